This design comes from an exercise in tuning for small area and a short achievable clock period on the open sky130 flow, not from production work.
At most, simulation tests tie the RTL to the original design; equivalence was not proved.
Order is by start time. A run may have started before the one above it ended, and the first run may already hold edits.
Some runs may be left out. An edit can pass the tests and still lose a function that they never use.
For runs 10, 19, 20, 23 and 24, only the layout was checked, not whether the RTL still works.
No activity file was given, so power comes from the tool's default toggle rates.

$ cat config.mk
export PLATFORM = sky130hd
export DESIGN_NAME = insn_fetch
export DESIGN_NICKNAME = insn_fetch
export VERILOG_FILES = /design/flow/design.v
export SDC_FILE = /design/flow/constraint.sdc
export NUM_CORES = 4
export LEC_CHECK = 0
export CAP_MARGIN = 20
export CORE_MARGIN = 2
export CORE_UTILIZATION = 30
export PLACE_DENSITY = 0.5
export SETUP_SLACK_MARGIN = 0.3
export SLEW_MARGIN = 20
$ cat run.sh
#!/bin/bash
# synth_recipe.tcl (not shown) runs the flow's synth.tcl, then flattens the netlist and writes it again
# the make line also repeats each setting of config.mk as NAME=value (left out here)
make -C /OpenROAD-flow-scripts/flow DESIGN_CONFIG=/design/flow/config.mk WORK_HOME=/design/flow/orfs CLKGATE_MAP_FILE= SYNTH_SCRIPT=/design/flow/synth_recipe.tcl finish
$ cat design.v
`timescale 1ns/1ps
`default_nettype none
module lane_predecode (
    input  logic [32-1:0] insn,
    input  logic             present,     
    input  logic [32-1:0] pc,
    output logic             jal,
    output logic             jalr,
    output logic             cond_branch,
    output logic [32-1:0] target       
);
    logic [32-1:0] j_imm;
    logic [32-1:0] b_imm;
    logic             funct3_ok;
    assign j_imm = {{(32-20){insn[31]}},
                    insn[19:12],
                    insn[20],
                    insn[30:21],
                    1'b0};
    assign b_imm = {{(32-12){insn[31]}},
                    insn[7],
                    insn[30:25],
                    insn[11:8],
                    1'b0};
    assign funct3_ok = (insn[14:13] != 2'b01);
    always_comb begin
        jal         = 1'b0;
        jalr        = 1'b0;
        cond_branch = 1'b0;
        target      = '0;
        if (present) begin
            case (insn[6:0])     
                7'b1101111: begin
                    jal    = 1'b1;
                    target = pc + j_imm;
                end
                7'b1100111: begin
                    jalr = 1'b1;
                end
                7'b1100011: begin
                    if (funct3_ok) begin
                        cond_branch = 1'b1;
                        target      = pc + b_imm;
                    end
                end
                default: begin
                end
            endcase
        end
    end
endmodule
`default_nettype wire
`timescale 1ns/1ps
`default_nettype none
module fetch_window (
    input  logic                            clock,
    input  logic                            reset,
    input  logic [2*64-1:0]        data_read,     
    input  logic [1:0]                      return_valid,
    input  logic [32-1:0]                npc,           
    input  logic [32-1:0]                pc,            
    input  logic                            stall,
    input  logic                            resolve_valid,
    output logic [4-1:0]         lane_valid,
    output logic [4*32-1:0]   lane_insn,
    output logic [4*32-1:0]   lane_pc,
    output logic [4*32-1:0]   lane_npc,
    output logic [4*32-1:0]   lane_pred_pc,
    output logic [4-1:0]         lane_jal,
    output logic [4-1:0]         lane_jalr,
    output logic [4-1:0]         lane_branch,
    output logic [4*32-1:0]   lane_target
);
    logic [32-1:0]                    lo0;
    logic [32-1:0]                    hi0;
    logic [32-1:0]                    lo1;
    logic [32-1:0]                    hi1;
    logic [4-1:0][32-1:0]  word_d;
    logic [4-1:0]             present_d;
    logic [4-1:0][32-1:0]  word;
    logic [4-1:0]             present;
    logic [4-1:0]             is_ctrl;
    logic [4-1:0]             valid;
    assign lo0 = data_read[32-1:0];
    assign hi0 = data_read[2*32-1:32];
    assign lo1 = data_read[3*32-1:2*32];
    assign hi1 = data_read[4*32-1:3*32];
    always_comb begin
        word_d    = '0;
        present_d = '0;
        if (return_valid[0]) begin
            present_d[0] = 1'b1;
            present_d[1] = npc[2] ? return_valid[1] : 1'b1;
            word_d[0]    = npc[2] ? hi0 : lo0;
            word_d[1]    = npc[2] ? lo1 : hi0;
        end
        if (return_valid[1]) begin
            present_d[2] = 1'b1;
            present_d[3] = !npc[2];              
            word_d[2]    = npc[2] ? hi1 : lo1;
            word_d[3]    = npc[2] ? '0 : hi1;
        end
    end
    always_ff @(posedge clock) begin
        if (reset) begin
            present <= '0;
        end else begin
            present <= present_d;
        end
    end
    always_ff @(posedge clock) begin
        word <= word_d;
    end
    for (genvar k = 0; k < 4; k++) begin : g_lane
        logic [32-1:0] pc_k;
        logic             jal;
        logic             jalr;
        logic             cond_branch;
        logic [32-1:0] target;
        assign pc_k = pc + 4 * k;
        lane_predecode lane_predecode_i (
            .insn        (word[k]),
            .present     (present[k]),
            .pc          (pc_k),
            .jal         (jal),
            .jalr        (jalr),
            .cond_branch (cond_branch),
            .target      (target)
        );
        assign is_ctrl[k] = jal | jalr | cond_branch;
        assign lane_insn[32*k +: 32]   = word[k];
        assign lane_pc[32*k +: 32]     = pc_k;
        assign lane_npc[32*k +: 32]    = pc_k + 4;
        assign lane_jal[k]                   = jal;
        assign lane_jalr[k]                  = jalr;
        assign lane_branch[k]                = cond_branch;
        assign lane_target[32*k +: 32] = target;
        always_comb begin
            if (jal) begin
                lane_pred_pc[32*k +: 32] = target;
            end else if (cond_branch) begin
                lane_pred_pc[32*k +: 32] = pc_k + 4;      
            end else begin
                lane_pred_pc[32*k +: 32] = '0;
            end
        end
    end
    always_comb begin
        for (int k = 0; k < 4; k++) begin
            valid[k] = (|word[k]) & present[k] & !stall & !resolve_valid;
        end
        for (int k = 1; k < 4; k++) begin
            valid[k] = valid[k] & valid[k-1] & !is_ctrl[k-1];
        end
        valid[4-1] = valid[4-1] & !pc[2];
    end
    assign lane_valid = valid;
endmodule
`default_nettype wire
`timescale 1ns/1ps
`default_nettype none
module branch_hold (
    input  logic                    clock,
    input  logic                    reset,
    input  logic [2:0]              insn_taken,
    input  logic [4-1:0] lane_valid,
    input  logic [4-1:0] lane_jalr,
    input  logic [4-1:0] lane_branch,
    input  logic                    resolve_valid,
    output logic                    stall
);
    localparam int IDX_W = $clog2(4);
    logic [IDX_W-1:0] last_idx;
    logic             any_taken;
    logic             hold_set;
    assign last_idx  = IDX_W'(insn_taken - 1'b1);
    assign any_taken = (insn_taken != '0);
    assign hold_set = any_taken & lane_valid[last_idx] &
                      (lane_jalr[last_idx] | lane_branch[last_idx]);
    always_ff @(posedge clock) begin
        if (reset) begin
            stall <= 1'b0;
        end else if (resolve_valid) begin
            stall <= 1'b0;       
        end else if (hold_set) begin
            stall <= 1'b1;
        end
    end
endmodule
`default_nettype wire
`timescale 1ns/1ps
`default_nettype none
module pc_sequencer (
    input  logic                          clock,
    input  logic                          reset,
    input  logic [2:0]                    insn_taken,
    input  logic [4-1:0]       lane_jal,
    input  logic [4*32-1:0] lane_target,
    input  logic                          stall,
    input  logic                          resolve_valid,
    input  logic [32-1:0]              resolve_target,
    output logic [32-1:0]              pc,
    output logic [32-1:0]              npc,
    output logic [32-1:0]              read_addr,
    output logic                          read_valid
);
    localparam int IDX_W  = $clog2(4);
    localparam int PAD_W  = 32 - 3 - 2;
    logic [IDX_W-1:0] last_idx;
    logic             jal_taken;
    logic [32-1:0] jal_target;
    logic [32-1:0] seq_pc;
    assign last_idx   = IDX_W'(insn_taken - 1'b1);
    assign jal_taken  = (insn_taken != '0) & lane_jal[last_idx];
    assign jal_target = lane_target[32*last_idx +: 32];
    assign seq_pc = pc + {{PAD_W{1'b0}}, insn_taken, 2'b00};
    always_comb begin
        if (resolve_valid) begin
            npc = resolve_target;
        end else if (stall) begin
            npc = pc;                            
        end else if (jal_taken) begin
            npc = jal_target;
        end else begin
            npc = seq_pc;
        end
    end
    always_ff @(posedge clock) begin
        if (reset) begin
            pc <= '0;
        end else begin
            pc <= npc;
        end
    end
    assign read_addr  = {npc[32-1:3], 3'b000};
    assign read_valid = !stall;
endmodule
`default_nettype wire
`timescale 1ns/1ps
`default_nettype none
module insn_fetch (
    input  logic                          clock,
    input  logic                          reset,
    input  logic [2*64-1:0]      data_read,       
    input  logic [1:0]                    return_valid,
    input  logic [2:0]                    insn_taken,      
    input  logic                          resolve_valid,   
    input  logic [32-1:0]              resolve_target,
    output logic [4-1:0]       lane_valid,
    output logic [4*32-1:0] lane_insn,       
    output logic [4*32-1:0] lane_pc,
    output logic [4*32-1:0] lane_npc,
    output logic [4*32-1:0] lane_pred_pc,
    output logic [4-1:0]       lane_jal,
    output logic [4-1:0]       lane_jalr,
    output logic [4-1:0]       lane_branch,
    output logic [4*32-1:0] lane_target,
    output logic [32-1:0]              read_addr,
    output logic                          read_valid
);
    logic [32-1:0] pc;
    logic [32-1:0] npc;
    logic             stall;
    fetch_window fetch_window_i (
        .clock         (clock),
        .reset         (reset),
        .data_read     (data_read),
        .return_valid  (return_valid),
        .npc           (npc),
        .pc            (pc),
        .stall         (stall),
        .resolve_valid (resolve_valid),
        .lane_valid    (lane_valid),
        .lane_insn     (lane_insn),
        .lane_pc       (lane_pc),
        .lane_npc      (lane_npc),
        .lane_pred_pc  (lane_pred_pc),
        .lane_jal      (lane_jal),
        .lane_jalr     (lane_jalr),
        .lane_branch   (lane_branch),
        .lane_target   (lane_target)
    );
    branch_hold branch_hold_i (
        .clock         (clock),
        .reset         (reset),
        .insn_taken    (insn_taken),
        .lane_valid    (lane_valid),
        .lane_jalr     (lane_jalr),
        .lane_branch   (lane_branch),
        .resolve_valid (resolve_valid),
        .stall         (stall)
    );
    pc_sequencer pc_sequencer_i (
        .clock          (clock),
        .reset          (reset),
        .insn_taken     (insn_taken),
        .lane_jal       (lane_jal),
        .lane_target    (lane_target),
        .stall          (stall),
        .resolve_valid  (resolve_valid),
        .resolve_target (resolve_target),
        .pc             (pc),
        .npc            (npc),
        .read_addr      (read_addr),
        .read_valid     (read_valid)
    );
endmodule
`default_nettype wire
$ cat constraint.sdc
create_clock -name core_clock -period 8.0 [get_ports {clock}]
set_input_delay 1.6000 -clock core_clock [delete_from_list [all_inputs] [get_ports {clock}]]
set_output_delay 1.6000 -clock core_clock [all_outputs]
set_load 0.01 [all_outputs]
==> results of run 1 <==
per-layer routing:
layer	wire (µm)	GRT usage (%)	part of all wire, %	vias up
met2	92200	65.7	43	2514
met3	22000	11.2	10	506
li1	-	-	-	16825
met1	89700	56.5	41	18971
met4	12600	20.5	5.8	16
met5	219	0	0.10	-
worst paths after layout:
kind | cells past startpoint | slack [ns] | start | to
worst max register to register | 18 | 2.75 | pc_sequencer_i.pc[20] | pc_sequencer_i.pc[29]
worst max-delay path | 19 | 0.21 | pc_sequencer_i.pc[20] | read_addr[29]
worst min-delay path | 3 | 0.86 | branch_hold_i.stall | branch_hold_i.stall
worst min register to register | 3 | 0.86 | branch_hold_i.stall | branch_hold_i.stall
cell usage after synthesis, drive strengths merged (68+ instances only):
master  count  area share, %
nand2     598            8.0
nor2      383            5.1
a21oi     305            5.5
o21ai     263            4.7
clkbuf    241            3.2
ha        185            8.3
xnor2     181            5.7
dfxtp     165             12
inv       146            2.0
buf       143            3.3
a21boi    120            3.2
nand3     103            1.9
nor3      100            1.9
nand4      95            2.1
xor2       90            2.8
a21o       81            2.2
nor4       70            1.7
and3       68            1.5
through the flow:
stage | power (mW) | instance area (µm²) | worst slack [ns] | TNS, ns | std cells
finish | 4.02 | 39700 | 0.215 | 0 | 6256
global route | 4.14 | 39700 | 0.140 | 0 | 6251
CTS | 3.94 | 39200 | 0.241 | 0 | 6238
detailed placement | 3.02 | 38300 | -0.780 | -1.30 | 6201
global placement | 3.03 | 38300 | -0.756 | -0.891 | 6201
floorplan | 1.99 | 28000 | 0.936 | 0 | 4223
worst max-delay path, stage by stage, from the launching register on:
cell,delay [ns]
dfxtp_1,0.59
buf_4,0.31
and3_1,0.22
nand3_1,0.27
nor2_1,0.33
xnor2_2,0.26
inv_1,0.25
ha_1,0.36
a21o_1,0.20
a211oi_1,0.33
o31ai_1,0.12
a221o_1,0.45
a211o_1,0.33
o31a_1,0.13
nor3b_1,0.15
o21a_1,0.21
buf_4,0.15
a211oi_4,0.36
nor2_1,0.14
clkdlybuf4s50_1,0.50
final cells by class:
cell class,count,area (µm²)
Fill cell,9804,52200
Multi-Input combinational cell,3525,23000
Timing Repair Buffer,1133,10600
Sequential cell,165,3320
Tap cell,1243,1560
Inverter,149,559
Clock buffer,17,425
Clock inverter,15,194
Antenna cell,9,22.5
repair_timing:
| action | CTS | global route |
|---|---|---|
| setup buffers | 5 | 9 |
| setup endpoints to repair | 33 | 27 |
| hold endpoints to repair | 0 | 0 |
| pin swaps | 6 | 8 |
| resized for setup | 46 | 99 |
registers in the layout, indices dropped and copies added, names as in the netlist:
signal                  flops
fetch_window_i.word       128
pc_sequencer_i.pc          32
fetch_window_i.present      4
branch_hold_i.stall         1
kinds of logic (layout without fill, tap and decap cells):
group / after synthesis / after routing / synth area share [%]
other: 1 / 12 / 0.0134
xor gates and xnor gates: 271 / 271 / 8.49
buffers and inverters: 533 / 1314 / 8.58
muxes: 46 / 46 / 1.76
AOI/OAI and AO/OA: 1335 / 1335 / 31.8
adders and majority gates: 194 / 194 / 8.93
and+or+nand+nor: 1676 / 1676 / 28.6
DFF: 165 / 165 / 11.8
power by group through the flow:
| stage | clock, mW | sequential (mW) | combinational, mW |
|---|---|---|---|
| CTS | 0.923 | 1.04 | 1.98 |
| detailed placement | 0 | 1.05 | 1.96 |
| global placement | 0 | 1.06 | 1.98 |
| finish | 0.919 | 1.05 | 2.05 |
| global route | 0.953 | 1.04 | 2.14 |
| floorplan | 0 | 0.993 | 1.00 |
==> reports/metrics.cfg, run 1 <==
[run_status]
status=timing/DRC/antenna clean

[clocking]
cts_buffers=17
htreeDepth=4
root_buffer=clkbuf_16
cts_tree=done
clk_pin_slew_ns=0.11
clockBufferDepth=2
numClockSinks=165
clock_latency_ns=0.51
cts_hold_buffers=0

[detailed_routing]
drc=0
wl_per_cell_um=34.6
drtIter0Drc=5259
dr_total_vias=38832
route.antenna.remaining_nets=0
dr.pass1.iters=6
wl_mm=217
vias_per_cell=6.21

[power]
p_int_mw=2.12
vdd_drop_max_v=0.000174
seqPwrFrac_pct=26.1
combPwrFrac_pct=51.1
leakagePower_nw=15.2
switching_power_mw=1.90
powerDensity_mw_per_mm2=101
clockPowerShare_pct=22.8
p_sw_share_pct=47.3

[die]
die_w_um=309
die_area_mm2=0.0956
core_area_mm2=0.0919
rows=111
ioPinCount=857
initial_core_util_pct=30.4
die_y_um=309

[global_route]
grt_first_pass_wirelength_mm=292
overflow=0
track_usage_pct=43.1
grt_max_degree=96
antenna_found_initial=23
grt_pass1_vias=35607

[layout]
layout_common_cells=clkdlybuf4s50_1 (847), nand2_1 (594), nor2_1 (376)
layout_commonest_cell=clkdlybuf4s50_1
syn2layout_area_growth_pct=42.1
drive_gt1_share_pct=10.1
final_nets=5353
postLayoutCoreUtil_pct=43.2

[timing]
fmax_ghz=0.128
hold_viol_final=0
fin_crit_sh_pct=97.3
rsz0062_at_grt=true
finalSetupViolations=0
whs_ns=0.863
fin_crit_ns=7.79
worst_pin_slew_ns=1.29
slew_headroom_pct=12.9
slew_viol_final=0
fin_skew_ns=0.0357

[logic_synthesis]
synth_cells=4221
synth_ff_type=dfxtp_1
synth_area_per_cell_um2=6.62
yosysSeqAreaShare_pct=11.8
async_reset_ff_share_pct=0
ys_ff_latch=165
synth_edf_count=0
netlist_area_mm2=0.0279
yosys_warnings=4
synth_cell_type_count=95

[placement]
gp_congestion=1.09
port_buffers=853
hpwl_mm=180

[worst_setup_path]
path_class=register to output port
critPathLaunchType=register
worstPathRequired_ns=6.40
critPathCaptureType=output port
cp_max_fo=10
critPathArrivalTime_ns=6.19

[hold_path]
min_path_type=register to register

[job]
cap_violations=0

==> run 2, diff against run 1 <==
==> design.v (replaced) <==
`timescale 1ns/1ps
`default_nettype none
module lane_predecode (
    input  logic [32-1:0] insn,
    output logic             jal,
    output logic             jalr,
    output logic             cond_branch
);
    assign jal         = insn[6:0] == 7'b1101111;
    assign jalr        = insn[6:0] == 7'b1100111;
    assign cond_branch = (insn[6:0] == 7'b1100011) & (insn[14:13] != 2'b01);
endmodule
`default_nettype wire
`timescale 1ns/1ps
`default_nettype none
module sk_add #(
    parameter int W = 32
) (
    input  logic [W-1:0] a,
    input  logic [W-1:0] b,
    output logic [W-1:0] y
);
    localparam int L = $clog2(W);
    logic [W-1:0] p [0:L];
    logic [W-1:0] g [0:L];
    assign p[0] = a ^ b;
    assign g[0] = a & b;
    for (genvar l = 0; l < L; l++) begin : g_lvl
        for (genvar i = 0; i < W; i++) begin : g_bit
            if (((i >> l) & 1) == 1) begin : g_op
                localparam int J = ((i >> l) << l) - 1;
                assign g[l+1][i] = g[l][i] | (p[l][i] & g[l][J]);
                assign p[l+1][i] = p[l][i] & p[l][J];
            end else begin : g_pass
                assign g[l+1][i] = g[l][i];
                assign p[l+1][i] = p[l][i];
            end
        end
    end
    assign y = p[0] ^ {g[L][W-2:0], 1'b0};
endmodule
module sk_inc #(
    parameter int W = 32
) (
    input  logic [W-1:0] a,
    input  logic         ci,
    output logic [W-1:0] y
);
    localparam int L = $clog2(W);
    logic [W-1:0] c [0:L];
    assign c[0] = a;
    for (genvar l = 0; l < L; l++) begin : g_lvl
        for (genvar i = 0; i < W; i++) begin : g_bit
            if (((i >> l) & 1) == 1) begin : g_op
                localparam int J = ((i >> l) << l) - 1;
                assign c[l+1][i] = c[l][i] & c[l][J];
            end else begin : g_pass
                assign c[l+1][i] = c[l][i];
            end
        end
    end
    assign y = a ^ ({c[L][W-2:0], 1'b1} & {W{ci}});
endmodule
`default_nettype wire
`timescale 1ns/1ps
`default_nettype none
module insn_fetch (
    input  logic                          clock,
    input  logic                          reset,
    input  logic [2*64-1:0]      data_read,       
    input  logic [1:0]                    return_valid,
    input  logic [2:0]                    insn_taken,      
    input  logic                          resolve_valid,   
    input  logic [32-1:0]              resolve_target,
    output logic [4-1:0]       lane_valid,
    output logic [4*32-1:0] lane_insn,       
    output logic [4*32-1:0] lane_pc,
    output logic [4*32-1:0] lane_npc,
    output logic [4*32-1:0] lane_pred_pc,
    output logic [4-1:0]       lane_jal,
    output logic [4-1:0]       lane_jalr,
    output logic [4-1:0]       lane_branch,
    output logic [4*32-1:0] lane_target,
    output logic [32-1:0]              read_addr,
    output logic                          read_valid
);
    logic [32-1:1] pc_q;
    logic [32-1:0] pc;
    logic [32-1:0] npc;
    logic             stall;
    logic [1:0]       rv_q;           
    logic [3:0][31:0] word;
    assign pc = {pc_q, 1'b0};
    logic [32-1:4] pc_hi;
    logic [32-1:4] pc_hi_inc;
    logic [3:0][31:0] lpc;            
    logic [3:0][31:0] lnpc;           
    assign pc_hi     = pc[32-1:4];
    sk_inc #(.W(32-4)) pc_hi_inc_i (.a(pc_hi), .ci(1'b1), .y(pc_hi_inc));
    logic [2:0] c_m;                  
    assign c_m[0] = pc[3] & pc[2];
    assign c_m[1] = pc[3];
    assign c_m[2] = pc[3] | pc[2];
    assign lpc[0]  = pc;
    assign lpc[1]  = {c_m[0] ? pc_hi_inc : pc_hi, pc[3] ^ pc[2], ~pc[2], pc[1:0]};
    assign lpc[2]  = {c_m[1] ? pc_hi_inc : pc_hi, ~pc[3], pc[2], pc[1:0]};
    assign lpc[3]  = {c_m[2] ? pc_hi_inc : pc_hi, ~(pc[3] ^ pc[2]), ~pc[2], pc[1:0]};
    assign lnpc[0] = lpc[1];
    assign lnpc[1] = lpc[2];
    assign lnpc[2] = lpc[3];
    assign lnpc[3] = {pc_hi_inc, pc[3:0]};
    logic [3:0] jal, jalr, br, ctrl, nz;
    for (genvar k = 0; k < 4; k++) begin : g_lane
        lane_predecode lane_predecode_i (
            .insn        (word[k]),
            .jal         (jal[k]),
            .jalr        (jalr[k]),
            .cond_branch (br[k])
        );
        assign ctrl[k] = jal[k] | jalr[k] | br[k];
        assign nz[k]   = |word[k];
    end
    logic [21:1] immj_q;
    logic [31:0] tgt;
    logic [31:1] tgt_hi;
    sk_add #(.W(31)) tgt_add_i (
        .a ({pc[31:3], 1'b0, pc[1]}),
        .b ({{10{immj_q[21]}}, immj_q}),
        .y (tgt_hi)
    );
    assign tgt = {tgt_hi, 1'b0};
    for (genvar k = 0; k < 4; k++) begin : g_out
        assign lane_insn[32*k +: 32]    = word[k];
        assign lane_pc[32*k +: 32]      = lpc[k];
        assign lane_npc[32*k +: 32]     = lnpc[k];
        assign lane_target[32*k +: 32]  = tgt;
        assign lane_pred_pc[32*k +: 32] = ({32{jal[k]}} & tgt) | ({32{br[k]}} & lnpc[k]);
    end
    assign lane_jal    = jal;
    assign lane_jalr   = jalr;
    assign lane_branch = br;
    logic       go;
    logic [3:0] valid;
    assign go       = ~stall & ~resolve_valid;
    assign valid[0] = go & rv_q[0] & nz[0];
    assign valid[1] = valid[0] & ~ctrl[0] & nz[1] & (~pc[2] | rv_q[1]);
    assign valid[2] = valid[1] & ~ctrl[1] & nz[2] & rv_q[1];
    assign valid[3] = valid[2] & ~ctrl[2] & nz[3] & ~pc[2];
    assign lane_valid = valid;
    logic [3:0] last;                 
    assign last[0] = insn_taken == 3'd1;
    assign last[1] = insn_taken == 3'd2;
    assign last[2] = insn_taken == 3'd3;
    assign last[3] = insn_taken == 3'd4;
    logic hold_set;
    assign hold_set  = |(last & (jalr | br));
    logic [4:0]      itk;             
    logic [4:0]      k_t;             
    logic [4:0]      k_i;             
    logic [4:0][1:0] k_lo;            
    logic            sel_r, sel_t, sel_i, sel_p;
    logic [1:0]      seq_lo;
    for (genvar k = 0; k < 5; k++) begin : g_itk
        assign itk[k] = insn_taken == 3'(k);
    end
    assign k_t = {jal, 1'b0};
    assign k_i = {1'b1, c_m, 1'b0} & ~k_t;
    assign k_lo[0] = pc[3:2];
    assign k_lo[1] = {pc[3] ^ pc[2], ~pc[2]};
    assign k_lo[2] = {~pc[3], pc[2]};
    assign k_lo[3] = {~(pc[3] ^ pc[2]), ~pc[2]};
    assign k_lo[4] = pc[3:2];
    assign sel_r = resolve_valid;
    assign sel_t = ~resolve_valid & |(itk & k_t);
    assign sel_i = ~resolve_valid & |(itk & k_i);
    assign sel_p = ~resolve_valid & ~|(itk & (k_t | k_i));
    always_comb begin
        seq_lo = '0;
        for (int k = 0; k < 5; k++) seq_lo |= {2{itk[k]}} & k_lo[k];
    end
    assign npc[31:4] = ({28{sel_r}} & resolve_target[31:4]) | ({28{sel_t}} & tgt[31:4]) |
                       ({28{sel_i}} & pc_hi_inc) | ({28{sel_p}} & pc_hi);
    assign npc[3:2]  = ({2{sel_r}} & resolve_target[3:2]) | ({2{sel_t}} & tgt[3:2]) |
                       ({2{~sel_r & ~sel_t}} & seq_lo);
    assign npc[1:0]  = ({2{sel_r}} & resolve_target[1:0]) | ({2{sel_t}} & tgt[1:0]) |
                       ({2{~sel_r & ~sel_t}} & pc[1:0]);
    assign read_addr  = {npc[32-1:3], 3'b000};
    assign read_valid = ~stall;
    logic [3:0][31:0] raw;
    logic [3:0]       raw_ctrl;
    logic [3:1]       jsel;
    logic [31:0]      jword;
    logic [1:0]       jidx;
    logic [31:0]      jimm;
    logic [31:0]      imm0;
    logic [21:1]      immj1;
    logic [21:1]      immj_d;
    assign raw = data_read;
    for (genvar j = 0; j < 4; j++) begin : g_raw
        logic r_jal, r_jalr, r_br;
        lane_predecode raw_predecode_i (
            .insn        (raw[j]),
            .jal         (r_jal),
            .jalr        (r_jalr),
            .cond_branch (r_br)
        );
        assign raw_ctrl[j] = r_jal | r_jalr | r_br;
    end
    assign jsel[1] = raw_ctrl[1];
    assign jsel[2] = raw_ctrl[2] & ~raw_ctrl[1];
    assign jsel[3] = raw_ctrl[3] & ~raw_ctrl[2] & ~raw_ctrl[1];
    always_comb begin
        jword = '0;
        for (int j = 1; j < 4; j++) jword |= {32{jsel[j]}} & raw[j];
    end
    assign jidx = {jsel[3] | jsel[2], jsel[3] | jsel[1]};
    assign jimm = jword[3] ? {{12{jword[31]}}, jword[19:12], jword[20], jword[30:21], 1'b0}
                           : {{20{jword[31]}}, jword[7], jword[30:25], jword[11:8], 1'b0};
    assign imm0 = raw[0][3] ? {{12{raw[0][31]}}, raw[0][19:12], raw[0][20], raw[0][30:21], 1'b0}
                            : {{20{raw[0][31]}}, raw[0][7], raw[0][30:25], raw[0][11:8], 1'b0};
    logic [4:2] jlo;
    logic [21:4] jhi;
    assign jlo = {1'b0, jimm[3:2]} + {1'b0, jidx};
    sk_inc #(.W(18)) jhi_inc_i (.a(jimm[21:4]), .ci(jlo[4]), .y(jhi));
    assign immj1 = {jhi, jlo[3:2], jimm[1]};
    assign immj_d = (raw_ctrl[0] & ~npc[2]) ? imm0[21:1] : immj1;
    always_ff @(posedge clock) begin
        immj_q <= immj_d;
    end
    always_ff @(posedge clock) begin
        if (reset) begin
            pc_q  <= '0;
            stall <= 1'b0;
            rv_q  <= '0;
        end else begin
            pc_q  <= npc[32-1:1];
            stall <= resolve_valid ? 1'b0 : (stall | hold_set);
            rv_q  <= return_valid;
        end
    end
    always_ff @(posedge clock) begin
        word[0] <= npc[2] ? data_read[63:32]  : data_read[31:0];
        word[1] <= npc[2] ? data_read[95:64]  : data_read[63:32];
        word[2] <= npc[2] ? data_read[127:96] : data_read[95:64];
        word[3] <= data_read[127:96];
    end
endmodule
`default_nettype wire
==> flow/run.sh (new file) <==
#!/bin/bash
set -euo pipefail
echo 'export BUFFER_PORTS_ARGS = -buffer_cell sky130_fd_sc_hd__buf_1' >> config.mk
echo 'export CTS_ARGS = -sink_clustering_enable -repair_clock_nets -sink_clustering_size 20 -sink_clustering_max_diameter 60 -buf_list sky130_fd_sc_hd__clkbuf_8 -root_buf sky130_fd_sc_hd__clkbuf_16 -dont_use_dummy_load' >> config.mk
bash standard.sh > make.log 2>&1
==> standard.sh (new file) <==
#!/bin/bash
# synth_recipe.tcl (not shown) runs the flow's synth.tcl, then flattens the netlist and writes it again
# the make line also repeats each setting of config.mk as NAME=value (left out here)
make -C /OpenROAD-flow-scripts/flow DESIGN_CONFIG=/design/flow/config.mk WORK_HOME=/design/flow/orfs CLKGATE_MAP_FILE= SYNTH_SCRIPT=/design/flow/synth_recipe.tcl "${@:-finish}"
==> config.mk (replaced) <==
export PLATFORM = sky130hd
export DESIGN_NAME = insn_fetch
export DESIGN_NICKNAME = insn_fetch
export VERILOG_FILES = /design/flow/design.v
export SDC_FILE = /design/flow/constraint.sdc
export NUM_CORES = 4
export LEC_CHECK = 0
export ABC_AREA = 1
export CAP_MARGIN = 20
export CORE_AREA = 3 3 537 59
export DIE_AREA = 0 0 540 62
export PLACE_DENSITY = 0.6
export SETUP_SLACK_MARGIN = 2.9
export SLEW_MARGIN = 20
export BUFFER_PORTS_ARGS = -buffer_cell sky130_fd_sc_hd__buf_1
export CTS_ARGS = -sink_clustering_enable -repair_clock_nets -sink_clustering_size 20 -sink_clustering_max_diameter 60 -buf_list sky130_fd_sc_hd__clkbuf_8 -root_buf sky130_fd_sc_hd__clkbuf_16 -dont_use_dummy_load
removed: run.sh
==> reports/metrics.cfg, run 2 <==
[run_status]
status=timing/DRC/antenna clean

[placement]
port_buffers=836
dp_cells=3182
dpl-instance-area_mm2=0.0159
gp_congestion=1.00
hpwl_mm=52.8

[global_route]
grt_max_degree=68
track_usage_pct=37.9
antenna_found_initial=4
grt_first_pass_wirelength_mm=90.9
grt_pass1_vias=13989
overflow=0

[logic_synthesis]
synth_common_cells=nand2_1 (676), buf_4 (263), inv_1 (238), o21ai_0 (236), dfxtp_1 (183)
yosysMostFrequentCell=nand2_1
synthTopCellsByArea=dfxtp_1 (25%), nand2_1 (18%), buf_4 (14%), o21ai_0 (8.2%), inv_1 (6.2%)
synth_ff_type=dfxtp_1
post-synth-top-area-fraction_pct=25.4
synth_top_area_cell=dfxtp_1
yosys_warnings=8
netlist_area_mm2=0.0144
async_reset_ff_share_pct=0
synth_area_per_cell_um2=6.38
synth_cell_type_count=59
ys_ff_latch=183
synth_cells=2258
yosysSeqAreaShare_pct=25.4
synth_edf_count=0

[clocking]
clk_pin_slew_ns=0.08
clockBufferDepth=3
numClockSinks=183
cts_tree=done
cts_hold_buffers=0
root_buffer=clkbuf_16
cts_buffers=25
clock_latency_ns=0.52
htreeDepth=4

[layout]
postLayoutCoreUtil_pct=61.1
layout_commonest_cell=buf_1
multi_input_area_mm2=0.00764
largest_register_ffs=128
final_nets=3041
fill_cells=2942
layout_common_cells=buf_1 (829), nand2_1 (672), o21ai_0 (233)
drive_gt1_share_pct=6.15
syn2layout_area_growth_pct=17.1
layout.cells.non_filler=3229
largest-register=word
design_area_mm2=0.0169
reg_top3=word x128, pc_q x31, immj_q x21
seq_area_mm2=0.00367

[die]
rows=19
die_w_um=540
ioPinCount=857
die_y_um=62
initial_core_util_pct=52.2
core_area_mm2=0.0276
die_area_mm2=0.0335

[worst_setup_path]
critPathTopFamily=buffers and inverters
slowest_delay_ns=0.24
r2r-end=word[84]
cp_max_fo=14
worstPathRequired_ns=6.40
cp_cell_sequence=buf_1 > inv_1 > nor2_1 > nand2_1 > nor2_2 > nand2_1 > o21ai_0 > o21ai_2 > buf_12 > clkinvlp_4 > buf_4 > nand2_1 > o2111ai_1 > buf_1
worstRegToRegCells=14
r2r_setup_slack_ns=3.70
worstReg2RegStart=word[101]
critPathCaptureType=output port
path_buf_inv=6
critPathArrivalTime_ns=3.51
path_class=input pin to output port
slowest_stage=buf_4
critPathLaunchType=input pin
cpMostUsedCell=nand2_1

[timing]
fin_crit_ns=5.11
fmax_ghz=0.196
finalSetupViolations=0
fin_skew_ns=0.0390
rsz0062_at_grt=true
slew_viol_final=0
fin_crit_sh_pct=63.8
worst_pin_slew_ns=1.22
final.setup.tns_ns=0
hold_viol_final=0
slew_headroom_pct=17.8

[detailed_routing]
wl_per_cell_um=20.9
dr.pass1.iters=6
wl_mm=67.5
vias_per_cell=5.36
drtIter0Drc=2374
dr_total_vias=17297
drc=0
route.antenna.remaining_nets=0

[power]
combPwrFrac_pct=29.3
powerDensity_mw_per_mm2=163
p_total_mw=2.76
leakagePower_nw=7.53
p_sw_share_pct=38.8
seqPwrFrac_pct=38.6
switching_power_mw=1.07
vdd_drop_max_v=0.000112
clockPowerShare_pct=32.1
p_int_mw=1.69

[hold_path]
hold-path-endpoint=stall
min_path_type=register to register
hold-path-cell-count=1
hp-start=stall

[job]
cap_violations=0

[run 2: cell types whose count changed after synthesis, sizes merged, moves of 68 or more]
cell and delta:
nor2 -283, a21oi -250, clkbuf -185, xnor2 -177
buf +149, ha -146, a21boi -119, inv +104
nand2 +86, xor2 -77, a21o -76, nor3 -74
nand4 -69, and3 -68
[run 2: per-layer routing]
layer | part of all wire [%] | wire (µm) | track usage (%)
met1 | 43 | 29300 | 54.1
met2 | 37 | 24900 | 47.9
met3 | 19 | 12800 | 22.6
met4 | 0.60 | 402 | 3.41
met5 | 0.12 | 79 | 0
[run 2: cells by family (layout without fill, tap and decap cells)]
| family | count (synthesis) | in the layout | share of synthesized area (%) |
|---|---|---|---|
| simple gates | 983 | 984 | 29.4 |
| buf+inv | 602 | 1152 | 23.1 |
| compound gates | 427 | 427 | 16.8 |
| flops | 183 | 183 | 25.4 |
| fa+ha+maj | 44 | 44 | 4.08 |
| xor+xnor | 17 | 17 | 1.09 |
| other cells | 1 | 22 | 0.0260 |
| mux | 1 | 1 | 0.0695 |
[run 2: layout make-up]
class                           instances  area share (%)
Timing Repair Buffer                  873            20.8
Inverter                              254            5.86
Tap cell                              399            2.96
Clock buffer                           25            3.18
Antenna cell                            3          0.0445
Multi-Input combinational cell       1492            45.3
Sequential cell                       183            21.8
[run 2: how the worst max path moves through the flow]
stage                       start            end  slack, ns  cells after the start
global placement    resolve_valid  read_addr[27]       1.26                     11
global route              pc_q[6]  read_addr[17]       2.82                     13
detailed placement  resolve_valid  read_addr[27]       1.23                     11
CTS                       pc_q[1]  read_addr[17]       2.88                     13
floorplan           resolve_valid   read_addr[8]       3.43                     10
finish              insn_taken[1]   read_addr[6]       2.89                     14
[run 2: power groups by stage]
stage	combinational (mW)	sequential (mW)	clock, mW
after floorplan	0.534	1.10	0
after global placement	0.760	1.08	0
after detailed placement	0.761	1.08	0
after CTS	0.775	1.06	0.870
after global routing	0.877	1.07	0.917
final	0.807	1.06	0.884
[run 2: per-stage QoR]
step / setup WS [ns] / hold slack [ns]
6_report: 2.89 / 0.521
5_1_grt: 2.82 / 0.540
4_1_cts: 2.88 / 0.523
3_5_place_dp: 1.23 / 0.504
3_3_place_gp: 1.26 / 0.508
2_1_floorplan: 3.43 / 0.484
[run 2: timing repair]
action	in CTS	in global routing
gates cloned	0	1
setup endpoints to repair	87	113
pin swaps	3	7
setup buffers	8	10
gates resized for setup	29	38
==> run 3, diff against run 2 <==
==> flow/run.sh (replaced) <==
#!/bin/bash
# Standard ORFS layout, with plain buf_1 cells as the port buffers and a clock
# tree of clkbuf_8 cells. Each ORFS step writes its own log under orfs/logs/;
# make's output goes to make.log.
set -euo pipefail
cat >> config.mk <<'EOC'
export BUFFER_PORTS_ARGS = -buffer_cell sky130_fd_sc_hd__buf_1
export CTS_ARGS = -sink_clustering_enable -repair_clock_nets -sink_clustering_size 24 -sink_clustering_max_diameter 80 -buf_list sky130_fd_sc_hd__clkbuf_8 -dont_use_dummy_load
EOC
bash standard.sh > make.log 2>&1
==> config.mk (replaced) <==
export PLATFORM = sky130hd
export DESIGN_NAME = insn_fetch
export DESIGN_NICKNAME = insn_fetch
export VERILOG_FILES = /design/flow/design.v
export SDC_FILE = /design/flow/constraint.sdc
export NUM_CORES = 4
export LEC_CHECK = 0
export ABC_AREA = 1
export CAP_MARGIN = 20
export CORE_AREA = 3 3 497 81
export DIE_AREA = 0 0 500 84
export PLACE_DENSITY = 0.6
export SETUP_SLACK_MARGIN = 2.9
export SLEW_MARGIN = 20
export BUFFER_PORTS_ARGS = -buffer_cell sky130_fd_sc_hd__buf_1
export CTS_ARGS = -sink_clustering_enable -repair_clock_nets -sink_clustering_size 24 -sink_clustering_max_diameter 80 -buf_list sky130_fd_sc_hd__clkbuf_8 -dont_use_dummy_load
==> reports/metrics.cfg, run 3 <==
[power]
leakagePower_nw=7.46
p_int_mw=1.41
p_total_mw=2.47
p_sw_share_pct=42.9
clockPowerShare_pct=22.0
switching_power_mw=1.06
seqPwrFrac_pct=43.8
combPwrFrac_pct=34.2
powerDensity_mw_per_mm2=146
vdd_drop_max_v=0.000123

[timing]
final.setup.tns_ns=0
rsz0062_at_grt=true
finalSetupViolations=0
slew_viol_final=0
fin_crit_ns=5.02
fin_skew_ns=0.0439
slew_headroom_pct=32.6
fmax_ghz=0.199
hold_viol_final=0
timing.final.ws_setup_ns=2.98
whs_ns=0.545
worst_pin_slew_ns=1.00
fin_crit_sh_pct=62.8

[layout]
fill_cells=3999
design_area_mm2=0.0169
layout_commonest_cell=buf_1
reg_top3=word x128, pc_q x31, immj_q x21
drive_gt1_share_pct=6.99
syn2layout_area_growth_pct=17.1
layout_common_cells=buf_1 (827), nand2_1 (668), inv_1 (235)
largest-register=word
layout.cells.non_filler=3330
largest_register_ffs=128
final_nets=3034
postLayoutCoreUtil_pct=46.5

[detailed_routing]
wl_mm=78.5
wl_per_cell_um=23.6
dr.pass1.iters=7
dr_total_vias=18107
drtIter0Drc=2426
route.antenna.remaining_nets=0
vias_per_cell=5.44
drc=0

[worst_setup_path]
path_class=register to output port
worstPathRequired_ns=6.40
critPathCaptureType=output port
cp_max_fo=10
critPathLaunchType=register
critPathArrivalTime_ns=3.42

[logic_synthesis]
ys_ff_latch=183
synth_area_per_cell_um2=6.38
post-synth-top-area-fraction_pct=25.4
synthTopCellsByArea=dfxtp_1 (25%), nand2_1 (18%), buf_4 (14%), o21ai_0 (8.2%), inv_1 (6.2%)
yosys_warnings=8
synth_cells=2258
synth_top_area_cell=dfxtp_1
yosysMostFrequentCell=nand2_1
yosysSeqAreaShare_pct=25.4
async_reset_ff_share_pct=0
synth_ff_type=dfxtp_1
synth_cell_type_count=59
netlist_area_mm2=0.0144
synth_edf_count=0
synth_common_cells=nand2_1 (676), buf_4 (263), inv_1 (238), o21ai_0 (236), dfxtp_1 (183)

[clocking]
clk_pin_slew_ns=0.11
clockBufferDepth=2
numClockSinks=183
cts_tree=done
clock_latency_ns=0.52
root_buffer=clkbuf_8
cts_hold_buffers=0
cts_buffers=17
htreeDepth=4

[placement]
gp_congestion=1.02
pre_cts_ws_ns=1.74
dpl-instance-area_mm2=0.0160
dp_cells=3287
port_buffers=836
hpwl_mm=62.6

[die]
die_w_um=500
rows=27
die_area_mm2=0.0420
ioPinCount=857
initial_core_util_pct=39.7
core_area_mm2=0.0362
die_y_um=84

[job]
cap_violations=0

[global_route]
grt_first_pass_wirelength_mm=109
track_usage_pct=35.2
grt_max_degree=89
grt_pass1_vias=15575
antenna_found_initial=1
overflow=0

[run_status]
status=timing/DRC/antenna clean

[hold_path]
min_path_type=register to register

run 3: area by class of cell:
type                            instances  area [µm²]  area share, %
Tap cell                              507         634           3.76
Timing Repair Buffer                  873        3490           20.7
Multi-Input combinational cell       1493        7840           46.5
Sequential cell                       183        3680           21.8
Clock buffer                           17         234           1.39
Inverter                              254         975           5.78
Antenna cell                            3        7.51         0.0445
run 3: worst paths after layout:
kind / from / slack [ns] / end / cells past startpoint
worst min-delay path: stall / 0.55 / stall / 1
worst min register to register: stall / 0.55 / stall / 1
worst max-delay path: pc_q[1] / 2.98 / lane_pred_pc[113] / 12
worst max register to register: word[69] / 3.92 / immj_q[21] / 13
run 3: cells by family after synthesis:
kind of cell / synth area share [%]
other cells: 0.0260
fa+ha+maj: 4.08
flops: 25.4
buf+inv: 23.1
simple gates: 29.4
mux: 0.0695
xor+xnor: 1.09
compound gates: 16.8
run 3: per-layer routing:
metal | global-route usage, % | wire, µm
met1 | 50.9 | 34200
met2 | 48.3 | 31600
met3 | 15.1 | 11800
met4 | 4.78 | 852
met5 | 0 | 101
run 3: what timing repair did:
item	CTS	global route
gates resized for setup	52	59
endpoints found under the setup margin	259	147
gates cloned	1	1
setup buffers	8	13
pin swaps	5	8
run 3: power groups by stage:
stage | logic (mW) | clock network (mW) | registers, mW
after floorplan | 0.534 | 0 | 1.10
after global routing | 0.904 | 0.579 | 1.09
after CTS | 0.808 | 0.542 | 1.08
after detailed placement | 0.791 | 0 | 1.10
final | 0.845 | 0.542 | 1.08
after global placement | 0.787 | 0 | 1.10
run 3: critical path, cell delays in order, from the launching register on:
cell,delay (ns)
dfxtp_2,0.39
ha_1,0.21
ha_1,0.21
inv_1,0.10
nor2_1,0.08
a211oi_4,0.33
o31ai_4,0.12
nand3_2,0.17
nand2_4,0.15
fa_2,0.57
inv_1,0.10
o22ai_1,0.27
clkbuf_2,0.19
==> run 4, diff against run 3 <==
--- a/config.mk
+++ b/config.mk
@@ -12,5 +12,6 @@
 export PLACE_DENSITY = 0.6
 export SETUP_SLACK_MARGIN = 2.9
 export SLEW_MARGIN = 20
+export TNS_END_PERCENT = 5
 export BUFFER_PORTS_ARGS = -buffer_cell sky130_fd_sc_hd__buf_1
 export CTS_ARGS = -sink_clustering_enable -repair_clock_nets -sink_clustering_size 24 -sink_clustering_max_diameter 80 -buf_list sky130_fd_sc_hd__clkbuf_8 -dont_use_dummy_load
==> reports/metrics.cfg, run 4 <==
[timing]
finalSetupViolations=0
hold_viol_final=0
slew_viol_final=0
fin_crit_ns=5.05
slew_headroom_pct=20.3
rsz0062_at_grt=true
fmax_ghz=0.198
worst_pin_slew_ns=1.18
fin_skew_ns=0.0413
final.setup.tns_ns=0
fin_crit_sh_pct=63.1

[worst_setup_path]
worstPathRequired_ns=6.40
worstRegToRegCells=14
cp_max_fo=8
critPathLaunch=pc_q[15]
r2r-end=immj_q[21]
path_class=register to output port
r2r_setup_slack_ns=3.74
worstReg2RegStart=word[101]
critPathArrivalTime_ns=3.45
crit_end=lane_pred_pc[113]
critPathLaunchType=register
critPathCaptureType=output port

[logic_synthesis]
synthTopCellsByArea=dfxtp_1 (25%), nand2_1 (18%), buf_4 (14%), o21ai_0 (8.2%), inv_1 (6.2%)
ys_ff_latch=183
synth_xor_area_share_pct=1.09
synth_area_per_cell_um2=6.38
synth_ff_type=dfxtp_1
synth_comb_area_leader=simple AND/OR/NAND/NOR gates
yosysMostFrequentCell=nand2_1
synth_cell_type_count=59
synth_cells=2258
post-synth-top-area-fraction_pct=25.4
synth_simple_gate_area_share_pct=29.4
synth_compound_area_share_pct=16.8
synth_edf_count=0
netlist_area_mm2=0.0144
muxShareOfSynthArea_pct=0.0695
synth_top_area_cell=dfxtp_1
async_reset_ff_share_pct=0
yosysSeqAreaShare_pct=25.4
synth_common_cells=nand2_1 (676), buf_4 (263), inv_1 (238), o21ai_0 (236), dfxtp_1 (183)
yosys_warnings=8
synthAdderAreaFrac_pct=4.08

[clocking]
cts_buffers=17
clock_latency_ns=0.53
cts_hold_buffers=0
cts_tree=done
numClockSinks=183
root_buffer=clkbuf_8
clk_pin_slew_ns=0.09
htreeDepth=4
clockBufferDepth=2

[detailed_routing]
vias_per_cell=5.41
dr.pass1.iters=8
wl_met2_mm=31.3
highest_layer=met5
wl_mm=78.3
wl_met3_mm=11.9
dr_total_vias=17978
drtIter0Drc=2394
drc=0
wl_met1_mm=34.1
wl_per_cell_um=23.5
route.antenna.remaining_nets=0

[global_route]
grt_pass1_vias=15508
track_usage_pct=35.1
antenna_found_initial=1
overflow=0
grt_first_pass_wirelength_mm=109
grt_max_degree=89

[die]
core_area_mm2=0.0362
die_y_um=84
ioPinCount=857
die_w_um=500
die_area_mm2=0.0420
initial_core_util_pct=39.7
rows=27

[layout]
largest-register=word
layout.cells.non_filler=3325
final_nets=3028
drive_gt1_share_pct=6.68
fill_cells=4011
layout_commonest_cell=buf_1
reg_top3=word x128, pc_q x31, immj_q x21
layout_common_cells=buf_1 (829), nand2_1 (669), inv_1 (236)
syn2layout_area_growth_pct=16.9
largest_register_ffs=128

[placement]
port_buffers=836
dp_cells=3287
hpwl_mm=62.6
gp_congestion=1.02

[power]
vdd_drop_max_v=0.000126
leakagePower_nw=7.43
p_total_mw=2.46
powerDensity_mw_per_mm2=146

[run_status]
status=timing/DRC/antenna clean

[hold_path]
min_path_type=register to register
hp-start=stall

[job]
cap_violations=0

[run 4: cell count changes in the layout (fill, tap and decap cells not counted), moves of 2 or more]
cell	before	now
buf_1	827	829
buf_4	31	25
dfxtp_4	2	4
o21ai_0	220	224
o21ai_1	34	30
[run 4: critical path: stages (launching register included)]
cell and delay [ns]:
dfxtp_1 0.63, ha_1 0.37, a21oi_1 0.26, o21bai_1 0.14
a21oi_4 0.20, nand2_4 0.14, fa_2 0.60, inv_1 0.13
o22ai_1 0.28, clkbuf_2 0.20
[run 4: per-layer routing]
layer  vias to the layer above  track usage [%]
li1                       8161                -
met1                      8584             50.7
met2                      1138             48.1
met3                        93             15.2
met4                         2             4.83
met5                         -                0
[run 4: stage by stage]
| stage | setup slack (ns) | hold slack, ns | util [%] | instance area, µm² |
|---|---|---|---|---|
| 2_1_floorplan | 3.43 | 0.484 | - | 14500 |
| 3_3_place_gp | 1.82 | 0.500 | 44.2 | 16000 |
| 3_5_place_dp | 1.74 | 0.509 | 44.2 | 16000 |
| 4_1_cts | 2.76 | 0.531 | 45.5 | 16500 |
| 5_1_grt | 2.84 | 0.564 | 46.4 | 16800 |
| 6_report | 2.95 | 0.541 | 46.4 | 16800 |
[run 4: how the worst min path moves through the flow]
stage	end	slack, ns	cells past startpoint
2_1_floorplan	stall	0.48	1
3_3_place_gp	stall	0.50	1
3_5_place_dp	stall	0.51	1
4_1_cts	stall	0.53	1
5_1_grt	stall	0.56	1
6_report	stall	0.54	1
[run 4: area by class of cell]
cell class	count	area [µm²]	share of cell area (%)
multi-input cells	1493	7840	46.6
flip-flops and latches	183	3690	21.9
repair buffers	867	3450	20.5
inverters	254	972	5.78
well taps	507	634	3.77
clock buffers	17	234	1.39
diodes	4	10.0	0.0595
[run 4: power by group]
part	switching [mW]	internal (mW)
sequential	0.0907	0.991
combinational	0.612	0.228
clock	0.353	0.189
total	1.06	1.41
[run 4: repair_timing]
item / in CTS / in global routing
pin swaps: 3 / 8
gates cloned: 0 / 2
gates resized for setup: 38 / 68
setup buffers: 6 / 9
setup endpoints to repair: 259 / 219
[run 4: cells by family (layout without fill, tap and decap cells)]
logic type / after synthesis / in the layout
xor+xnor: 17 / 17
buf+inv: 602 / 1138
fa+ha+maj: 44 / 44
compound gates: 427 / 427
other cells: 1 / 23
simple gates: 983 / 985
flops: 183 / 183
mux: 1 / 1
==> run 5, diff against run 4 <==
--- a/config.mk
+++ b/config.mk
@@ -10,7 +10,7 @@
 export CORE_AREA = 3 3 497 81
 export DIE_AREA = 0 0 500 84
 export PLACE_DENSITY = 0.6
-export SETUP_SLACK_MARGIN = 2.9
+export SETUP_SLACK_MARGIN = 3.1
 export SLEW_MARGIN = 20
 export TNS_END_PERCENT = 5
 export BUFFER_PORTS_ARGS = -buffer_cell sky130_fd_sc_hd__buf_1
==> reports/metrics.cfg, run 5 <==
[layout]
layout_commonest_cell=buf_1
syn2layout_area_growth_pct=19.3
postLayoutCoreUtil_pct=47.4
reg_top3=word x128, pc_q x31, immj_q x21
largest_register_ffs=128
layout_common_cells=buf_1 (818), nand2_1 (660), inv_1 (230)
layout.cells.non_filler=3344
final_nets=3048
drive_gt1_share_pct=9.10
largest-register=word

[detailed_routing]
route.antenna.remaining_nets=0
dr_total_vias=18320
drc=0
dr.pass1.iters=6
wl_per_cell_um=23.6
wl_mm=79.0
vias_per_cell=5.48
drtIter0Drc=2555

[global_route]
overflow=0
grt_max_degree=89
grt_pass1_vias=15729
antenna_found_initial=2
grt_first_pass_wirelength_mm=110
track_usage_pct=35.5

[timing]
fin_crit_ns=5.01
worst_pin_slew_ns=0.908
timing.final.ws_setup_ns=2.99
fin_crit_sh_pct=62.6
fmax_ghz=0.200
slew_headroom_pct=39.0
hold_viol_final=0
final.setup.tns_ns=0
fin_skew_ns=0.0429
finalSetupViolations=0
slew_viol_final=0
rsz0062_at_grt=true

[clocking]
cts_hold_buffers=0
root_buffer=clkbuf_8
clock_latency_ns=0.54
clk_pin_slew_ns=0.10
htreeDepth=4
cts_buffers=17
clockBufferDepth=2
cts_tree=done
numClockSinks=183

[logic_synthesis]
synth_top_area_cell=dfxtp_1
synth_cell_type_count=59
async_reset_ff_share_pct=0
yosysSeqAreaShare_pct=25.4
synth_area_per_cell_um2=6.38
ys_ff_latch=183
synthTopCellsByArea=dfxtp_1 (25%), nand2_1 (18%), buf_4 (14%), o21ai_0 (8.2%), inv_1 (6.2%)
synth_cells=2258
synth_common_cells=nand2_1 (676), buf_4 (263), inv_1 (238), o21ai_0 (236), dfxtp_1 (183)
post-synth-top-area-fraction_pct=25.4
yosysMostFrequentCell=nand2_1
synth_edf_count=0
synth_ff_type=dfxtp_1
yosys_warnings=8
netlist_area_mm2=0.0144

[die]
ioPinCount=857
die_area_mm2=0.0420
initial_core_util_pct=39.7
die_y_um=84
rows=27
die_w_um=500
core_area_mm2=0.0362

[power]
seqPwrFrac_pct=43.5
vdd_drop_max_v=0.000126
clockPowerShare_pct=21.9
powerDensity_mw_per_mm2=145
switching_power_mw=1.07
leakagePower_nw=7.60
combPwrFrac_pct=34.7
p_int_mw=1.42
p_sw_share_pct=42.9

[worst_setup_path]
cp_max_fo=14
worstPathRequired_ns=6.40
critPathLaunch=insn_taken[1]
worstRegToRegCells=13
critPathLaunchType=input pin
critPathArrivalTime_ns=3.41
worstReg2RegStart=word[69]
path_class=input pin to output port
critPathCaptureType=output port

[placement]
port_buffers=836
gp_congestion=1.02
dp_cells=3287
pre_cts_ws_ns=1.74
hpwl_mm=62.6

[hold_path]
hp-start=stall
hold-path-cell-count=1
min_path_type=register to register

[run_status]
status=timing/DRC/antenna clean

[job]
cap_violations=0

[run 5: cell counts after synthesis]
Identical to the previous run, type by type.
[run 5: worst max-delay path, cell delays in order]
cell and delay (ns):
clkbuf_2 0.13, nor2_2 0.19, nand2_2 0.13, o21ai_0 0.40, o21ai_4 0.13, buf_4 0.16
buf_12 0.14, o22ai_1 0.11, a21oi_1 0.07, nand2_1 0.10, buf_2 0.22
[run 5: power by group through the flow]
| stage | Combinational (mW) | Clock, mW | Sequential, mW |
|---|---|---|---|
| 2_1_floorplan | 0.534 | 0 | 1.10 |
| 3_3_place_gp | 0.787 | 0 | 1.10 |
| 3_5_place_dp | 0.791 | 0 | 1.10 |
| 4_1_cts | 0.819 | 0.542 | 1.08 |
| 5_1_grt | 0.920 | 0.581 | 1.09 |
| 6_report | 0.863 | 0.544 | 1.08 |
[run 5: kinds of logic after synthesis]
logic type | after synthesis | share of synthesized area, %
compound gates | 427 | 16.8
mux | 1 | 0.0695
fa+ha+maj | 44 | 4.08
other cells | 1 | 0.0260
buf+inv | 602 | 23.1
simple gates | 983 | 29.4
xor+xnor | 17 | 1.09
flops | 183 | 25.4
[run 5: per-layer routing]
metal  vias up  share of wire [%]  GRT usage, %
li1       8209                  -             -
met1      8782                 44          51.0
met2      1209                 40          48.5
met3       116                 15          15.5
met4         4                1.3          5.45
met5         -              0.077             0
[run 5: stage by stage]
stage                     power (mW)  hold slack, ns  area (µm²)
final                           2.49           0.541       17200
after global routing            2.59           0.565       17200
after floorplan                 1.63           0.484       14500
after CTS                       2.44           0.531       16700
after global placement          1.88           0.500       16000
after detailed placement        1.89           0.509       16000
[run 5: layout make-up]
class                      count  area, µm²
antenna                        3       7.51
inverter                     254        983
timing repair buffer         888       3620
sequential                   183       3700
multi-input combinational   1492       7990
clock buffer                  17        234
tap                          507        634
fill                        3975      19100
[run 5: worst paths after layout]
check / slack (ns) / endpoint
hold / removal: 0.54 / stall
setup reg to reg: 3.92 / immj_q[21]
setup / recovery: 2.99 / read_addr[20]
hold reg to reg: 0.54 / stall
[run 5: what timing repair did]
item | in CTS | in global routing
gates cloned | 1 | 1
gates resized for setup | 81 | 108
setup endpoints to repair | 328 | 242
pin swaps | 10 | 10
setup buffers | 22 | 13
==> run 6, diff against run 5 <==
--- a/config.mk
+++ b/config.mk
@@ -10,8 +10,7 @@
 export CORE_AREA = 3 3 497 81
 export DIE_AREA = 0 0 500 84
 export PLACE_DENSITY = 0.6
-export SETUP_SLACK_MARGIN = 3.1
+export SETUP_SLACK_MARGIN = 0.3
 export SLEW_MARGIN = 20
-export TNS_END_PERCENT = 5
 export BUFFER_PORTS_ARGS = -buffer_cell sky130_fd_sc_hd__buf_1
 export CTS_ARGS = -sink_clustering_enable -repair_clock_nets -sink_clustering_size 24 -sink_clustering_max_diameter 80 -buf_list sky130_fd_sc_hd__clkbuf_8 -dont_use_dummy_load
==> reports/metrics.cfg, run 6 <==
[run_status]
status=timing/DRC/antenna clean

[clocking]
cts_tree=done
post_cts_buffers=0
numClockSinks=183
clock_latency_ns=0.53
clk_pin_slew_ns=0.10
cts_buffers=17
root_buffer=clkbuf_8
clockBufferDepth=2
cts_resized=0
cts_hold_buffers=0
htreeDepth=4

[logic_synthesis]
synth_cell_type_count=59
synthTopCellsByArea=dfxtp_1 (25%), nand2_1 (18%), buf_4 (14%), o21ai_0 (8.2%), inv_1 (6.2%)
synth_edf_count=0
synth_common_cells=nand2_1 (676), buf_4 (263), inv_1 (238), o21ai_0 (236), dfxtp_1 (183)
synth_cells=2258
synth_area_per_cell_um2=6.38
yosysSeqAreaShare_pct=25.4
synth_top_area_cell=dfxtp_1
async_reset_ff_share_pct=0
post-synth-top-area-fraction_pct=25.4
synth_ff_type=dfxtp_1
yosys_warnings=8
yosysMostFrequentCell=nand2_1
netlist_area_mm2=0.0144
ys_ff_latch=183

[detailed_routing]
drc=0
route.antenna.remaining_nets=0
wl_per_cell_um=23.5
wl_mm=77.7
drtIter0Drc=2549
dr_total_vias=17977
dr.pass1.iters=7
vias_per_cell=5.43

[worst_setup_path]
worstReg2RegStart=word[69]
worstRegToRegCells=12
critPathTopFamily=simple AND/OR/NAND/NOR gates
slowest_delay_ns=0.81
slowest_stage=inv_1
cpMostUsedCell=inv_1
critPathArrivalTime_ns=4.90
path_buf_inv=5
r2r-end=immj_q[21]
path_class=input pin to output port
critPathCaptureType=output port
r2r_setup_slack_ns=3.48
cp_max_fo=14
cp_cell_sequence=buf_1 > inv_1 > nand3_1 > nor2_1 > inv_1 > nand3_1 > nor3_1 > nand2_1 > inv_1 > a22o_1 > a21oi_1 > nand2_1 > buf_1
worstPathRequired_ns=6.40
critPathLaunchType=input pin

[timing]
fin_crit_ns=6.50
slew_headroom_pct=22.5
final.setup.tns_ns=0
fin_skew_ns=0.0488
hold_viol_final=0
fin_crit_sh_pct=81.3
worst_pin_slew_ns=1.15
rsz0062_at_grt=false
fmax_ghz=0.154
finalSetupViolations=0
whs_ns=0.541
slew_viol_final=0

[global_route]
overflow=0
grt_pass1_vias=15433
grt_max_degree=89
antenna_found_initial=1
track_usage_pct=35.1
grt_first_pass_wirelength_mm=108

[die]
initial_core_util_pct=39.7
die_w_um=500
die_y_um=84
core_area_mm2=0.0362
rows=27
ioPinCount=857
die_area_mm2=0.0420

[layout]
layout_common_cells=buf_1 (835), nand2_1 (676), inv_1 (238)
drive_gt1_share_pct=3.72
final_nets=3011
postLayoutCoreUtil_pct=44.9
syn2layout_area_growth_pct=13.1
largest_register_ffs=128
largest-register=word
layout_commonest_cell=buf_1
reg_top3=word x128, pc_q x31, immj_q x21

[placement]
port_buffers=836
hpwl_mm=62.6
gp_congestion=1.02

[power]
leakagePower_nw=7.24
vdd_drop_max_v=0.000119
powerDensity_mw_per_mm2=150
p_total_mw=2.44

[job]
cap_violations=0

[hold_path]
min_path_type=register to register
hp-start=stall
hold-path-endpoint=stall
hold-path-cell-count=1

-- run 6: cell counts after synthesis --
No cell type changed its count.
-- run 6: cell type report --
cell class | instances | area, µm²
fillers | 4073 | 20000
multi-input cells | 1491 | 7510
flip-flops and latches | 183 | 3660
repair buffers | 852 | 3270
inverters | 254 | 957
well taps | 507 | 634
clock buffers | 17 | 234
diodes | 4 | 10.0
-- run 6: metrics by stage --
step	area (µm²)	cells	setup slack [ns]
detailed placement	16000	3287	1.74
global placement	16000	3286	1.82
CTS	16300	3304	1.73
finish	16300	3308	1.50
global route	16300	3307	1.32
floorplan	14500	2276	3.43
-- run 6: kinds of logic after synthesis --
| kind of cell | synth area share (%) |
|---|---|
| compound gates | 16.8 |
| xor+xnor | 1.09 |
| fa+ha+maj | 4.08 |
| buf+inv | 23.1 |
| flops | 25.4 |
| mux | 0.0695 |
| other cells | 0.0260 |
| simple gates | 29.4 |
-- run 6: worst register-to-register path, stage by stage, from the launching register on --
cell and delay (ns):
dfxtp_1 0.37, nand2_1 0.07, nor2_1 0.06, nand2_1 0.77, o22ai_1 0.18, nor2_1 0.56, o21ai_2 0.18, nand3_1 0.16
nand3_4 0.57, nor2_8 0.60, inv_2 0.26, nand3_1 0.28, nand2_1 0.26
-- run 6: metal layers --
| metal | track usage, % | vias to the layer above | routed length [µm] |
|---|---|---|---|
| met3 | 15.3 | 95 | 11300 |
| met1 | 50.7 | 8616 | 34400 |
| met2 | 47.7 | 1131 | 30900 |
| li1 | - | 8135 | - |
| met4 | 4.83 | 0 | 966 |
| met5 | 0 | - | 0 |
-- run 6: worst max path at each step --
stage / from / endpoint / slack (ns) / cells after the start
2_1_floorplan: resolve_valid / read_addr[8] / 3.43 / 10
6_report: insn_taken[1] / read_addr[27] / 1.50 / 13
3_3_place_gp: insn_taken[0] / read_addr[27] / 1.82 / 11
4_1_cts: insn_taken[1] / read_addr[27] / 1.73 / 13
5_1_grt: pc_q[3] / read_addr[31] / 1.32 / 14
3_5_place_dp: insn_taken[0] / read_addr[27] / 1.74 / 11
-- run 6: where the power goes --
group	internal [mW]	switching (mW)
Combinational	0.214	0.598
Clock	0.189	0.357
Sequential	0.991	0.0915
Total	1.39	1.05
==> run 7, diff against run 6 <==
==> flow/run.sh (replaced) <==
#!/bin/bash
# Standard ORFS layout with: plain buf_1 port buffers, a clkbuf_8 clock tree,
# and an area-oriented ABC mapping script (flow/abc_area.script) in place of
# ORFS's own. Each ORFS step writes its own log under orfs/logs/; make's
# output goes to make.log.
set -euo pipefail
cp -r "$FLOW_HOME/scripts" scripts
cp flow/abc_area.script scripts/abc_area.script
cat >> config.mk <<'EOC'
export BUFFER_PORTS_ARGS = -buffer_cell sky130_fd_sc_hd__buf_1
export CTS_ARGS = -sink_clustering_enable -repair_clock_nets -sink_clustering_size 24 -sink_clustering_max_diameter 80 -buf_list sky130_fd_sc_hd__clkbuf_8 -dont_use_dummy_load
EOC
bash standard.sh SCRIPTS_DIR="$PWD/scripts" finish > make.log 2>&1
==> flow/abc_area.script (new file) <==
strash
&get -n
&fraig -x
&put
scorr
dc2
strash
&get -n
&dch -f
&nf
&put
--- a/config.mk
+++ b/config.mk
@@ -10,7 +10,7 @@
 export CORE_AREA = 3 3 497 81
 export DIE_AREA = 0 0 500 84
 export PLACE_DENSITY = 0.6
-export SETUP_SLACK_MARGIN = 0.3
+export SETUP_SLACK_MARGIN = 2.9
 export SLEW_MARGIN = 20
 export BUFFER_PORTS_ARGS = -buffer_cell sky130_fd_sc_hd__buf_1
 export CTS_ARGS = -sink_clustering_enable -repair_clock_nets -sink_clustering_size 24 -sink_clustering_max_diameter 80 -buf_list sky130_fd_sc_hd__clkbuf_8 -dont_use_dummy_load
==> reports/metrics.cfg, run 7 <==
[run_status]
status=timing/DRC/antenna clean

[logic_synthesis]
synth_common_cells=buf_4 (254), dfxtp_1 (183), nand2_1 (110), mux2_1 (103)
yosysSeqAreaShare_pct=29.2
netlist_area_mm2=0.0125
synth_cells=1467
async_reset_ff_share_pct=0
yosysMostFrequentCell=buf_4
ys_ff_latch=183
synth_area_per_cell_um2=8.55
yosys_warnings=8
synthTopCellsByArea=dfxtp_1 (29%), buf_4 (15%), mux2_1 (9.3%), a22o_1 (6.0%), ha_1 (3.9%)
synth_top_area_cell=dfxtp_1
synth_edf_count=0
synth_ff_type=dfxtp_1
synth_cell_type_count=55
post-synth-top-area-fraction_pct=29.2

[worst_setup_path]
slowest_stage=dfxtp_4
critPathCaptureType=output port
path_class=register to output port
critPathLaunchType=register
critPathTopFamily=compound AO/OA/AOI/OAI gates
path_buf_inv=2
slowest_delay_ns=0.36
cpMostUsedCell=a21oi_2
critPathArrivalTime_ns=5.09
worstPathRequired_ns=6.40
cp_max_fo=5

[layout]
largest_register_ffs=128
layout.cells.non_filler=2875
largest-register=word
reg_top3=word x128, pc_q x31, immj_q x21
postLayoutCoreUtil_pct=57.3
layout_commonest_cell=buf_1
multi_input_area_mm2=0.00859
seq_area_mm2=0.00368
syn2layout_area_growth_pct=65.6
design_area_mm2=0.0208
fill_cells=3064
drive_gt1_share_pct=34.9
layout_common_cells=buf_1 (567), buf_6 (254), dfxtp_1 (178)
final_nets=2578

[timing]
finalSetupViolations=0
whs_ns=0.719
rsz0062_at_grt=true
fin_crit_sh_pct=83.6
hold_viol_final=0
fin_crit_ns=6.69
slew_headroom_pct=29.2
worst_pin_slew_ns=1.05
timing.final.ws_setup_ns=1.31
slew_viol_final=0
final.setup.tns_ns=0
fin_skew_ns=0.0567
fmax_ghz=0.150

[power]
powerDensity_mw_per_mm2=139
leakagePower_nw=8.50
p_total_mw=2.88
vdd_drop_max_v=0.000102

[global_route]
grt_first_pass_wirelength_mm=104
grt_pass1_vias=14458
track_usage_pct=33.4
antenna_found_initial=10
overflow=0
grt_max_degree=76

[detailed_routing]
drtIter0Drc=2466
drc=0
dr.pass1.iters=6
wl_per_cell_um=27.6
wl_mm=79.2
vias_per_cell=5.70
dr_total_vias=16399
route.antenna.remaining_nets=0

[clocking]
clk_pin_slew_ns=0.10
htreeDepth=4
cts_buffers=25
numClockSinks=183
cts_tree=done
root_buffer=clkbuf_8
cts_hold_buffers=0
clock_latency_ns=0.55
clockBufferDepth=3

[job]
cap_violations=0

[placement]
dpl-instance-area_mm2=0.0151
hpwl_mm=56.7
pre_cts_ws_ns=1.29
port_buffers=836
dp_cells=2593
gp_congestion=1.04

[die]
initial_core_util_pct=34.6
rows=27
die_y_um=84
ioPinCount=857
die_area_mm2=0.0420
die_w_um=500
core_area_mm2=0.0362

[hold_path]
min_path_type=register to register

run 7: cell families (layout without fill, tap and decap cells):
group,after synthesis,count (layout),share of synthesized area (%)
AND/OR/NAND/NOR,345,345,13.0
other,1,23,0.0299
buffers and inverters,347,1224,18.0
XOR/XNOR,59,60,4.12
multiplexers,113,113,10.1
flip-flops,183,183,29.2
adder cells (fa/ha/maj),44,44,4.69
AO/OA/AOI/OAI,375,376,20.9
run 7: final timing paths:
| kind | start | slack, ns | cells after the start | end |
|---|---|---|---|---|
| setup / recovery | pc_q[1] | 1.31 | 27 | lane_pred_pc[95] |
| hold / removal | pc_q[1] | 0.72 | 3 | pc_q[1] |
| setup reg to reg | pc_q[1] | 2.80 | 36 | pc_q[10] |
| hold reg to reg | pc_q[1] | 0.72 | 3 | pc_q[1] |
run 7: where the power goes:
part | switching (mW) | leakage, nW | internal (mW) | total, mW
clock | 0.359 | 0.180 | 0.280 | 0.639
sequential | 0.0907 | 1.53 | 0.985 | 1.08
combinational | 0.682 | 6.79 | 0.480 | 1.16
total | 1.13 | 8.50 | 1.74 | 2.88
run 7: area by class of cell:
cell class	count	share of cell area, %
Tap cell	507	3.06
Inverter	93	2.09
Multi-Input combinational cell	957	41.4
Clock buffer	25	1.66
Sequential cell	183	17.7
Antenna cell	4	0.0482
Timing Repair Buffer	1106	34.0
run 7: what timing repair did:
item / 4_1_cts / 5_1_grt
gates resized for setup: 436 / 523
setup buffers: 159 / 88
cloned: 4 / 2
pin swaps: 104 / 93
setup endpoints to repair: 287 / 323
run 7: metal layers:
layer	track usage (%)	wire, µm
met5	0	55
met4	5.83	1630
met3	14.5	11300
met2	47.5	33700
met1	46.4	32500
run 7: tightest hold or removal path, cell delays in order (launching register included):
cell and delay, ns:
dfxtp_4 0.37, buf_4 0.15, a222oi_1 0.09, nor2_1 0.08
==> run 8, diff against run 7 <==
==> flow/abc_area.script (replaced) <==
strash
dch
map -B 0.9
topo
==> reports/metrics.cfg, run 8 <==
[run_status]
status=timing/DRC/antenna clean

[logic_synthesis]
synthTopCellsByArea=dfxtp_1 (27%), nand2_1 (19%), buf_4 (14%), o21ai_0 (9.6%), clkinv_1 (6.9%)
synth_common_cells=nand2_1 (684), o21ai_0 (262), buf_4 (254), clkinv_1 (254), dfxtp_1 (183)
yosys_warnings=8
async_reset_ff_share_pct=0
yosysMostFrequentCell=nand2_1
post-synth-top-area-fraction_pct=26.7
synth_cell_type_count=35
synth_cells=2164
synth_top_area_cell=dfxtp_1
synth_area_per_cell_um2=6.34
yosysSeqAreaShare_pct=26.7
netlist_area_mm2=0.0137
synth_edf_count=0
ys_ff_latch=183
synth_ff_type=dfxtp_1

[timing]
fin_crit_ns=5.07
final.setup.tns_ns=0
slew_viol_final=0
whs_ns=0.545
worst_pin_slew_ns=1.11
fin_skew_ns=0.0385
fmax_ghz=0.197
hold_viol_final=0
finalSetupViolations=0
slew_headroom_pct=26.1
timing.final.ws_setup_ns=2.93
fin_crit_sh_pct=63.4
rsz0062_at_grt=true

[placement]
port_buffers=836
hpwl_mm=58.7
gp_congestion=1.00
dpl-instance-area_mm2=0.0159
dp_cells=3297
pre_cts_ws_ns=1.72

[die]
die_area_mm2=0.0420
initial_core_util_pct=37.8
die_y_um=84
ioPinCount=857
die_w_um=500
core_area_mm2=0.0362
rows=27

[worst_setup_path]
r2r-end=immj_q[17]
critPathArrivalTime_ns=5.43
critPathLaunch=data_read[33]
worstPathRequired_ns=8.35
r2r_setup_slack_ns=4.34
path_class=input pin to register
worstReg2RegStart=word[70]
cp_max_fo=15
crit_end=immj_q[17]
critPathCaptureType=register
worstRegToRegCells=15
critPathLaunchType=input pin

[power]
leakagePower_nw=6.50
p_total_mw=2.56
vdd_drop_max_v=0.000116
powerDensity_mw_per_mm2=152

[layout]
postLayoutCoreUtil_pct=46.4
fill_cells=3944
layout_common_cells=buf_1 (830), nand2_1 (674), clkinv_1 (240)
largest_register_ffs=128
layout_commonest_cell=buf_1
design_area_mm2=0.0168
reg_top3=word x128, pc_q x31, immj_q x21
syn2layout_area_growth_pct=22.6
layout.cells.non_filler=3339
seq_area_mm2=0.00370
final_nets=3045
multi_input_area_mm2=0.00761
largest-register=word
drive_gt1_share_pct=6.57

[global_route]
overflow=0
met2_usage_pct=47.0
grt_use_met3_pct=13.7
grt_first_pass_wirelength_mm=105
antenna_found_initial=2
grt_max_degree=106
use_met1_pct=47.2
top_usage_layer=met1
track_usage_pct=33.3
grt_pass1_vias=15737

[clocking]
root_buffer=clkbuf_8
htreeDepth=4
clk_pin_slew_ns=0.08
numClockSinks=183
clockBufferDepth=3
cts_hold_buffers=0
cts_tree=done
cts_buffers=25
clock_latency_ns=0.57

[detailed_routing]
vias_per_cell=5.40
wl_per_cell_um=22.3
dr_total_vias=18023
wl_mm=74.4
route.antenna.remaining_nets=0
drc=0
drtIter0Drc=2235
dr.pass1.iters=7

[job]
cap_violations=0

[hold_path]
min_path_type=register to register
hp-start=stall

run 8: cell types whose count changed in the layout (fill, tap and decap cells not counted), moves of 80 or more:
cell / previous run / this run
a22o_1: 84 / 0
buf_1: 567 / 830
buf_4: 146 / 35
buf_6: 254 / 1
clkinv_1: 55 / 240
mux2_1: 100 / 0
nand2_1: 99 / 674
nand3_1: 9 / 89
o21ai_0: 27 / 236
run 8: worst min-delay path by stage:
stage / end / slack, ns / depth (start not counted)
global placement: stall / 0.52 / 1
floorplan: stall / 0.50 / 1
CTS: stall / 0.54 / 1
detailed placement: stall / 0.52 / 1
global route: stall / 0.56 / 1
finish: stall / 0.55 / 1
run 8: critical path, cell delays in order:
cell	delay (ns)
buf_1	0.26
nand3_1	0.14
nor2_1	0.19
nand2_4	0.18
buf_4	0.24
nand3_1	0.14
nand3_1	0.11
buf_4	0.22
o21ai_0	0.19
ha_1	0.20
clkinv_1	0.10
fa_1	0.45
nor2_1	0.19
nand3_2	0.17
nor2_4	0.29
nand3_1	0.14
nand2_1	0.08
nand2_1	0.07
nand2_1	0.24
nand2_1	0.20
run 8: what timing repair did:
action | in CTS | in global routing
endpoints found under the setup margin | 256 | 207
cloned | 0 | 0
pin swaps | 5 | 10
gates resized for setup | 47 | 89
setup buffers | 5 | 11
run 8: cell families (layout without fill, tap and decap cells):
logic type | count (synthesis) | count (layout) | share of synthesized area (%)
buffers and inverters | 508 | 1157 | 20.8
AOI/OAI and AO/OA | 427 | 427 | 17.5
adders and majority gates | 44 | 44 | 4.29
muxes | 1 | 1 | 0.0730
and+or+nand+nor | 983 | 983 | 29.5
DFF | 183 | 183 | 26.7
xor gates and xnor gates | 17 | 17 | 1.09
other | 1 | 20 | 0.0273
run 8: final cells by class:
cell class / instances / share of cell area, %
Antenna cell: 1 / 0.0149
Inverter: 254 / 5.96
Timing Repair Buffer: 878 / 21.0
Multi-Input combinational cell: 1491 / 45.2
Tap cell: 507 / 3.77
Clock buffer: 25 / 2.05
Sequential cell: 183 / 22.0
run 8: metal layers:
layer / routed length, µm / up-vias
met2: 30400 / 1076
met5: 13 / -
met3: 10400 / 103
met4: 1010 / 2
li1: - / 8229
met1: 32500 / 8613
run 8: power breakdown:
| group | internal, mW | switching [mW] | total, mW |
|---|---|---|---|
| clock | 0.280 | 0.364 | 0.644 |
| combinational | 0.234 | 0.599 | 0.833 |
| sequential | 0.991 | 0.0904 | 1.08 |
| total | 1.50 | 1.05 | 2.56 |
==> run 9, diff against run 8 <==
==> flow/run.sh (replaced) <==
#!/bin/bash
# Standard ORFS layout, with plain buf_1 cells as the port buffers and a clock
# tree of clkbuf_8 cells. Each ORFS step writes its own log under orfs/logs/;
# make's output goes to make.log.
set -euo pipefail
cat >> config.mk <<'EOC'
export BUFFER_PORTS_ARGS = -buffer_cell sky130_fd_sc_hd__buf_1
export CTS_ARGS = -sink_clustering_enable -repair_clock_nets -sink_clustering_size 24 -sink_clustering_max_diameter 80 -buf_list sky130_fd_sc_hd__clkbuf_8 -dont_use_dummy_load
EOC
bash standard.sh > make.log 2>&1
--- a/config.mk
+++ b/config.mk
@@ -9,7 +9,7 @@
 export CAP_MARGIN = 20
 export CORE_AREA = 3 3 497 81
 export DIE_AREA = 0 0 500 84
-export PLACE_DENSITY = 0.6
+export PLACE_DENSITY = 0.8
 export SETUP_SLACK_MARGIN = 2.9
 export SLEW_MARGIN = 20
 export BUFFER_PORTS_ARGS = -buffer_cell sky130_fd_sc_hd__buf_1
removed: flow/abc_area.script
==> reports/metrics.cfg, run 9 <==
[run_status]
status=timing/DRC/antenna clean

[layout]
largest-register=word
syn2layout_area_growth_pct=18.3
final_nets=3050
reg_top3=word x128, pc_q x31, immj_q x21
layout_common_cells=buf_1 (820), nand2_1 (667), inv_1 (232)
drive_gt1_share_pct=8.04
largest_register_ffs=128
layout_commonest_cell=buf_1
fill_cells=3840

[logic_synthesis]
synth_cells=2258
synthTopCellsByArea=dfxtp_1 (25%), nand2_1 (18%), buf_4 (14%), o21ai_0 (8.2%), inv_1 (6.2%)
ys_ff_latch=183
synth_top_area_cell=dfxtp_1
post-synth-top-area-fraction_pct=25.4
async_reset_ff_share_pct=0
synth_ff_type=dfxtp_1
synth_area_per_cell_um2=6.38
yosys_warnings=8
synth_edf_count=0
synth_cell_type_count=59
synth_common_cells=nand2_1 (676), buf_4 (263), inv_1 (238), o21ai_0 (236), dfxtp_1 (183)
netlist_area_mm2=0.0144
yosysSeqAreaShare_pct=25.4
yosysMostFrequentCell=nand2_1

[worst_setup_path]
slowest_stage=fa_2
worstPathRequired_ns=6.40
path_class=register to output port
critPathLaunchType=register
critPathArrivalTime_ns=3.50
worstRegToRegCells=13
cpMostUsedCell=buf_4
cp_cell_sequence=buf_4 > ha_1 > nand2_1 > nor2_1 > a211oi_2 > o31ai_4 > nand3_1 > nand2_4 > fa_2 > inv_1 > o2111ai_1 > buf_4
cp_max_fo=7
critPathCaptureType=output port
slowest_delay_ns=0.59

[timing]
rsz0062_at_grt=true
slew_viol_final=0
fin_crit_sh_pct=63.8
hold_viol_final=0
fmax_ghz=0.196
fin_crit_ns=5.10
final.setup.tns_ns=0
fin_skew_ns=0.0564
worst_pin_slew_ns=1.09
timing.final.ws_setup_ns=2.90
finalSetupViolations=0
slew_headroom_pct=26.9

[power]
switching_power_mw=1.13
combPwrFrac_pct=33.8
leakagePower_nw=7.55
vdd_drop_max_v=0.0000812
p_int_mw=1.51
seqPwrFrac_pct=41.0
powerDensity_mw_per_mm2=155
p_sw_share_pct=42.8
clockPowerShare_pct=25.2

[placement]
port_buffers=836
hpwl_mm=65.8
gp_congestion=1.12
pre_cts_ws_ns=1.75

[detailed_routing]
vias_per_cell=5.55
drtIter0Drc=3471
wl_mm=82.9
wl_per_cell_um=24.8
drc=0
dr_total_vias=18581
dr.pass1.iters=10
route.antenna.remaining_nets=0

[job]
cap_violations=0

[global_route]
grt_max_degree=106
overflow=0
track_usage_pct=36.9
grt_first_pass_wirelength_mm=113
antenna_found_initial=5
grt_pass1_vias=15643

[hold_path]
hold-path-cell-count=1
min_path_type=register to register

[die]
ioPinCount=857
die_area_mm2=0.0420
die_w_um=500
initial_core_util_pct=39.7
rows=27
die_y_um=84
core_area_mm2=0.0362

[clocking]
root_buffer=clkbuf_8
clock_latency_ns=0.57
cts_tree=done
clk_pin_slew_ns=0.10
cts_hold_buffers=0
htreeDepth=4
numClockSinks=183
clockBufferDepth=3
cts_buffers=25

-- run 9: changes by cell type after synthesis, moves of 9 or more --
cell	delta
o21ai_1	+24
nand3_1	-9
clkinv_1	-251
inv_2	+11
clkbuf_1	+56
buf_4	+9
o21ai_0	-26
inv_1	+238
nor2_1	-13
buf_2	+19
-- run 9: final timing paths --
kind	from	slack (ns)	to
worst max-delay path	pc_q[8]	2.90	read_addr[17]
worst min-delay path	stall	0.56	stall
worst max register to register	word[101]	4.39	word[86]
worst min register to register	stall	0.56	stall
-- run 9: final cells by class --
cell class                 count  area (µm²)  share of cell area, %
inverter                     254         988                   5.80
clock buffer                  25         344                   2.02
tap                          507         634                   3.72
multi-input combinational   1492        7810                   45.8
timing repair buffer         881        3560                   20.9
sequential                   183        3680                   21.6
antenna                        3        7.51                 0.0441
timing repair inverter         1        11.3                 0.0661
-- run 9: critical path: cells and delay by family, from the launching register on --
family,cells,cell delay (ns)
fa+ha+maj,2,0.97
flops,1,0.30
buf+inv,3,0.58
compound gates,3,0.66
simple gates,4,0.44
-- run 9: cells by family after synthesis --
family,count (synthesis),synth area share (%)
other,1,0.0260
multiplexers,1,0.0695
adder cells (fa/ha/maj),44,4.08
flip-flops,183,25.4
AND/OR/NAND/NOR,983,29.4
buffers and inverters,602,23.1
AO/OA/AOI/OAI,427,16.8
XOR/XNOR,17,1.09
-- run 9: what timing repair did --
action / in CTS / in global routing
pin swaps: 4 / 8
hold endpoints to repair: 0 / 0
setup endpoints to repair: 216 / 156
resized for setup: 56 / 77
gates cloned: 1 / 1
setup buffers: 11 / 15
-- run 9: through the flow --
| stage | cells | area (µm²) | power, mW | util [%] | hold slack (ns) |
|---|---|---|---|---|---|
| 6_report | 3346 | 17000 | 2.64 | 47.0 | 0.564 |
| 5_1_grt | 3344 | 17000 | 2.71 | 47.0 | 0.574 |
| 4_1_cts | 3327 | 16600 | 2.56 | 45.9 | 0.554 |
| 3_5_place_dp | 3290 | 16000 | 1.91 | 44.3 | 0.522 |
| 3_3_place_gp | 3290 | 16000 | 1.91 | 44.3 | 0.521 |
| 2_1_floorplan | 2276 | 14500 | 1.63 | - | 0.484 |
-- run 9: routing by layer --
layer / part of all wire (%) / global-route usage [%]
met1: 41 / 52.0
met2: 38 / 48.4
met3: 18 / 19.7
met4: 2.2 / 6.50
met5: 0.077 / 0.469
-- run 9: power by group through the flow --
stage | Combinational, mW | Sequential [mW] | Clock (mW)
floorplan | 0.534 | 1.10 | 0
global placement | 0.816 | 1.09 | 0
detailed placement | 0.818 | 1.09 | 0
CTS | 0.833 | 1.07 | 0.657
global route | 0.936 | 1.08 | 0.693
finish | 0.891 | 1.08 | 0.665
==> run 10, diff against run 9 <==
--- a/design.v
+++ b/design.v
@@ -129,12 +129,30 @@
         .y (tgt_hi)
     );
     assign tgt = {tgt_hi, 1'b0};
+    logic [3:0]  first;
+    logic [3:0]  pred_en;
+    logic        f_jal;
+    logic        f_inc;
+    logic [1:0]  f_lo;
+    logic [31:0] pred;
+    assign first[0] = ctrl[0];
+    assign first[1] = ctrl[1] & ~ctrl[0];
+    assign first[2] = ctrl[2] & ~ctrl[1] & ~ctrl[0];
+    assign first[3] = ctrl[3] & ~ctrl[2] & ~ctrl[1] & ~ctrl[0];
+    assign pred_en  = first & (jal | br);
+    assign f_jal    = |(first & jal);
+    assign f_inc    = |(first & {1'b1, c_m});
+    assign f_lo     = ({2{first[0]}} & lnpc[0][3:2]) | ({2{first[1]}} & lnpc[1][3:2]) |
+                      ({2{first[2]}} & lnpc[2][3:2]) | ({2{first[3]}} & lnpc[3][3:2]);
+    assign pred[31:4] = ({28{f_jal}} & tgt[31:4]) | ({28{~f_jal & f_inc}} & pc_hi_inc) |
+                        ({28{~f_jal & ~f_inc}} & pc_hi);
+    assign pred[3:0]  = f_jal ? tgt[3:0] : {f_lo, pc[1:0]};
     for (genvar k = 0; k < 4; k++) begin : g_out
         assign lane_insn[32*k +: 32]    = word[k];
         assign lane_pc[32*k +: 32]      = lpc[k];
         assign lane_npc[32*k +: 32]     = lnpc[k];
         assign lane_target[32*k +: 32]  = tgt;
-        assign lane_pred_pc[32*k +: 32] = ({32{jal[k]}} & tgt) | ({32{br[k]}} & lnpc[k]);
+        assign lane_pred_pc[32*k +: 32] = {32{pred_en[k]}} & pred;
     end
     assign lane_jal    = jal;
     assign lane_jalr   = jalr;
--- a/config.mk
+++ b/config.mk
@@ -9,7 +9,7 @@
 export CAP_MARGIN = 20
 export CORE_AREA = 3 3 497 81
 export DIE_AREA = 0 0 500 84
-export PLACE_DENSITY = 0.8
+export PLACE_DENSITY = 0.6
 export SETUP_SLACK_MARGIN = 2.9
 export SLEW_MARGIN = 20
 export BUFFER_PORTS_ARGS = -buffer_cell sky130_fd_sc_hd__buf_1
==> reports/metrics.cfg, run 10 <==
[power]
leakagePower_nw=8.73
switching_power_mw=1.05
powerDensity_mw_per_mm2=140
p_sw_share_pct=42.6
vdd_drop_max_v=0.000128
clockPowerShare_pct=22.5
p_int_mw=1.42
combPwrFrac_pct=33.8
seqPwrFrac_pct=43.7
p_total_mw=2.47

[timing]
slew_viol_final=0
final.setup.tns_ns=0
slew_headroom_pct=27.2
rsz0062_at_grt=true
finalSetupViolations=0
whs_ns=0.569
fin_crit_ns=5.05
fin_crit_sh_pct=63.1
worst_pin_slew_ns=1.09
hold_viol_final=0
fmax_ghz=0.198
fin_skew_ns=0.0357

[run_status]
status=timing/DRC/antenna clean

[worst_setup_path]
critPathCaptureType=output port
cpMostUsedCell=nand2_1
critPathLaunchType=input pin
slowest_delay_ns=0.22
path_buf_inv=6
cp_max_fo=11
path_class=input pin to output port
worstPathRequired_ns=6.40
cp_cell_sequence=clkbuf_2 > inv_1 > nand3_1 > inv_1 > nand2_1 > nand2_1 > nor2_2 > nand2_1 > nand2_4 > clkinvlp_4 > buf_4 > a21oi_1 > o21ai_1 > clkbuf_2
slowest_stage=buf_4
critPathTopFamily=simple AND/OR/NAND/NOR gates
critPathArrivalTime_ns=3.45

[global_route]
grt_first_pass_wirelength_mm=105
grt_max_degree=64
overflow=0
track_usage_pct=33.7
grt_pass1_vias=15766
antenna_found_initial=1

[detailed_routing]
dr.pass1.iters=7
vias_per_cell=5.18
dr_total_vias=18043
wl_per_cell_um=21.8
wl_mm=75.8
drtIter0Drc=2306
drc=0
route.antenna.remaining_nets=0

[die]
die_area_mm2=0.0420
die_w_um=500
rows=27
ioPinCount=857
core_area_mm2=0.0362
initial_core_util_pct=40.9
die_y_um=84

[logic_synthesis]
synth_common_cells=nand2_1 (722), inv_1 (338), buf_4 (260), o21ai_0 (187), dfxtp_1 (183)
yosysMostFrequentCell=nand2_1
synth_ff_type=dfxtp_1
post-synth-top-area-fraction_pct=24.7
netlist_area_mm2=0.0148
synth_xor_area_share_pct=2.07
muxShareOfSynthArea_pct=0
synth_compound_area_share_pct=11.7
async_reset_ff_share_pct=0
synthAdderAreaFrac_pct=3.96
synth_cell_type_count=52
yosys_warnings=8
synthTopCellsByArea=dfxtp_1 (25%), nand2_1 (18%), buf_4 (13%), inv_1 (8.6%), o21ai_0 (6.3%)
synth_area_per_cell_um2=6.24
ys_ff_latch=183
synth_edf_count=0
synth_cells=2379
synth_comb_area_leader=simple AND/OR/NAND/NOR gates
synth_simple_gate_area_share_pct=32.7
synth_top_area_cell=dfxtp_1
yosysSeqAreaShare_pct=24.7

[layout]
fill_cells=3933
largest_register_ffs=128
drive_gt1_share_pct=8.89
reg_top3=word x128, pc_q x31, immj_q x21
layout_commonest_cell=buf_1
syn2layout_area_growth_pct=19.2
multi_input_area_mm2=0.00800
largest-register=word
layout_common_cells=buf_1 (821), nand2_1 (705), inv_1 (330)
seq_area_mm2=0.00372
final_nets=3183

[clocking]
clk_pin_slew_ns=0.09
cts_buffers=17
clock_latency_ns=0.53
htreeDepth=4
cts_tree=done
cts_hold_buffers=0
numClockSinks=183
clockBufferDepth=2
root_buffer=clkbuf_8

[hold_path]
min_path_type=register to register

[placement]
port_buffers=836
hpwl_mm=59.5
gp_congestion=0.985

[job]
cap_violations=0

run 10: changes by cell type in the layout (fill, tap and decap cells not counted), sizes merged, moves of 5 or more:
cell,before,now
a22o,6,0
buf,871,887
clkbuf,35,25
inv,245,343
nand2,684,730
nand3,94,166
nand4,26,33
nor2,101,124
nor3,26,14
o2111ai,8,3
o21ai,262,194
o22ai,50,9
or2,12,3
xor2,13,28
run 10: final timing paths:
check / slack, ns / end / start / cells past startpoint
min reg2reg: 0.57 / stall / stall / 2
max: 2.95 / read_addr[18] / insn_taken[2] / 14
min: 0.57 / stall / stall / 2
max reg2reg: 4.20 / immj_q[21] / word[96] / 14
run 10: kinds of logic (layout without fill, tap and decap cells):
family                   Yosys count  count (layout)
AO/OA/AOI/OAI                    312             313
buffers and inverters            696            1266
flip-flops                       183             183
adder cells (fa/ha/maj)           44              44
XOR/XNOR                          35              35
other                              1              23
AND/OR/NAND/NOR                 1108            1109
run 10: metal layers:
layer	wire length, µm	vias up	share of wire, %	global-route usage (%)
li1	-	8407	-	-
met1	33700	8605	45	47.2
met2	30800	947	41	47.3
met3	10300	84	14	15.1
met4	950	0	1.3	5.24
met5	0	-	0	0
run 10: area by class of cell:
class | count | share of cell area (%)
antenna | 4 | 0.0566
sequential | 183 | 21.0
timing repair buffer | 895 | 20.9
multi-input combinational | 1520 | 45.3
inverter | 352 | 7.74
timing repair inverter | 2 | 0.0708
tap | 507 | 3.59
clock buffer | 17 | 1.32
run 10: per-stage QoR:
stage	util (%)	std cells	cell area [µm²]	setup WS, ns
finish	48.8	3480	17700	2.95
global route	48.7	3477	17700	2.83
CTS	46.8	3442	17000	2.87
detailed placement	45.3	3406	16400	1.81
global placement	45.3	3406	16400	1.81
floorplan	-	2397	14900	3.28
run 10: worst reg2reg max path, cell delays in order (launching register included):
cell,delay [ns]
dfxtp_1,0.34
nand2_1,0.09
inv_1,0.05
nand4_1,0.18
inv_1,0.08
nand2_1,0.11
nand2_1,0.07
nor3b_1,0.30
nor2_1,0.19
nand2_1,0.14
nand3_4,0.46
nor2_4,0.77
inv_2,0.32
nand3_1,0.20
nand2_2,0.26
run 10: what timing repair did:
action | 4_1_cts | 5_1_grt
setup endpoints to repair | 287 | 175
gates cloned | 3 | 2
setup buffers | 16 | 32
resized for setup | 59 | 105
pin swaps | 6 | 18
run 10: power by group through the flow:
stage / logic (mW) / registers, mW / clock network [mW]
after floorplan: 0.533 / 1.10 / 0
after global placement: 0.775 / 1.09 / 0
after detailed placement: 0.778 / 1.09 / 0
after CTS: 0.794 / 1.07 / 0.559
after global routing: 0.897 / 1.09 / 0.594
final: 0.835 / 1.08 / 0.557
==> run 11, diff against run 10 <==
--- a/design.v
+++ b/design.v
@@ -129,30 +129,12 @@
         .y (tgt_hi)
     );
     assign tgt = {tgt_hi, 1'b0};
-    logic [3:0]  first;
-    logic [3:0]  pred_en;
-    logic        f_jal;
-    logic        f_inc;
-    logic [1:0]  f_lo;
-    logic [31:0] pred;
-    assign first[0] = ctrl[0];
-    assign first[1] = ctrl[1] & ~ctrl[0];
-    assign first[2] = ctrl[2] & ~ctrl[1] & ~ctrl[0];
-    assign first[3] = ctrl[3] & ~ctrl[2] & ~ctrl[1] & ~ctrl[0];
-    assign pred_en  = first & (jal | br);
-    assign f_jal    = |(first & jal);
-    assign f_inc    = |(first & {1'b1, c_m});
-    assign f_lo     = ({2{first[0]}} & lnpc[0][3:2]) | ({2{first[1]}} & lnpc[1][3:2]) |
-                      ({2{first[2]}} & lnpc[2][3:2]) | ({2{first[3]}} & lnpc[3][3:2]);
-    assign pred[31:4] = ({28{f_jal}} & tgt[31:4]) | ({28{~f_jal & f_inc}} & pc_hi_inc) |
-                        ({28{~f_jal & ~f_inc}} & pc_hi);
-    assign pred[3:0]  = f_jal ? tgt[3:0] : {f_lo, pc[1:0]};
     for (genvar k = 0; k < 4; k++) begin : g_out
         assign lane_insn[32*k +: 32]    = word[k];
         assign lane_pc[32*k +: 32]      = lpc[k];
         assign lane_npc[32*k +: 32]     = lnpc[k];
         assign lane_target[32*k +: 32]  = tgt;
-        assign lane_pred_pc[32*k +: 32] = {32{pred_en[k]}} & pred;
+        assign lane_pred_pc[32*k +: 32] = ({32{jal[k]}} & tgt) | ({32{br[k]}} & lnpc[k]);
     end
     assign lane_jal    = jal;
     assign lane_jalr   = jalr;
--- a/flow/run.sh
+++ b/flow/run.sh
@@ -6,5 +6,6 @@
 cat >> config.mk <<'EOC'
 export BUFFER_PORTS_ARGS = -buffer_cell sky130_fd_sc_hd__buf_1
 export CTS_ARGS = -sink_clustering_enable -repair_clock_nets -sink_clustering_size 24 -sink_clustering_max_diameter 80 -buf_list sky130_fd_sc_hd__clkbuf_8 -dont_use_dummy_load
+export RECOVER_POWER = 100
 EOC
 bash standard.sh > make.log 2>&1
--- a/config.mk
+++ b/config.mk
@@ -14,3 +14,4 @@
 export SLEW_MARGIN = 20
 export BUFFER_PORTS_ARGS = -buffer_cell sky130_fd_sc_hd__buf_1
 export CTS_ARGS = -sink_clustering_enable -repair_clock_nets -sink_clustering_size 24 -sink_clustering_max_diameter 80 -buf_list sky130_fd_sc_hd__clkbuf_8 -dont_use_dummy_load
+export RECOVER_POWER = 100
==> reports/metrics.cfg, run 11 <==
[die]
initial_core_util_pct=39.7
die_w_um=500
die_y_um=84
die_area_mm2=0.0420
core_area_mm2=0.0362
ioPinCount=857
rows=27

[logic_synthesis]
muxShareOfSynthArea_pct=0.0695
async_reset_ff_share_pct=0
synth_cell_type_count=59
synth_common_cells=nand2_1 (676), buf_4 (263), inv_1 (238), o21ai_0 (236), dfxtp_1 (183)
netlist_area_mm2=0.0144
synthTopCellsByArea=dfxtp_1 (25%), nand2_1 (18%), buf_4 (14%), o21ai_0 (8.2%), inv_1 (6.2%)
synth_edf_count=0
post-synth-top-area-fraction_pct=25.4
synth_simple_gate_area_share_pct=29.4
yosys_warnings=8
synth_compound_area_share_pct=16.8
synth_top_area_cell=dfxtp_1
synth_comb_area_leader=simple AND/OR/NAND/NOR gates
synth_ff_type=dfxtp_1
ys_ff_latch=183
synthAdderAreaFrac_pct=4.08
yosysMostFrequentCell=nand2_1
synth_cells=2258
synth_area_per_cell_um2=6.38
synth_xor_area_share_pct=1.09
yosysSeqAreaShare_pct=25.4

[layout]
drive_gt1_share_pct=4.36
final_nets=3034
fill_cells=4066
largest_register_ffs=128
largest-register=word
layout_commonest_cell=buf_1
layout_common_cells=buf_1 (808), nand2_1 (677), o21ai_0 (259)
syn2layout_area_growth_pct=14.8
reg_top3=word x128, pc_q x31, immj_q x21

[detailed_routing]
vias_per_cell=5.44
dr.pass1.iters=7
dr_total_vias=18131
wl_per_cell_um=23.6
route.antenna.remaining_nets=0
drc=0
drtIter0Drc=2477
wl_mm=78.6

[timing]
fin_crit_ns=6.46
slew_headroom_pct=-50.0
finalSetupViolations=0
timing.final.ws_setup_ns=1.54
final.setup.tns_ns=0
fmax_ghz=0.155
slew_viol_final=284
fin_skew_ns=0.0435
worst_pin_slew_ns=2.25
hold_viol_final=0
fin_crit_sh_pct=80.8
rsz0062_at_grt=true

[clocking]
clock_latency_ns=0.53
clk_pin_slew_ns=0.11
cts_buffers=17
cts_hold_buffers=0
numClockSinks=183
clockBufferDepth=2
htreeDepth=4
cts_tree=done
root_buffer=clkbuf_8

[worst_setup_path]
slowest_stage=o21ai_0
critPathCaptureType=output port
critPathLaunch=pc_q[3]
slowest_delay_ns=0.92
worstReg2RegStart=word[101]
critPathArrivalTime_ns=4.86
cp_cell_sequence=ha_1 > clkbuf_1 > inv_1 > clkbuf_1 > o21ai_0 > nand2_1 > o21ai_0 > buf_1
cp_max_fo=32
path_class=register to output port
critPathLaunchType=register
worstPathRequired_ns=6.40

[placement]
pre_cts_ws_ns=1.74
port_buffers=836
hpwl_mm=62.6
gp_congestion=1.02

[global_route]
track_usage_pct=35.2
grt_pass1_vias=15575
antenna_found_initial=1
overflow=0
grt_max_degree=89
grt_first_pass_wirelength_mm=109

[hold_path]
hp-start=stall
min_path_type=register to register

[run_status]
violatedChecks=max-capacitance violations, max-slew violations
status=failed layout checks

[power]
seqPwrFrac_pct=44.1
powerDensity_mw_per_mm2=148
vdd_drop_max_v=0.000125
clockPowerShare_pct=22.0
combPwrFrac_pct=33.9
p_int_mw=1.41
switching_power_mw=1.05
leakagePower_nw=7.34
p_sw_share_pct=42.7

[job]
cap_violations=8

==> run 11: cell types whose count changed in the layout (fill, tap and decap cells not counted), moves of 15 or more <==
cell / previous run / this run
nor3_1: 6 / 21
dfxtp_2: 19 / 3
buf_4: 52 / 17
clkbuf_1: 0 / 38
dfxtp_1: 156 / 180
nand2_1: 705 / 677
o22ai_1: 9 / 49
nand3_1: 128 / 85
nor2_1: 103 / 86
o21ai_0: 183 / 259
inv_1: 330 / 242
nand3_2: 30 / 6
==> run 11: path summary, 6_finish.rpt <==
kind,depth (start not counted),to,slack (ns)
max,8,lane_pred_pc[22],1.54
min,1,stall,0.55
max reg2reg,14,word[89],2.43
min reg2reg,1,stall,0.55
==> run 11: cell type report <==
type / count / area (µm²) / share of cell area, %
Multi-Input combinational cell: 1493 / 7600 / 46.0
Antenna cell: 3 / 7.51 / 0.0454
Inverter: 254 / 975 / 5.89
Sequential cell: 183 / 3670 / 22.2
Clock buffer: 17 / 234 / 1.41
Timing Repair Buffer: 873 / 3420 / 20.7
Tap cell: 507 / 634 / 3.84
==> run 11: what timing repair did <==
item | in CTS | in global routing
cloned | 1 | 1
gates resized for setup | 52 | 59
pin swaps | 5 | 8
endpoints found under the setup margin | 259 | 147
endpoints found under the hold margin | 0 | 0
setup buffers | 8 | 13
==> run 11: power groups by stage <==
stage	Sequential [mW]	Combinational, mW	Clock [mW]
floorplan	1.10	0.534	0
global placement	1.10	0.787	0
detailed placement	1.10	0.791	0
CTS	1.08	0.808	0.542
global route	1.09	0.892	0.579
finish	1.08	0.833	0.540
==> run 11: logic make-up (layout without fill, tap and decap cells) <==
logic type                 count (synthesis)  after routing
AOI/OAI and AO/OA                        427            427
xor gates and xnor gates                  17             17
muxes                                      1              1
and+or+nand+nor                          983            985
other                                      1             22
buffers and inverters                    602           1144
DFF                                      183            183
adders and majority gates                 44             44
==> run 11: per-layer routing <==
layer,vias to the layer above,part of all wire [%],global-route usage (%)
met1,8667,43,50.9
met5,-,0.10,0
met3,93,16,15.1
li1,8179,-,-
met4,2,1.2,4.78
met2,1190,40,48.3
==> run 11: worst max-delay path: cells and delay by family, from the launching register on <==
| family | cells | cell delay [ns] |
|---|---|---|
| AOI/OAI and AO/OA | 2 | 1.06 |
| adders and majority gates | 1 | 0.26 |
| buffers and inverters | 4 | 2.07 |
| DFF | 1 | 0.81 |
| and+or+nand+nor | 1 | 0.08 |
==> run 11: per-stage QoR <==
step | hold slack, ns | utilization, % | power [mW] | instance area [µm²] | cells
after floorplan | 0.484 | - | 1.63 | 14500 | 2276
after global placement | 0.500 | 44.2 | 1.88 | 16000 | 3286
after detailed placement | 0.509 | 44.2 | 1.89 | 16000 | 3287
after CTS | 0.531 | 45.6 | 2.43 | 16500 | 3313
after global routing | 0.564 | 45.6 | 2.56 | 16500 | 3330
final | 0.552 | 45.6 | 2.45 | 16500 | 3330
==> run 12, diff against run 11 <==
--- a/flow/run.sh
+++ b/flow/run.sh
@@ -6,6 +6,5 @@
 cat >> config.mk <<'EOC'
 export BUFFER_PORTS_ARGS = -buffer_cell sky130_fd_sc_hd__buf_1
 export CTS_ARGS = -sink_clustering_enable -repair_clock_nets -sink_clustering_size 24 -sink_clustering_max_diameter 80 -buf_list sky130_fd_sc_hd__clkbuf_8 -dont_use_dummy_load
-export RECOVER_POWER = 100
 EOC
 bash standard.sh > make.log 2>&1
--- a/config.mk
+++ b/config.mk
@@ -6,12 +6,11 @@
 export NUM_CORES = 4
 export LEC_CHECK = 0
 export ABC_AREA = 1
-export CAP_MARGIN = 20
+export CAP_MARGIN = 5
 export CORE_AREA = 3 3 497 81
 export DIE_AREA = 0 0 500 84
 export PLACE_DENSITY = 0.6
 export SETUP_SLACK_MARGIN = 2.9
-export SLEW_MARGIN = 20
+export SLEW_MARGIN = 5
 export BUFFER_PORTS_ARGS = -buffer_cell sky130_fd_sc_hd__buf_1
 export CTS_ARGS = -sink_clustering_enable -repair_clock_nets -sink_clustering_size 24 -sink_clustering_max_diameter 80 -buf_list sky130_fd_sc_hd__clkbuf_8 -dont_use_dummy_load
-export RECOVER_POWER = 100
==> reports/metrics.cfg, run 12 <==
[logic_synthesis]
synth_simple_gate_area_share_pct=29.4
muxShareOfSynthArea_pct=0.0695
synth_area_per_cell_um2=6.38
synth_common_cells=nand2_1 (676), buf_4 (263), inv_1 (238), o21ai_0 (236), dfxtp_1 (183)
synth_cell_type_count=59
ys_ff_latch=183
post-synth-top-area-fraction_pct=25.4
async_reset_ff_share_pct=0
yosysSeqAreaShare_pct=25.4
synthTopCellsByArea=dfxtp_1 (25%), nand2_1 (18%), buf_4 (14%), o21ai_0 (8.2%), inv_1 (6.2%)
yosys_warnings=8
synthAdderAreaFrac_pct=4.08
synth_comb_area_leader=simple AND/OR/NAND/NOR gates
yosysMostFrequentCell=nand2_1
synth_xor_area_share_pct=1.09
synth_ff_type=dfxtp_1
synth_compound_area_share_pct=16.8
synth_edf_count=0
synth_top_area_cell=dfxtp_1
netlist_area_mm2=0.0144
synth_cells=2258

[global_route]
grt_max_degree=89
grt_first_pass_wirelength_mm=110
grt_pass1_vias=15734
track_usage_pct=35.4
overflow=0
antenna_found_initial=3

[timing]
fmax_ghz=0.199
finalSetupViolations=0
slew_headroom_pct=17.5
fin_skew_ns=0.0535
fin_crit_ns=5.03
fin_crit_sh_pct=62.9
hold_viol_final=0
rsz0062_at_grt=true
whs_ns=0.524
slew_viol_final=0
final.setup.tns_ns=0
worst_pin_slew_ns=1.24

[detailed_routing]
drtIter0Drc=2511
dr_total_vias=18026
drc=0
vias_per_cell=5.42
wl_mm=78.0
wl_per_cell_um=23.5
route.antenna.remaining_nets=0
dr.pass1.iters=15

[die]
initial_core_util_pct=39.7
die_y_um=84
ioPinCount=857
core_area_mm2=0.0362
rows=27
die_area_mm2=0.0420
die_w_um=500

[worst_setup_path]
cp_max_fo=9
critPathTopFamily=adder cells
critPathLaunchType=register
cp_cell_sequence=ha_1 > a21oi_1 > inv_1 > a21oi_2 > o21bai_2 > a21oi_2 > nand2_4 > fa_2 > inv_1 > o22ai_2 > clkbuf_2
critPathLaunch=pc_q[10]
path_buf_inv=3
critPathArrivalTime_ns=3.43
slowest_delay_ns=0.60
path_class=register to output port
worstPathRequired_ns=6.40
slowest_stage=fa_2
worstReg2RegStart=word[69]
critPathCaptureType=output port

[power]
leakagePower_nw=7.43
vdd_drop_max_v=0.000122
powerDensity_mw_per_mm2=147

[layout]
largest-register=word
layout_common_cells=buf_1 (827), nand2_1 (666), inv_1 (233)
fill_cells=3951
drive_gt1_share_pct=7.28
final_nets=3029
layout.cells.non_filler=3325
reg_top3=word x128, pc_q x31, immj_q x21
syn2layout_area_growth_pct=17.2
layout_commonest_cell=buf_1
design_area_mm2=0.0169
largest_register_ffs=128

[clocking]
root_buffer=clkbuf_8
numClockSinks=183
cts_hold_buffers=0
htreeDepth=4
cts_tree=done
clk_pin_slew_ns=0.10
clock_latency_ns=0.55
clockBufferDepth=2
cts_buffers=17

[placement]
hpwl_mm=62.5
dpl-instance-area_mm2=0.0160
dp_cells=3286
gp_congestion=1.02
port_buffers=836

[run_status]
status=timing/DRC/antenna clean

[job]
cap_violations=0

[hold_path]
min_path_type=register to register
hp-start=stall

[run 12: cell types whose count changed in the layout (fill, tap and decap cells not counted), sizes merged]
cell	previous run	this run
clkbuf	61	24
buf	829	862
clkinv	5	3
clkinvlp	2	3
inv	247	248
nand2	685	684
[run 12: cells by family after synthesis]
group | Yosys count
flops | 183
other cells | 1
xor+xnor | 17
compound gates | 427
fa+ha+maj | 44
simple gates | 983
buf+inv | 602
mux | 1
[run 12: stage by stage]
stage / util (%) / setup slack (ns) / total power [mW]
3_5_place_dp: 44.2 / 1.74 / 1.89
4_1_cts: 45.6 / 2.84 / 2.43
5_1_grt: 46.5 / 2.87 / 2.58
6_report: 46.5 / 2.97 / 2.47
3_3_place_gp: 44.2 / 1.82 / 1.88
2_1_floorplan: - / 3.43 / 1.63
[run 12: where the power goes]
group	leakage (nW)	switching (mW)	internal, mW	total (mW)
Combinational	5.77	0.614	0.231	0.845
Clock	0.122	0.359	0.188	0.547
Sequential	1.54	0.0914	0.991	1.08
Total	7.43	1.06	1.41	2.47
[run 12: worst reg2reg max path, delay by kind of cell, from the launching register on]
kind | cells | cell delay [ns]
AND/OR/NAND/NOR | 10 | 2.71
buffers and inverters | 1 | 0.27
AO/OA/AOI/OAI | 2 | 0.49
flip-flops | 1 | 0.44
[run 12: worst paths after layout]
check,slack (ns),to,cells past startpoint
hold / removal,0.52,stall,1
setup / recovery,2.97,lane_pred_pc[113],11
setup reg to reg,3.85,immj_q[21],13
hold reg to reg,0.52,stall,1
[run 12: layer usage]
metal / wire length [µm] / up-vias / GRT usage [%]
li1: - / 8157 / -
met4: 1030 / 4 / 5.88
met3: 11300 / 94 / 14.3
met5: 149 / - / 0
met2: 31400 / 1154 / 48.4
met1: 34200 / 8617 / 51.4
[run 12: area by class of cell]
| type | instances | area [µm²] | area share (%) |
|---|---|---|---|
| timing repair buffer | 869 | 3430 | 20.4 |
| tap | 507 | 634 | 3.76 |
| multi-input combinational | 1492 | 7890 | 46.8 |
| sequential | 183 | 3690 | 21.9 |
| antenna | 3 | 7.51 | 0.0445 |
| clock buffer | 17 | 234 | 1.39 |
| inverter | 254 | 978 | 5.80 |
[run 12: timing repair]
item                                    4_1_cts  5_1_grt
pin swaps                                     6        5
setup buffers                                10        8
gates cloned                                  1        0
endpoints found under the setup margin      277      152
resized for setup                            56       79
==> run 13, diff against run 12 <==
--- a/config.mk
+++ b/config.mk
@@ -6,11 +6,11 @@
 export NUM_CORES = 4
 export LEC_CHECK = 0
 export ABC_AREA = 1
-export CAP_MARGIN = 5
+export CAP_MARGIN = 20
 export CORE_AREA = 3 3 497 81
 export DIE_AREA = 0 0 500 84
 export PLACE_DENSITY = 0.6
-export SETUP_SLACK_MARGIN = 2.9
-export SLEW_MARGIN = 5
+export SETUP_SLACK_MARGIN = 3.0
+export SLEW_MARGIN = 20
 export BUFFER_PORTS_ARGS = -buffer_cell sky130_fd_sc_hd__buf_1
 export CTS_ARGS = -sink_clustering_enable -repair_clock_nets -sink_clustering_size 24 -sink_clustering_max_diameter 80 -buf_list sky130_fd_sc_hd__clkbuf_8 -dont_use_dummy_load
==> reports/metrics.cfg, run 13 <==
[run_status]
status=timing/DRC/antenna clean

[logic_synthesis]
synth_top_area_cell=dfxtp_1
post-synth-top-area-fraction_pct=25.4
synth_ff_type=dfxtp_1
yosysMostFrequentCell=nand2_1
synth_common_cells=nand2_1 (676), buf_4 (263), inv_1 (238), o21ai_0 (236), dfxtp_1 (183)
synthTopCellsByArea=dfxtp_1 (25%), nand2_1 (18%), buf_4 (14%), o21ai_0 (8.2%), inv_1 (6.2%)
synth_cell_type_count=59
yosysSeqAreaShare_pct=25.4
synth_edf_count=0
synth_area_per_cell_um2=6.38
synth_cells=2258
netlist_area_mm2=0.0144
async_reset_ff_share_pct=0
ys_ff_latch=183
yosys_warnings=8

[power]
powerDensity_mw_per_mm2=145
leakagePower_nw=7.58
vdd_drop_max_v=0.000122
p_total_mw=2.49

[die]
initial_core_util_pct=39.7
die_w_um=500
die_area_mm2=0.0420
rows=27
core_area_mm2=0.0362
ioPinCount=857
die_y_um=84

[timing]
finalSetupViolations=0
worst_pin_slew_ns=0.946
rsz0062_at_grt=true
fin_crit_sh_pct=62.7
timing.final.ws_setup_ns=2.99
fin_crit_ns=5.01
fin_skew_ns=0.0426
slew_viol_final=0
whs_ns=0.543
fmax_ghz=0.199
final.setup.tns_ns=0
hold_viol_final=0
slew_headroom_pct=36.5

[placement]
hpwl_mm=62.6
dpl-instance-area_mm2=0.0160
gp_congestion=1.02
pre_cts_ws_ns=1.74
port_buffers=836

[worst_setup_path]
worstPathRequired_ns=6.40
critPathLaunchType=input pin
cp_max_fo=25
path_class=input pin to output port
critPathCaptureType=output port
critPathArrivalTime_ns=3.41

[hold_path]
min_path_type=register to register

[clocking]
clockBufferDepth=2
htreeDepth=4
numClockSinks=183
cts_tree=done
clock_latency_ns=0.53
clk_pin_slew_ns=0.10
cts_buffers=17
root_buffer=clkbuf_8

[detailed_routing]
route.antenna.remaining_nets=0
dr_total_vias=18325
wl_mm=78.8
dr.pass1.iters=6
wl_per_cell_um=23.6
drtIter0Drc=2615
drc=0
vias_per_cell=5.49

[global_route]
grt_first_pass_wirelength_mm=109
grt_pass1_vias=15659
grt_max_degree=89
overflow=0
antenna_found_initial=1
track_usage_pct=35.4

[layout]
largest_register_ffs=128
layout_commonest_cell=buf_1
layout_common_cells=buf_1 (817), nand2_1 (664), inv_1 (233)
syn2layout_area_growth_pct=19.0
drive_gt1_share_pct=8.49
reg_top3=word x128, pc_q x31, immj_q x21
fill_cells=3989
largest-register=word
final_nets=3042
design_area_mm2=0.0171

[job]
cap_violations=0

==> run 13: changes by cell type in the layout (fill, tap and decap cells not counted), sizes merged <==
| cell | before | now |
|---|---|---|
| buf | 862 | 870 |
| clkbuf | 24 | 29 |
| diode | 3 | 2 |
==> run 13: per-layer routing <==
metal / wire (µm) / global-route usage, %
met5: 0 / 0
met3: 12000 / 14.7
met4: 1050 / 5.40
met1: 34400 / 51.5
met2: 31400 / 48.1
==> run 13: power by group <==
part,total [mW],leakage [nW],internal (mW),switching (mW)
Clock,0.543,0.122,0.189,0.354
Sequential,1.08,1.54,0.991,0.0913
Combinational,0.862,5.92,0.240,0.623
==> run 13: repair_timing <==
action | CTS | global route
pin swaps | 9 | 9
setup buffers | 17 | 12
gates cloned | 1 | 1
gates resized for setup | 72 | 109
hold buffers | 0 | 0
endpoints found under the setup margin | 293 | 170
==> run 13: cell families (layout without fill, tap and decap cells) <==
kind of cell	after synthesis	after routing	share of synthesized area [%]
AND/OR/NAND/NOR	983	984	29.4
XOR/XNOR	17	17	1.09
other	1	21	0.0260
adder cells (fa/ha/maj)	44	44	4.08
flip-flops	183	183	25.4
AO/OA/AOI/OAI	427	427	16.8
buffers and inverters	602	1153	23.1
multiplexers	1	1	0.0695
==> run 13: path summary, 6_finish.rpt <==
check / startpoint / slack [ns] / cells past startpoint / to
max: insn_taken[1] / 2.99 / 12 / read_addr[5]
min: stall / 0.54 / 1 / stall
max reg2reg: word[69] / 3.91 / 13 / immj_q[21]
min reg2reg: stall / 0.54 / 1 / stall
==> run 13: metrics by stage <==
stage                     std cells  util [%]
after floorplan                2276         -
after global routing           3337      47.3
after global placement         3286      44.2
final                          3337      47.3
after detailed placement       3287      44.2
after CTS                      3322      45.9
==> run 13: cell type report <==
class	count	area [µm²]	share of cell area (%)
flip-flops and latches	183	3700	21.6
inverters	254	983	5.74
well taps	507	634	3.70
repair buffers	882	3570	20.9
clock buffers	17	234	1.37
diodes	2	5.00	0.0292
multi-input cells	1492	8000	46.7
==> run 13: worst max-delay path, stage by stage <==
cell	delay [ns]
buf_4	0.15
inv_4	0.08
nor2_4	0.03
nand2_2	0.13
o22ai_2	0.10
nor2_4	0.30
o21ai_2	0.17
nand2_4	0.23
inv_8	0.14
nand2_1	0.08
o2111ai_1	0.20
buf_1	0.20
==> run 14, diff against run 13 <==
--- a/flow/run.sh
+++ b/flow/run.sh
@@ -7,4 +7,5 @@
 export BUFFER_PORTS_ARGS = -buffer_cell sky130_fd_sc_hd__buf_1
 export CTS_ARGS = -sink_clustering_enable -repair_clock_nets -sink_clustering_size 24 -sink_clustering_max_diameter 80 -buf_list sky130_fd_sc_hd__clkbuf_8 -dont_use_dummy_load
 EOC
+echo "export POST_FLOORPLAN_TCL = $PWD/flow/restruct.tcl" >> config.mk
 bash standard.sh > make.log 2>&1
==> flow/restruct.tcl (new file) <==
# Resynthesize the deep logic cones of the slowest paths for delay
restructure -target timing -slack_threshold 3.3 -depth_threshold 3 \
  -liberty_file [lindex $::env(LIB_FILES) 0] \
  -tielo_port sky130_fd_sc_hd__conb_1/LO -tiehi_port sky130_fd_sc_hd__conb_1/HI \
  -work_dir $::env(OBJECTS_DIR)/rmp -abc_logfile $::env(LOG_DIR)/rmp_abc.log
--- a/config.mk
+++ b/config.mk
@@ -10,7 +10,8 @@
 export CORE_AREA = 3 3 497 81
 export DIE_AREA = 0 0 500 84
 export PLACE_DENSITY = 0.6
-export SETUP_SLACK_MARGIN = 3.0
+export SETUP_SLACK_MARGIN = 2.9
 export SLEW_MARGIN = 20
 export BUFFER_PORTS_ARGS = -buffer_cell sky130_fd_sc_hd__buf_1
 export CTS_ARGS = -sink_clustering_enable -repair_clock_nets -sink_clustering_size 24 -sink_clustering_max_diameter 80 -buf_list sky130_fd_sc_hd__clkbuf_8 -dont_use_dummy_load
+export POST_FLOORPLAN_TCL = /design/flow/flow/restruct.tcl
==> reports/metrics.cfg, run 14 <==
[logic_synthesis]
synth_area_per_cell_um2=6.38
synth_common_cells=nand2_1 (676), buf_4 (263), inv_1 (238), o21ai_0 (236), dfxtp_1 (183)
synth_top_area_cell=dfxtp_1
synthTopCellsByArea=dfxtp_1 (25%), nand2_1 (18%), buf_4 (14%), o21ai_0 (8.2%), inv_1 (6.2%)
yosys_warnings=8
yosysSeqAreaShare_pct=25.4
synth_cells=2258
synth_ff_type=dfxtp_1
synth_cell_type_count=59
netlist_area_mm2=0.0144
synth_edf_count=0
yosysMostFrequentCell=nand2_1
async_reset_ff_share_pct=0
post-synth-top-area-fraction_pct=25.4
ys_ff_latch=183

[run_status]
stop_stage=floorplan
status=aborted with a tool error
firstError=[ERROR RMP-0003] Cannot open file /design/flow/orfs/objects/sky130hd/insn_fetch/base/rmp/insn_fetch0ord_abc_script.tcl for writing.

[die]
die_w_um=500
rows=27
die_y_um=84
initial_core_util_pct=39.7

==> run 14: cell counts after synthesis <==
No cell type changed its count.
==> run 14: cell families after synthesis <==
logic type	Yosys count	share of synthesized area, %
AO/OA/AOI/OAI	427	16.8
XOR/XNOR	17	1.09
adder cells (fa/ha/maj)	44	4.08
buffers and inverters	602	23.1
flip-flops	183	25.4
multiplexers	1	0.0695
other	1	0.0260
AND/OR/NAND/NOR	983	29.4
==> run 15, diff against run 14 <==
==> flow/restruct.tcl (replaced) <==
# Resynthesize the logic for area
restructure -target area \
  -liberty_file [lindex $::env(LIB_FILES) 0] \
  -tielo_port sky130_fd_sc_hd__conb_1/LO -tiehi_port sky130_fd_sc_hd__conb_1/HI \
  -work_dir $::env(OBJECTS_DIR)/rmp -abc_logfile $::env(LOG_DIR)/rmp_abc.log
==> reports/metrics.cfg, run 15 <==
[die]
die_y_um=84
rows=27
die_w_um=500
initial_core_util_pct=39.7

[logic_synthesis]
post-synth-top-area-fraction_pct=25.4
synth_ff_type=dfxtp_1
yosys_warnings=8
synth_edf_count=0
synth_common_cells=nand2_1 (676), buf_4 (263), inv_1 (238), o21ai_0 (236), dfxtp_1 (183)
ys_ff_latch=183
synthTopCellsByArea=dfxtp_1 (25%), nand2_1 (18%), buf_4 (14%), o21ai_0 (8.2%), inv_1 (6.2%)
yosysSeqAreaShare_pct=25.4
synth_cell_type_count=59
synth_area_per_cell_um2=6.38
synth_cells=2258
synth_top_area_cell=dfxtp_1
netlist_area_mm2=0.0144
yosysMostFrequentCell=nand2_1
async_reset_ff_share_pct=0

[run_status]
status=aborted with a tool error
firstError=[ERROR RMP-0003] Cannot open file /design/flow/orfs/objects/sky130hd/insn_fetch/base/rmp/insn_fetch0ord_abc_script.tcl for writing.
stop_stage=floorplan

-- run 15: cell counts after synthesis --
No cell type changed its count.
-- run 15: logic make-up after synthesis --
family / share of synthesized area, %
and+or+nand+nor: 29.4
buffers and inverters: 23.1
AOI/OAI and AO/OA: 16.8
DFF: 25.4
adders and majority gates: 4.08
xor gates and xnor gates: 1.09
other: 0.0260
muxes: 0.0695
==> run 16, diff against run 15 <==
==> flow/restruct.tcl (replaced) <==
# Resynthesize the deep logic cones of the slowest paths for delay
file mkdir $::env(OBJECTS_DIR)/rmp
restructure -target timing -slack_threshold 4.2 -depth_threshold 3 \
  -liberty_file [lindex $::env(LIB_FILES) 0] \
  -tielo_port sky130_fd_sc_hd__conb_1/LO -tiehi_port sky130_fd_sc_hd__conb_1/HI \
  -work_dir $::env(OBJECTS_DIR)/rmp -abc_logfile $::env(LOG_DIR)/rmp_abc.log
==> reports/metrics.cfg, run 16 <==
[power]
vdd_drop_max_v=0.000123
leakagePower_nw=7.46
p_total_mw=2.47
powerDensity_mw_per_mm2=146

[hold_path]
min_path_type=register to register
hold-path-cell-count=1
hp-start=stall

[layout]
largest_register_ffs=128
layout_commonest_cell=buf_1
fill_cells=3999
reg_top3=word x128, pc_q x31, immj_q x21
drive_gt1_share_pct=6.99
largest-register=word
layout_common_cells=buf_1 (827), nand2_1 (668), inv_1 (235)
syn2layout_area_growth_pct=17.1
final_nets=3034
postLayoutCoreUtil_pct=46.5

[global_route]
track_usage_pct=35.2
grt_first_pass_wirelength_mm=109
grt_pass1_vias=15575
grt_max_degree=89
antenna_found_initial=1
overflow=0

[detailed_routing]
dr.pass1.iters=7
wl_per_cell_um=23.6
drtIter0Drc=2426
route.antenna.remaining_nets=0
drc=0
dr_total_vias=18107
wl_mm=78.5
vias_per_cell=5.44

[placement]
hpwl_mm=62.6
port_buffers=836
pre_cts_ws_ns=1.74
gp_congestion=1.02

[logic_synthesis]
synth_cell_type_count=59
synth_edf_count=0
synth_common_cells=nand2_1 (676), buf_4 (263), inv_1 (238), o21ai_0 (236), dfxtp_1 (183)
yosysSeqAreaShare_pct=25.4
synth_ff_type=dfxtp_1
yosysMostFrequentCell=nand2_1
async_reset_ff_share_pct=0
synthTopCellsByArea=dfxtp_1 (25%), nand2_1 (18%), buf_4 (14%), o21ai_0 (8.2%), inv_1 (6.2%)
synth_cells=2258
synth_area_per_cell_um2=6.38
synth_top_area_cell=dfxtp_1
ys_ff_latch=183
netlist_area_mm2=0.0144
yosys_warnings=8
post-synth-top-area-fraction_pct=25.4

[worst_setup_path]
cp_num_cells=12
critPathArrivalTime_ns=3.42
path_buf_inv=3
worstPathRequired_ns=6.40
worstReg2RegStart=word[69]
cp_cell_sequence=ha_1 > ha_1 > inv_1 > nor2_1 > a211oi_4 > o31ai_4 > nand3_2 > nand2_4 > fa_2 > inv_1 > o22ai_1 > clkbuf_2
critPathLaunchType=register
r2r_setup_slack_ns=3.92
worstRegToRegCells=13
critPathLaunch=pc_q[1]
slowest_delay_ns=0.57
critPathTopFamily=adder cells
critPathCaptureType=output port
slowest_stage=fa_2
cp_max_fo=10
path_class=register to output port

[clocking]
cts_buffers=17
cts_tree=done
root_buffer=clkbuf_8
htreeDepth=4
clockBufferDepth=2
clk_pin_slew_ns=0.11
numClockSinks=183
clock_latency_ns=0.52

[timing]
worst_pin_slew_ns=1.00
hold_viol_final=0
finalSetupViolations=0
fin_skew_ns=0.0439
final.setup.tns_ns=0
fmax_ghz=0.199
timing.final.ws_setup_ns=2.98
whs_ns=0.545
fin_crit_ns=5.02
slew_viol_final=0
rsz0062_at_grt=true
fin_crit_sh_pct=62.8
slew_headroom_pct=32.6

[job]
cap_violations=0

[die]
die_y_um=84
initial_core_util_pct=39.7
core_area_mm2=0.0362
rows=27
die_area_mm2=0.0420
ioPinCount=857
die_w_um=500

[run_status]
status=timing/DRC/antenna clean

run 16: kinds of logic after synthesis:
| group | after synthesis | share of synthesized area, % |
|---|---|---|
| muxes | 1 | 0.0695 |
| buffers and inverters | 602 | 23.1 |
| adders and majority gates | 44 | 4.08 |
| DFF | 183 | 25.4 |
| and+or+nand+nor | 983 | 29.4 |
| AOI/OAI and AO/OA | 427 | 16.8 |
| other | 1 | 0.0260 |
| xor gates and xnor gates | 17 | 1.09 |
run 16: where the power goes:
group          leakage [nW]  internal, mW  switching, mW  total, mW
clock network         0.122         0.189          0.353      0.542
registers              1.54         0.991         0.0907       1.08
logic                  5.80         0.231          0.614      0.845
total                  7.46          1.41           1.06       2.47
run 16: what timing repair did:
item                       CTS  global route
cloned                       1             1
pin swaps                    5             8
setup endpoints to repair  259           147
hold buffers                 0             0
setup buffers                8            13
gates resized for setup     52            59
run 16: worst paths after layout:
check / end
worst max register to register: immj_q[21]
worst min register to register: stall
worst min-delay path: stall
worst max-delay path: lane_pred_pc[113]
run 16: area by class of cell:
cell class              count  area (µm²)  share of cell area (%)
well taps                 507         634                    3.76
diodes                      3        7.51                  0.0445
flip-flops and latches    183        3680                    21.8
repair buffers            873        3490                    20.7
multi-input cells        1493        7840                    46.5
inverters                 254         975                    5.78
clock buffers              17         234                    1.39
run 16: stage by stage:
stage | area [µm²] | cells
5_1_grt | 16900 | 3330
3_3_place_gp | 16000 | 3286
3_5_place_dp | 16000 | 3287
2_1_floorplan | 14500 | 2276
4_1_cts | 16500 | 3313
6_report | 16900 | 3330
run 16: layer usage:
layer	up-vias	global-route usage (%)	wire length, µm
met2	1146	48.3	31600
li1	8177	-	-
met3	86	15.1	11800
met4	2	4.78	852
met5	-	0	101
met1	8696	50.9	34200
==> run 17, diff against run 16 <==
--- a/flow/run.sh
+++ b/flow/run.sh
@@ -7,5 +7,4 @@
 export BUFFER_PORTS_ARGS = -buffer_cell sky130_fd_sc_hd__buf_1
 export CTS_ARGS = -sink_clustering_enable -repair_clock_nets -sink_clustering_size 24 -sink_clustering_max_diameter 80 -buf_list sky130_fd_sc_hd__clkbuf_8 -dont_use_dummy_load
 EOC
-echo "export POST_FLOORPLAN_TCL = $PWD/flow/restruct.tcl" >> config.mk
 bash standard.sh > make.log 2>&1
--- a/config.mk
+++ b/config.mk
@@ -10,8 +10,7 @@
 export CORE_AREA = 3 3 497 81
 export DIE_AREA = 0 0 500 84
 export PLACE_DENSITY = 0.6
-export SETUP_SLACK_MARGIN = 2.9
+export SETUP_SLACK_MARGIN = 2.8
 export SLEW_MARGIN = 20
 export BUFFER_PORTS_ARGS = -buffer_cell sky130_fd_sc_hd__buf_1
 export CTS_ARGS = -sink_clustering_enable -repair_clock_nets -sink_clustering_size 24 -sink_clustering_max_diameter 80 -buf_list sky130_fd_sc_hd__clkbuf_8 -dont_use_dummy_load
-export POST_FLOORPLAN_TCL = /design/flow/flow/restruct.tcl
removed: flow/restruct.tcl
==> reports/metrics.cfg, run 17 <==
[die]
ioPinCount=857
rows=27
initial_core_util_pct=39.7
core_area_mm2=0.0362
die_area_mm2=0.0420
die_w_um=500
die_y_um=84

[hold_path]
hp-start=stall
hold-path-endpoint=stall
hold-path-cell-count=1
min_path_type=register to register

[layout]
largest-register=word
reg_top3=word x128, pc_q x31, immj_q x21
fill_cells=4015
layout_commonest_cell=buf_1
design_area_mm2=0.0167
postLayoutCoreUtil_pct=46.1
drive_gt1_share_pct=6.33
layout.cells.non_filler=3322
final_nets=3026
layout_common_cells=buf_1 (830), nand2_1 (669), inv_1 (235)
largest_register_ffs=128
syn2layout_area_growth_pct=16.2

[timing]
slew_headroom_pct=22.1
rsz0062_at_grt=true
final.setup.tns_ns=0
fmax_ghz=0.197
slew_viol_final=0
finalSetupViolations=0
fin_skew_ns=0.0426
worst_pin_slew_ns=1.16
fin_crit_sh_pct=63.5
fin_crit_ns=5.08
hold_viol_final=0

[logic_synthesis]
ys_ff_latch=183
synth_cells=2258
yosys_warnings=8
synth_area_per_cell_um2=6.38
yosysMostFrequentCell=nand2_1
post-synth-top-area-fraction_pct=25.4
netlist_area_mm2=0.0144
yosysSeqAreaShare_pct=25.4
synth_cell_type_count=59
synth_common_cells=nand2_1 (676), buf_4 (263), inv_1 (238), o21ai_0 (236), dfxtp_1 (183)
synthTopCellsByArea=dfxtp_1 (25%), nand2_1 (18%), buf_4 (14%), o21ai_0 (8.2%), inv_1 (6.2%)
async_reset_ff_share_pct=0
synth_top_area_cell=dfxtp_1
synth_ff_type=dfxtp_1
synth_edf_count=0

[worst_setup_path]
worstReg2RegStart=word[101]
worstRegToRegCells=14
critPathCaptureType=output port
cp_max_fo=13
critPathLaunchType=input pin
path_class=input pin to output port
r2r-end=immj_q[21]
r2r_setup_slack_ns=3.68
critPathArrivalTime_ns=3.48
worstPathRequired_ns=6.40

[detailed_routing]
drc=0
vias_per_cell=5.44
wl_mm=78.1
dr_total_vias=18087
route.antenna.remaining_nets=0
dr.pass1.iters=8
wl_per_cell_um=23.5
drtIter0Drc=2537

[power]
seqPwrFrac_pct=44.0
combPwrFrac_pct=34.0
vdd_drop_max_v=0.000122
p_sw_share_pct=42.8
powerDensity_mw_per_mm2=147
switching_power_mw=1.05
leakagePower_nw=7.40
p_int_mw=1.41
clockPowerShare_pct=22.0

[clocking]
numClockSinks=183
clk_pin_slew_ns=0.09
cts_buffers=17
clockBufferDepth=2
cts_tree=done
htreeDepth=4
root_buffer=clkbuf_8
clock_latency_ns=0.53
cts_hold_buffers=0

[placement]
dp_cells=3287
gp_congestion=1.02
port_buffers=836
hpwl_mm=62.6
dpl-instance-area_mm2=0.0160

[global_route]
antenna_found_initial=1
grt_max_degree=89
track_usage_pct=35.2
grt_first_pass_wirelength_mm=109
overflow=0
grt_pass1_vias=15533

[run_status]
status=timing/DRC/antenna clean

[job]
cap_violations=0

==> run 17: logic make-up after synthesis <==
logic type	count (synthesis)	share of synthesized area, %
xor gates and xnor gates	17	1.09
adders and majority gates	44	4.08
DFF	183	25.4
buffers and inverters	602	23.1
AOI/OAI and AO/OA	427	16.8
and+or+nand+nor	983	29.4
other	1	0.0260
muxes	1	0.0695
==> run 17: area by class of cell <==
type / count / area [µm²] / share of cell area, %
Antenna cell: 3 / 7.51 / 0.0449
Clock buffer: 17 / 234 / 1.40
Inverter: 254 / 970 / 5.80
Multi-Input combinational cell: 1492 / 7780 / 46.5
Sequential cell: 183 / 3680 / 22.0
Tap cell: 507 / 634 / 3.79
Timing Repair Buffer: 866 / 3420 / 20.4
==> run 17: metrics by stage <==
step / hold slack (ns) / setup WS (ns) / power, mW
after floorplan: 0.484 / 3.43 / 1.63
after global placement: 0.500 / 1.82 / 1.88
after detailed placement: 0.509 / 1.74 / 1.89
after CTS: 0.531 / 2.68 / 2.42
after global routing: 0.564 / 2.77 / 2.56
final: 0.541 / 2.92 / 2.46
==> run 17: worst max path at each step <==
stage,end,from,depth (start not counted)
2_1_floorplan,read_addr[8],resolve_valid,10
3_3_place_gp,read_addr[27],insn_taken[0],11
3_5_place_dp,read_addr[27],insn_taken[0],11
4_1_cts,lane_pred_pc[21],pc_q[5],14
5_1_grt,read_addr[17],pc_q[14],11
6_report,read_addr[12],insn_taken[1],13
==> run 17: metal layers <==
layer | share of wire [%] | global-route usage [%] | vias to the layer above | wire (µm)
met4 | 1.2 | 4.91 | 0 | 908
met3 | 15 | 14.8 | 86 | 11800
li1 | - | - | 8160 | -
met2 | 40 | 47.9 | 1161 | 31400
met5 | 0 | 0 | - | 0
met1 | 43 | 51.1 | 8680 | 34000
==> run 17: power by group through the flow <==
stage / clock, mW / combinational [mW] / sequential, mW
floorplan: 0 / 0.534 / 1.10
global placement: 0 / 0.787 / 1.10
detailed placement: 0 / 0.791 / 1.10
CTS: 0.542 / 0.804 / 1.08
global route: 0.580 / 0.895 / 1.09
finish: 0.543 / 0.836 / 1.08
==> run 17: repair_timing <==
| action | in CTS | in global routing |
|---|---|---|
| gates resized for setup | 32 | 64 |
| cloned | 0 | 1 |
| setup endpoints to repair | 225 | 99 |
| pin swaps | 3 | 6 |
| setup buffers | 7 | 7 |
==> run 17: critical path, cell delays in order <==
cell and delay, ns:
buf_1 0.15, inv_1 0.09, nor2_1 0.11, nand2_2 0.12
nor2_4 0.16, nor3_4 0.04, buf_4 0.17, nand2_8 0.15
clkinvlp_4 0.13, buf_12 0.16, a221oi_2 0.31, nand2_1 0.08
buf_1 0.15
==> run 18, diff against run 17 <==
--- a/config.mk
+++ b/config.mk
@@ -5,7 +5,7 @@
 export SDC_FILE = /design/flow/constraint.sdc
 export NUM_CORES = 4
 export LEC_CHECK = 0
-export ABC_AREA = 1
+export ABC_AREA = 0
 export CAP_MARGIN = 20
 export CORE_AREA = 3 3 497 81
 export DIE_AREA = 0 0 500 84
==> reports/metrics.cfg, run 18 <==
[run_status]
status=timing/DRC/antenna clean

[clocking]
clockBufferDepth=2
cts_tree=done
htreeDepth=4
clk_pin_slew_ns=0.12
cts_hold_buffers=0
numClockSinks=183
cts_buffers=17
clock_latency_ns=0.54
root_buffer=clkbuf_8

[worst_setup_path]
critPathLaunch=word[67]
critPathArrivalTime_ns=3.62
worstReg2RegStart=word[102]
path_class=register to output port
critPathCaptureType=output port
worstPathRequired_ns=6.40
worstRegToRegCells=9
cp_max_fo=22
critPathLaunchType=register

[detailed_routing]
wl_per_cell_um=27.9
route.antenna.remaining_nets=0
dr.pass1.iters=8
wl_mm=80.6
drc=0
drtIter0Drc=2266
dr_total_vias=16644
vias_per_cell=5.76

[layout]
antenna_cells=0
layout_commonest_cell=buf_1
syn2layout_area_growth_pct=21.9
largest_register_ffs=128
largest-register=word
reg_top3=word x128, pc_q x31, immj_q x21
seq_area_mm2=0.00373
final_nets=2596
layout_common_cells=buf_1 (802), nand2_1 (181), dfxtp_1 (150)
multi_input_area_mm2=0.00874
fill_cells=3682
design_area_mm2=0.0175
drive_gt1_share_pct=16.0
layout.cells.non_filler=2889

[power]
seqPwrFrac_pct=43.7
switching_power_mw=1.02
p_int_mw=1.45
leakagePower_nw=6.58
combPwrFrac_pct=33.9
clockPowerShare_pct=22.4
vdd_drop_max_v=0.000115
p_sw_share_pct=41.2
powerDensity_mw_per_mm2=141

[logic_synthesis]
yosysSeqAreaShare_pct=25.4
synth_common_cells=buf_4 (254), dfxtp_1 (183), nand2_1 (182), o21ai_0 (114), mux2_2 (110)
synth_edf_count=0
synth_top_area_cell=dfxtp_1
synthTopCellsByArea=dfxtp_1 (25%), buf_4 (13%), mux2_2 (8.6%), xnor2_1 (5.0%), nand2_1 (4.7%)
synth_cell_type_count=83
async_reset_ff_share_pct=0
netlist_area_mm2=0.0144
synth_cells=1791
yosysMostFrequentCell=buf_4
post-synth-top-area-fraction_pct=25.4
synth_ff_type=dfxtp_1
ys_ff_latch=183
yosys_warnings=8
synth_area_per_cell_um2=8.04

[global_route]
track_usage_pct=35.5
grt_max_degree=65
grt_pass1_vias=14820
overflow=0
antenna_found_initial=3
grt_first_pass_wirelength_mm=110

[timing]
finalSetupViolations=0
slew_headroom_pct=9.54
hold_viol_final=0
fin_crit_sh_pct=65.2
timing.final.ws_setup_ns=2.78
fmax_ghz=0.192
fin_crit_ns=5.22
rsz0062_at_grt=true
slew_viol_final=0
worst_pin_slew_ns=1.34
fin_skew_ns=0.0407
final.setup.tns_ns=0
whs_ns=0.529

[hold_path]
hold-path-cell-count=2
hp-start=stall
min_path_type=register to register

[placement]
dp_cells=2817
port_buffers=836
hpwl_mm=62.9
gp_congestion=1.02
pre_cts_ws_ns=1.76
dpl-instance-area_mm2=0.0162

[die]
rows=27
die_y_um=84
core_area_mm2=0.0362
initial_core_util_pct=39.7
die_w_um=500
ioPinCount=857
die_area_mm2=0.0420

[job]
cap_violations=0

[run 18: cell count changes after synthesis, moves of 24 or more]
| cell | previous run | this run |
|---|---|---|
| nand3_1 | 85 | 43 |
| clkbuf_1 | 56 | 95 |
| o21ai_0 | 236 | 114 |
| mux2_2 | 0 | 110 |
| and2_1 | 3 | 31 |
| xor2_1 | 12 | 39 |
| o21ai_1 | 24 | 0 |
| nor2b_1 | 0 | 25 |
| nand2_1 | 676 | 182 |
| inv_1 | 238 | 79 |
| xnor2_1 | 4 | 83 |
[run 18: logic make-up after synthesis]
logic type,after synthesis,synth area share (%)
compound gates,379,18.5
mux,118,9.16
simple gates,500,17.1
xor+xnor,122,7.42
flops,183,25.4
other cells,1,0.0260
fa+ha+maj,44,4.08
buf+inv,444,18.2
[run 18: worst paths after layout]
check | endpoint | slack [ns]
max reg2reg | immj_q[4] | 3.58
max | lane_valid[3] | 2.78
min | stall | 0.53
min reg2reg | stall | 0.53
[run 18: final cells by class]
class / instances / area share, %
multi-input combinational: 1184 / 49.8
sequential: 183 / 21.3
timing repair buffer: 917 / 22.1
inverter: 81 / 1.85
tap: 507 / 3.62
clock buffer: 17 / 1.33
[run 18: power by group through the flow]
stage               combinational [mW]  sequential [mW]  clock (mW)
CTS                              0.787             1.07       0.546
global route                     0.881             1.09       0.584
detailed placement               0.757             1.09           0
global placement                 0.757             1.09           0
floorplan                        0.533             1.08           0
finish                           0.840             1.08       0.553
[run 18: repair_timing]
item,4_1_cts,5_1_grt
setup endpoints to repair,214,164
cloned,0,3
pin swaps,17,31
setup buffers,19,33
resized for setup,119,87
[run 18: worst max-delay path: stages (launching register included)]
cell	delay (ns)
dfxtp_1	0.39
nor3_1	0.72
nand3_1	0.56
clkinvlp_4	0.47
buf_4	0.40
nor3_1	0.10
and3_1	0.25
buf_1	0.15
[run 18: stage by stage]
stage,util [%],total power [mW]
2_1_floorplan,-,1.61
3_3_place_gp,44.6,1.85
3_5_place_dp,44.7,1.85
4_1_cts,46.8,2.41
5_1_grt,48.4,2.55
6_report,48.4,2.47
[run 18: layer usage]
layer | vias up | global-route usage [%] | part of all wire [%]
met5 | - | 1.29 | 0.11
met4 | 4 | 4.62 | 1.1
met3 | 101 | 14.1 | 15
met2 | 1073 | 47.6 | 39
met1 | 8255 | 52.8 | 45
li1 | 7211 | - | -
==> run 19, diff against run 18 <==
--- a/design.v
+++ b/design.v
@@ -154,36 +154,24 @@
     assign last[3] = insn_taken == 3'd4;
     logic hold_set;
     assign hold_set  = |(last & (jalr | br));
-    logic [4:0]      itk;             
-    logic [4:0]      k_t;             
-    logic [4:0]      k_i;             
-    logic [4:0][1:0] k_lo;            
-    logic            sel_r, sel_t, sel_i, sel_p;
-    logic [1:0]      seq_lo;
-    for (genvar k = 0; k < 5; k++) begin : g_itk
-        assign itk[k] = insn_taken == 3'(k);
-    end
-    assign k_t = {jal, 1'b0};
-    assign k_i = {1'b1, c_m, 1'b0} & ~k_t;
-    assign k_lo[0] = pc[3:2];
-    assign k_lo[1] = {pc[3] ^ pc[2], ~pc[2]};
-    assign k_lo[2] = {~pc[3], pc[2]};
-    assign k_lo[3] = {~(pc[3] ^ pc[2]), ~pc[2]};
-    assign k_lo[4] = pc[3:2];
-    assign sel_r = resolve_valid;
-    assign sel_t = ~resolve_valid & |(itk & k_t);
-    assign sel_i = ~resolve_valid & |(itk & k_i);
-    assign sel_p = ~resolve_valid & ~|(itk & (k_t | k_i));
-    always_comb begin
-        seq_lo = '0;
-        for (int k = 0; k < 5; k++) seq_lo |= {2{itk[k]}} & k_lo[k];
-    end
-    assign npc[31:4] = ({28{sel_r}} & resolve_target[31:4]) | ({28{sel_t}} & tgt[31:4]) |
-                       ({28{sel_i}} & pc_hi_inc) | ({28{sel_p}} & pc_hi);
-    assign npc[3:2]  = ({2{sel_r}} & resolve_target[3:2]) | ({2{sel_t}} & tgt[3:2]) |
-                       ({2{~sel_r & ~sel_t}} & seq_lo);
-    assign npc[1:0]  = ({2{sel_r}} & resolve_target[1:0]) | ({2{sel_t}} & tgt[1:0]) |
-                       ({2{~sel_r & ~sel_t}} & pc[1:0]);
+    logic t_lo, t_hi, sel_t;          
+    logic c_lo, c_hi, cy;             
+    logic [1:0] seq_lo;               
+    logic [1:0] s_lo, s_hi;
+    assign t_lo  = insn_taken[0] & jal[0];
+    assign t_hi  = insn_taken[0] ? jal[2] : jal[1];
+    assign sel_t = insn_taken[2] ? jal[3] : (insn_taken[1] ? t_hi : t_lo);
+    assign c_lo  = insn_taken[0] & c_m[0];
+    assign c_hi  = insn_taken[0] ? c_m[2] : c_m[1];
+    assign cy    = insn_taken[2] | (insn_taken[1] ? c_hi : c_lo);
+    assign s_lo   = insn_taken[0] ? lpc[1][3:2] : pc[3:2];
+    assign s_hi   = insn_taken[0] ? lpc[3][3:2] : lpc[2][3:2];
+    assign seq_lo = (insn_taken[1] & ~insn_taken[2]) ? s_hi : s_lo;
+    logic [31:0] npc_nr;              
+    assign npc_nr[31:4] = sel_t ? tgt[31:4] : (cy ? pc_hi_inc : pc_hi);
+    assign npc_nr[3:2]  = sel_t ? tgt[3:2] : seq_lo;
+    assign npc_nr[1:0]  = sel_t ? tgt[1:0] : pc[1:0];
+    assign npc = resolve_valid ? resolve_target : npc_nr;
     assign read_addr  = {npc[32-1:3], 3'b000};
     assign read_valid = ~stall;
     logic [3:0][31:0] raw;
==> flow/run.sh (replaced) <==
#!/bin/bash
# Standard ORFS layout, with plain buf_1 cells as the port buffers and a clock
# tree of clkbuf_8 cells. Each ORFS step writes its own log under orfs/logs/;
# make's output goes to make.log.
set -euo pipefail
cat >> config.mk <<'EOC'
export BUFFER_PORTS_ARGS = -buffer_cell sky130_fd_sc_hd__buf_1
export CTS_ARGS = -sink_clustering_enable -repair_clock_nets -sink_clustering_size 24 -sink_clustering_max_diameter 80 -buf_list {sky130_fd_sc_hd__clkbuf_8 sky130_fd_sc_hd__clkbuf_16} -dont_use_dummy_load
EOC
bash standard.sh > make.log 2>&1
==> config.mk (replaced) <==
export PLATFORM = sky130hd
export DESIGN_NAME = insn_fetch
export DESIGN_NICKNAME = insn_fetch
export VERILOG_FILES = /design/flow/design.v
export SDC_FILE = /design/flow/constraint.sdc
export NUM_CORES = 4
export LEC_CHECK = 0
export ABC_AREA = 1
export CAP_MARGIN = 20
export CORE_AREA = 3 3 497 81
export DIE_AREA = 0 0 500 84
export PLACE_DENSITY = 0.6
export SETUP_SLACK_MARGIN = 2.8
export SLEW_MARGIN = 20
export BUFFER_PORTS_ARGS = -buffer_cell sky130_fd_sc_hd__buf_1
export CTS_ARGS = -sink_clustering_enable -repair_clock_nets -sink_clustering_size 24 -sink_clustering_max_diameter 80 -buf_list {sky130_fd_sc_hd__clkbuf_8 sky130_fd_sc_hd__clkbuf_16} -dont_use_dummy_load
==> reports/metrics.cfg, run 19 <==
[job]
cap_violations=0

[hold_path]
min_path_type=register to register

[timing]
finalSetupViolations=0
whs_ns=0.548
slew_viol_final=0
slew_headroom_pct=21.8
worst_pin_slew_ns=1.16
fin_skew_ns=0.0360
fin_crit_ns=5.16
final.setup.tns_ns=0
fin_crit_sh_pct=64.5
fmax_ghz=0.194
hold_viol_final=0
rsz0062_at_grt=true

[worst_setup_path]
slowest_delay_ns=0.60
worstPathRequired_ns=6.40
critPathCaptureType=output port
critPathTopFamily=simple AND/OR/NAND/NOR gates
worstReg2RegStart=word[36]
r2r_setup_slack_ns=3.49
path_buf_inv=3
r2r-end=immj_q[9]
path_class=register to output port
slowest_stage=dfxtp_1
cpMostUsedCell=nand3_1
worstRegToRegCells=14
critPathArrivalTime_ns=3.56
cp_cell_sequence=ha_1 > inv_1 > nor3_1 > nand3_4 > nand2_4 > buf_12 > nand3_1 > nand3_1 > nand2_1 > o21ai_0 > buf_1
crit_end=lane_pred_pc[55]
cp_max_fo=8
critPathLaunch=pc_q[15]
cp_num_cells=11
critPathLaunchType=register

[logic_synthesis]
synth_common_cells=nand2_1 (630), o21ai_0 (268), buf_4 (266), inv_1 (240), dfxtp_1 (183)
yosysMostFrequentCell=nand2_1
netlist_area_mm2=0.0146
synth_cell_type_count=59
synth_area_per_cell_um2=6.38
post-synth-top-area-fraction_pct=25.0
async_reset_ff_share_pct=0
ys_ff_latch=183
yosysSeqAreaShare_pct=25.0
synth_cells=2294
synthTopCellsByArea=dfxtp_1 (25%), nand2_1 (16%), buf_4 (14%), o21ai_0 (9.2%), inv_1 (6.2%)
synth_ff_type=dfxtp_1
yosys_warnings=8
synth_edf_count=0
synth_top_area_cell=dfxtp_1

[layout]
largest_register_ffs=128
layout_commonest_cell=buf_1
drive_gt1_share_pct=7.25
syn2layout_area_growth_pct=17.2
largest-register=word
final_nets=3070
reg_top3=word x128, pc_q x31, immj_q x21
layout_common_cells=buf_1 (828), nand2_1 (623), o21ai_0 (256)

[detailed_routing]
route.antenna.remaining_nets=0
drc=0
dr_total_vias=18321
vias_per_cell=5.44
drtIter0Drc=2686
wl_mm=81.7
wl_per_cell_um=24.3
dr.pass1.iters=7

[power]
leakagePower_nw=7.49
vdd_drop_max_v=0.000130
powerDensity_mw_per_mm2=170
p_total_mw=2.91

[global_route]
grt_pass1_vias=16083
use_met1_pct=56.2
met2_usage_pct=50.1
grt_use_met3_pct=11.4
antenna_found_initial=8
track_usage_pct=36.7
grt_first_pass_wirelength_mm=113
grt_max_degree=113
overflow=0
top_usage_layer=met1

[clocking]
cts_buffers=17
root_buffer=clkbuf_16
clk_pin_slew_ns=0.06
cts_tree=done
cts_hold_buffers=0
clock_latency_ns=0.49
clockBufferDepth=2
numClockSinks=183
htreeDepth=4

[die]
rows=27
die_area_mm2=0.0420
die_w_um=500
die_y_um=84
ioPinCount=857
initial_core_util_pct=40.4
core_area_mm2=0.0362

[placement]
gp_congestion=1.02
port_buffers=836
hpwl_mm=64.6

[run_status]
status=timing/DRC/antenna clean

-- run 19: changes by cell type in the layout (fill, tap and decap cells not counted), moves of 26 or more --
cell / delta
nand2_1: +442
inv_1: +162
o21ai_0: +151
mux2_2: -110
xnor2_1: -69
nand3_1: +53
o21ai_1: +41
buf_4: -34
a21oi_1: +32
nor2_1: +30
and2_1: -28
buf_1: +26
-- run 19: layout make-up --
cell class                      instances  area (µm²)
Timing Repair Buffer                  878        3500
Antenna cell                            4        10.0
Inverter                              256         990
Fill cell                            4051       19100
Timing Repair inverter                  1        7.51
Tap cell                              507         634
Multi-Input combinational cell       1521        7890
Sequential cell                       183        3690
Clock buffer                           17         425
-- run 19: repair_timing --
item,4_1_cts,5_1_grt
hold endpoints to repair,0,0
cloned,1,3
gates resized for setup,30,70
endpoints found under the setup margin,174,132
pin swaps,2,9
setup buffers,7,19
-- run 19: cell families (layout without fill, tap and decap cells) --
group	Yosys count	after routing	share of synthesized area (%)
AND/OR/NAND/NOR	979	982	29.2
XOR/XNOR	21	21	1.36
multiplexers	2	2	0.137
AO/OA/AOI/OAI	453	453	16.8
flip-flops	183	183	25.0
adder cells (fa/ha/maj)	44	44	4.02
buffers and inverters	611	1152	23.4
other	1	23	0.0256
-- run 19: worst min-delay path by stage --
stage | startpoint | endpoint | slack [ns] | cells past startpoint
after floorplan | stall | stall | 0.50 | 2
after global placement | stall | stall | 0.53 | 2
after detailed placement | stall | stall | 0.54 | 2
after CTS | stall | stall | 0.56 | 2
after global routing | stall | stall | 0.57 | 2
final | stall | stall | 0.55 | 2
-- run 19: routing by layer --
layer	up-vias	wire, µm
met5	-	25
met4	4	588
met3	56	10800
met2	1126	32100
met1	8863	38200
li1	8272	-
-- run 19: stage by stage --
stage                     util (%)  std cells  cell area [µm²]  setup WS, ns
after floorplan                  -       2312            14700          3.39
after global placement        44.6       3316            16200          2.04
after detailed placement      44.6       3316            16200          2.08
after CTS                     46.2       3341            16800          2.78
after global routing          47.3       3365            17100          2.74
final                         47.3       3367            17100          2.84
-- run 19: worst register-to-register path: cells and delay by family (launching register included) --
family | cells | cell delay [ns]
compound gates | 1 | 1.17
flops | 1 | 0.37
buf+inv | 4 | 1.00
simple gates | 9 | 1.80
-- run 19: where the power goes --
part / switching, mW / internal (mW)
combinational: 0.761 / 0.284
sequential: 0.101 / 1.00
clock: 0.396 / 0.371
total: 1.26 / 1.66
==> run 20, diff against run 19 <==
--- a/design.v
+++ b/design.v
@@ -147,31 +147,30 @@
     assign valid[2] = valid[1] & ~ctrl[1] & nz[2] & rv_q[1];
     assign valid[3] = valid[2] & ~ctrl[2] & nz[3] & ~pc[2];
     assign lane_valid = valid;
-    logic [3:0] last;                 
-    assign last[0] = insn_taken == 3'd1;
-    assign last[1] = insn_taken == 3'd2;
-    assign last[2] = insn_taken == 3'd3;
-    assign last[3] = insn_taken == 3'd4;
+    logic [2:0] it;
+    assign it = insn_taken;
     logic hold_set;
-    assign hold_set  = |(last & (jalr | br));
-    logic t_lo, t_hi, sel_t;          
-    logic c_lo, c_hi, cy;             
-    logic [1:0] seq_lo;               
-    logic [1:0] s_lo, s_hi;
-    assign t_lo  = insn_taken[0] & jal[0];
-    assign t_hi  = insn_taken[0] ? jal[2] : jal[1];
-    assign sel_t = insn_taken[2] ? jal[3] : (insn_taken[1] ? t_hi : t_lo);
-    assign c_lo  = insn_taken[0] & c_m[0];
-    assign c_hi  = insn_taken[0] ? c_m[2] : c_m[1];
-    assign cy    = insn_taken[2] | (insn_taken[1] ? c_hi : c_lo);
-    assign s_lo   = insn_taken[0] ? lpc[1][3:2] : pc[3:2];
-    assign s_hi   = insn_taken[0] ? lpc[3][3:2] : lpc[2][3:2];
-    assign seq_lo = (insn_taken[1] & ~insn_taken[2]) ? s_hi : s_lo;
-    logic [31:0] npc_nr;              
-    assign npc_nr[31:4] = sel_t ? tgt[31:4] : (cy ? pc_hi_inc : pc_hi);
-    assign npc_nr[3:2]  = sel_t ? tgt[3:2] : seq_lo;
-    assign npc_nr[1:0]  = sel_t ? tgt[1:0] : pc[1:0];
-    assign npc = resolve_valid ? resolve_target : npc_nr;
+    logic sel_t;                      
+    logic cy;                         
+    logic [3:0] ctl;                  
+    assign ctl      = jalr | br;
+    assign hold_set = it[2] ? ctl[3] : (it[1] ? (it[0] ? ctl[2] : ctl[1]) : (it[0] & ctl[0]));
+    assign sel_t    = it[2] ? jal[3] : (it[1] ? (it[0] ? jal[2] : jal[1]) : (it[0] & jal[0]));
+    assign cy       = it[2] | (it[1] ? (it[0] ? c_m[2] : c_m[1]) : (it[0] & c_m[0]));
+    logic [1:0] seq_lo;
+    assign seq_lo[0] = pc[2] ^ it[0];
+    assign seq_lo[1] = pc[3] ^ it[1] ^ (pc[2] & it[0]);
+    logic sel_r, sel_tt, sel_i, sel_p;
+    assign sel_r  = resolve_valid;
+    assign sel_tt = ~resolve_valid & sel_t;
+    assign sel_i  = ~resolve_valid & ~sel_t & cy;
+    assign sel_p  = ~resolve_valid & ~sel_t & ~cy;
+    assign npc[31:4] = ({28{sel_r}} & resolve_target[31:4]) | ({28{sel_tt}} & tgt[31:4]) |
+                       ({28{sel_i}} & pc_hi_inc) | ({28{sel_p}} & pc_hi);
+    assign npc[3:2]  = ({2{sel_r}} & resolve_target[3:2]) | ({2{sel_tt}} & tgt[3:2]) |
+                       ({2{~sel_r & ~sel_t}} & seq_lo);
+    assign npc[1:0]  = ({2{sel_r}} & resolve_target[1:0]) | ({2{sel_tt}} & tgt[1:0]) |
+                       ({2{~sel_r & ~sel_t}} & pc[1:0]);
     assign read_addr  = {npc[32-1:3], 3'b000};
     assign read_valid = ~stall;
     logic [3:0][31:0] raw;
==> reports/metrics.cfg, run 20 <==
[clocking]
cts_hold_buffers=0
clock_latency_ns=0.47
clk_pin_slew_ns=0.09
root_buffer=clkbuf_16
clockBufferDepth=2
cts_buffers=17
cts_tree=done
numClockSinks=183
htreeDepth=4

[logic_synthesis]
synthTopCellsByArea=dfxtp_1 (25%), nand2_1 (18%), buf_4 (14%), o21ai_0 (9.0%), inv_1 (5.9%)
yosys_warnings=8
post-synth-top-area-fraction_pct=25.0
yosysMostFrequentCell=nand2_1
ys_ff_latch=183
synth_common_cells=nand2_1 (698), buf_4 (264), o21ai_0 (263), inv_1 (232), dfxtp_1 (183)
synth_top_area_cell=dfxtp_1
synth_ff_type=dfxtp_1
synth_area_per_cell_um2=6.42
async_reset_ff_share_pct=0
synth_cells=2281
netlist_area_mm2=0.0146
yosysSeqAreaShare_pct=25.0
synth_edf_count=0
synth_cell_type_count=61

[power]
powerDensity_mw_per_mm2=166
p_total_mw=2.81
leakagePower_nw=7.57
vdd_drop_max_v=0.000117

[placement]
hpwl_mm=66.6
gp_congestion=1.04
port_buffers=836
dpl-instance-area_mm2=0.0163

[timing]
slew_viol_final=0
final.setup.tns_ns=0
hold_viol_final=0
slew_headroom_pct=42.1
fmax_ghz=0.195
finalSetupViolations=0
fin_crit_ns=5.12
fin_crit_sh_pct=64.0
fin_skew_ns=0.0365
rsz0062_at_grt=true
worst_pin_slew_ns=0.862

[detailed_routing]
highest_layer=met5
vias_per_cell=5.40
wl_met2_mm=32.0
route.antenna.remaining_nets=0
drc=0
wl_per_cell_um=24.6
wl_met1_mm=37.3
dr.pass1.iters=6
wl_mm=82.0
wl_met3_mm=12.2
dr_total_vias=18019
drtIter0Drc=2580

[layout]
layout_commonest_cell=buf_1
reg_top3=word x128, pc_q x31, immj_q x21
largest_register_ffs=128
largest-register=word
layout_common_cells=buf_1 (833), nand2_1 (696), o21ai_0 (249)
design_area_mm2=0.0169
drive_gt1_share_pct=7.04
final_nets=3043
syn2layout_area_growth_pct=15.7

[global_route]
grt_pass1_vias=15871
track_usage_pct=37.2
overflow=0
grt_max_degree=78
grt_first_pass_wirelength_mm=114
antenna_found_initial=4

[worst_setup_path]
worstPathRequired_ns=6.40
critPathLaunchType=input pin
critPathCaptureType=output port
path_class=input pin to output port
critPathArrivalTime_ns=3.52
cp_max_fo=6

[die]
die_y_um=84
rows=27
core_area_mm2=0.0362
die_area_mm2=0.0420
initial_core_util_pct=40.4
ioPinCount=857
die_w_um=500

[hold_path]
min_path_type=register to register

[run_status]
status=timing/DRC/antenna clean

[job]
cap_violations=0

==> run 20: cell types whose count changed after synthesis, moves of 7 or more <==
cell      change
o211ai_1     -16
nor2_1       -35
o22ai_1      +10
a21oi_1      -19
nand2_1      +68
o21ai_1      -28
or2_2        +11
nand3_1      -21
a31oi_1      +13
inv_1         -8
clkbuf_1      +8
buf_6         -7
nand2_4       +8
==> run 20: timing repair <==
action | CTS | global route
gates resized for setup | 19 | 54
hold endpoints to repair | 0 | 0
endpoints found under the setup margin | 158 | 99
pin swaps | 1 | 5
gates cloned | 0 | 1
setup buffers | 1 | 8
==> run 20: cells by family after synthesis <==
group | Yosys count | share of synthesized area (%)
other | 1 | 0.0256
AOI/OAI and AO/OA | 412 | 15.5
and+or+nand+nor | 1021 | 31.5
buffers and inverters | 604 | 22.9
xor gates and xnor gates | 13 | 0.777
adders and majority gates | 45 | 4.10
muxes | 2 | 0.137
DFF | 183 | 25.0
==> run 20: worst max-delay path: stages <==
cell and delay [ns]:
buf_1 0.13, inv_2 0.10, nand2_1 0.06, nand3_1 0.12, nand3_2 0.08, nand2_2 0.12, nand2_2 0.11, nor2_4 0.25
clkinvlp_4 0.29, buf_4 0.20, o21ai_0 0.14, a21oi_1 0.09, nand2_1 0.10, clkbuf_2 0.14
==> run 20: cell type report <==
type                       instances  area (µm²)
inverter                         250         968
clock buffer                      17         425
timing repair inverter             1        7.51
fill                            3969       19300
multi-input combinational       1512        7850
timing repair buffer             865        3370
tap                              507         634
sequential                       183        3690
antenna                            1        2.50
==> run 20: path summary, 6_finish.rpt <==
path / startpoint / endpoint / slack [ns] / depth (start not counted)
worst max-delay path: insn_taken[0] / read_addr[24] / 2.88 / 14
worst min-delay path: stall / stall / 0.58 / 2
worst max register to register: word[67] / immj_q[15] / 4.46 / 18
worst min register to register: stall / stall / 0.58 / 2
==> run 20: where the power goes <==
part | internal, mW | switching, mW | total, mW
clock | 0.373 | 0.416 | 0.789
sequential | 0.998 | 0.103 | 1.10
combinational | 0.243 | 0.678 | 0.921
total | 1.61 | 1.20 | 2.81
==> run 20: layer usage <==
layer	vias to the layer above	GRT usage, %
met3	53	14.5
met1	8678	56.0
met4	2	3.70
li1	8179	-
met2	1107	49.5
met5	-	0
==> run 20: per-stage QoR <==
stage	cells	utilization, %	hold slack [ns]	worst slack (ns)
global route	3336	46.8	0.585	2.79
CTS	3326	46.2	0.581	2.77
detailed placement	3308	44.9	0.566	2.33
floorplan	2299	-	0.530	3.46
finish	3336	46.8	0.578	2.88
global placement	3308	44.8	0.570	2.32
==> run 21, diff against run 20 <==
==> design.v: back to that of run 2 <==
==> flow/run.sh (replaced) <==
#!/bin/bash
# Standard ORFS layout with: plain buf_1 port buffers, a clkbuf_8 clock tree,
# and an area-oriented ABC mapping script (flow/abc_area.script) in place of
# ORFS's own. Each ORFS step writes its own log under orfs/logs/; make's
# output goes to make.log.
set -euo pipefail
cp -r "$FLOW_HOME/scripts" scripts
cp flow/abc_area.script scripts/abc_area.script
cat >> config.mk <<'EOC'
export BUFFER_PORTS_ARGS = -buffer_cell sky130_fd_sc_hd__buf_1
export CTS_ARGS = -sink_clustering_enable -repair_clock_nets -sink_clustering_size 24 -sink_clustering_max_diameter 80 -buf_list sky130_fd_sc_hd__clkbuf_8 -dont_use_dummy_load
EOC
bash standard.sh SCRIPTS_DIR="$PWD/scripts" finish > make.log 2>&1
==> flow/abc_area.script (new file) <==
strash
dch
map -B 0.9
topo
--- a/config.mk
+++ b/config.mk
@@ -13,4 +13,4 @@
 export SETUP_SLACK_MARGIN = 2.8
 export SLEW_MARGIN = 20
 export BUFFER_PORTS_ARGS = -buffer_cell sky130_fd_sc_hd__buf_1
-export CTS_ARGS = -sink_clustering_enable -repair_clock_nets -sink_clustering_size 24 -sink_clustering_max_diameter 80 -buf_list {sky130_fd_sc_hd__clkbuf_8 sky130_fd_sc_hd__clkbuf_16} -dont_use_dummy_load
+export CTS_ARGS = -sink_clustering_enable -repair_clock_nets -sink_clustering_size 24 -sink_clustering_max_diameter 80 -buf_list sky130_fd_sc_hd__clkbuf_8 -dont_use_dummy_load
==> reports/metrics.cfg, run 21 <==
[run_status]
status=timing/DRC/antenna clean

[timing]
whs_ns=0.550
fin_skew_ns=0.0426
fin_crit_sh_pct=63.7
fmax_ghz=0.196
worst_pin_slew_ns=0.992
finalSetupViolations=0
slew_viol_final=0
fin_crit_ns=5.10
slew_headroom_pct=33.2
hold_viol_final=0
rsz0062_at_grt=true
final.setup.tns_ns=0

[die]
die_w_um=500
die_area_mm2=0.0420
core_area_mm2=0.0362
ioPinCount=857
die_y_um=84
initial_core_util_pct=37.8
rows=27

[worst_setup_path]
r2r-end=immj_q[20]
critPathLaunchType=register
crit_end=lane_pred_pc[13]
cp_max_fo=8
worstPathRequired_ns=6.40
critPathArrivalTime_ns=3.50
r2r_setup_slack_ns=3.48
worstRegToRegCells=13
path_class=register to output port
critPathLaunch=pc_q[4]
critPathCaptureType=output port
worstReg2RegStart=word[98]

[logic_synthesis]
async_reset_ff_share_pct=0
netlist_area_mm2=0.0137
synth_cell_type_count=35
yosys_warnings=8
post-synth-top-area-fraction_pct=26.7
yosysSeqAreaShare_pct=26.7
yosysMostFrequentCell=nand2_1
synth_common_cells=nand2_1 (684), o21ai_0 (262), buf_4 (254), clkinv_1 (254), dfxtp_1 (183)
synth_cells=2164
ys_ff_latch=183
synth_ff_type=dfxtp_1
synth_area_per_cell_um2=6.34
synth_edf_count=0
synthTopCellsByArea=dfxtp_1 (27%), nand2_1 (19%), buf_4 (14%), o21ai_0 (9.6%), clkinv_1 (6.9%)
synth_top_area_cell=dfxtp_1

[detailed_routing]
drc=0
route.antenna.remaining_nets=0
drtIter0Drc=2782
dr_total_vias=18044
dr.pass1.iters=6
wl_per_cell_um=23.2
wl_mm=77.4
vias_per_cell=5.41

[layout]
drive_gt1_share_pct=5.94
layout_common_cells=buf_1 (830), nand2_1 (678), clkinv_1 (242), o21ai_0 (242), dfxtp_1 (169)
reg_top3=word x128, pc_q x31, immj_q x21
largest_register_ffs=128
layout_commonest_cell=buf_1
syn2layout_area_growth_pct=21.1
layout.cells.non_filler=3337
largest-register=word
final_nets=3042

[clocking]
numClockSinks=183
clk_pin_slew_ns=0.12
clockBufferDepth=2
cts_tree=done
root_buffer=clkbuf_8
cts_buffers=17
htreeDepth=4
cts_hold_buffers=0
clock_latency_ns=0.55

[placement]
gp_congestion=1.02
hpwl_mm=62.5
port_buffers=836
dp_cells=3302

[power]
leakagePower_nw=6.44
powerDensity_mw_per_mm2=148
vdd_drop_max_v=0.000118

[global_route]
overflow=0
antenna_found_initial=2
grt_max_degree=60
grt_first_pass_wirelength_mm=108
grt_pass1_vias=15432
track_usage_pct=34.8

[hold_path]
min_path_type=register to register

[job]
cap_violations=0

## run 21: cell type report
| class | instances | area, µm² |
|---|---|---|
| Antenna cell | 2 | 5.00 |
| Clock buffer | 17 | 234 |
| Fill cell | 3935 | 19600 |
| Inverter | 254 | 996 |
| Multi-Input combinational cell | 1492 | 7510 |
| Sequential cell | 183 | 3690 |
| Tap cell | 507 | 634 |
| Timing Repair Buffer | 882 | 3540 |
## run 21: kinds of logic after synthesis
family          after synthesis  synth area share, %
compound gates              427                 17.5
flops                       183                 26.7
buf+inv                     508                 20.8
xor+xnor                     17                 1.09
simple gates                983                 29.5
mux                           1               0.0730
other cells                   1               0.0273
fa+ha+maj                    44                 4.29
## run 21: worst min path at each step
stage / end / cells after the start / start / slack (ns)
6_report: stall / 1 / stall / 0.55
5_1_grt: stall / 1 / stall / 0.55
4_1_cts: stall / 1 / stall / 0.54
3_5_place_dp: stall / 1 / stall / 0.52
3_3_place_gp: stall / 1 / stall / 0.52
2_1_floorplan: stall / 1 / stall / 0.50
## run 21: worst max-delay path: stages (launching register included)
cell and delay [ns]:
dfxtp_4 0.45, ha_1 0.20, nand3_1 0.14, nor2_2 0.22, nand3_2 0.19, clkinv_1 0.18, ha_1 0.18, or2_2 0.10
nand2_1 0.24, o21ai_1 0.58, nand2_1 0.09, o21ai_0 0.17, buf_1 0.20
## run 21: timing repair
item,in CTS,in global routing
endpoints found under the hold margin,0,0
setup buffers,4,11
gates resized for setup,47,58
setup endpoints to repair,226,180
gates cloned,0,1
pin swaps,4,6
## run 21: through the flow
stage / utilization, % / instance area, µm² / setup slack, ns / power, mW
finish: 45.8 / 16600 / 2.90 / 2.46
global route: 45.8 / 16600 / 2.76 / 2.56
CTS: 45.0 / 16300 / 2.72 / 2.42
detailed placement: 44.0 / 15900 / 1.70 / 1.89
global placement: 44.0 / 15900 / 1.84 / 1.88
floorplan: - / 13800 / 2.86 / 1.62
## run 21: power breakdown
group | internal (mW) | leakage [nW] | switching (mW)
sequential | 0.991 | 1.54 | 0.0928
combinational | 0.229 | 4.79 | 0.604
clock | 0.188 | 0.122 | 0.358
total | 1.41 | 6.44 | 1.05
## run 21: per-layer routing
layer,vias to the layer above,global-route usage (%),share of wire (%),wire (µm)
met1,8717,52.9,46,35800
li1,8214,-,-,-
met5,-,0,0,0
met3,76,12.2,13,10400
met2,1037,46.6,39,30400
met4,0,4.37,1.0,777
==> run 22, diff against run 21 <==
--- a/config.mk
+++ b/config.mk
@@ -10,7 +10,7 @@
 export CORE_AREA = 3 3 497 81
 export DIE_AREA = 0 0 500 84
 export PLACE_DENSITY = 0.6
-export SETUP_SLACK_MARGIN = 2.8
+export SETUP_SLACK_MARGIN = 3.0
 export SLEW_MARGIN = 20
 export BUFFER_PORTS_ARGS = -buffer_cell sky130_fd_sc_hd__buf_1
 export CTS_ARGS = -sink_clustering_enable -repair_clock_nets -sink_clustering_size 24 -sink_clustering_max_diameter 80 -buf_list sky130_fd_sc_hd__clkbuf_8 -dont_use_dummy_load
==> reports/metrics.cfg, run 22 <==
[layout]
fill_cells=3865
layout_common_cells=buf_1 (815), nand2_1 (663), clkinv_1 (234)
largest-register=word
drive_gt1_share_pct=9.00
layout_commonest_cell=buf_1
final_nets=3060
multi_input_area_mm2=0.00781
reg_top3=word x128, pc_q x31, immj_q x21
seq_area_mm2=0.00371
syn2layout_area_growth_pct=24.9
largest_register_ffs=128

[worst_setup_path]
r2r_setup_slack_ns=4.09
critPathCaptureType=output port
critPathArrivalTime_ns=3.42
worstRegToRegCells=14
crit_end=read_addr[22]
critPathLaunch=resolve_valid
worstPathRequired_ns=6.40
critPathLaunchType=input pin
r2r-end=immj_q[13]
worstReg2RegStart=word[3]
cp_max_fo=6
path_class=input pin to output port

[power]
powerDensity_mw_per_mm2=146
vdd_drop_max_v=0.000107
leakagePower_nw=6.68

[logic_synthesis]
synth_ff_type=dfxtp_1
synth_cells=2164
synthTopCellsByArea=dfxtp_1 (27%), nand2_1 (19%), buf_4 (14%), o21ai_0 (9.6%), clkinv_1 (6.9%)
synth_edf_count=0
post-synth-top-area-fraction_pct=26.7
ys_ff_latch=183
yosysMostFrequentCell=nand2_1
synth_cell_type_count=35
synth_top_area_cell=dfxtp_1
yosysSeqAreaShare_pct=26.7
async_reset_ff_share_pct=0
synth_area_per_cell_um2=6.34
synth_common_cells=nand2_1 (684), o21ai_0 (262), buf_4 (254), clkinv_1 (254), dfxtp_1 (183)
netlist_area_mm2=0.0137
yosys_warnings=8

[timing]
slew_headroom_pct=23.7
finalSetupViolations=0
fin_skew_ns=0.0510
hold_viol_final=0
fin_crit_sh_pct=62.7
whs_ns=0.559
timing.final.ws_setup_ns=2.98
slew_viol_final=0
rsz0062_at_grt=true
worst_pin_slew_ns=1.14
final.setup.tns_ns=0
fmax_ghz=0.199
fin_crit_ns=5.02

[global_route]
grt_pass1_vias=15906
grt_max_degree=102
track_usage_pct=34.7
grt_first_pass_wirelength_mm=109
overflow=0
antenna_found_initial=4

[placement]
pre_cts_ws_ns=1.59
port_buffers=836
gp_congestion=1.02
hpwl_mm=60.4

[clocking]
cts_buffers=17
root_buffer=clkbuf_8
numClockSinks=183
htreeDepth=4
clockBufferDepth=2
cts_tree=done
clk_pin_slew_ns=0.12
clock_latency_ns=0.53

[detailed_routing]
highest_layer=met5
wl_met1_mm=34.5
dr_total_vias=18111
wl_mm=76.7
wl_met2_mm=31.0
vias_per_cell=5.40
wl_per_cell_um=22.9
drtIter0Drc=2473
wl_met3_mm=10.4
route.antenna.remaining_nets=0
drc=0
dr.pass1.iters=6

[hold_path]
min_path_type=register to register

[die]
initial_core_util_pct=37.8
die_area_mm2=0.0420
rows=27
die_y_um=84
core_area_mm2=0.0362
die_w_um=500
ioPinCount=857

[run_status]
status=timing/DRC/antenna clean

[job]
cap_violations=0

[run 22: cell types whose count changed in the layout (fill, tap and decap cells not counted), sizes merged]
| cell | previous run | this run |
|---|---|---|
| inv | 3 | 6 |
| clkbuf | 21 | 33 |
| clkinvlp | 2 | 3 |
| buf | 878 | 885 |
| diode | 2 | 3 |
| clkinv | 249 | 245 |
| nand2 | 685 | 684 |
[run 22: report_power, final]
part           leakage [nW]  internal (mW)  switching [mW]
registers              1.54          0.991          0.0916
logic                  5.02          0.246           0.618
clock network         0.122          0.189           0.361
total                  6.68           1.43            1.07
[run 22: cells by family after synthesis]
group                      share of synthesized area [%]
AOI/OAI and AO/OA                                   17.5
xor gates and xnor gates                            1.09
adders and majority gates                           4.29
buffers and inverters                               20.8
DFF                                                 26.7
muxes                                             0.0730
other                                             0.0273
and+or+nand+nor                                     29.5
[run 22: worst max-delay path, stage by stage]
cell	delay, ns
clkbuf_2	0.21
clkinv_2	0.19
nand3_2	0.12
nor3_4	0.20
buf_6	0.18
nand2_8	0.08
buf_4	0.15
o22ai_1	0.25
a21oi_1	0.11
nand2_1	0.10
buf_1	0.21
[run 22: stage by stage]
stage / util [%] / std cells / instance area (µm²) / power (mW)
6_report: 47.3 / 3356 / 17100 / 2.50
3_5_place_dp: 43.9 / 3298 / 15900 / 1.88
4_1_cts: 45.7 / 3331 / 16600 / 2.43
2_1_floorplan: - / 2182 / 13800 / 1.62
3_3_place_gp: 43.9 / 3298 / 15900 / 1.88
5_1_grt: 47.3 / 3356 / 17100 / 2.59
[run 22: cell type report]
type                       count  area share (%)
multi-input combinational   1491            45.6
sequential                   183            21.6
timing repair buffer         901            21.6
inverter                     254            6.03
tap                          507            3.70
clock buffer                  17            1.37
antenna                        3          0.0438
[run 22: worst min path at each step]
stage / startpoint / to / cells past startpoint / slack (ns)
4_1_cts: stall / stall / 1 / 0.55
6_report: stall / stall / 1 / 0.56
5_1_grt: stall / stall / 1 / 0.58
3_5_place_dp: stall / stall / 1 / 0.52
3_3_place_gp: stall / stall / 1 / 0.52
2_1_floorplan: stall / stall / 1 / 0.50
[run 22: layer usage]
layer	up-vias	track usage [%]
met5	-	0
met4	4	5.34
met1	8770	49.9
met3	91	14.9
li1	8252	-
met2	994	47.3
[run 22: what timing repair did]
action / CTS / global route
setup buffers: 16 / 22
gates resized for setup: 78 / 135
hold buffers: 0 / 0
pin swaps: 9 / 8
endpoints found under the setup margin: 276 / 246
==> run 23, diff against run 22 <==
--- a/design.v
+++ b/design.v
@@ -238,11 +238,13 @@
             rv_q  <= return_valid;
         end
     end
+    logic [3:0][31:0] raw_q;
     always_ff @(posedge clock) begin
-        word[0] <= npc[2] ? data_read[63:32]  : data_read[31:0];
-        word[1] <= npc[2] ? data_read[95:64]  : data_read[63:32];
-        word[2] <= npc[2] ? data_read[127:96] : data_read[95:64];
-        word[3] <= data_read[127:96];
-    end
+        raw_q <= data_read;
+    end
+    assign word[0] = pc[2] ? raw_q[1] : raw_q[0];
+    assign word[1] = pc[2] ? raw_q[2] : raw_q[1];
+    assign word[2] = pc[2] ? raw_q[3] : raw_q[2];
+    assign word[3] = raw_q[3];
 endmodule
 `default_nettype wire
==> flow/run.sh (replaced) <==
#!/bin/bash
# Standard ORFS layout, with plain buf_1 cells as the port buffers and a clock
# tree of clkbuf_8 cells. Each ORFS step writes its own log under orfs/logs/;
# make's output goes to make.log.
set -euo pipefail
cat >> config.mk <<'EOC'
export BUFFER_PORTS_ARGS = -buffer_cell sky130_fd_sc_hd__buf_1
export CTS_ARGS = -sink_clustering_enable -repair_clock_nets -sink_clustering_size 24 -sink_clustering_max_diameter 80 -buf_list sky130_fd_sc_hd__clkbuf_8 -dont_use_dummy_load
EOC
bash standard.sh > make.log 2>&1
--- a/config.mk
+++ b/config.mk
@@ -10,7 +10,7 @@
 export CORE_AREA = 3 3 497 81
 export DIE_AREA = 0 0 500 84
 export PLACE_DENSITY = 0.6
-export SETUP_SLACK_MARGIN = 3.0
+export SETUP_SLACK_MARGIN = 2.8
 export SLEW_MARGIN = 20
 export BUFFER_PORTS_ARGS = -buffer_cell sky130_fd_sc_hd__buf_1
 export CTS_ARGS = -sink_clustering_enable -repair_clock_nets -sink_clustering_size 24 -sink_clustering_max_diameter 80 -buf_list sky130_fd_sc_hd__clkbuf_8 -dont_use_dummy_load
removed: flow/abc_area.script
==> reports/metrics.cfg, run 23 <==
[power]
vdd_drop_max_v=0.000101
powerDensity_mw_per_mm2=141
leakagePower_nw=7.64

[worst_setup_path]
critPathCaptureType=output port
slowest_delay_ns=0.54
slowest_stage=dfxtp_4
cp_max_fo=50
path_class=register to output port
worstRegToRegCells=11
critPathArrivalTime_ns=3.60
cpMostUsedCell=inv_1
worstPathRequired_ns=6.40
cp_cell_sequence=buf_12 > o21ai_0 > inv_1 > nand3_1 > nor3_1 > and2_1 > clkbuf_8 > inv_1 > o22ai_1 > buf_1
critPathLaunchType=register

[timing]
finalSetupViolations=0
slew_viol_final=0
fin_crit_ns=5.20
worst_pin_slew_ns=1.17
final.setup.tns_ns=0
slew_headroom_pct=21.3
fmax_ghz=0.192
hold_viol_final=0
whs_ns=0.625
rsz0062_at_grt=true
fin_skew_ns=0.0469
fin_crit_sh_pct=64.9

[layout]
reg_top3=raw_q x128, pc_q x31, immj_q x21
layout_commonest_cell=buf_1
layout.cells.non_filler=3338
final_nets=3044
fill_cells=3984
largest_register_ffs=128
syn2layout_area_growth_pct=14.0
largest-register=raw_q
layout_common_cells=buf_1 (831), nand2_1 (604), inv_1 (304)
drive_gt1_share_pct=5.87

[detailed_routing]
wl_mm=75.6
vias_per_cell=5.35
dr_total_vias=17868
dr.pass1.iters=6
drtIter0Drc=2357
drc=0
route.antenna.remaining_nets=0
wl_per_cell_um=22.7

[clocking]
clock_latency_ns=0.55
clk_pin_slew_ns=0.08
cts_tree=done
htreeDepth=4
numClockSinks=183
clockBufferDepth=2
root_buffer=clkbuf_8
cts_buffers=17

[logic_synthesis]
async_reset_ff_share_pct=0
post-synth-top-area-fraction_pct=24.8
yosysSeqAreaShare_pct=24.8
synth_common_cells=nand2_1 (613), inv_1 (308), buf_4 (298), o21ai_0 (211), dfxtp_1 (183)
yosys_warnings=8
ys_ff_latch=183
synthTopCellsByArea=dfxtp_1 (25%), nand2_1 (16%), buf_4 (15%), inv_1 (7.8%), o21ai_0 (7.1%)
synth_top_area_cell=dfxtp_1
netlist_area_mm2=0.0148
synth_ff_type=dfxtp_1
synth_area_per_cell_um2=6.40
yosysMostFrequentCell=nand2_1
synth_cell_type_count=56
synth_edf_count=0
synth_cells=2310

[global_route]
grt_pass1_vias=15793
track_usage_pct=34.2
antenna_found_initial=5
overflow=0
grt_first_pass_wirelength_mm=107
grt_max_degree=51

[hold_path]
hold-path-cell-count=2
min_path_type=register to register

[job]
cap_violations=0

[die]
die_area_mm2=0.0420
die_y_um=84
initial_core_util_pct=40.8
ioPinCount=857
rows=27
die_w_um=500
core_area_mm2=0.0362

[placement]
port_buffers=836
hpwl_mm=60.5
dp_cells=3308
gp_congestion=1.02

[run_status]
status=timing/DRC/antenna clean

[run 23: metal layers]
metal	GRT usage, %	vias up	share of wire, %
met5	0	-	0
met1	51.2	8623	45
met2	46.1	1038	40
li1	-	8143	-
met4	4.62	0	0.83
met3	12.6	64	14
[run 23: repair_timing]
item	CTS	global route
setup endpoints to repair	218	175
hold buffers	0	0
resized for setup	29	78
pin swaps	2	7
setup buffers	7	5
[run 23: worst paths after layout]
path,startpoint,endpoint,slack (ns)
hold / removal,stall,stall,0.63
setup reg to reg,pc_q[2],immj_q[18],4.59
setup / recovery,pc_q[2],lane_pred_pc[93],2.80
hold reg to reg,stall,stall,0.63
[run 23: per-stage QoR]
step / instance area (µm²) / power (mW) / setup slack [ns] / utilization (%)
floorplan: 14800 / 1.60 / 3.37 / -
global placement: 16200 / 1.81 / 2.18 / 44.6
detailed placement: 16200 / 1.81 / 2.10 / 44.6
CTS: 16600 / 2.34 / 2.73 / 45.8
global route: 16800 / 2.47 / 2.70 / 46.5
finish: 16800 / 2.38 / 2.80 / 46.5
[run 23: final cells by class]
class | count | area, µm² | share of cell area (%)
timing repair buffer | 865 | 3450 | 20.5
inverter | 315 | 1190 | 7.06
antenna | 1 | 2.50 | 0.0149
multi-input combinational | 1450 | 7650 | 45.4
sequential | 183 | 3690 | 21.9
clock buffer | 17 | 234 | 1.39
tap | 507 | 634 | 3.77
[run 23: critical path: cells and delay by family (launching register included)]
kind / cells / cell delay [ns]
compound gates: 2 / 0.52
buf+inv: 5 / 1.30
flops: 1 / 0.54
simple gates: 3 / 0.60
[run 23: cell families (layout without fill, tap and decap cells)]
group	count (synthesis)	count (layout)	share of synthesized area [%]
adder cells (fa/ha/maj)	44	44	3.98
buffers and inverters	695	1197	25.7
other	1	20	0.0254
flip-flops	183	183	24.8
AO/OA/AOI/OAI	413	413	16.1
XOR/XNOR	17	17	1.01
multiplexers	13	13	0.881
AND/OR/NAND/NOR	944	944	27.6
[run 23: power by group]
group	switching (mW)	internal, mW
clock	0.347	0.188
sequential	0.0588	0.960
combinational	0.596	0.227
==> run 24, diff against run 23 <==
--- a/design.v
+++ b/design.v
@@ -60,6 +60,43 @@
         end
     end
     assign y = a ^ ({c[L][W-2:0], 1'b1} & {W{ci}});
+endmodule
+module bk_add #(
+    parameter int W = 32
+) (
+    input  logic [W-1:0] a,
+    input  logic [W-1:0] b,
+    output logic [W-1:0] y
+);
+    localparam int L = $clog2(W);
+    logic [W-1:0] p [0:2*L-1];
+    logic [W-1:0] g [0:2*L-1];
+    assign p[0] = a ^ b;
+    assign g[0] = a & b;
+    for (genvar l = 0; l < L; l++) begin : g_up
+        for (genvar i = 0; i < W; i++) begin : g_bit
+            if (((i + 1) % (2 << l)) == 0) begin : g_op
+                assign g[l+1][i] = g[l][i] | (p[l][i] & g[l][i-(1<<l)]);
+                assign p[l+1][i] = p[l][i] & p[l][i-(1<<l)];
+            end else begin : g_pass
+                assign g[l+1][i] = g[l][i];
+                assign p[l+1][i] = p[l][i];
+            end
+        end
+    end
+    for (genvar d = 0; d < L - 1; d++) begin : g_dn
+        localparam int LV = L - 2 - d;      
+        for (genvar i = 0; i < W; i++) begin : g_bit
+            if (((i + 1) % (2 << LV)) == (1 << LV) && i >= (2 << LV)) begin : g_op
+                assign g[L+d+1][i] = g[L+d][i] | (p[L+d][i] & g[L+d][i-(1<<LV)]);
+                assign p[L+d+1][i] = p[L+d][i] & p[L+d][i-(1<<LV)];
+            end else begin : g_pass
+                assign g[L+d+1][i] = g[L+d][i];
+                assign p[L+d+1][i] = p[L+d][i];
+            end
+        end
+    end
+    assign y = p[0] ^ {g[2*L-1][W-2:0], 1'b0};
 endmodule
 `default_nettype wire
 `timescale 1ns/1ps
@@ -123,7 +160,7 @@
     logic [21:1] immj_q;
     logic [31:0] tgt;
     logic [31:1] tgt_hi;
-    sk_add #(.W(31)) tgt_add_i (
+    bk_add #(.W(31)) tgt_add_i (
         .a ({pc[31:3], 1'b0, pc[1]}),
         .b ({{10{immj_q[21]}}, immj_q}),
         .y (tgt_hi)
@@ -238,13 +275,11 @@
             rv_q  <= return_valid;
         end
     end
-    logic [3:0][31:0] raw_q;
     always_ff @(posedge clock) begin
-        raw_q <= data_read;
-    end
-    assign word[0] = pc[2] ? raw_q[1] : raw_q[0];
-    assign word[1] = pc[2] ? raw_q[2] : raw_q[1];
-    assign word[2] = pc[2] ? raw_q[3] : raw_q[2];
-    assign word[3] = raw_q[3];
+        word[0] <= npc[2] ? data_read[63:32]  : data_read[31:0];
+        word[1] <= npc[2] ? data_read[95:64]  : data_read[63:32];
+        word[2] <= npc[2] ? data_read[127:96] : data_read[95:64];
+        word[3] <= data_read[127:96];
+    end
 endmodule
 `default_nettype wire
==> reports/metrics.cfg, run 24 <==
[detailed_routing]
vias_per_cell=5.33
drc=0
dr_total_vias=17137
wl_mm=76.2
wl_per_cell_um=23.7
route.antenna.remaining_nets=0
dr.pass1.iters=6
drtIter0Drc=2139

[logic_synthesis]
synth_top_area_cell=dfxtp_1
yosysSeqAreaShare_pct=25.6
synth_cell_type_count=62
synth_ff_type=dfxtp_1
async_reset_ff_share_pct=0
synth_edf_count=0
post-synth-top-area-fraction_pct=25.6
synth_common_cells=nand2_1 (608), buf_4 (265), o21ai_0 (239), inv_1 (224), dfxtp_1 (183)
ys_ff_latch=183
synthTopCellsByArea=dfxtp_1 (26%), nand2_1 (16%), buf_4 (14%), o21ai_0 (8.4%), inv_1 (5.9%)
synth_area_per_cell_um2=6.63
synth_cells=2158
netlist_area_mm2=0.0143
yosysMostFrequentCell=nand2_1
yosys_warnings=8

[global_route]
grt_first_pass_wirelength_mm=107
grt_pass1_vias=15191
overflow=0
antenna_found_initial=4
track_usage_pct=34.6
grt_max_degree=68

[layout]
fill_cells=3983
drive_gt1_share_pct=7.20
largest-register=word
syn2layout_area_growth_pct=16.0
layout_common_cells=buf_1 (825), nand2_1 (605), o21ai_0 (232)
layout_commonest_cell=buf_1
final_nets=2931
reg_top3=word x128, pc_q x31, immj_q x21
postLayoutCoreUtil_pct=45.8
design_area_mm2=0.0166
layout.cells.non_filler=3217
largest_register_ffs=128

[worst_setup_path]
worstReg2RegStart=word[33]
cp_max_fo=4
r2r-end=immj_q[21]
worstRegToRegCells=17
r2r_setup_slack_ns=3.73
worstPathRequired_ns=6.40
path_class=register to output port
critPathLaunchType=register
critPathArrivalTime_ns=3.60
critPathCaptureType=output port

[power]
seqPwrFrac_pct=44.3
p_sw_share_pct=42.4
switching_power_mw=1.04
p_int_mw=1.41
powerDensity_mw_per_mm2=148
clockPowerShare_pct=22.1
leakagePower_nw=7.14
combPwrFrac_pct=33.6
vdd_drop_max_v=0.0000824

[die]
core_area_mm2=0.0362
die_area_mm2=0.0420
initial_core_util_pct=39.5
die_y_um=84
die_w_um=500
ioPinCount=857
rows=27

[placement]
port_buffers=836
dpl-instance-area_mm2=0.0159
dp_cells=3185
gp_congestion=1.00
pre_cts_ws_ns=2.34
hpwl_mm=61.0

[job]
cap_violations=0

[timing]
final.setup.tns_ns=0
fin_crit_ns=5.20
hold_viol_final=0
fin_crit_sh_pct=65.0
fin_skew_ns=0.0509
slew_viol_final=0
timing.final.ws_setup_ns=2.80
rsz0062_at_grt=true
finalSetupViolations=0
worst_pin_slew_ns=1.10
slew_headroom_pct=26.0
fmax_ghz=0.192

[hold_path]
hp-start=pc_q[15]
min_path_type=register to register
hold-path-cell-count=2
hold-path-endpoint=pc_q[15]

[clocking]
root_buffer=clkbuf_8
cts_buffers=17
htreeDepth=4
clockBufferDepth=2
clk_pin_slew_ns=0.08
numClockSinks=183
cts_hold_buffers=0
clock_latency_ns=0.54
cts_tree=done

[run_status]
status=timing/DRC/antenna clean

[run 24: changes by cell type after synthesis, sizes merged, moves of 9 or more]
cell	delta
inv	-79
buf	-32
nor2	-28
o2111ai	+20
a22oi	-18
mux2i	-12
and2	+10
fa	+10
o221ai	-10
nand3	-9
[run 24: worst max path at each step]
| stage | start | to | slack (ns) |
|---|---|---|---|
| floorplan | insn_taken[0] | read_addr[18] | 3.38 |
| finish | immj_q[11] | read_addr[24] | 2.80 |
| CTS | pc_q[3] | read_addr[14] | 2.73 |
| global route | pc_q[3] | read_addr[24] | 2.70 |
| global placement | insn_taken[1] | read_addr[15] | 2.41 |
| detailed placement | insn_taken[0] | read_addr[18] | 2.34 |
[run 24: logic make-up after synthesis]
| kind of cell | share of synthesized area [%] |
|---|---|
| compound gates | 15.6 |
| xor+xnor | 1.46 |
| fa+ha+maj | 5.51 |
| buf+inv | 23.2 |
| flops | 25.6 |
| mux | 0.0700 |
| other cells | 0.0262 |
| simple gates | 28.5 |
[run 24: per-stage QoR]
step	power, mW	hold slack (ns)
after global routing	2.57	0.713
after floorplan	1.64	0.620
after CTS	2.42	0.678
final	2.45	0.691
after detailed placement	1.88	0.657
after global placement	1.88	0.644
[run 24: layout make-up]
| type | count | area (µm²) | area share (%) |
|---|---|---|---|
| multi-input cells | 1401 | 7630 | 46.0 |
| inverters | 238 | 928 | 5.59 |
| repair buffers | 868 | 3460 | 20.8 |
| diodes | 3 | 7.51 | 0.0452 |
| flip-flops and latches | 183 | 3700 | 22.3 |
| well taps | 507 | 634 | 3.82 |
| clock buffers | 17 | 234 | 1.41 |
[run 24: worst max-delay path, stage by stage (launching register included)]
cell and delay, ns:
dfxtp_1 0.58, ha_1 0.32, nand2_1 0.07, inv_1 0.05, nand2_1 0.06, nand2_1 0.08
a21oi_1 0.18, nand2_2 0.12, inv_1 0.11, nor2_2 0.04, nor2_2 0.19, nor2_2 0.06
nor2_2 0.15, fa_2 0.27, xor2_4 0.24, o211ai_1 0.12, nor2_1 0.22, inv_1 0.09
buf_1 0.14
[run 24: power by group through the flow]
stage | combinational, mW | sequential [mW] | clock (mW)
after floorplan | 0.538 | 1.10 | 0
after global placement | 0.783 | 1.10 | 0
after detailed placement | 0.785 | 1.10 | 0
after CTS | 0.797 | 1.08 | 0.548
after global routing | 0.886 | 1.09 | 0.591
final | 0.824 | 1.08 | 0.542
[run 24: layer usage]
layer | GRT usage (%) | part of all wire [%]
met4 | 4.21 | 0.91
met2 | 47.7 | 41
met5 | 0 | 0.0092
met1 | 52.0 | 46
met3 | 11.4 | 13
[run 24: what timing repair did]
| action | in CTS | in global routing |
|---|---|---|
| pin swaps | 6 | 7 |
| gates cloned | 0 | 1 |
| setup endpoints to repair | 94 | 104 |
| gates resized for setup | 41 | 60 |
| setup buffers | 5 | 6 |
==> run 25, diff against run 24 <==
--- a/design.v
+++ b/design.v
@@ -60,43 +60,6 @@
         end
     end
     assign y = a ^ ({c[L][W-2:0], 1'b1} & {W{ci}});
-endmodule
-module bk_add #(
-    parameter int W = 32
-) (
-    input  logic [W-1:0] a,
-    input  logic [W-1:0] b,
-    output logic [W-1:0] y
-);
-    localparam int L = $clog2(W);
-    logic [W-1:0] p [0:2*L-1];
-    logic [W-1:0] g [0:2*L-1];
-    assign p[0] = a ^ b;
-    assign g[0] = a & b;
-    for (genvar l = 0; l < L; l++) begin : g_up
-        for (genvar i = 0; i < W; i++) begin : g_bit
-            if (((i + 1) % (2 << l)) == 0) begin : g_op
-                assign g[l+1][i] = g[l][i] | (p[l][i] & g[l][i-(1<<l)]);
-                assign p[l+1][i] = p[l][i] & p[l][i-(1<<l)];
-            end else begin : g_pass
-                assign g[l+1][i] = g[l][i];
-                assign p[l+1][i] = p[l][i];
-            end
-        end
-    end
-    for (genvar d = 0; d < L - 1; d++) begin : g_dn
-        localparam int LV = L - 2 - d;      
-        for (genvar i = 0; i < W; i++) begin : g_bit
-            if (((i + 1) % (2 << LV)) == (1 << LV) && i >= (2 << LV)) begin : g_op
-                assign g[L+d+1][i] = g[L+d][i] | (p[L+d][i] & g[L+d][i-(1<<LV)]);
-                assign p[L+d+1][i] = p[L+d][i] & p[L+d][i-(1<<LV)];
-            end else begin : g_pass
-                assign g[L+d+1][i] = g[L+d][i];
-                assign p[L+d+1][i] = p[L+d][i];
-            end
-        end
-    end
-    assign y = p[0] ^ {g[2*L-1][W-2:0], 1'b0};
 endmodule
 `default_nettype wire
 `timescale 1ns/1ps
@@ -160,7 +123,7 @@
     logic [21:1] immj_q;
     logic [31:0] tgt;
     logic [31:1] tgt_hi;
-    bk_add #(.W(31)) tgt_add_i (
+    sk_add #(.W(31)) tgt_add_i (
         .a ({pc[31:3], 1'b0, pc[1]}),
         .b ({{10{immj_q[21]}}, immj_q}),
         .y (tgt_hi)
--- a/config.mk
+++ b/config.mk
@@ -10,7 +10,7 @@
 export CORE_AREA = 3 3 497 81
 export DIE_AREA = 0 0 500 84
 export PLACE_DENSITY = 0.6
-export SETUP_SLACK_MARGIN = 2.8
+export SETUP_SLACK_MARGIN = 2.6
 export SLEW_MARGIN = 20
 export BUFFER_PORTS_ARGS = -buffer_cell sky130_fd_sc_hd__buf_1
 export CTS_ARGS = -sink_clustering_enable -repair_clock_nets -sink_clustering_size 24 -sink_clustering_max_diameter 80 -buf_list sky130_fd_sc_hd__clkbuf_8 -dont_use_dummy_load
==> reports/metrics.cfg, run 25 <==
[logic_synthesis]
synth_compound_area_share_pct=16.8
yosysMostFrequentCell=nand2_1
synth_cells=2258
ys_ff_latch=183
synth_xor_area_share_pct=1.09
synth_ff_type=dfxtp_1
synthAdderAreaFrac_pct=4.08
synth_edf_count=0
synth_simple_gate_area_share_pct=29.4
synth_common_cells=nand2_1 (676), buf_4 (263), inv_1 (238), o21ai_0 (236), dfxtp_1 (183)
yosysSeqAreaShare_pct=25.4
synthTopCellsByArea=dfxtp_1 (25%), nand2_1 (18%), buf_4 (14%), o21ai_0 (8.2%), inv_1 (6.2%)
synth_cell_type_count=59
synth_area_per_cell_um2=6.38
synth_top_area_cell=dfxtp_1
post-synth-top-area-fraction_pct=25.4
muxShareOfSynthArea_pct=0.0695
yosys_warnings=8
synth_comb_area_leader=simple AND/OR/NAND/NOR gates
async_reset_ff_share_pct=0
netlist_area_mm2=0.0144

[clocking]
cts_hold_buffers=0
cts_buffers=17
root_buffer=clkbuf_8
clockBufferDepth=2
numClockSinks=183
clock_latency_ns=0.53
htreeDepth=4
cts_tree=done
clk_pin_slew_ns=0.09

[timing]
rsz0062_at_grt=false
fmax_ghz=0.191
fin_crit_ns=5.24
slew_viol_final=0
worst_pin_slew_ns=1.23
slew_headroom_pct=17.5
finalSetupViolations=0
hold_viol_final=0
fin_skew_ns=0.0455
fin_crit_sh_pct=65.5
final.setup.tns_ns=0

[global_route]
grt_max_degree=89
grt_first_pass_wirelength_mm=108
track_usage_pct=35.1
overflow=0
grt_pass1_vias=15468
antenna_found_initial=1

[layout]
layout_commonest_cell=buf_1
drive_gt1_share_pct=4.99
largest-register=word
postLayoutCoreUtil_pct=45.5
syn2layout_area_growth_pct=14.6
fill_cells=4051
layout_common_cells=buf_1 (834), nand2_1 (670), inv_1 (236)
final_nets=3018
largest_register_ffs=128
design_area_mm2=0.0165
reg_top3=word x128, pc_q x31, immj_q x21

[detailed_routing]
wl_per_cell_um=23.5
vias_per_cell=5.43
drtIter0Drc=2639
dr.pass1.iters=6
drc=0
wl_mm=77.9
route.antenna.remaining_nets=0
dr_total_vias=17981

[power]
powerDensity_mw_per_mm2=148
switching_power_mw=1.05
vdd_drop_max_v=0.000121
clockPowerShare_pct=22.1
combPwrFrac_pct=33.7
p_sw_share_pct=42.8
p_total_mw=2.45
seqPwrFrac_pct=44.2
leakagePower_nw=7.30
p_int_mw=1.40

[placement]
gp_congestion=1.02
dpl-instance-area_mm2=0.0160
port_buffers=836
hpwl_mm=62.6

[die]
ioPinCount=857
die_w_um=500
initial_core_util_pct=39.7
core_area_mm2=0.0362
die_y_um=84
rows=27
die_area_mm2=0.0420

[worst_setup_path]
cp_max_fo=13
worstReg2RegStart=word[101]
critPathArrivalTime_ns=3.64
worstRegToRegCells=14
r2r-end=immj_q[21]
critPathLaunchType=input pin
worstPathRequired_ns=6.40
r2r_setup_slack_ns=3.79
critPathCaptureType=output port
path_class=input pin to output port

[job]
cap_violations=0

[hold_path]
hold-path-endpoint=stall
hold-path-cell-count=1
min_path_type=register to register
hp-start=stall

[run_status]
status=timing/DRC/antenna clean

## run 25: cell count changes after synthesis, moves of 8 or more
cell / delta
and2_1: -15
o21ai_1: +11
o2111ai_1: -12
nor2_1: +15
nand2_1: +68
nand4_1: -8
a21oi_1: +36
nand3_1: +24
fa_1: -10
inv_1: +14
a221oi_1: +8
## run 25: worst max-delay path, stage by stage
cell	delay [ns]
buf_1	0.20
nand3_1	0.22
nor2_1	0.14
inv_1	0.06
nand3_1	0.11
nor3_4	0.09
nand2_4	0.22
clkinvlp_4	0.17
buf_4	0.17
a221oi_1	0.39
nand2_1	0.11
buf_1	0.15
## run 25: area by class of cell
cell class	instances	area [µm²]	share of cell area, %
inverters	254	970	5.88
repair buffers	858	3340	20.3
multi-input cells	1492	7640	46.3
well taps	507	634	3.84
flip-flops and latches	183	3670	22.3
diodes	3	7.51	0.0455
clock buffers	17	234	1.42
## run 25: routing by layer
layer / global-route usage, % / up-vias / share of wire [%]
met1: 51.6 / 8605 / 44
met5: 0 / - / 0
met4: 4.89 / 0 / 0.94
li1: - / 8142 / -
met2: 47.8 / 1165 / 40
met3: 13.9 / 69 / 15
## run 25: worst max path at each step
stage / startpoint / end / slack [ns] / cells past startpoint
finish: insn_taken[0] / read_addr[24] / 2.76 / 12
global route: pc_q[4] / lane_pred_pc[87] / 2.61 / 12
CTS: pc_q[4] / lane_pred_pc[85] / 2.60 / 14
detailed placement: insn_taken[0] / read_addr[27] / 1.74 / 11
global placement: insn_taken[0] / read_addr[27] / 1.82 / 11
floorplan: resolve_valid / read_addr[8] / 3.43 / 10
## run 25: cells by family (layout without fill, tap and decap cells)
kind of cell / Yosys count / in the layout
flops: 183 / 183
mux: 1 / 1
fa+ha+maj: 44 / 44
buf+inv: 602 / 1129
other cells: 1 / 22
compound gates: 427 / 427
xor+xnor: 17 / 17
simple gates: 983 / 984
## run 25: power by group through the flow
stage / logic, mW / registers (mW) / clock network [mW]
2_1_floorplan: 0.534 / 1.10 / 0
3_3_place_gp: 0.787 / 1.10 / 0
3_5_place_dp: 0.791 / 1.10 / 0
4_1_cts: 0.798 / 1.08 / 0.542
5_1_grt: 0.883 / 1.09 / 0.579
6_report: 0.824 / 1.08 / 0.540
## run 25: stage by stage
step                      std cells  hold WS [ns]  setup WS, ns
after detailed placement       3287         0.509          1.74
after CTS                      3307         0.531          2.60
after floorplan                2276         0.484          3.43
after global routing           3314         0.564          2.61
after global placement         3286         0.500          1.82
final                          3314         0.541          2.76
## run 25: repair_timing
item,CTS,global route
pin swaps,0,4
endpoints found under the setup margin,167,97
gates resized for setup,18,33
gates cloned,0,1
setup buffers,3,3
==> run 26, diff against run 25 <==
--- a/config.mk
+++ b/config.mk
@@ -10,7 +10,7 @@
 export CORE_AREA = 3 3 497 81
 export DIE_AREA = 0 0 500 84
 export PLACE_DENSITY = 0.6
-export SETUP_SLACK_MARGIN = 2.6
+export SETUP_SLACK_MARGIN = 2.7
 export SLEW_MARGIN = 20
 export BUFFER_PORTS_ARGS = -buffer_cell sky130_fd_sc_hd__buf_1
 export CTS_ARGS = -sink_clustering_enable -repair_clock_nets -sink_clustering_size 24 -sink_clustering_max_diameter 80 -buf_list sky130_fd_sc_hd__clkbuf_8 -dont_use_dummy_load
==> reports/metrics.cfg, run 26 <==
[logic_synthesis]
synth_ff_type=dfxtp_1
synth_comb_area_leader=simple AND/OR/NAND/NOR gates
synth_cell_type_count=59
synth_simple_gate_area_share_pct=29.4
yosys_warnings=8
synth_common_cells=nand2_1 (676), buf_4 (263), inv_1 (238), o21ai_0 (236), dfxtp_1 (183)
async_reset_ff_share_pct=0
synth_area_per_cell_um2=6.38
synth_edf_count=0
synthTopCellsByArea=dfxtp_1 (25%), nand2_1 (18%), buf_4 (14%), o21ai_0 (8.2%), inv_1 (6.2%)
synth_compound_area_share_pct=16.8
yosysSeqAreaShare_pct=25.4
ys_ff_latch=183
netlist_area_mm2=0.0144
muxShareOfSynthArea_pct=0.0695
synthAdderAreaFrac_pct=4.08
yosysMostFrequentCell=nand2_1
post-synth-top-area-fraction_pct=25.4
synth_cells=2258
synth_xor_area_share_pct=1.09
synth_top_area_cell=dfxtp_1

[clocking]
numClockSinks=183
clock_latency_ns=0.53
cts_buffers=17
root_buffer=clkbuf_8
cts_hold_buffers=0
clockBufferDepth=2
cts_tree=done
clk_pin_slew_ns=0.09
htreeDepth=4

[global_route]
antenna_found_initial=1
overflow=0
grt_first_pass_wirelength_mm=108
grt_pass1_vias=15481
grt_max_degree=89
track_usage_pct=35.1

[timing]
rsz0062_at_grt=false
hold_viol_final=0
fin_crit_sh_pct=64.2
final.setup.tns_ns=0
finalSetupViolations=0
fmax_ghz=0.195
worst_pin_slew_ns=1.23
slew_headroom_pct=17.1
slew_viol_final=0
fin_crit_ns=5.14
fin_skew_ns=0.0476

[detailed_routing]
dr.pass1.iters=8
wl_mm=77.9
route.antenna.remaining_nets=0
drtIter0Drc=2611
vias_per_cell=5.46
dr_total_vias=18100
wl_per_cell_um=23.5
drc=0

[worst_setup_path]
critPathLaunchType=register
worstPathRequired_ns=6.40
critPathArrivalTime_ns=3.54
path_class=register to output port
critPathCaptureType=output port
cp_max_fo=14

[placement]
dpl-instance-area_mm2=0.0160
port_buffers=836
hpwl_mm=62.6
gp_congestion=1.02

[die]
ioPinCount=857
rows=27
die_y_um=84
initial_core_util_pct=39.7
core_area_mm2=0.0362
die_area_mm2=0.0420
die_w_um=500

[power]
combPwrFrac_pct=33.8
powerDensity_mw_per_mm2=148
leakagePower_nw=7.33
p_sw_share_pct=42.8
switching_power_mw=1.05
clockPowerShare_pct=22.1
p_int_mw=1.40
seqPwrFrac_pct=44.1
vdd_drop_max_v=0.000120

[layout]
design_area_mm2=0.0166
largest_register_ffs=128
reg_top3=word x128, pc_q x31, immj_q x21
final_nets=3022
layout_commonest_cell=buf_1
drive_gt1_share_pct=5.31
syn2layout_area_growth_pct=15.1
largest-register=word
fill_cells=4043
layout_common_cells=buf_1 (834), nand2_1 (670), inv_1 (236)
postLayoutCoreUtil_pct=45.7

[run_status]
status=timing/DRC/antenna clean

[job]
cap_violations=0

[hold_path]
min_path_type=register to register

run 26: cell counts after synthesis:
No cell type changed its count.
run 26: cells by family (layout without fill, tap and decap cells):
logic type	Yosys count	after routing
fa+ha+maj	44	44
buf+inv	602	1133
simple gates	983	984
other cells	1	22
flops	183	183
mux	1	1
xor+xnor	17	17
compound gates	427	427
run 26: per-layer routing:
metal  vias to the layer above  wire length [µm]  track usage, %
met2                      1174             31300            47.8
li1                       8151                 -               -
met1                      8684             34400            51.3
met4                         0               874            4.83
met5                         -                 0               0
met3                        91             11400            14.5
run 26: critical path: stages (launching register included):
cell	delay, ns
dfxtp_2	0.46
ha_1	0.31
a21oi_1	0.16
inv_1	0.07
a21oi_1	0.17
o21bai_1	0.21
a21oi_2	0.24
nand2_4	0.16
fa_1	0.62
inv_1	0.14
o22ai_1	0.28
buf_1	0.20
run 26: layout make-up:
class	count	area, µm²	share of cell area (%)
diodes	3	7.51	0.0453
repair buffers	862	3370	20.3
well taps	507	634	3.83
inverters	254	970	5.85
clock buffers	17	234	1.41
flip-flops and latches	183	3680	22.2
multi-input cells	1492	7680	46.3
run 26: final timing paths:
kind,from,end,slack [ns],cells past startpoint
setup reg to reg,word[101],immj_q[21],3.77,14
hold / removal,stall,stall,0.55,1
setup / recovery,pc_q[10],lane_pred_pc[113],2.86,11
hold reg to reg,stall,stall,0.55,1
run 26: repair_timing:
item,CTS,global route
setup buffers,4,6
setup endpoints to repair,195,99
cloned,0,1
pin swaps,1,6
resized for setup,26,34
run 26: through the flow:
stage	hold slack, ns	cells	setup slack (ns)	power (mW)
floorplan	0.484	2276	3.43	1.63
global placement	0.500	3286	1.82	1.88
CTS	0.531	3308	2.67	2.42
detailed placement	0.509	3287	1.74	1.89
global route	0.564	3318	2.67	2.56
finish	0.549	3318	2.86	2.45
run 26: power by group through the flow:
stage	clock network, mW	registers (mW)	logic (mW)
2_1_floorplan	0	1.10	0.534
3_3_place_gp	0	1.10	0.787
3_5_place_dp	0	1.10	0.791
4_1_cts	0.542	1.08	0.800
5_1_grt	0.580	1.09	0.888
6_report	0.543	1.08	0.830

[re-timing with driven ports]
In the flow no input, the clock included, has a driving cell. The finished layouts below were timed again as built, in two steps. Step 1 assumes that a clkbuf_16 drives the clock port and a buf_2 every other input. Step 2 adds t to the input delays and takes it off the output delays; t is the mean of the earliest and latest rising clock arrival at the registers after step 1. Input paths then give back, and output paths get back, about the clock's delay inside the block. Three values: ideal, step 1, step 2; two values: the first two.
run | shift t [ns] | setup slack, ns | clock arrival spread, ns | slew at the worst register clock pin (ns) | cell pins on the clock port's net
run 1 | 0.565 | 0.215 / 0.144 / 0.276 | 0.036 / 0.036 | 0.11 / 0.11 | 1
run 2 | 0.583 | 2.892 / 2.863 / 2.554 | 0.039 / 0.039 | 0.08 / 0.08 | 1
run 3 | 0.577 | 2.975 / 2.901 / 2.447 | 0.044 / 0.044 | 0.12 / 0.12 | 1
run 4 | 0.587 | 2.950 / 2.875 / 2.432 | 0.042 / 0.042 | 0.12 / 0.12 | 1
run 5 | 0.593 | 2.990 / 2.935 / 2.525 | 0.044 / 0.044 | 0.12 / 0.12 | 1
run 6 | 0.585 | 1.499 / 1.431 / 1.431 | 0.049 / 0.049 | 0.12 / 0.12 | 1
run 7 | 0.562 | 1.315 / 1.274 / 1.685 | 0.057 / 0.057 | 0.12 / 0.12 | 1
run 8 | 0.607 | 2.927 / 2.914 / 2.351 | 0.057 / 0.057 | 0.12 / 0.12 | 1
run 9 | 0.591 | 2.895 / 2.851 / 2.560 | 0.056 / 0.057 | 0.12 / 0.12 | 1
run 10 | 0.568 | 2.951 / 2.896 / 2.549 | 0.040 / 0.040 | 0.11 / 0.11 | 1
run 11 | 0.587 | 1.539 / 1.462 / 1.839 | 0.044 / 0.044 | 0.12 / 0.12 | 1
run 12 | 0.600 | 2.969 / 2.894 / 2.444 | 0.054 / 0.054 | 0.12 / 0.12 | 1
run 13 | 0.583 | 2.987 / 2.932 / 2.537 | 0.044 / 0.044 | 0.12 / 0.12 | 1
run 16 | 0.577 | 2.975 / 2.901 / 2.447 | 0.044 / 0.044 | 0.12 / 0.12 | 1
run 17 | 0.580 | 2.920 / 2.849 / 2.487 | 0.044 / 0.044 | 0.12 / 0.12 | 1
run 18 | 0.564 | 2.783 / 2.743 / 2.270 | 0.041 / 0.041 | 0.12 / 0.12 | 1
run 19 | 0.545 | 2.842 / 2.766 / 2.375 | 0.039 / 0.038 | 0.09 / 0.09 | 1
run 20 | 0.528 | 2.880 / 2.829 / 2.476 | 0.037 / 0.037 | 0.10 / 0.10 | 1
run 21 | 0.595 | 2.905 / 2.833 / 2.369 | 0.045 / 0.045 | 0.12 / 0.12 | 1
run 22 | 0.579 | 2.982 / 2.922 / 2.541 | 0.051 / 0.051 | 0.12 / 0.12 | 1
run 23 | 0.595 | 2.804 / 2.737 / 2.326 | 0.055 / 0.055 | 0.12 / 0.12 | 1
run 24 | 0.586 | 2.800 / 2.728 / 2.538 | 0.054 / 0.054 | 0.12 / 0.12 | 1
run 25 | 0.587 | 2.757 / 2.696 / 2.251 | 0.046 / 0.046 | 0.12 / 0.12 | 1
run 26 | 0.584 | 2.861 / 2.784 / 2.355 | 0.047 / 0.047 | 0.12 / 0.12 | 1
The setup slack of run 8, which loses most, moves by -0.013 ns with the drivers and by -0.576 ns with both steps.
